Source: an optimization exercise on an open RTL-to-GDS flow (aim: small area, a short achievable clock period and few clock cycles per item). Production flows keep margins and buffers that such runs may drop. In this exercise RTL edits were held to simulation tests only and were not proved equivalent to the original. The runs stand in the order in which they began. Some may have run side by side, so a run need not build on the results above it, and the first need not be the original design. Not every run is shown, and edits may drop behaviour that the tests do not exercise. Power figures rest on the tool's default switching activity, not on a simulated workload.

**flow/config.mk**
```make
export PLATFORM = sky130hd
export DESIGN_NAME = particle_force_euler_step
export DESIGN_NICKNAME = particle_force_euler_step
export VERILOG_FILES = /design/flow/design.v
export SDC_FILE = /design/flow/constraint.sdc
export NUM_CORES = 4
export LEC_CHECK = 0
export CAP_MARGIN = 20
export CORE_MARGIN = 2
export CORE_UTILIZATION = 40
export SLEW_MARGIN = 20
```
**flow/constraint.sdc**
```tcl
create_clock -name core_clock -period 12.0 [get_ports {aclk}]
set_input_delay 2.4000 -clock core_clock [delete_from_list [all_inputs] [get_ports {aclk}]]
set_output_delay 2.4000 -clock core_clock [all_outputs]
set_load 0.01 [all_outputs]
```
**flow/design.v**
```verilog
package pfe_pkg;
    localparam int unsigned CFG_ADDR_W = 3;
    localparam int unsigned CFG_DATA_W = 32;
    typedef enum logic [CFG_ADDR_W-1:0] {
        REG_MASS        = 3'd0,
        REG_GRAVITY     = 3'd1,
        REG_DRAG        = 3'd2,
        REG_WIND        = 3'd3,
        REG_START_X     = 3'd4,
        REG_START_Y     = 3'd5,
        REG_START_VEL_X = 3'd6,
        REG_START_VEL_Y = 3'd7
    } cfg_reg_t;
    localparam logic signed [31:0] GRAVITY_RESET = -32'sd642908;
    localparam logic [30:0]        MAX31         = 31'h7FFF_FFFF;
    typedef enum logic [4:0] {
        OP_NONE,
        OP_ACCEPT,
        OP_LOAD,
        OP_MUL_KS,
        OP_KS,
        OP_MUL_DX,
        OP_FX,
        OP_MUL_DY,
        OP_FY,
        OP_IMPACT,
        OP_DIV_START,
        OP_DIV_END,
        OP_MUL_AX,
        OP_VX,
        OP_MUL_AY,
        OP_VY,
        OP_MUL_PX,
        OP_PX,
        OP_MUL_PY,
        OP_PY,
        OP_SQ_X,
        OP_SQ_Y,
        OP_SQ_SUM,
        OP_SQRT_START,
        OP_SQRT_END
    } dp_op_t;
    typedef struct packed {
        dp_op_t op;
    } dp_cmd_t;
    typedef struct packed {
        logic restart;
        logic collision;
        logic div_done;
        logic sqrt_done;
    } dp_status_t;
    typedef enum logic [4:0] {
        S_IDLE,
        S_DECODE,
        S_LOAD,
        S_MUL_KS,
        S_KS,
        S_MUL_DX,
        S_FX,
        S_MUL_DY,
        S_FY,
        S_IMPACT,
        S_DIV_START,
        S_DIV_RUN,
        S_DIV_END,
        S_MUL_AX,
        S_VX,
        S_MUL_AY,
        S_VY,
        S_MUL_PX,
        S_PX,
        S_MUL_PY,
        S_PY,
        S_SQ_X,
        S_SQ_Y,
        S_SQ_SUM,
        S_SQRT_START,
        S_SQRT_RUN,
        S_SQRT_END,
        S_OUT
    } ctrl_state_t;
endpackage
module pfe_div #(
    parameter int unsigned NUM_W = 48
) (
    input  logic             aclk,
    input  logic             aresetn,
    input  logic             start,
    input  logic [NUM_W-1:0] numer,
    input  logic [30:0]      denom,
    output logic             done,
    output logic [NUM_W-1:0] quot
);
    localparam int unsigned CNT_W = $clog2(NUM_W + 1);
    logic [CNT_W-1:0] count_reg, count_next;
    logic [NUM_W-1:0] num_reg, num_next;
    logic [30:0]      rem_reg, rem_next;
    logic [31:0]      rem_sh;
    logic [31:0]      diff;
    assign rem_sh = {rem_reg, num_reg[NUM_W-1]};
    assign diff   = rem_sh - {1'b0, denom};
    always_comb begin
        count_next = count_reg;
        num_next   = num_reg;
        rem_next   = rem_reg;
        if (start) begin
            count_next = CNT_W'(NUM_W);
            num_next   = numer;
            rem_next   = '0;
        end else if (count_reg != '0) begin
            count_next = count_reg - 1'b1;
            if (rem_sh >= {1'b0, denom}) begin
                rem_next = diff[30:0];
                num_next = {num_reg[NUM_W-2:0], 1'b1};
            end else begin
                rem_next = rem_sh[30:0];
                num_next = {num_reg[NUM_W-2:0], 1'b0};
            end
        end
    end
    always_ff @(posedge aclk) begin
        if (!aresetn) begin
            count_reg <= '0;
        end else begin
            count_reg <= count_next;
        end
        num_reg <= num_next;
        rem_reg <= rem_next;
    end
    assign done = (count_reg == '0);
    assign quot = num_reg;
endmodule
module pfe_sqrt (
    input  logic        aclk,
    input  logic        aresetn,
    input  logic        start,
    input  logic [63:0] radicand,
    output logic        done,
    output logic [31:0] root
);
    logic [5:0]  count_reg, count_next;
    logic [63:0] rad_reg, rad_next;
    logic [34:0] rem_reg, rem_next;
    logic [31:0] root_reg, root_next;
    logic [34:0] rem_sh;
    logic [34:0] trial;
    assign rem_sh = {rem_reg[32:0], rad_reg[63:62]};
    assign trial  = {1'b0, root_reg, 2'b01};
    always_comb begin
        count_next = count_reg;
        rad_next   = rad_reg;
        rem_next   = rem_reg;
        root_next  = root_reg;
        if (start) begin
            count_next = 6'd32;
            rad_next   = radicand;
            rem_next   = '0;
            root_next  = '0;
        end else if (count_reg != '0) begin
            count_next = count_reg - 1'b1;
            rad_next   = {rad_reg[61:0], 2'b00};
            if (rem_sh >= trial) begin
                rem_next  = rem_sh - trial;
                root_next = {root_reg[30:0], 1'b1};
            end else begin
                rem_next  = rem_sh;
                root_next = {root_reg[30:0], 1'b0};
            end
        end
    end
    always_ff @(posedge aclk) begin
        if (!aresetn) begin
            count_reg <= '0;
        end else begin
            count_reg <= count_next;
        end
        rad_reg  <= rad_next;
        rem_reg  <= rem_next;
        root_reg <= root_next;
    end
    assign done = (count_reg == '0);
    assign root = root_reg;
endmodule
module pfe_ctrl (
    input  logic                aclk,
    input  logic                aresetn,
    input  logic                s_tvalid,
    output logic                s_tready,
    output logic                m_tvalid,
    input  logic                m_tready,
    input  pfe_pkg::dp_status_t status,
    output pfe_pkg::dp_cmd_t    cmd
);
    pfe_pkg::ctrl_state_t state_reg, state_next;
    always_ff @(posedge aclk) begin
        if (!aresetn) begin
            state_reg <= pfe_pkg::S_IDLE;
        end else begin
            state_reg <= state_next;
        end
    end
    always_comb begin
        state_next = state_reg;
        cmd.op     = pfe_pkg::OP_NONE;
        s_tready   = 1'b0;
        m_tvalid   = 1'b0;
        case (state_reg)
            pfe_pkg::S_IDLE: begin
                s_tready = 1'b1;
                if (s_tvalid) begin
                    cmd.op     = pfe_pkg::OP_ACCEPT;
                    state_next = pfe_pkg::S_DECODE;
                end
            end
            pfe_pkg::S_DECODE: begin
                if (status.restart) begin
                    state_next = pfe_pkg::S_LOAD;
                end else if (status.collision) begin
                    state_next = pfe_pkg::S_IMPACT;
                end else begin
                    state_next = pfe_pkg::S_MUL_KS;
                end
            end
            pfe_pkg::S_LOAD:    begin cmd.op = pfe_pkg::OP_LOAD;    state_next = pfe_pkg::S_SQ_X;      end
            pfe_pkg::S_MUL_KS:  begin cmd.op = pfe_pkg::OP_MUL_KS;  state_next = pfe_pkg::S_KS;        end
            pfe_pkg::S_KS:      begin cmd.op = pfe_pkg::OP_KS;      state_next = pfe_pkg::S_MUL_DX;    end
            pfe_pkg::S_MUL_DX:  begin cmd.op = pfe_pkg::OP_MUL_DX;  state_next = pfe_pkg::S_FX;        end
            pfe_pkg::S_FX:      begin cmd.op = pfe_pkg::OP_FX;      state_next = pfe_pkg::S_MUL_DY;    end
            pfe_pkg::S_MUL_DY:  begin cmd.op = pfe_pkg::OP_MUL_DY;  state_next = pfe_pkg::S_FY;        end
            pfe_pkg::S_FY:      begin cmd.op = pfe_pkg::OP_FY;      state_next = pfe_pkg::S_DIV_START; end
            pfe_pkg::S_IMPACT:  begin cmd.op = pfe_pkg::OP_IMPACT;  state_next = pfe_pkg::S_DIV_START; end
            pfe_pkg::S_DIV_START: begin
                cmd.op     = pfe_pkg::OP_DIV_START;
                state_next = pfe_pkg::S_DIV_RUN;
            end
            pfe_pkg::S_DIV_RUN: if (status.div_done) state_next = pfe_pkg::S_DIV_END;
            pfe_pkg::S_DIV_END: begin cmd.op = pfe_pkg::OP_DIV_END; state_next = pfe_pkg::S_MUL_AX;    end
            pfe_pkg::S_MUL_AX:  begin cmd.op = pfe_pkg::OP_MUL_AX;  state_next = pfe_pkg::S_VX;        end
            pfe_pkg::S_VX:      begin cmd.op = pfe_pkg::OP_VX;      state_next = pfe_pkg::S_MUL_AY;    end
            pfe_pkg::S_MUL_AY:  begin cmd.op = pfe_pkg::OP_MUL_AY;  state_next = pfe_pkg::S_VY;        end
            pfe_pkg::S_VY:      begin cmd.op = pfe_pkg::OP_VY;      state_next = pfe_pkg::S_MUL_PX;    end
            pfe_pkg::S_MUL_PX:  begin cmd.op = pfe_pkg::OP_MUL_PX;  state_next = pfe_pkg::S_PX;        end
            pfe_pkg::S_PX:      begin cmd.op = pfe_pkg::OP_PX;      state_next = pfe_pkg::S_MUL_PY;    end
            pfe_pkg::S_MUL_PY:  begin cmd.op = pfe_pkg::OP_MUL_PY;  state_next = pfe_pkg::S_PY;        end
            pfe_pkg::S_PY:      begin cmd.op = pfe_pkg::OP_PY;      state_next = pfe_pkg::S_SQ_X;      end
            pfe_pkg::S_SQ_X:    begin cmd.op = pfe_pkg::OP_SQ_X;    state_next = pfe_pkg::S_SQ_Y;      end
            pfe_pkg::S_SQ_Y:    begin cmd.op = pfe_pkg::OP_SQ_Y;    state_next = pfe_pkg::S_SQ_SUM;    end
            pfe_pkg::S_SQ_SUM:  begin cmd.op = pfe_pkg::OP_SQ_SUM;  state_next = pfe_pkg::S_SQRT_START; end
            pfe_pkg::S_SQRT_START: begin
                cmd.op     = pfe_pkg::OP_SQRT_START;
                state_next = pfe_pkg::S_SQRT_RUN;
            end
            pfe_pkg::S_SQRT_RUN: if (status.sqrt_done) state_next = pfe_pkg::S_SQRT_END;
            pfe_pkg::S_SQRT_END: begin cmd.op = pfe_pkg::OP_SQRT_END; state_next = pfe_pkg::S_OUT;     end
            pfe_pkg::S_OUT: begin
                m_tvalid = 1'b1;
                if (m_tready) state_next = pfe_pkg::S_IDLE;
            end
            default: state_next = pfe_pkg::S_IDLE;
        endcase
    end
endmodule
module pfe_datapath #(
    parameter int unsigned FRAC_BITS = 16
) (
    input  logic                          aclk,
    input  logic                          aresetn,
    input  pfe_pkg::dp_cmd_t              cmd,
    output pfe_pkg::dp_status_t           status,
    input  logic                          cfg_wr_en,
    input  logic [pfe_pkg::CFG_ADDR_W-1:0] cfg_addr,
    input  logic [pfe_pkg::CFG_DATA_W-1:0] cfg_wdata,
    input  logic [1:0]                    in_flags,
    input  logic [80:0]                   in_data,
    output logic [159:0]                  out_data,
    output logic                          out_sat
);
    localparam int unsigned NUM_W = 32 + FRAC_BITS;
    logic [30:0]        mass_reg;
    logic signed [31:0] gravity_reg, wind_reg;
    logic [30:0]        drag_reg;
    logic signed [31:0] start_x_reg, start_y_reg, start_vx_reg, start_vy_reg;
    logic signed [31:0] pos_x_reg, pos_y_reg, vel_x_reg, vel_y_reg;
    logic [30:0]        speed_reg;
    logic               sat_reg;
    logic               restart_reg, coll_reg;
    logic [16:0]        dt_reg;
    logic signed [31:0] imp_x_reg, imp_y_reg;
    logic [30:0]        ks_reg;
    logic signed [31:0] fx_reg, fy_reg, ax_reg, ay_reg;
    logic signed [65:0] prod_reg;
    logic [63:0]        acc_reg;
    logic signed [32:0] mul_a, mul_b;
    logic signed [65:0] prod_sh;
    logic [30:0]        denom;
    logic               div_x_done, div_y_done, sqrt_done;
    logic [NUM_W-1:0]   quot_x, quot_y, numer_x, numer_y;
    logic [31:0]        root;
    logic [63:0]        sq_sum;
    function automatic logic [32:0] clamp32(input logic signed [67:0] x);
        if (x > 68'sd2147483647) begin
            clamp32 = {1'b1, 32'h7FFF_FFFF};
        end else if (x < -68'sd2147483648) begin
            clamp32 = {1'b1, 32'h8000_0000};
        end else begin
            clamp32 = {1'b0, x[31:0]};
        end
    endfunction
    function automatic logic [NUM_W-1:0] mag_shift(input logic signed [31:0] f);
        logic [31:0] m;
        m = f[31] ? 32'(-f) : 32'(f);
        mag_shift = {m, FRAC_BITS'(0)};
    endfunction
    function automatic logic signed [67:0] signed_quot(input logic neg,
                                                       input logic [NUM_W-1:0] q);
        logic signed [67:0] v;
        v = $signed(68'(q));
        signed_quot = neg ? -v : v;
    endfunction
    logic [32:0] c_fx, c_fy, c_ax, c_ay, c_vx, c_vy, c_px, c_py;
    assign prod_sh = prod_reg >>> FRAC_BITS;
    assign c_fx = clamp32(68'(wind_reg) - 68'(prod_sh));
    assign c_fy = clamp32(68'(gravity_reg) - 68'(prod_sh));
    assign c_ax = clamp32(signed_quot(fx_reg[31], quot_x));
    assign c_ay = clamp32(signed_quot(fy_reg[31], quot_y));
    assign c_vx = clamp32(68'(vel_x_reg) + 68'(prod_sh));
    assign c_vy = clamp32(68'(vel_y_reg) + 68'(prod_sh));
    assign c_px = clamp32(68'(pos_x_reg) + 68'(prod_sh));
    assign c_py = clamp32(68'(pos_y_reg) + 68'(prod_sh));
    assign denom   = (mass_reg == '0) ? 31'd1 : mass_reg;
    assign numer_x = mag_shift(fx_reg);
    assign numer_y = mag_shift(fy_reg);
    assign sq_sum  = acc_reg + 64'(prod_reg);
    always_comb begin
        mul_a = '0;
        mul_b = '0;
        case (cmd.op)
            pfe_pkg::OP_MUL_KS: begin
                mul_a = $signed({2'b00, drag_reg});
                mul_b = $signed({2'b00, speed_reg});
            end
            pfe_pkg::OP_MUL_DX: begin
                mul_a = $signed({2'b00, ks_reg});
                mul_b = 33'(vel_x_reg);
            end
            pfe_pkg::OP_MUL_DY: begin
                mul_a = $signed({2'b00, ks_reg});
                mul_b = 33'(vel_y_reg);
            end
            pfe_pkg::OP_MUL_AX: begin
                mul_a = 33'(ax_reg);
                mul_b = $signed({16'd0, dt_reg});
            end
            pfe_pkg::OP_MUL_AY: begin
                mul_a = 33'(ay_reg);
                mul_b = $signed({16'd0, dt_reg});
            end
            pfe_pkg::OP_MUL_PX: begin
                mul_a = 33'(vel_x_reg);
                mul_b = $signed({16'd0, dt_reg});
            end
            pfe_pkg::OP_MUL_PY: begin
                mul_a = 33'(vel_y_reg);
                mul_b = $signed({16'd0, dt_reg});
            end
            pfe_pkg::OP_SQ_X: begin
                mul_a = 33'(vel_x_reg);
                mul_b = 33'(vel_x_reg);
            end
            pfe_pkg::OP_SQ_Y: begin
                mul_a = 33'(vel_y_reg);
                mul_b = 33'(vel_y_reg);
            end
            default: begin
                mul_a = '0;
                mul_b = '0;
            end
        endcase
    end
    always_ff @(posedge aclk) begin
        if (!aresetn) begin
            mass_reg     <= 31'(1 << FRAC_BITS);
            gravity_reg  <= pfe_pkg::GRAVITY_RESET;
            drag_reg     <= '0;
            wind_reg     <= '0;
            start_x_reg  <= '0;
            start_y_reg  <= '0;
            start_vx_reg <= '0;
            start_vy_reg <= '0;
        end else if (cfg_wr_en) begin
            case (cfg_addr)
                pfe_pkg::REG_MASS:        mass_reg     <= cfg_wdata[30:0];
                pfe_pkg::REG_GRAVITY:     gravity_reg  <= cfg_wdata;
                pfe_pkg::REG_DRAG:        drag_reg     <= cfg_wdata[30:0];
                pfe_pkg::REG_WIND:        wind_reg     <= cfg_wdata;
                pfe_pkg::REG_START_X:     start_x_reg  <= cfg_wdata;
                pfe_pkg::REG_START_Y:     start_y_reg  <= cfg_wdata;
                pfe_pkg::REG_START_VEL_X: start_vx_reg <= cfg_wdata;
                pfe_pkg::REG_START_VEL_Y: start_vy_reg <= cfg_wdata;
                default: ;
            endcase
        end
    end
    always_ff @(posedge aclk) begin
        if (!aresetn) begin
            pos_x_reg <= '0;
            pos_y_reg <= '0;
            vel_x_reg <= '0;
            vel_y_reg <= '0;
            speed_reg <= '0;
            sat_reg   <= 1'b0;
        end else begin
            case (cmd.op)
                pfe_pkg::OP_ACCEPT: sat_reg <= 1'b0;
                pfe_pkg::OP_LOAD: begin
                    pos_x_reg <= start_x_reg;
                    pos_y_reg <= start_y_reg;
                    vel_x_reg <= start_vx_reg;
                    vel_y_reg <= start_vy_reg;
                end
                pfe_pkg::OP_KS: if (prod_sh[65:31] != '0) sat_reg <= 1'b1;
                pfe_pkg::OP_FX: if (c_fx[32]) sat_reg <= 1'b1;
                pfe_pkg::OP_FY: if (c_fy[32]) sat_reg <= 1'b1;
                pfe_pkg::OP_DIV_END: if (c_ax[32] || c_ay[32]) sat_reg <= 1'b1;
                pfe_pkg::OP_VX: begin
                    vel_x_reg <= c_vx[31:0];
                    if (c_vx[32]) sat_reg <= 1'b1;
                end
                pfe_pkg::OP_VY: begin
                    vel_y_reg <= c_vy[31:0];
                    if (c_vy[32]) sat_reg <= 1'b1;
                end
                pfe_pkg::OP_PX: begin
                    pos_x_reg <= c_px[31:0];
                    if (c_px[32]) sat_reg <= 1'b1;
                end
                pfe_pkg::OP_PY: begin
                    pos_y_reg <= c_py[31:0];
                    if (c_py[32]) sat_reg <= 1'b1;
                end
                pfe_pkg::OP_SQRT_END: begin
                    if (root[31]) begin
                        speed_reg <= pfe_pkg::MAX31;
                        sat_reg   <= 1'b1;
                    end else begin
                        speed_reg <= root[30:0];
                    end
                end
                default: ;
            endcase
        end
    end
    always_ff @(posedge aclk) begin
        prod_reg <= mul_a * mul_b;
        case (cmd.op)
            pfe_pkg::OP_ACCEPT: begin
                restart_reg <= in_flags[0];
                coll_reg    <= in_flags[1];
                dt_reg      <= in_data[16:0];
                imp_x_reg   <= in_data[48:17];
                imp_y_reg   <= in_data[80:49];
            end
            pfe_pkg::OP_KS:     ks_reg <= (prod_sh[65:31] != '0) ? pfe_pkg::MAX31 : prod_sh[30:0];
            pfe_pkg::OP_FX:     fx_reg <= c_fx[31:0];
            pfe_pkg::OP_FY:     fy_reg <= c_fy[31:0];
            pfe_pkg::OP_IMPACT: begin
                fx_reg <= imp_x_reg;
                fy_reg <= imp_y_reg;
            end
            pfe_pkg::OP_DIV_END: begin
                ax_reg <= c_ax[31:0];
                ay_reg <= c_ay[31:0];
            end
            pfe_pkg::OP_SQ_Y:   acc_reg <= 64'(prod_reg);
            pfe_pkg::OP_SQ_SUM: acc_reg <= sq_sum;
            default: ;
        endcase
    end
    pfe_div #(.NUM_W(NUM_W)) u_div_x (
        .aclk(aclk), .aresetn(aresetn), .start(cmd.op == pfe_pkg::OP_DIV_START),
        .numer(numer_x), .denom(denom), .done(div_x_done), .quot(quot_x)
    );
    pfe_div #(.NUM_W(NUM_W)) u_div_y (
        .aclk(aclk), .aresetn(aresetn), .start(cmd.op == pfe_pkg::OP_DIV_START),
        .numer(numer_y), .denom(denom), .done(div_y_done), .quot(quot_y)
    );
    pfe_sqrt u_sqrt (
        .aclk(aclk), .aresetn(aresetn), .start(cmd.op == pfe_pkg::OP_SQRT_START),
        .radicand(acc_reg), .done(sqrt_done), .root(root)
    );
    assign status.restart   = restart_reg;
    assign status.collision = coll_reg;
    assign status.div_done  = div_x_done & div_y_done;
    assign status.sqrt_done = sqrt_done;
    assign out_data = {1'b0, speed_reg, vel_y_reg, vel_x_reg, pos_y_reg, pos_x_reg};
    assign out_sat  = sat_reg;
endmodule
module particle_force_euler_step #(
    parameter int unsigned FRAC_BITS = 16
) (
    input  logic                           aclk,
    input  logic                           aresetn,
    input  logic                           s_tvalid,
    output logic                           s_tready,
    input  logic [87:0]                    s_tdata,
    input  logic [1:0]                     s_tuser,
    output logic                           m_tvalid,
    input  logic                           m_tready,
    output logic [159:0]                   m_tdata,
    output logic [0:0]                     m_tuser,
    input  logic                           cfg_wr_en,
    input  logic [pfe_pkg::CFG_ADDR_W-1:0] cfg_addr,
    input  logic [pfe_pkg::CFG_DATA_W-1:0] cfg_wdata
);
    pfe_pkg::dp_cmd_t    cmd;
    pfe_pkg::dp_status_t status;
    logic       sat;
    pfe_ctrl u_ctrl (
        .aclk(aclk), .aresetn(aresetn),
        .s_tvalid(s_tvalid), .s_tready(s_tready),
        .m_tvalid(m_tvalid), .m_tready(m_tready),
        .status(status), .cmd(cmd)
    );
    pfe_datapath #(.FRAC_BITS(FRAC_BITS)) u_dp (
        .aclk(aclk), .aresetn(aresetn),
        .cmd(cmd), .status(status),
        .cfg_wr_en(cfg_wr_en), .cfg_addr(cfg_addr), .cfg_wdata(cfg_wdata),
        .in_flags(s_tuser), .in_data(s_tdata[80:0]),
        .out_data(m_tdata), .out_sat(sat)
    );
    assign m_tuser = sat;
endmodule
```
**flow/run.sh**
```bash
#!/bin/bash
# synth_recipe.tcl (not shown) runs the flow's synth.tcl, then flattens the netlist and writes it again
# the make line also repeats each setting of config.mk as NAME=value (left out here)
make -C /OpenROAD-flow-scripts/flow DESIGN_CONFIG=/design/flow/config.mk WORK_HOME=/design/flow/orfs CLKGATE_MAP_FILE= SYNTH_SCRIPT=/design/flow/synth_recipe.tcl finish
```
==> results.yml, run 1 <==
die:
  die_x_um: 531
  io_pins: 293
  core_area_sq_um: 276000
  start_util: 0.402
  rows: 193
  die_area_sq_um: 282000
  fp.dieH_um: 531
placed_design:
  dp_hpwl_mm: 334
  numPortBuffers: 284
  place_ws_ps: 210
  place.gp.congestion: 1.00
yosys:
  yosysWarnings: 4
  syn_area_sq_um: 111000
  synth.most_common_cell: "nand2_1"
  async_flop_share: 0
  synth_nets: 15300
  netlist_top_cells_count: "nand2_1 (2216), inv_1 (1512), fa_1 (1132)"
  ys_types: 105
  yosysSeqAreaShare: 0.237
  yosys.area.top_type: "fa_1"
  synthFlopType: "dfxtp_1"
  ys_ff_latch: 1096
  avgSynthCellArea_sq_um: 8.31
  synth-edff-count: 434
  synth_top_area_frac: 0.204
  synth_area_leaders: "fa_1 (20%), dfxtp_1 (12%), edfxtp_1 (12%)"
  synthCells: 13400
finish:
  layout-drive-gt1-share: 0.0551
  largest_register_ffs: 66
  multiInputGateArea_sq_um: 76800
  regArea_sq_um: 26300
  fin_nets: 15400
  fill_cells: 27600
  syn_to_final_growth_pct: 11.2
setup_path:
  slowest_stage: "o31ai_1"
  r2r_slack_ps: 520
  max_stage_delay_ps: 980
  timing_worst_setup_path_type: "register to register"
  setup.worst_path.start_class: "register"
  reg2reg_from: "u_ctrl.state_reg[0]$_SDFFE_PN0P_"
  required_ps: 12720
  arrival_ps: 12200
  r2r_cells: 37
  cpMostUsedCell: "fa_1"
  rr_endpoint: "u_dp.prod_reg[62]$_DFF_P_"
  end_kind: "register"
  crit_path_max_fanout: 62
routing:
  vias_per_cell: 5.77
  postRouteWirelength_mm: 435
  drc: 0
  drtPass1Iterations: 6
  drtIter0Drc: 10400
  post_drt_wl_per_cell_um: 25.3
  dr_total_vias: 99500
  ant_nets: 0
timing:
  fin_crit_ps: 11480
  rsz0062_at_grt: "no"
  finClkSkew_ps: 102
  fin_setup_tns_ps: 0
  slew_viol_final: 0
  worst_slack_ps: 525
  fmax_mhz: 87.1
  finalSetupViolations: 0
  tightest_slew_ps: 1270
  fin_crit_sh: 0.956
  hold_viol: 0
  relSlewSlack: 0.150
power_and_ir_drop:
  power_density_nw_per_um2: 153
  vdd_ir_drop_max_uv: 122
  leakagePower_nw: 55.5
grt:
  grt_pass1_vias: 95100
  antenna_found_initial: 41
  track_usage: 0.304
  grt_max_degree: 147
  grt_pass1_wl_mm: 635
  overflow: 0
hold_path:
  hold_class: "register to register"
  hold_depth: 2
  holdPathEnd: "u_dp.u_sqrt.rad_reg[25]$_DFFE_PP_"
  hp-start: "u_dp.u_sqrt.rad_reg[23]$_DFFE_PP_"
clock_tree:
  cts_buffers: 144
  clk_pin_slew_worst_paths_ps: 60
  cts_buffer_depth: 4
  cts_max_level: 4
  insertion_delay_ps: 870
  root_buffer: "clkbuf_16"
  cts.sinks: 1096
  cts_tree: "done"
run:
  cap_viol_max_count: 0
status:
  outcome: "timing/DRC/antenna clean"
[routing by layer]
metal / track usage / up-vias / routed length, um
li1: - / 45200 / -
met1: 0.407 / 48600 / 177000
met3: 0.0770 / 880 / 47800
met4: 0.156 / 14 / 25800
met2: 0.453 / 4769 / 185000
met5: 0 / - / 100
[logic make-up after synthesis]
| group | Yosys count | synth area share |
|---|---|---|
| other | 1 | 0.0000338 |
| buffers and inverters | 2235 | 0.0764 |
| AOI/OAI and AO/OA | 3081 | 0.175 |
| adders and majority gates | 1814 | 0.281 |
| DFF | 1096 | 0.237 |
| muxes | 99 | 0.00899 |
| and+or+nand+nor | 4459 | 0.176 |
| xor gates and xnor gates | 581 | 0.0458 |
[critical path: cells and delay by family, from the launching register on]
kind / cells / cell delay (ps)
fa+ha+maj: 9 / 4210
simple gates: 4 / 650
flops: 1 / 480
xor+xnor: 1 / 130
compound gates: 14 / 4450
buf+inv: 9 / 1340
[cells in the final DEF, fill, tap and decap left out, types with 67 or more instances in the layout]
cell                n
nor2b_1            72
and3_1             72
nor2_1           1050
o21ai_0           671
or3_1              76
edfxtp_1          434
fa_1             1132
a31oi_1           129
nand4_1           114
nor3_1            160
clkdlybuf4s50_1   273
dfxtp_1           661
o21bai_1           70
a21oi_1           985
nand2b_1          119
nand3_1           246
xnor2_1           294
inv_1            1511
a211oi_1          125
ha_1              682
nand2_1          2213
o21a_1             89
a21o_1            285
o211ai_1           69
buf_4             324
o31ai_1            67
xor2_1            287
mux2i_1            93
a22oi_1            76
clkbuf_16         148
[cell type report]
type / count / area share
Antenna cell: 20 / 0.000405
Clock buffer: 182 / 0.0316
Clock inverter: 69 / 0.00597
Inverter: 1514 / 0.0461
Multi-Input combinational cell: 10000 / 0.622
Sequential cell: 1096 / 0.213
Tap cell: 3705 / 0.0376
Timing Repair Buffer: 615 / 0.0434
[stage by stage]
step | utilization | hold slack, ps | total power [mW] | cell area [sq um] | instances
after floorplan | - | 433 | 11.3 | 111000 | 13400
after global placement | 0.430 | 440 | 14.3 | 119000 | 17000
after detailed placement | 0.430 | 447 | 14.4 | 119000 | 17000
after CTS | 0.446 | 446 | 18.8 | 123000 | 17200
after global routing | 0.447 | 464 | 19.9 | 123000 | 17200
final | 0.447 | 449 | 18.9 | 123000 | 17200
[timing repair]
item / CTS / global route
setup buffers: 0 / 0
hold buffers: 0 / 0
resized for setup: 0 / 3
endpoints found under the setup margin: 0 / 9
[how the worst max path moves through the flow]
stage,slack (ps),to,startpoint
after floorplan,1980,u_dp.prod_reg[62]$_DFF_P_,u_ctrl.state_reg[1]$_SDFFE_PN0P_
after global placement,280,u_dp.prod_reg[58]$_DFF_P_,u_ctrl.state_reg[3]$_SDFFE_PN0P_
after detailed placement,210,u_dp.prod_reg[58]$_DFF_P_,u_ctrl.state_reg[3]$_SDFFE_PN0P_
after CTS,120,u_dp.prod_reg[58]$_DFF_P_,u_ctrl.state_reg[3]$_SDFFE_PN0P_
after global routing,110,u_dp.prod_reg[62]$_DFF_P_,u_ctrl.state_reg[0]$_SDFFE_PN0P_
final,520,u_dp.prod_reg[62]$_DFF_P_,u_ctrl.state_reg[0]$_SDFFE_PN0P_
[power breakdown]
part / internal [mW] / switching (mW)
clock: 2.55 / 1.82
sequential: 4.96 / 0.948
combinational: 3.13 / 5.50
total: 10.6 / 8.27
Testbench counts, summed over its fixed seeds: cycles 283,435, items 2,880.
==> run 2: changes to the inputs <==
==> flow/design.v (replaced) <==
module particle_force_euler_step #(
    parameter int unsigned FRAC_BITS = 16
) (
    input  logic          aclk,
    input  logic          aresetn,
    input  logic          s_tvalid,
    output logic          s_tready,
    input  logic [87:0]   s_tdata,
    input  logic [1:0]    s_tuser,
    output logic          m_tvalid,
    input  logic          m_tready,
    output logic [159:0]  m_tdata,
    output logic [0:0]    m_tuser,
    input  logic          cfg_wr_en,
    input  logic [2:0]    cfg_addr,
    input  logic [31:0]   cfg_wdata
);
    function automatic logic [2:0] top_pair(input logic [31:0] v);
        logic [32:0] e;
        e = {v, 1'b0};
        top_pair = 3'd0;
        for (int c = 1; c < 8; c++) begin
            if (!(e[4*c +: 5] == 5'b00000 || e[4*c +: 5] == 5'b11111)) top_pair = c[2:0];
        end
    endfunction
    function automatic logic [4:0] pair_bits(input logic [31:0] v, input logic [2:0] c);
        logic [32:0] e;
        e = {v, 1'b0};
        pair_bits = e[4*c +: 5];
    endfunction
    function automatic logic [34:0] booth_row(input logic [2:0] x, input logic [31:0] md,
                                               input logic pneg);
        logic one, two, neg;
        logic [33:0] sel;
        one = x[1] ^ x[0];
        two = (x[2] & ~x[1] & ~x[0]) | (~x[2] & x[1] & x[0]);
        neg = (x[2] & ~(x[1] & x[0])) ^ pneg;
        sel = one ? {{2{md[31]}}, md} : two ? {md[31], md, 1'b0} : 34'd0;
        booth_row = {neg, sel ^ {34{neg}}};
    endfunction
    function automatic logic [63:0] mac_step(input logic [63:0] w, input logic first,
                                             input logic [31:0] md, input logic [4:0] win,
                                             input logic pneg);
        logic [34:0] rh, rl;
        logic [63:0] a, b, c, s, cy;
        rh = booth_row(win[4:2], md, pneg);
        rl = booth_row(win[2:0], md, pneg);
        a = first ? 64'd0 : {w[59:0], 4'd0};
        a[0] = rl[34];
        a[2] = rh[34];
        b = {{28{rh[33]}}, rh[33:0], 2'b00};
        c = {{30{rl[33]}}, rl[33:0]};
        s  = a ^ b ^ c;
        cy = {((a[62:0] & b[62:0]) | (a[62:0] & c[62:0]) | (b[62:0] & c[62:0])), 1'b0};
        mac_step = s + cy;
    endfunction
    function automatic logic [32:0] clamp35(input logic [34:0] x);
        if (!x[34] && x[33:31] != 3'b000)    clamp35 = {1'b1, 32'h7FFF_FFFF};
        else if (x[34] && x[33:31] != 3'b111) clamp35 = {1'b1, 32'h8000_0000};
        else                                  clamp35 = {1'b0, x[31:0]};
    endfunction
    logic [30:0]        mass_r, drag_r;
    logic [31:0]        grav_r, wind_r, sx_r, sy_r, svx_r, svy_r;
    logic [31:0]        px_r, py_r, vx_r, vy_r;
    logic [31:0]        spd_r;           
    logic               sat_r;
    logic               mvalid_r;
    logic [63:0]        wx_r, wy_r;
    logic [35:0]        ax_r;            
    logic [31:0]        ay_r;            
    logic [16:0]        dt_r;
    logic               coll_r, rst_r;
    logic               negx_r, negy_r, ovfx_r, ovfy_r;
    logic               first_r, firsty_r;
    logic [3:0]         cnt_r;
    logic [2:0]         cnty_r;
    typedef enum logic [3:0] {
        S_IDLE, S_KS, S_KSX, S_DX, S_F, S_DSET, S_DIV, S_AX, S_V, S_SQ, S_SUM,
        S_SQRT, S_WAIT
    } st_t;
    typedef enum logic [2:0] {Y_DONE, Y_MX, Y_UX, Y_MY, Y_UY} yst_t;
    st_t  st_r;
    yst_t yst_r;
    logic [30:0] m_div;
    assign m_div = (mass_r == 31'd0) ? 31'd1 : mass_r;
    logic [2:0] drag_tp, dt_tp;
    assign drag_tp = top_pair({1'b0, drag_r});
    assign dt_tp   = top_pair({15'd0, dt_r});
    logic start;        
    assign start = (st_r == S_IDLE) && s_tvalid && (!mvalid_r || m_tready);
    logic y_fin;        
    assign y_fin = (yst_r == Y_DONE) || (yst_r == Y_UY);
    logic sqrt_last;
    assign sqrt_last = (st_r == S_SQRT) && (cnt_r == 4'd0);
    logic accept;
    assign accept = (sqrt_last || st_r == S_WAIT) && y_fin;
    assign s_tready = accept;
    logic [31:0] amd_x, amd_y;
    logic        apn_x, apn_y;
    logic        abig_x, abig_y;
    assign abig_x = ax_r[31] | ovfx_r;
    assign abig_y = ay_r[31] | ovfy_r;
    assign amd_x  = abig_x ? (negx_r ? 32'h8000_0000 : 32'h7FFF_FFFF) : ax_r[31:0];
    assign amd_y  = abig_y ? (negy_r ? 32'h8000_0000 : 32'h7FFF_FFFF) : ay_r[31:0];
    assign apn_x  = negx_r & ~abig_x;
    assign apn_y  = negy_r & ~abig_y;
    logic [31:0] mdx, mrx;
    logic [2:0]  pcx;
    logic        fx1, pnx;
    always_comb begin
        mdx = {1'b0, spd_r[30:0]};
        mrx = {1'b0, drag_r};
        pcx = cnt_r[2:0];
        fx1 = first_r;
        pnx = 1'b0;
        case (st_r)
            S_IDLE: begin pcx = drag_tp; fx1 = 1'b1; end
            S_DX:   begin mdx = vx_r; mrx = {1'b0, ax_r[30:0]}; end
            S_AX:   begin mdx = amd_x; mrx = {15'd0, dt_r}; pnx = apn_x; end
            S_SQ:   begin mdx = vx_r; mrx = vx_r; end
            default: ;
        endcase
    end
    logic [63:0] macx;
    assign macx = mac_step(wx_r, fx1, mdx, pair_bits(mrx, pcx), pnx);
    logic ylock;    
    assign ylock = (st_r == S_DX) || (st_r == S_AX) || (st_r == S_SQ);
    logic [31:0] mdy, mry;
    logic [2:0]  pcy;
    logic        fy1, pny;
    always_comb begin
        mdy = vy_r;
        mry = {15'd0, dt_r};
        pcy = ylock ? cnt_r[2:0] : cnty_r;
        fy1 = ylock ? first_r : firsty_r;
        pny = 1'b0;
        case (st_r)
            S_DX: begin mdy = vy_r; mry = {1'b0, ax_r[30:0]}; end
            S_AX: begin mdy = amd_y; pny = apn_y; end
            S_SQ: begin mdy = vy_r; mry = vy_r; end
            default: mdy = (yst_r == Y_MX) ? vx_r : vy_r;
        endcase
    end
    logic [63:0] macy;
    assign macy = mac_step(wy_r, fy1, mdy, pair_bits(mry, pcy), pny);
    function automatic logic [33:0] force_mag(input logic [63:0] w, input logic [31:0] base,
                                              input logic coll);
        logic [49:0] xo, y, d1;
        logic [32:0] d2;
        logic hi, lo;
        logic [31:0] mag;
        xo = coll ? 50'd0 : {{18{base[31]}}, base};
        y  = {{2{w[63]}}, w[63:16]};
        d1 = xo + (coll ? y : ~y) + {49'd0, ~coll};
        d2 = (coll ? 33'd0 : ~xo[32:0]) + (coll ? ~y[32:0] : y[32:0]) + 33'd1;
        hi = ~d1[49] & (d1[48:31] != 18'd0);
        lo = d1[49] & (d1[48:31] != {18{1'b1}});
        if (!d1[49]) mag = hi ? 32'h7FFF_FFFF : d1[31:0];
        else         mag = lo ? 32'h8000_0000 : d2[31:0];
        force_mag = {hi | lo, d1[49], mag};
    endfunction
    logic [33:0] fmx, fmy;
    assign fmx = force_mag(wx_r, wind_r, coll_r);
    assign fmy = force_mag(wy_r, grav_r, coll_r);
    function automatic logic [65:0] div_step(input logic [63:0] w, input logic [30:0] m);
        logic [31:0] x1, x2;
        logic [32:0] t1, t2;
        logic [30:0] r1, r2;
        x1 = {w[62:32], w[31]};
        t1 = {1'b0, x1} - {2'b00, m};
        r1 = t1[32] ? x1[30:0] : t1[30:0];
        x2 = {r1, w[30]};
        t2 = {1'b0, x2} - {2'b00, m};
        r2 = t2[32] ? x2[30:0] : t2[30:0];
        div_step = {~t1[32], ~t2[32], 1'b0, r2, w[29:0], 2'b00};
    endfunction
    logic [65:0] dvx, dvy;
    assign dvx = div_step(wx_r, m_div);
    assign dvy = div_step(wy_r, m_div);
    logic c32x, c24x, c32y, c24y;
    assign c32x = {16'd0, wx_r[55:40]} >= {1'b0, m_div};
    assign c24x = {8'd0, wx_r[55:32]}  >= {1'b0, m_div};
    assign c32y = {16'd0, wy_r[55:40]} >= {1'b0, m_div};
    assign c24y = {8'd0, wy_r[55:32]}  >= {1'b0, m_div};
    logic asat_x, asat_y;
    assign asat_x = ovfx_r | (ax_r[31] & (~negx_r | (ax_r[30:0] != 31'd0)));
    assign asat_y = ovfy_r | (ay_r[31] & (~negy_r | (ay_r[30:0] != 31'd0)));
    function automatic logic [32:0] add_p(input logic [31:0] base, input logic [63:0] w);
        logic [34:0] s;
        s = {{3{base[31]}}, base} + w[50:16];
        add_p = clamp35(s);
    endfunction
    logic [32:0] nvx, nvy, npx, npy;
    assign nvx = add_p(vx_r, wx_r);
    assign nvy = add_p(vy_r, wy_r);
    assign npx = add_p(px_r, wy_r);
    assign npy = add_p(py_r, wy_r);
    logic [2:0] sq_tp, v_tp, r_tp;
    assign v_tp  = (top_pair(nvx[31:0]) > top_pair(nvy[31:0])) ? top_pair(nvx[31:0]) : top_pair(nvy[31:0]);
    assign r_tp  = (top_pair(svx_r) > top_pair(svy_r)) ? top_pair(svx_r) : top_pair(svy_r);
    logic        ks_sat;
    logic [30:0] ks_val;
    assign ks_sat = wx_r[63:47] != 17'd0;
    assign ks_val = ks_sat ? 31'h7FFF_FFFF : wx_r[46:16];
    logic [63:0] ssum;
    logic        skip16;
    assign ssum   = wx_r + wy_r;
    assign skip16 = (wx_r[63:47] == 17'd0) && (wy_r[63:47] == 17'd0);
    logic [35:0] sx1, sx2, st1, st2;
    logic [36:0] sd1, sd2;
    logic [35:0] sr1, sr2;
    logic [31:0] sq1, sq2;
    always_comb begin
        sx1 = {ax_r[33:0], wx_r[63:62]};
        st1 = {2'b00, spd_r, 2'b01};
        sd1 = {1'b0, sx1} - {1'b0, st1};
        sr1 = sd1[36] ? sx1 : sd1[35:0];
        sq1 = {spd_r[30:0], ~sd1[36]};
        sx2 = {sr1[33:0], wx_r[61:60]};
        st2 = {2'b00, sq1, 2'b01};
        sd2 = {1'b0, sx2} - {1'b0, st2};
        sr2 = sd2[36] ? sx2 : sd2[35:0];
        sq2 = {sq1[30:0], ~sd2[36]};
    end
    always_ff @(posedge aclk) begin
        dt_r <= s_tdata[16:0];
        if (!aresetn) begin
            mass_r   <= 31'(1 << FRAC_BITS);
            grav_r   <= -32'sd642908;
            drag_r   <= '0;
            wind_r   <= '0;
            sx_r     <= '0;
            sy_r     <= '0;
            svx_r    <= '0;
            svy_r    <= '0;
        end else if (cfg_wr_en) begin
            case (cfg_addr)
                3'd0: mass_r <= cfg_wdata[30:0];
                3'd1: grav_r <= cfg_wdata;
                3'd2: drag_r <= cfg_wdata[30:0];
                3'd3: wind_r <= cfg_wdata;
                3'd4: sx_r   <= cfg_wdata;
                3'd5: sy_r   <= cfg_wdata;
                3'd6: svx_r  <= cfg_wdata;
                default: svy_r <= cfg_wdata;
            endcase
        end
    end
    always_ff @(posedge aclk) begin
        if (!aresetn) begin
            st_r     <= S_IDLE;
            yst_r    <= Y_DONE;
            mvalid_r <= 1'b0;
            px_r     <= '0;
            py_r     <= '0;
            vx_r     <= '0;
            vy_r     <= '0;
            spd_r    <= '0;
            sat_r    <= 1'b0;
        end else begin
            if (mvalid_r && m_tready) mvalid_r <= 1'b0;
            if (accept) begin
                mvalid_r <= 1'b1;
                st_r     <= S_IDLE;
            end
            first_r <= 1'b0;
            case (st_r)
                S_IDLE: begin
                    wx_r <= s_tuser[1] ? {{16{s_tdata[48]}}, s_tdata[48:17], 16'd0} : macx;
                    wy_r <= {{16{s_tdata[80]}}, s_tdata[80:49], 16'd0};
                    cnt_r <= {1'b0, drag_tp - 3'd1};
                    if (start) begin
                        rst_r  <= s_tuser[0];
                        coll_r <= s_tuser[1];
                        sat_r  <= 1'b0;
                        if (s_tuser[0]) begin
                            first_r <= 1'b1;
                            px_r <= sx_r;
                            py_r <= sy_r;
                            vx_r <= svx_r;
                            vy_r <= svy_r;
                            cnt_r <= {1'b0, r_tp};
                            st_r <= S_SQ;
                        end else if (s_tuser[1]) begin
                            st_r <= S_F;
                        end else if (drag_tp == 3'd0) begin
                            st_r <= S_KSX;
                        end else begin
                            st_r <= S_KS;
                        end
                    end
                end
                S_KS: begin
                    wx_r  <= macx;
                    cnt_r <= cnt_r - 4'd1;
                    if (cnt_r == 4'd0) st_r <= S_KSX;
                end
                S_KSX: begin
                    ax_r    <= {5'd0, ks_val};
                    if (ks_sat) sat_r <= 1'b1;
                    cnt_r   <= {1'b0, top_pair({1'b0, ks_val})};
                    first_r <= 1'b1;
                    st_r    <= S_DX;
                end
                S_DX: begin
                    wx_r  <= macx;
                    wy_r  <= macy;
                    cnt_r <= cnt_r - 4'd1;
                    if (cnt_r == 4'd0) st_r <= S_F;
                end
                S_F: begin
                    wx_r   <= {8'd0, fmx[31:0], 24'd0};
                    wy_r   <= {8'd0, fmy[31:0], 24'd0};
                    negx_r <= fmx[32];
                    negy_r <= fmy[32];
                    if (fmx[33] | fmy[33]) sat_r <= 1'b1;
                    st_r   <= S_DSET;
                end
                S_DSET: begin
                    ovfx_r <= c32x;
                    ovfy_r <= c32y;
                    ax_r   <= '0;
                    ay_r   <= '0;
                    if (c24x | c24y) begin
                        wx_r  <= {16'd0, wx_r[55:24], 16'd0};
                        wy_r  <= {16'd0, wy_r[55:24], 16'd0};
                        cnt_r <= 4'd15;
                    end else begin
                        cnt_r <= 4'd11;
                    end
                    st_r <= S_DIV;
                end
                S_DIV: begin
                    wx_r  <= dvx[63:0];
                    wy_r  <= dvy[63:0];
                    ax_r  <= {ax_r[33:0], dvx[65:64]};
                    ay_r  <= {ay_r[29:0], dvy[65:64]};
                    cnt_r <= cnt_r - 4'd1;
                    if (cnt_r == 4'd0) begin
                        cnt_r   <= {1'b0, dt_tp};
                        first_r <= 1'b1;
                        st_r    <= S_AX;
                    end
                end
                S_AX: begin
                    wx_r  <= macx;
                    wy_r  <= macy;
                    if (asat_x | asat_y) sat_r <= 1'b1;
                    cnt_r <= cnt_r - 4'd1;
                    if (cnt_r == 4'd0) st_r <= S_V;
                end
                S_V: begin
                    vx_r <= nvx[31:0];
                    vy_r <= nvy[31:0];
                    if (nvx[32] | nvy[32]) sat_r <= 1'b1;
                    cnt_r   <= {1'b0, v_tp};
                    first_r <= 1'b1;
                    st_r    <= S_SQ;
                end
                S_SQ: begin
                    wx_r  <= macx;
                    wy_r  <= macy;
                    cnt_r <= cnt_r - 4'd1;
                    if (cnt_r == 4'd0) st_r <= S_SUM;
                end
                S_SUM: begin
                    wx_r  <= skip16 ? {ssum[47:0], 16'd0} : ssum;
                    cnt_r <= skip16 ? 4'd11 : 4'd15;
                    ax_r  <= '0;
                    spd_r <= '0;
                    st_r  <= S_SQRT;
                end
                S_SQRT: begin
                    wx_r  <= {wx_r[59:0], 4'd0};
                    ax_r  <= sr2;
                    spd_r <= sq2;
                    cnt_r <= cnt_r - 4'd1;
                    if (cnt_r == 4'd0) begin
                        if (sq2[31]) begin
                            spd_r <= 32'h7FFF_FFFF;
                            sat_r <= 1'b1;
                        end
                        if (!y_fin) st_r <= S_WAIT;
                    end
                end
                default: ;    
            endcase
            firsty_r <= 1'b0;
            case (yst_r)
                Y_MX: begin
                    wy_r   <= macy;
                    cnty_r <= cnty_r - 3'd1;
                    if (cnty_r == 3'd0) yst_r <= Y_UX;
                end
                Y_UX: begin
                    px_r <= npx[31:0];
                    if (npx[32]) sat_r <= 1'b1;
                    cnty_r   <= dt_tp;
                    firsty_r <= 1'b1;
                    yst_r    <= Y_MY;
                end
                Y_MY: begin
                    wy_r   <= macy;
                    cnty_r <= cnty_r - 3'd1;
                    if (cnty_r == 3'd0) yst_r <= Y_UY;
                end
                Y_UY: begin
                    py_r <= npy[31:0];
                    if (npy[32]) sat_r <= 1'b1;
                    yst_r <= Y_DONE;
                end
                default: begin
                    if (st_r == S_SUM && !rst_r) begin
                        cnty_r   <= dt_tp;
                        firsty_r <= 1'b1;
                        yst_r    <= Y_MX;
                    end
                end
            endcase
        end
    end
    assign m_tvalid = mvalid_r;
    assign m_tdata  = {1'b0, spd_r[30:0], vy_r, vx_r, py_r, px_r};
    assign m_tuser  = sat_r;
endmodule
==> results.yml, run 2 <==
status:
  outcome: "timing/DRC/antenna clean"
setup_path:
  crit_path_max_fanout: 29
  end_kind: "register"
  required_ps: 12540
  max_stage_delay_ps: 1100
  setup.worst_path.start_class: "register"
  slowest_stage: "dfxtp_1"
  cpMostUsedCell: "a21oi_1"
  arrival_ps: 11760
  r2r_cells: 34
  timing_worst_setup_path_type: "register to register"
die:
  rows: 161
  io_pins: 293
  core_area_sq_um: 193000
  die_x_um: 445
  fp.dieH_um: 445
  die_area_sq_um: 198000
  start_util: 0.403
grt:
  grtUsageMet1: 0.499
  overflow: 0
  gr-usage-met2: 0.534
  track_usage: 0.371
  grt_pass1_wl_mm: 544
  busiest_layer: "met2"
  grt_max_degree: 156
  grt_pass1_vias: 77400
  antenna_found_initial: 36
  grt_util_met3: 0.0881
clock_tree:
  clk_pin_slew_worst_paths_ps: 70
  cts_max_level: 3
  cts_tree: "done"
  cts_buffers: 87
  cts.sinks: 649
  cts_buffer_depth: 3
  insertion_delay_ps: 790
  root_buffer: "clkbuf_16"
  cts_setup_buffers: 0
yosys:
  yosysSeqAreaShare: 0.194
  synthFlopType: "dfxtp_1"
  async_flop_share: 0
  synth_nets: 11400
  synthCells: 10400
  yosysWarnings: 1
  ys_ff_latch: 649
  syn_area_sq_um: 77900
  avgSynthCellArea_sq_um: 7.48
  synth-edff-count: 209
  netlist_top_cells_count: "nand2_1 (1315), a21oi_1 (1019), nor2_1 (824)"
  synth_top_area_frac: 0.123
  synth_area_leaders: "ha_1 (12%), dfxtp_1 (11%), edfxtp_1 (8.1%)"
  yosys.area.top_type: "ha_1"
  synth.most_common_cell: "nand2_1"
  ys_types: 107
timing:
  finClkSkew_ps: 87.1
  fin_crit_ps: 11220
  rsz0062_at_grt: "no"
  hold_viol: 0
  relSlewSlack: 0.193
  fmax_mhz: 89.1
  worst_hold_slack_ps: 454
  finalSetupViolations: 0
  tightest_slew_ps: 1210
  fin_crit_sh: 0.935
  slew_viol_final: 0
  fin_setup_tns_ps: 0
finish:
  layout-drive-gt1-share: 0.0629
  final_common_cell: "nand2_1"
  syn_to_final_growth_pct: 12.0
  mostFrequentLayoutCells: "nand2_1 (1312), a21oi_1 (1015), nor2_1 (805)"
  final_cells: 13100
  fill_cells: 19500
  fin_nets: 11500
  finish.utilization: 0.452
power_and_ir_drop:
  power_density_nw_per_um2: 294
  leakagePower_nw: 36.5
  vdd_ir_drop_max_uv: 176
routing:
  postRouteWirelength_mm: 383
  ant_nets: 0
  vias_per_cell: 6.40
  dr_total_vias: 83900
  drtPass1Iterations: 13
  drc: 0
  drtIter0Drc: 11300
  post_drt_wl_per_cell_um: 29.2
placed_design:
  place_inst: 12900
  place.gp.congestion: 1.01
  dp_hpwl_mm: 285
  numPortBuffers: 284
hold_path:
  hold_class: "register to register"
  hold_depth: 2
run:
  cap_viol_max_count: 0
run 2: cell types whose count changed in the layout (fill, tap and decap cells not counted), moves of 52 or more:
cell	change
a221oi_1	+92
a222oi_1	+56
xnor2_1	+201
o211ai_1	+52
fa_1	-1001
dfxtp_1	-223
nand2_1	-901
clkbuf_16	-53
and2_1	+108
inv_1	-1081
nor2_1	-245
edfxtp_1	-225
ha_1	+84
nor2b_1	+102
run 2: path summary, 6_finish.rpt:
check                                      startpoint                    end  slack [ps]
worst max-delay path               st_r[3]$_SDFF_PN0_     wy_r[61]$_DFFE_PP_         780
worst min-delay path            sy_r[13]$_SDFFE_PN0P_  sy_r[13]$_SDFFE_PN0P_         450
worst max register to register     st_r[3]$_SDFF_PN0_     wy_r[61]$_DFFE_PP_         780
worst min register to register  sy_r[13]$_SDFFE_PN0P_  sy_r[13]$_SDFFE_PN0P_         450
run 2: layer usage:
| metal | wire length [um] | vias to the layer above |
|---|---|---|
| met5 | 122 | - |
| met4 | 27300 | 20 |
| met1 | 156000 | 40200 |
| met3 | 44700 | 913 |
| li1 | - | 37800 |
| met2 | 155000 | 4919 |
run 2: metrics by stage:
stage | worst slack, ps | area [sq um] | power [mW]
after floorplan | 1680 | 77900 | 16.3
after global placement | 935 | 84000 | 21.9
after detailed placement | 802 | 84000 | 22.1
after CTS | 682 | 87100 | 25.1
after global routing | 49.7 | 87100 | 27.3
final | 780 | 87200 | 25.7
run 2: cell families (layout without fill, tap and decap cells):
group | Yosys count | after routing | share of synthesized area
fa+ha+maj | 898 | 898 | 0.157
compound gates | 3309 | 3309 | 0.272
buf+inv | 1030 | 1179 | 0.0521
mux | 164 | 164 | 0.0219
xor+xnor | 808 | 808 | 0.0910
simple gates | 3549 | 3549 | 0.212
flops | 649 | 649 | 0.194
other cells | 1 | 26 | 0.0000482
run 2: power breakdown:
group / internal, mW / total [mW] / switching (mW)
clock: 1.65 / 2.89 / 1.25
combinational: 7.18 / 19.6 / 12.4
sequential: 2.66 / 3.14 / 0.479
total: 11.5 / 25.7 / 14.2
run 2: critical path: cells and delay by family, from the launching register on:
family | cells | cell delay [ps]
adders and majority gates | 2 | 540
muxes | 1 | 300
xor gates and xnor gates | 3 | 790
DFF | 1 | 1100
and+or+nand+nor | 3 | 700
buffers and inverters | 1 | 260
AOI/OAI and AO/OA | 24 | 7220
run 2: cell type report:
type / count / area, sq um / share of cell area
clock inverters: 42 / 510 / 0.00586
diodes: 25 / 62.6 / 0.000718
inverters: 432 / 1630 / 0.0187
flip-flops and latches: 649 / 15100 / 0.173
clock buffers: 120 / 2600 / 0.0298
repair buffers: 585 / 4990 / 0.0572
multi-input cells: 8729 / 59100 / 0.678
well taps: 2526 / 3160 / 0.0362
run 2: repair_timing:
action                                  4_1_cts  5_1_grt
hold buffers                                  0        0
hold endpoints to repair                      0        0
gates resized for setup                       0        3
endpoints found under the setup margin        0       18
Testbench counts for the RTL of run 2, summed over its fixed seeds: cycles 116,358, items 2,880.
==> run 3: changes to the inputs <==
--- a/flow/config.mk
+++ b/flow/config.mk
@@ -8,4 +8,5 @@
 export CAP_MARGIN = 20
 export CORE_MARGIN = 2
 export CORE_UTILIZATION = 40
+export SETUP_SLACK_MARGIN = 5
 export SLEW_MARGIN = 20
==> results.yml, run 3 <==
status:
  outcome: "finished with violations"
  failed_checks: "slew limit"
setup_path:
  required_ps: 12510
  r2r_cells: 49
  rr_endpoint: "wy_r[44]$_DFFE_PP_"
  setup.worst_path.start_class: "register"
  end_kind: "register"
  slowest_stage: "nor4_4"
  max_stage_delay_ps: 370
  crit_path_max_fanout: 5
  arrival_ps: 9320
  r2r_slack_ps: 3190
  crit_end: "wy_r[44]$_DFFE_PP_"
  cpMostUsedCell: "o21ai_2"
  startpoint: "mass_r[27]$_SDFFE_PN0P_"
  timing_worst_setup_path_type: "register to register"
  reg2reg_from: "mass_r[27]$_SDFFE_PN0P_"
yosys:
  synthCells: 10400
  ys_types: 107
  synth_nets: 11400
  yosys.area.top_type: "ha_1"
  ys_ff_latch: 649
  synthAdderAreaFrac: 0.157
  netlist_top_cells_count: "nand2_1 (1315), a21oi_1 (1019), nor2_1 (824)"
  muxShareOfSynthArea: 0.0219
  synth_compound_area_frac: 0.272
  synthFlopType: "dfxtp_1"
  yosysSeqAreaShare: 0.194
  synth-edff-count: 209
  syn_area_sq_um: 77900
  synth_top_area_frac: 0.123
  synth_area_leaders: "ha_1 (12%), dfxtp_1 (11%), edfxtp_1 (8.1%)"
  synth_comb_area_leader: "compound AO/OA/AOI/OAI gates"
  yosysWarnings: 1
  synthSimpleGateAreaFrac: 0.212
  synthXorXnorAreaFrac: 0.0910
  avgSynthCellArea_sq_um: 7.48
  async_flop_share: 0
  synth.most_common_cell: "nand2_1"
timing:
  hold_viol: 0
  relSlewSlack: -0.134
  fin_setup_tns_ps: 0
  finClkSkew_ps: 62.4
  fin_crit_ps: 8810
  finalSetupViolations: 0
  fmax_mhz: 113
  fin_crit_sh: 0.734
  tightest_slew_ps: 1700
  slew_viol_final: 4
  rsz0062_at_grt: "yes"
finish:
  syn_to_final_growth_pct: 25.0
  mostFrequentLayoutCells: "nand2_1 (1286), a21oi_1 (935), nor2_1 (766)"
  finish.utilization: 0.504
  final_common_cell: "nand2_1"
  layout-drive-gt1-share: 0.162
  fin_nets: 12100
grt:
  antenna_found_initial: 26
  overflow: 0
  grt_pass1_wl_mm: 555
  grt_max_degree: 152
  track_usage: 0.379
  grt_pass1_vias: 80600
clock_tree:
  cts_max_level: 3
  holdBufCountCts: 0
  cts_buffer_depth: 3
  insertion_delay_ps: 780
  cts_buffers: 85
  cts_tree: "done"
  root_buffer: "clkbuf_16"
  clk_pin_slew_worst_paths_ps: 60
  cts.sinks: 649
die:
  die_x_um: 445
  io_pins: 293
  start_util: 0.403
  core_area_sq_um: 193000
  die_area_sq_um: 198000
  rows: 161
  fp.dieH_um: 445
placed_design:
  place.gp.congestion: 1.02
  dp_hpwl_mm: 278
  numPortBuffers: 284
routing:
  post_drt_wl_per_cell_um: 29.1
  dr_total_vias: 88000
  postRouteWirelength_mm: 398
  vias_per_cell: 6.43
  drtIter0Drc: 11500
  drtPass1Iterations: 9
  ant_nets: 0
  drc: 0
run:
  cap_viol_max_count: 0
hold_path:
  hold_class: "register to register"
## run 3: changes by cell type in the layout (fill, tap and decap cells not counted), sizes merged, moves of 2 or more
cell           before  now
inv               440  434
mux2               40   43
clkdlybuf4s50     256  262
and2              160  162
clkinv             26   18
bufbuf              0   10
diode              25   31
bufinv              5    8
clkinvlp            3    8
nand2b            152  159
buf               329  877
clkbuf            120  131
## run 3: metal layers
layer	track usage	wire, um	up-vias	share of wire
met1	0.486	155000	42000	0.39
met4	0.265	34200	12	0.086
met2	0.551	162000	5604	0.41
met5	0	79	-	0.00020
li1	-	-	39100	-
met3	0.0962	46900	1365	0.12
## run 3: layout make-up
| cell class | count | area [sq um] |
|---|---|---|
| inverters | 432 | 1660 |
| fillers | 18300 | 95700 |
| clock buffers | 123 | 2490 |
| diodes | 31 | 77.6 |
| flip-flops and latches | 649 | 15100 |
| multi-input cells | 8744 | 63300 |
| repair buffers | 1157 | 11000 |
| clock inverters | 36 | 520 |
| well taps | 2526 | 3160 |
## run 3: stage by stage
step           instances  hold WS [ps]  area, sq um  setup slack (ps)
3_3_place_gp       12900           441        84300              1970
5_1_grt            13700           469        97200              3000
6_report           13700           455        97300              3190
2_1_floorplan      10400           432        78800              4300
4_1_cts            13500           456        93700              3570
3_5_place_dp       12900           447        84400              1760
## run 3: worst min-delay path by stage
stage	end	start	cells past startpoint	slack, ps
2_1_floorplan	wind_r[31]$_SDFFE_PN0P_	wind_r[31]$_SDFFE_PN0P_	2	430
3_3_place_gp	sx_r[29]$_SDFFE_PN0P_	sx_r[29]$_SDFFE_PN0P_	2	440
3_5_place_dp	svy_r[2]$_SDFFE_PN0P_	svy_r[2]$_SDFFE_PN0P_	2	450
4_1_cts	svy_r[2]$_SDFFE_PN0P_	svy_r[2]$_SDFFE_PN0P_	2	460
6_report	sy_r[12]$_SDFFE_PN0P_	sy_r[12]$_SDFFE_PN0P_	2	460
5_1_grt	sx_r[28]$_SDFFE_PN0P_	sx_r[28]$_SDFFE_PN0P_	2	470
## run 3: kinds of logic (layout without fill, tap and decap cells)
family | count (synthesis) | count (layout)
other | 1 | 32
AOI/OAI and AO/OA | 3309 | 3311
muxes | 164 | 167
buffers and inverters | 1030 | 1748
xor gates and xnor gates | 808 | 808
and+or+nand+nor | 3549 | 3559
DFF | 649 | 649
adders and majority gates | 898 | 898
## run 3: critical path, delay by kind of cell (launching register included)
kind | cells | cell delay [ps]
AO/OA/AOI/OAI | 28 | 4690
adder cells (fa/ha/maj) | 3 | 830
buffers and inverters | 7 | 840
flip-flops | 1 | 330
AND/OR/NAND/NOR | 11 | 1790
## run 3: repair_timing
| action | CTS | global route |
|---|---|---|
| endpoints found under the setup margin | 149 | 129 |
| pin swaps | 242 | 260 |
| gates resized for setup | 546 | 423 |
| endpoints found under the hold margin | 0 | 0 |
| setup buffers | 408 | 171 |
| cloned | 31 | 10 |
Power of run 3 is not shown: the default activity estimate is doubtful for this run.
==> run 4: changes to the inputs <==
==> flow/design.v (replaced) <==
module particle_force_euler_step #(
    parameter int unsigned FRAC_BITS = 16
) (
    input  logic          aclk,
    input  logic          aresetn,
    input  logic          s_tvalid,
    output logic          s_tready,
    input  logic [87:0]   s_tdata,
    input  logic [1:0]    s_tuser,
    output logic          m_tvalid,
    input  logic          m_tready,
    output logic [159:0]  m_tdata,
    output logic [0:0]    m_tuser,
    input  logic          cfg_wr_en,
    input  logic [2:0]    cfg_addr,
    input  logic [31:0]   cfg_wdata
);
    function automatic logic [2:0] top_pair(input logic [31:0] v);
        logic [32:0] e;
        e = {v, 1'b0};
        top_pair = 3'd0;
        for (int c = 1; c < 8; c++) begin
            if (!(e[4*c +: 5] == 5'b00000 || e[4*c +: 5] == 5'b11111)) top_pair = c[2:0];
        end
    endfunction
    function automatic logic [4:0] pair_bits(input logic [31:0] v, input logic [2:0] c);
        logic [32:0] e;
        e = {v, 1'b0};
        pair_bits = e[4*c +: 5];
    endfunction
    function automatic logic [34:0] booth_row(input logic [2:0] x, input logic [31:0] md,
                                               input logic pneg);
        logic one, two, neg;
        logic [33:0] sel;
        one = x[1] ^ x[0];
        two = (x[2] & ~x[1] & ~x[0]) | (~x[2] & x[1] & x[0]);
        neg = (x[2] & ~(x[1] & x[0])) ^ pneg;
        sel = one ? {{2{md[31]}}, md} : two ? {md[31], md, 1'b0} : 34'd0;
        booth_row = {neg, sel ^ {34{neg}}};
    endfunction
    function automatic logic [63:0] mac_add(input logic [63:0] base, input logic [34:0] rh,
                                            input logic [34:0] rl, input logic cin);
        logic [63:0] b, c, s, cy;
        b = {{28{rh[33]}}, rh[33:0], 2'b00};
        c = {{30{rl[33]}}, rl[33:0]};
        s  = base ^ b ^ c;
        cy = {((base[62:0] & b[62:0]) | (base[62:0] & c[62:0]) | (b[62:0] & c[62:0])), cin};
        mac_add = s + cy;
    endfunction
    function automatic logic [32:0] clamp64(input logic [63:0] x);
        if (!x[63] && x[62:31] != 32'd0)             clamp64 = {1'b1, 32'h7FFF_FFFF};
        else if (x[63] && x[62:31] != 32'hFFFF_FFFF) clamp64 = {1'b1, 32'h8000_0000};
        else                                         clamp64 = {1'b0, x[31:0]};
    endfunction
    logic [30:0]        mass_r, drag_r;
    logic [31:0]        grav_r, wind_r, sx_r, sy_r, svx_r, svy_r;
    logic [31:0]        px_r, py_r, vx_r, vy_r;
    logic [31:0]        spd_r;           
    logic               sat_r;
    logic               mvalid_r;
    logic [63:0]        wx_r, wy_r;
    logic [35:0]        ax_r;            
    logic [33:0]        ay_r;            
    logic [16:0]        dt_r;
    logic               coll_r, rst_r;
    logic               negx_r, negy_r;
    logic               first_r, firsty_r, dfirst_r;
    logic [4:0]         cnt_r;
    logic [2:0]         cnty_r;
    localparam int I_IDLE = 0, I_KS = 1, I_KSX = 2, I_DX = 3, I_F = 4, I_DIV = 5,
                   I_AX = 6, I_V = 7, I_SQ = 8, I_SUM = 9, I_SQRT = 10, I_WAIT = 11;
    localparam int NS = 12;
    localparam int Y_DONE = 0, Y_MX = 1, Y_UX = 2, Y_MY = 3, Y_UY = 4;
    logic [NS-1:0] st_r, st_n;
    logic [4:0]    yst_r;
    logic s_idle, s_ks, s_ksx, s_dx, s_f, s_div, s_ax, s_v, s_sq, s_sum, s_sqrt, s_wait;
    assign s_idle = st_r[I_IDLE];
    assign s_ks   = st_r[I_KS];
    assign s_ksx  = st_r[I_KSX];
    assign s_dx   = st_r[I_DX];
    assign s_f    = st_r[I_F];
    assign s_div  = st_r[I_DIV];
    assign s_ax   = st_r[I_AX];
    assign s_v    = st_r[I_V];
    assign s_sq   = st_r[I_SQ];
    assign s_sum  = st_r[I_SUM];
    assign s_sqrt = st_r[I_SQRT];
    assign s_wait = st_r[I_WAIT];
    logic [30:0] m_div;
    assign m_div = (mass_r == 31'd0) ? 31'd1 : mass_r;
    logic [31:8] fmask;
    always_comb begin
        for (int i = 8; i < 32; i++) fmask[i] = (m_div >> (i - 7)) == 31'd0;
    end
    logic [2:0] drag_tp, dt_tp;
    always_ff @(posedge aclk) begin
        if (!aresetn)                          drag_tp <= 3'd0;
        else if (cfg_wr_en && cfg_addr == 3'd2) drag_tp <= top_pair({1'b0, cfg_wdata[30:0]});
        dt_tp   <= top_pair({15'd0, s_tdata[16:0]});
    end
    logic start;        
    assign start = s_idle && s_tvalid && (!mvalid_r || m_tready);
    logic y_fin;        
    assign y_fin = yst_r[Y_DONE] || yst_r[Y_UY];
    logic sqrt_last;
    assign sqrt_last = s_sqrt && (cnt_r == 5'd0);
    logic accept;
    assign accept = (sqrt_last || s_wait) && y_fin;
    assign s_tready = accept;
    logic cnt0;
    assign cnt0 = (cnt_r == 5'd0);
    logic [31:0] amd_x, amd_y;
    logic        apn_x, apn_y, abig_x, abig_y, asat_x, asat_y;
    assign abig_x = ax_r[33] | ax_r[32] | ax_r[31];
    assign abig_y = ay_r[33] | ay_r[32] | ay_r[31];
    assign amd_x  = abig_x ? (negx_r ? 32'h8000_0000 : 32'h7FFF_FFFF) : ax_r[31:0];
    assign amd_y  = abig_y ? (negy_r ? 32'h8000_0000 : 32'h7FFF_FFFF) : ay_r[31:0];
    assign apn_x  = negx_r & ~abig_x;
    assign apn_y  = negy_r & ~abig_y;
    assign asat_x = ax_r[33] | ax_r[32] | (ax_r[31] & (~negx_r | (ax_r[30:0] != 31'd0)));
    assign asat_y = ay_r[33] | ay_r[32] | (ay_r[31] & (~negy_r | (ay_r[30:0] != 31'd0)));
    logic [31:0] mdx, mrx;
    logic [2:0]  pcx;
    logic [4:0]  winx;
    logic [2:0]  dhx, dlx;
    logic        fx1, pnx, addx, invx;
    logic [63:0] basex;
    always_comb begin
        mdx = {1'b0, spd_r[30:0]};
        mrx = {1'b0, drag_r};
        if (s_dx)  begin mdx = vx_r;  mrx = {1'b0, ax_r[30:0]}; end
        if (s_ax)  begin mdx = amd_x; mrx = {15'd0, dt_r};       end
        if (s_sq)  begin mdx = vx_r;  mrx = vx_r;                end
        if (s_v)   mdx = vx_r;
        if (s_f)   mdx = wind_r;
        pcx  = s_idle ? drag_tp : cnt_r[2:0];
        fx1  = s_idle | first_r;
        pnx  = s_ax & apn_x;
        addx = s_f | s_v;                
        invx = s_f & ~coll_r;            
        winx = pair_bits(mrx, pcx);
        dhx  = addx ? 3'b000 : winx[4:2];
        dlx  = addx ? {2'b00, ~(s_f & coll_r)} : winx[2:0];
    end
    logic [34:0] rhx, rlx;
    assign rhx = booth_row(dhx, mdx, pnx);
    assign rlx = booth_row(dlx, mdx, pnx);
    always_comb begin
        if (addx) basex = {{16{wx_r[63]}}, wx_r[63:16]} ^ {64{invx}};
        else begin
            basex = fx1 ? 64'd0 : {wx_r[59:0], 4'd0};
            basex[0] = rlx[34];
            basex[2] = rhx[34];
        end
    end
    logic [63:0] macx;
    assign macx = mac_add(basex, rhx, rlx, invx);
    logic ylock;    
    assign ylock = s_dx | s_ax | s_sq;
    logic [31:0] mdy, mry;
    logic [2:0]  pcy;
    logic [4:0]  winy;
    logic [2:0]  dhy, dly;
    logic        fy1, pny, addy, invy;
    logic [63:0] basey;
    always_comb begin
        mdy = vy_r;
        mry = {15'd0, dt_r};
        if (s_dx) mry = {1'b0, ax_r[30:0]};
        if (s_ax) mdy = amd_y;
        if (s_sq) mry = vy_r;
        if (s_f)  mdy = grav_r;
        if (!ylock && !s_f && !s_v) begin
            if (yst_r[Y_MX]) mdy = vx_r;
            if (yst_r[Y_UX]) mdy = px_r;
            if (yst_r[Y_UY]) mdy = py_r;
        end
        pcy  = ylock ? cnt_r[2:0] : cnty_r;
        fy1  = ylock ? first_r : firsty_r;
        pny  = s_ax & apn_y;
        addy = s_f | s_v | yst_r[Y_UX] | yst_r[Y_UY];
        invy = s_f & ~coll_r;
        winy = pair_bits(mry, pcy);
        dhy  = addy ? 3'b000 : winy[4:2];
        dly  = addy ? {2'b00, ~(s_f & coll_r)} : winy[2:0];
    end
    logic [34:0] rhy, rly;
    assign rhy = booth_row(dhy, mdy, pny);
    assign rly = booth_row(dly, mdy, pny);
    always_comb begin
        if (addy) basey = {{16{wy_r[63]}}, wy_r[63:16]} ^ {64{invy}};
        else begin
            basey = fy1 ? 64'd0 : {wy_r[59:0], 4'd0};
            basey[0] = rly[34];
            basey[2] = rhy[34];
        end
    end
    logic [63:0] macy;
    assign macy = mac_add(basey, rhy, rly, invy);
    logic [32:0] d1ax, d1bx, d1tx, d1ay, d1by, d1ty;
    logic [30:0] r1x, r1y, r2x, r2y;
    logic [31:0] x2x, x2y;
    logic [32:0] t2x, t2y;
    always_comb begin
        if (s_f) begin
            d1ax = coll_r ? 33'd0 : wx_r[48:16];
            d1bx = coll_r ? wx_r[48:16] : {wind_r[31], wind_r};
            d1ay = coll_r ? 33'd0 : wy_r[48:16];
            d1by = coll_r ? wy_r[48:16] : {grav_r[31], grav_r};
        end else begin
            d1ax = {1'b0, wx_r[62:32], wx_r[31]};
            d1bx = {2'b00, m_div};
            d1ay = {1'b0, wy_r[62:32], wy_r[31]};
            d1by = {2'b00, m_div};
        end
        d1tx = d1ax - d1bx;
        d1ty = d1ay - d1by;
        r1x  = d1tx[32] ? d1ax[30:0] : d1tx[30:0];
        r1y  = d1ty[32] ? d1ay[30:0] : d1ty[30:0];
        x2x  = {r1x, wx_r[30]};
        x2y  = {r1y, wy_r[30]};
        t2x  = {1'b0, x2x} - {2'b00, m_div};
        t2y  = {1'b0, x2y} - {2'b00, m_div};
        r2x  = t2x[32] ? x2x[30:0] : t2x[30:0];
        r2y  = t2y[32] ? x2y[30:0] : t2y[30:0];
    end
    function automatic logic [33:0] force_mag(input logic [63:0] f, input logic [32:0] negf);
        logic hi, lo;
        logic [31:0] mag;
        hi = ~f[63] & (f[62:31] != 32'd0);
        lo = f[63] & (f[62:31] != 32'hFFFF_FFFF);
        if (!f[63]) mag = hi ? 32'h7FFF_FFFF : f[31:0];
        else        mag = lo ? 32'h8000_0000 : negf[31:0];
        force_mag = {hi | lo, f[63], mag};
    endfunction
    logic [33:0] fmx, fmy;
    assign fmx = force_mag(macx, d1tx);
    assign fmy = force_mag(macy, d1ty);
    logic fastx, fasty;
    assign fastx = (wx_r[55:32] & fmask) == 24'd0;
    assign fasty = (wy_r[55:32] & fmask) == 24'd0;
    logic [32:0] cmx, cmy;
    assign cmx = clamp64(macx);
    assign cmy = clamp64(macy);
    function automatic logic [50:0] signif(input logic [31:0] v, input logic [63:0] w);
        logic [47:0] p, u;
        p = w[63:16];
        u = ({{16{v[31]}}, v} ^ {{17{v[31]}}, v[31:1]}) | (p ^ {p[47], p[47:1]});
        signif = {u, 3'b000};
    endfunction
    function automatic logic [2:0] bound_pair(input logic [50:0] v);
        bound_pair = 3'd0;
        for (int c = 1; c < 8; c++) if (v[4*c +: 4] != 4'd0) bound_pair = c[2:0];
        if (v[50:32] != 19'd0) bound_pair = 3'd7;
    endfunction
    logic [2:0] v_tp, r_tp, vbx, vby;
    assign vbx  = bound_pair(signif(vx_r, wx_r));
    assign vby  = bound_pair(signif(vy_r, wy_r));
    assign v_tp = (vbx > vby) ? vbx : vby;
    assign r_tp = (top_pair(svx_r) > top_pair(svy_r)) ? top_pair(svx_r) : top_pair(svy_r);
    logic        ks_sat;
    logic [30:0] ks_val;
    assign ks_sat = wx_r[63:47] != 17'd0;
    assign ks_val = ks_sat ? 31'h7FFF_FFFF : wx_r[46:16];
    logic [63:0] ssum;
    logic        skip16;
    assign ssum   = wx_r + wy_r;
    assign skip16 = (wx_r[63:47] == 17'd0) && (wy_r[63:47] == 17'd0);
    logic [35:0] sx1, sx2, st1, st2;
    logic [36:0] sd1, sd2;
    logic [35:0] sr1, sr2;
    logic [31:0] sq1, sq2;
    always_comb begin
        sx1 = {ax_r[33:0], wx_r[63:62]};
        st1 = {2'b00, spd_r, 2'b01};
        sd1 = {1'b0, sx1} - {1'b0, st1};
        sr1 = sd1[36] ? sx1 : sd1[35:0];
        sq1 = {spd_r[30:0], ~sd1[36]};
        sx2 = {sr1[33:0], wx_r[61:60]};
        st2 = {2'b00, sq1, 2'b01};
        sd2 = {1'b0, sx2} - {1'b0, st2};
        sr2 = sd2[36] ? sx2 : sd2[35:0];
        sq2 = {sq1[30:0], ~sd2[36]};
    end
    always_ff @(posedge aclk) begin
        if (!aresetn) begin
            mass_r   <= 31'(1 << FRAC_BITS);
            grav_r   <= -32'sd642908;
            drag_r   <= '0;
            wind_r   <= '0;
            sx_r     <= '0;
            sy_r     <= '0;
            svx_r    <= '0;
            svy_r    <= '0;
        end else if (cfg_wr_en) begin
            case (cfg_addr)
                3'd0: mass_r <= cfg_wdata[30:0];
                3'd1: grav_r <= cfg_wdata;
                3'd2: drag_r <= cfg_wdata[30:0];
                3'd3: wind_r <= cfg_wdata;
                3'd4: sx_r   <= cfg_wdata;
                3'd5: sy_r   <= cfg_wdata;
                3'd6: svx_r  <= cfg_wdata;
                default: svy_r <= cfg_wdata;
            endcase
        end
    end
    always_comb begin
        st_n = st_r;
        if (accept) st_n = NS'(1) << I_IDLE;
        if (s_idle && start) begin
            if (s_tuser[0])        st_n = NS'(1) << I_SQ;
            else if (s_tuser[1])   st_n = NS'(1) << I_F;
            else if (drag_tp == 0) st_n = NS'(1) << I_KSX;
            else                   st_n = NS'(1) << I_KS;
        end
        if (s_ks && cnt0)  st_n = NS'(1) << I_KSX;
        if (s_ksx)         st_n = NS'(1) << I_DX;
        if (s_dx && cnt0)  st_n = NS'(1) << I_F;
        if (s_f)           st_n = NS'(1) << I_DIV;
        if (s_div && cnt0 && !(dfirst_r && !(fastx && fasty))) st_n = NS'(1) << I_AX;
        if (s_ax && cnt0)  st_n = NS'(1) << I_V;
        if (s_v)           st_n = NS'(1) << I_SQ;
        if (s_sq && cnt0)  st_n = NS'(1) << I_SUM;
        if (s_sum)         st_n = NS'(1) << I_SQRT;
        if (sqrt_last && !y_fin) st_n = NS'(1) << I_WAIT;
    end
    always_ff @(posedge aclk) begin
        dt_r <= s_tdata[16:0];
        if (!aresetn) begin
            st_r     <= NS'(1) << I_IDLE;
            yst_r    <= 5'(1) << Y_DONE;
            mvalid_r <= 1'b0;
            px_r     <= '0;
            py_r     <= '0;
            vx_r     <= '0;
            vy_r     <= '0;
            spd_r    <= '0;
            sat_r    <= 1'b0;
        end else begin
            st_r <= st_n;
            if (mvalid_r && m_tready) mvalid_r <= 1'b0;
            if (accept) mvalid_r <= 1'b1;
            first_r  <= 1'b0;
            dfirst_r <= 1'b0;
            if (s_idle) begin
                wx_r  <= s_tuser[1] ? {{16{s_tdata[48]}}, s_tdata[48:17], 16'd0} : macx;
                wy_r  <= {{16{s_tdata[80]}}, s_tdata[80:49], 16'd0};
                cnt_r <= {2'b00, drag_tp - 3'd1};
                if (start) begin
                    rst_r  <= s_tuser[0];
                    coll_r <= s_tuser[1];
                    sat_r  <= 1'b0;
                    if (s_tuser[0]) begin
                        px_r    <= sx_r;
                        py_r    <= sy_r;
                        vx_r    <= svx_r;
                        vy_r    <= svy_r;
                        cnt_r   <= {2'b00, r_tp};
                        first_r <= 1'b1;
                    end
                end
            end
            if (s_ks) begin
                wx_r  <= macx;
                cnt_r <= cnt_r - 5'd1;
            end
            if (s_ksx) begin
                ax_r    <= {5'd0, ks_val};
                if (ks_sat) sat_r <= 1'b1;
                cnt_r   <= {2'b00, top_pair({1'b0, ks_val})};
                first_r <= 1'b1;
            end
            if (s_dx || s_ax || s_sq) begin
                wx_r  <= macx;
                wy_r  <= macy;
                cnt_r <= cnt_r - 5'd1;
            end
            if (s_f) begin
                wx_r     <= {8'd0, fmx[31:0], 24'd0};
                wy_r     <= {8'd0, fmy[31:0], 24'd0};
                negx_r   <= fmx[32];
                negy_r   <= fmy[32];
                if (fmx[33] | fmy[33]) sat_r <= 1'b1;
                ax_r     <= '0;
                ay_r     <= '0;
                cnt_r    <= 5'd11;
                dfirst_r <= 1'b1;
            end
            if (s_div) begin
                if (dfirst_r && !(fastx && fasty)) begin
                    wx_r  <= {10'd0, wx_r[63:10]};
                    wy_r  <= {10'd0, wy_r[63:10]};
                    cnt_r <= 5'd16;
                end else begin
                    wx_r  <= {1'b0, r2x, wx_r[29:0], 2'b00};
                    wy_r  <= {1'b0, r2y, wy_r[29:0], 2'b00};
                    ax_r  <= {ax_r[33:0], ~d1tx[32], ~t2x[32]};
                    ay_r  <= {ay_r[31:0], ~d1ty[32], ~t2y[32]};
                    cnt_r <= cnt_r - 5'd1;
                    if (cnt0) begin
                        cnt_r   <= {2'b00, dt_tp};
                        first_r <= 1'b1;
                    end
                end
            end
            if (s_ax) begin
                if (asat_x | asat_y) sat_r <= 1'b1;
            end
            if (s_v) begin
                vx_r    <= cmx[31:0];
                vy_r    <= cmy[31:0];
                if (cmx[32] | cmy[32]) sat_r <= 1'b1;
                cnt_r   <= {2'b00, v_tp};
                first_r <= 1'b1;
            end
            if (s_sum) begin
                wx_r  <= skip16 ? {ssum[47:0], 16'd0} : ssum;
                cnt_r <= skip16 ? 5'd11 : 5'd15;
                ax_r  <= '0;
                spd_r <= '0;
            end
            if (s_sqrt) begin
                wx_r  <= {wx_r[59:0], 4'd0};
                ax_r  <= sr2;
                spd_r <= sq2;
                cnt_r <= cnt_r - 5'd1;
                if (cnt0 && sq2[31]) begin
                    spd_r <= 32'h7FFF_FFFF;
                    sat_r <= 1'b1;
                end
            end
            firsty_r <= 1'b0;
            if (yst_r[Y_MX] || yst_r[Y_MY]) begin
                wy_r   <= macy;
                cnty_r <= cnty_r - 3'd1;
                if (cnty_r == 3'd0) yst_r <= yst_r << 1;
            end
            if (yst_r[Y_UX]) begin
                px_r <= cmy[31:0];
                if (cmy[32]) sat_r <= 1'b1;
                cnty_r   <= dt_tp;
                firsty_r <= 1'b1;
                yst_r    <= 5'(1) << Y_MY;
            end
            if (yst_r[Y_UY]) begin
                py_r <= cmy[31:0];
                if (cmy[32]) sat_r <= 1'b1;
                yst_r <= 5'(1) << Y_DONE;
            end
            if (yst_r[Y_DONE] && s_sum && !rst_r) begin
                cnty_r   <= dt_tp;
                firsty_r <= 1'b1;
                yst_r    <= 5'(1) << Y_MX;
            end
        end
    end
    assign m_tvalid = mvalid_r;
    assign m_tdata  = {1'b0, spd_r[30:0], vy_r, vx_r, py_r, px_r};
    assign m_tuser  = sat_r;
endmodule
==> results.yml, run 4 <==
status:
  outcome: "timing/DRC/antenna clean"
yosys:
  synth_area_leaders: "dfxtp_1 (13%), edfxtp_1 (8.7%), a21oi_1 (8.3%)"
  synth-edff-count: 211
  synth_top_area_frac: 0.125
  synth_nets: 10800
  synth.most_common_cell: "nand2_1"
  avgSynthCellArea_sq_um: 7.19
  netlist_top_cells_count: "nand2_1 (1531), a21oi_1 (1209), o21ai_0 (832)"
  async_flop_share: 0
  yosysWarnings: 1
  synthCells: 10100
  ys_types: 103
  ys_ff_latch: 667
  syn_area_sq_um: 72800
  yosysSeqAreaShare: 0.213
  yosys.area.top_type: "dfxtp_1"
  synthFlopType: "dfxtp_1"
placed_design:
  place.gp.congestion: 1.10
  numPortBuffers: 284
  place_inst: 12400
  place_ws_ps: 1380
  dp_hpwl_mm: 339
routing:
  ant_nets: 0
  post_drt_wl_per_cell_um: 36.2
  vias_per_cell: 6.90
  drtPass1Iterations: 11
  postRouteWirelength_mm: 472
  drc: 0
  dr_total_vias: 90100
  drtIter0Drc: 14600
timing:
  fin_setup_tns_ps: 0
  fin_crit_ps: 8710
  rsz0062_at_grt: "yes"
  slew_viol_final: 0
  tightest_slew_ps: 1360
  finClkSkew_ps: 75.2
  hold_viol: 0
  fmax_mhz: 115
  finalSetupViolations: 0
  relSlewSlack: 0.0936
  worst_hold_slack_ps: 456
  worst_slack_ps: 3290
  fin_crit_sh: 0.726
setup_path:
  arrival_ps: 9200
  slowest_stage: "edfxtp_1"
  path_buf_inv: 8
  critPathTopFamily: "compound AO/OA/AOI/OAI gates"
  end_kind: "register"
  crit_path_max_fanout: 8
  timing_worst_setup_path_type: "register to register"
  required_ps: 12500
  setup.worst_path.start_class: "register"
  cpMostUsedCell: "buf_12"
  max_stage_delay_ps: 620
clock_tree:
  cts_max_level: 3
  cts_buffers: 85
  cts_buffer_depth: 3
  cts.sinks: 667
  holdBufCountCts: 0
  root_buffer: "clkbuf_16"
  cts_tree: "done"
  insertion_delay_ps: 760
  clk_pin_slew_worst_paths_ps: 60
hold_path:
  hold_class: "register to register"
grt:
  grt_pass1_wl_mm: 633
  antenna_found_initial: 36
  track_usage: 0.480
  grt_pass1_vias: 80100
  grt_max_degree: 182
  overflow: 0
die:
  rows: 156
  die_area_sq_um: 185000
  die_x_um: 431
  io_pins: 293
  start_util: 0.403
  fp.dieH_um: 431
  core_area_sq_um: 181000
finish:
  mostFrequentLayoutCells: "nand2_1 (1481), a21oi_1 (1060), o21ai_0 (697)"
  final_cells: 13100
  regArea_sq_um: 15500
  fill_cells: 17500
  syn_to_final_growth_pct: 29.7
  final_common_cell: "nand2_1"
  multiInputGateArea_sq_um: 59700
  layout-drive-gt1-share: 0.199
  fin_nets: 11300
power_and_ir_drop:
  vdd_ir_drop_max_uv: 133
  leakagePower_nw: 36.2
  power_density_nw_per_um2: 225
run:
  cap_viol_max_count: 0
==> run 4: timing repair <==
item,in CTS,in global routing
setup buffers,316,152
resized for setup,885,513
gates cloned,38,8
endpoints found under the setup margin,276,261
pin swaps,228,232
==> run 4: report_power, final <==
| group | internal [mW] | switching [mW] |
|---|---|---|
| sequential | 2.53 | 0.259 |
| combinational | 5.96 | 9.67 |
| clock | 1.56 | 1.27 |
| total | 10.0 | 11.2 |
==> run 4: worst register-to-register path: cells and delay by family (launching register included) <==
kind                     cells  cell delay [ps]
flip-flops                   1              620
AND/OR/NAND/NOR              7             2450
AO/OA/AOI/OAI               11             2620
adder cells (fa/ha/maj)      2              840
XOR/XNOR                     2              330
multiplexers                 1              380
buffers and inverters        8             1240
==> run 4: cell type report <==
type / count / area share
Tap cell: 2370 / 0.0314
Clock buffer: 120 / 0.0258
Timing Repair Buffer: 1128 / 0.121
Inverter: 440 / 0.0184
Antenna cell: 31 / 0.000822
Clock inverter: 39 / 0.00548
Sequential cell: 667 / 0.165
Multi-Input combinational cell: 8262 / 0.633
==> run 4: metrics by stage <==
stage / utilization / power [mW] / area (sq um)
2_1_floorplan: - / 9.81 / 74300
3_3_place_gp: 0.439 / 13.9 / 79400
3_5_place_dp: 0.439 / 14.0 / 79400
4_1_cts: 0.499 / 19.2 / 90300
5_1_grt: 0.522 / 21.6 / 94300
6_report: 0.522 / 21.2 / 94400
==> run 4: cells by family after synthesis <==
group	share of synthesized area
compound gates	0.297
simple gates	0.203
buf+inv	0.0651
flops	0.213
xor+xnor	0.0661
fa+ha+maj	0.106
mux	0.0504
other cells	0.0000515
==> run 4: path summary, 6_finish.rpt <==
path         slack [ps]  cells past startpoint               endpoint                  start
max                3290                     31     wx_r[33]$_DFFE_PP_     ax_r[15]$_DFFE_PP_
min                 460                      2  sy_r[24]$_SDFFE_PN0P_  sy_r[24]$_SDFFE_PN0P_
max reg2reg        3290                     31     wx_r[33]$_DFFE_PP_     ax_r[15]$_DFFE_PP_
min reg2reg         460                      2  sy_r[24]$_SDFFE_PN0P_  sy_r[24]$_SDFFE_PN0P_
==> run 4: layer usage <==
layer  track usage  routed length [um]
met1         0.613              176000
met2         0.657              183000
met3         0.174               68900
met4         0.354               43500
met5       0.00546                 473
Testbench counts for the RTL of run 4, summed over its fixed seeds: cycles 114,115, items 2,880.
==> run 5: changes to the inputs <==
--- a/flow/design.v
+++ b/flow/design.v
@@ -19,14 +19,14 @@
         logic [32:0] e;
         e = {v, 1'b0};
         top_pair = 3'd0;
-        for (int c = 1; c < 8; c++) begin
-            if (!(e[4*c +: 5] == 5'b00000 || e[4*c +: 5] == 5'b11111)) top_pair = c[2:0];
+        for (int c = 1; c < 4; c++) begin
+            if (!(e[8*c +: 9] == 9'h000 || e[8*c +: 9] == 9'h1FF)) top_pair = c[2:0];
         end
     endfunction
-    function automatic logic [4:0] pair_bits(input logic [31:0] v, input logic [2:0] c);
+    function automatic logic [8:0] pair_bits(input logic [31:0] v, input logic [2:0] c);
         logic [32:0] e;
         e = {v, 1'b0};
-        pair_bits = e[4*c +: 5];
+        pair_bits = e[8*c[1:0] +: 9];
     endfunction
     function automatic logic [34:0] booth_row(input logic [2:0] x, input logic [31:0] md,
                                                input logic pneg);
@@ -38,14 +38,19 @@
         sel = one ? {{2{md[31]}}, md} : two ? {md[31], md, 1'b0} : 34'd0;
         booth_row = {neg, sel ^ {34{neg}}};
     endfunction
-    function automatic logic [63:0] mac_add(input logic [63:0] base, input logic [34:0] rh,
-                                            input logic [34:0] rl, input logic cin);
-        logic [63:0] b, c, s, cy;
-        b = {{28{rh[33]}}, rh[33:0], 2'b00};
-        c = {{30{rl[33]}}, rl[33:0]};
-        s  = base ^ b ^ c;
-        cy = {((base[62:0] & b[62:0]) | (base[62:0] & c[62:0]) | (b[62:0] & c[62:0])), cin};
-        mac_add = s + cy;
+    function automatic logic [127:0] csa(input logic [63:0] a, input logic [63:0] b,
+                                         input logic [63:0] c, input logic cin);
+        csa = {((a[62:0] & b[62:0]) | (a[62:0] & c[62:0]) | (b[62:0] & c[62:0])), cin,
+               a ^ b ^ c};
+    endfunction
+    function automatic logic [63:0] mac_add(input logic [63:0] base, input logic [34:0] r3,
+                                            input logic [34:0] r2, input logic [34:0] r1,
+                                            input logic [34:0] r0, input logic cin);
+        logic [127:0] l1, l2, l3;
+        l1 = csa(base, {{24{r3[33]}}, r3[33:0], 6'd0}, {{26{r2[33]}}, r2[33:0], 4'd0}, 1'b0);
+        l2 = csa(l1[63:0], l1[127:64], {{28{r1[33]}}, r1[33:0], 2'd0}, 1'b0);
+        l3 = csa(l2[63:0], l2[127:64], {{30{r0[33]}}, r0[33:0]}, cin);
+        mac_add = l3[63:0] + l3[127:64];
     endfunction
     function automatic logic [32:0] clamp64(input logic [63:0] x);
         if (!x[63] && x[62:31] != 32'd0)             clamp64 = {1'b1, 32'h7FFF_FFFF};
@@ -86,8 +91,13 @@
     assign s_sum  = st_r[I_SUM];
     assign s_sqrt = st_r[I_SQRT];
     assign s_wait = st_r[I_WAIT];
+    logic        mzero_r;
     logic [30:0] m_div;
-    assign m_div = (mass_r == 31'd0) ? 31'd1 : mass_r;
+    always_ff @(posedge aclk) begin
+        if (!aresetn)                           mzero_r <= 1'b0;
+        else if (cfg_wr_en && cfg_addr == 3'd0) mzero_r <= cfg_wdata[30:0] == 31'd0;
+    end
+    assign m_div = {mass_r[30:1], mass_r[0] | mzero_r};
     logic [31:8] fmask;
     always_comb begin
         for (int i = 8; i < 32; i++) fmask[i] = (m_div >> (i - 7)) == 31'd0;
@@ -121,8 +131,8 @@
     assign asat_y = ay_r[33] | ay_r[32] | (ay_r[31] & (~negy_r | (ay_r[30:0] != 31'd0)));
     logic [31:0] mdx, mrx;
     logic [2:0]  pcx;
-    logic [4:0]  winx;
-    logic [2:0]  dhx, dlx;
+    logic [8:0]  winx;
+    logic [2:0]  d3x, d2x, d1x, d0x;
     logic        fx1, pnx, addx, invx;
     logic [63:0] basex;
     always_comb begin
@@ -139,28 +149,34 @@
         addx = s_f | s_v;                
         invx = s_f & ~coll_r;            
         winx = pair_bits(mrx, pcx);
-        dhx  = addx ? 3'b000 : winx[4:2];
-        dlx  = addx ? {2'b00, ~(s_f & coll_r)} : winx[2:0];
+        d3x  = addx ? 3'b000 : winx[8:6];
+        d2x  = addx ? 3'b000 : winx[6:4];
+        d1x  = addx ? 3'b000 : winx[4:2];
+        d0x  = addx ? {2'b00, ~(s_f & coll_r)} : winx[2:0];
     end
-    logic [34:0] rhx, rlx;
-    assign rhx = booth_row(dhx, mdx, pnx);
-    assign rlx = booth_row(dlx, mdx, pnx);
+    logic [34:0] br3x, br2x, br1x, br0x;
+    assign br3x = booth_row(d3x, mdx, pnx);
+    assign br2x = booth_row(d2x, mdx, pnx);
+    assign br1x = booth_row(d1x, mdx, pnx);
+    assign br0x = booth_row(d0x, mdx, pnx);
     always_comb begin
         if (addx) basex = {{16{wx_r[63]}}, wx_r[63:16]} ^ {64{invx}};
         else begin
-            basex = fx1 ? 64'd0 : {wx_r[59:0], 4'd0};
-            basex[0] = rlx[34];
-            basex[2] = rhx[34];
+            basex = fx1 ? 64'd0 : {wx_r[55:0], 8'd0};
+            basex[0] = br0x[34];
+            basex[2] = br1x[34];
+            basex[4] = br2x[34];
+            basex[6] = br3x[34];
         end
     end
     logic [63:0] macx;
-    assign macx = mac_add(basex, rhx, rlx, invx);
+    assign macx = mac_add(basex, br3x, br2x, br1x, br0x, invx);
     logic ylock;    
     assign ylock = s_dx | s_ax | s_sq;
     logic [31:0] mdy, mry;
     logic [2:0]  pcy;
-    logic [4:0]  winy;
-    logic [2:0]  dhy, dly;
+    logic [8:0]  winy;
+    logic [2:0]  d3y, d2y, d1y, d0y;
     logic        fy1, pny, addy, invy;
     logic [63:0] basey;
     always_comb begin
@@ -181,24 +197,30 @@
         addy = s_f | s_v | yst_r[Y_UX] | yst_r[Y_UY];
         invy = s_f & ~coll_r;
         winy = pair_bits(mry, pcy);
-        dhy  = addy ? 3'b000 : winy[4:2];
-        dly  = addy ? {2'b00, ~(s_f & coll_r)} : winy[2:0];
+        d3y  = addy ? 3'b000 : winy[8:6];
+        d2y  = addy ? 3'b000 : winy[6:4];
+        d1y  = addy ? 3'b000 : winy[4:2];
+        d0y  = addy ? {2'b00, ~(s_f & coll_r)} : winy[2:0];
     end
-    logic [34:0] rhy, rly;
-    assign rhy = booth_row(dhy, mdy, pny);
-    assign rly = booth_row(dly, mdy, pny);
+    logic [34:0] br3y, br2y, br1y, br0y;
+    assign br3y = booth_row(d3y, mdy, pny);
+    assign br2y = booth_row(d2y, mdy, pny);
+    assign br1y = booth_row(d1y, mdy, pny);
+    assign br0y = booth_row(d0y, mdy, pny);
     always_comb begin
         if (addy) basey = {{16{wy_r[63]}}, wy_r[63:16]} ^ {64{invy}};
         else begin
-            basey = fy1 ? 64'd0 : {wy_r[59:0], 4'd0};
-            basey[0] = rly[34];
-            basey[2] = rhy[34];
+            basey = fy1 ? 64'd0 : {wy_r[55:0], 8'd0};
+            basey[0] = br0y[34];
+            basey[2] = br1y[34];
+            basey[4] = br2y[34];
+            basey[6] = br3y[34];
         end
     end
     logic [63:0] macy;
-    assign macy = mac_add(basey, rhy, rly, invy);
+    assign macy = mac_add(basey, br3y, br2y, br1y, br0y, invy);
     logic [32:0] d1ax, d1bx, d1tx, d1ay, d1by, d1ty;
-    logic [30:0] r1x, r1y, r2x, r2y;
+    logic [30:0] dr1x, dr1y, dr2x, dr2y;
     logic [31:0] x2x, x2y;
     logic [32:0] t2x, t2y;
     always_comb begin
@@ -215,14 +237,14 @@
         end
         d1tx = d1ax - d1bx;
         d1ty = d1ay - d1by;
-        r1x  = d1tx[32] ? d1ax[30:0] : d1tx[30:0];
-        r1y  = d1ty[32] ? d1ay[30:0] : d1ty[30:0];
-        x2x  = {r1x, wx_r[30]};
-        x2y  = {r1y, wy_r[30]};
+        dr1x  = d1tx[32] ? d1ax[30:0] : d1tx[30:0];
+        dr1y  = d1ty[32] ? d1ay[30:0] : d1ty[30:0];
+        x2x  = {dr1x, wx_r[30]};
+        x2y  = {dr1y, wy_r[30]};
         t2x  = {1'b0, x2x} - {2'b00, m_div};
         t2y  = {1'b0, x2y} - {2'b00, m_div};
-        r2x  = t2x[32] ? x2x[30:0] : t2x[30:0];
-        r2y  = t2y[32] ? x2y[30:0] : t2y[30:0];
+        dr2x  = t2x[32] ? x2x[30:0] : t2x[30:0];
+        dr2y  = t2y[32] ? x2y[30:0] : t2y[30:0];
     end
     function automatic logic [33:0] force_mag(input logic [63:0] f, input logic [32:0] negf);
         logic hi, lo;
@@ -250,8 +272,8 @@
     endfunction
     function automatic logic [2:0] bound_pair(input logic [50:0] v);
         bound_pair = 3'd0;
-        for (int c = 1; c < 8; c++) if (v[4*c +: 4] != 4'd0) bound_pair = c[2:0];
-        if (v[50:32] != 19'd0) bound_pair = 3'd7;
+        for (int c = 1; c < 4; c++) if (v[1 + 8*c +: 8] != 8'd0) bound_pair = c[2:0];
+        if (v[50:33] != 18'd0) bound_pair = 3'd3;
     endfunction
     logic [2:0] v_tp, r_tp, vbx, vby;
     assign vbx  = bound_pair(signif(vx_r, wx_r));
@@ -263,9 +285,10 @@
     assign ks_sat = wx_r[63:47] != 17'd0;
     assign ks_val = ks_sat ? 31'h7FFF_FFFF : wx_r[46:16];
     logic [63:0] ssum;
-    logic        skip16;
+    logic        skip16, skip20;
     assign ssum   = wx_r + wy_r;
     assign skip16 = (wx_r[63:47] == 17'd0) && (wy_r[63:47] == 17'd0);
+    assign skip20 = (wx_r[63:43] == 21'd0) && (wy_r[63:43] == 21'd0);
     logic [35:0] sx1, sx2, st1, st2;
     logic [36:0] sd1, sd2;
     logic [35:0] sr1, sr2;
@@ -393,8 +416,8 @@
                     wy_r  <= {10'd0, wy_r[63:10]};
                     cnt_r <= 5'd16;
                 end else begin
-                    wx_r  <= {1'b0, r2x, wx_r[29:0], 2'b00};
-                    wy_r  <= {1'b0, r2y, wy_r[29:0], 2'b00};
+                    wx_r  <= {1'b0, dr2x, wx_r[29:0], 2'b00};
+                    wy_r  <= {1'b0, dr2y, wy_r[29:0], 2'b00};
                     ax_r  <= {ax_r[33:0], ~d1tx[32], ~t2x[32]};
                     ay_r  <= {ay_r[31:0], ~d1ty[32], ~t2y[32]};
                     cnt_r <= cnt_r - 5'd1;
@@ -415,8 +438,8 @@
                 first_r <= 1'b1;
             end
             if (s_sum) begin
-                wx_r  <= skip16 ? {ssum[47:0], 16'd0} : ssum;
-                cnt_r <= skip16 ? 5'd11 : 5'd15;
+                wx_r  <= skip20 ? {ssum[43:0], 20'd0} : skip16 ? {ssum[47:0], 16'd0} : ssum;
+                cnt_r <= skip20 ? 5'd10 : skip16 ? 5'd11 : 5'd15;
                 ax_r  <= '0;
                 spd_r <= '0;
             end
--- a/flow/config.mk
+++ b/flow/config.mk
@@ -9,4 +9,4 @@
 export CORE_MARGIN = 2
 export CORE_UTILIZATION = 40
 export SETUP_SLACK_MARGIN = 5
-export SLEW_MARGIN = 20
+export SLEW_MARGIN = 30
==> results.yml, run 5 <==
placed_design:
  place_inst: 13900
  dp_hpwl_mm: 379
  place.gp.congestion: 1.10
  numPortBuffers: 284
setup_path:
  cpMostUsedCell: "buf_6"
  startpoint: "st_r[8]$_SDFFE_PP0P_"
  arrival_ps: 9980
  crit_path_max_fanout: 7
  setup.worst_path.start_class: "register"
  required_ps: 12480
  reg2reg_from: "st_r[8]$_SDFFE_PP0P_"
  timing_worst_setup_path_type: "register to register"
  r2r_slack_ps: 2500
  r2r_cells: 39
  slowest_stage: "fa_1"
  max_stage_delay_ps: 550
  end_kind: "register"
yosys:
  ys_types: 116
  syn_area_sq_um: 81100
  async_flop_share: 0
  yosysSeqAreaShare: 0.190
  synth_nets: 12000
  yosys.area.top_type: "dfxtp_1"
  synthFlopType: "dfxtp_1"
  synthCells: 11000
  yosysWarnings: 1
  synth-edff-count: 211
  synth.most_common_cell: "nand2_1"
  avgSynthCellArea_sq_um: 7.35
  netlist_top_cells_count: "nand2_1 (1668), a21oi_1 (1229), inv_1 (762)"
  ys_ff_latch: 666
  synth_top_area_frac: 0.112
  synth_area_leaders: "dfxtp_1 (11%), fa_1 (8.8%), edfxtp_1 (7.8%)"
die:
  fp.dieH_um: 454
  die_area_sq_um: 206000
  io_pins: 293
  core_area_sq_um: 202000
  start_util: 0.402
  rows: 165
  die_x_um: 454
clock_tree:
  clk_pin_slew_worst_paths_ps: 60
  root_buffer: "clkbuf_16"
  cts_max_level: 3
  insertion_delay_ps: 750
  cts_tree: "done"
  cts.sinks: 666
  cts_buffers: 82
  cts_buffer_depth: 3
timing:
  finalSetupViolations: 0
  rsz0062_at_grt: "yes"
  slew_viol_final: 0
  hold_viol: 0
  fin_crit_sh: 0.792
  tightest_slew_ps: 1180
  fin_setup_tns_ps: 0
  relSlewSlack: 0.204
  fmax_mhz: 105
  finClkSkew_ps: 84.0
  fin_crit_ps: 9500
grt:
  grt_pass1_vias: 90400
  grt_max_degree: 160
  overflow: 0
  grt_pass1_wl_mm: 704
  antenna_found_initial: 46
  track_usage: 0.480
routing:
  drtIter0Drc: 14800
  dr_total_vias: 97500
  post_drt_wl_per_cell_um: 35.6
  vias_per_cell: 6.65
  drc: 0
  postRouteWirelength_mm: 521
  drtPass1Iterations: 10
  ant_nets: 0
finish:
  mostFrequentLayoutCells: "nand2_1 (1622), a21oi_1 (1008), buf_4 (979)"
  layout-drive-gt1-share: 0.232
  fin_nets: 12800
  final_common_cell: "nand2_1"
  syn_to_final_growth_pct: 33.4
  final_cells: 14700
hold_path:
  hold_class: "register to register"
  hold_depth: 2
  hp-start: "mzero_r$_SDFFE_PN0P_"
status:
  outcome: "timing/DRC/antenna clean"
run:
  cap_viol_max_count: 0
-- run 5: cell types whose count changed after synthesis, moves of 43 or more --
cell	before	now
o21ai_1	6	83
mux2i_1	254	199
inv_1	436	762
clkbuf_1	633	683
o21ai_0	832	751
nand2_1	1531	1668
fa_1	129	357
o22ai_1	265	88
xor2_1	167	342
nor2_1	736	682
o22a_1	51	8
a22oi_1	74	400
-- run 5: worst paths after layout --
path,end
worst min-delay path,mzero_r$_SDFFE_PN0P_
worst max-delay path,wx_r[38]$_DFFE_PP_
worst max register to register,wx_r[38]$_DFFE_PP_
worst min register to register,mzero_r$_SDFFE_PN0P_
-- run 5: layer usage --
| metal | vias up | part of all wire | GRT usage |
|---|---|---|---|
| met3 | 2030 | 0.13 | 0.151 |
| met2 | 7274 | 0.40 | 0.693 |
| met4 | 34 | 0.10 | 0.382 |
| met1 | 47400 | 0.36 | 0.588 |
| li1 | 40800 | - | - |
| met5 | - | 0.00058 | 0 |
-- run 5: what timing repair did --
action,4_1_cts,5_1_grt
gates resized for setup,1090,785
setup buffers,357,215
hold buffers,0,0
setup endpoints to repair,282,276
pin swaps,396,377
cloned,37,12
-- run 5: final cells by class --
cell class                      instances  area [sq um]
Clock buffer                          111          2340
Timing Repair Buffer                 1592         15800
Fill cell                           19100         93600
Clock inverter                         43           578
Multi-Input combinational cell       8773         67700
Inverter                              770          2940
Sequential cell                       666         15500
Tap cell                             2672          3340
Antenna cell                           27          67.6
-- run 5: logic make-up (layout without fill, tap and decap cells) --
group           count (synthesis)  after routing  synth area share
compound gates               3654           3654             0.280
simple gates                 3340           3347             0.183
buf+inv                      1602           2516            0.0775
fa+ha+maj                     793            793             0.155
xor+xnor                      696            697            0.0769
flops                         666            666             0.190
mux                           281            281            0.0368
other cells                     1             28         0.0000462
-- run 5: critical path, delay by kind of cell (launching register included) --
family	cells	cell delay (ps)
xor+xnor	2	400
flops	1	410
simple gates	9	2050
buf+inv	11	1550
fa+ha+maj	4	1830
compound gates	13	2980
-- run 5: through the flow --
stage | hold slack [ps] | setup WS (ps) | area [sq um] | util
finish | 447 | 2500 | 108000 | 0.536
global route | 468 | 2270 | 108000 | 0.536
CTS | 448 | 2680 | 102000 | 0.507
detailed placement | 442 | 804 | 90200 | 0.447
global placement | 439 | 813 | 90000 | 0.446
floorplan | 427 | 3000 | 81900 | -
Testbench counts for the RTL of run 5, summed over its fixed seeds: cycles 95,178, items 2,880.
Power of run 5 is left out: the tool's default activity adds up to more than one toggle a clock period on the data nets, which glitch-free logic cannot reach.
==> run 6: changes to the inputs <==
==> flow/design.v (replaced) <==
module particle_force_euler_step #(
    parameter int unsigned FRAC_BITS = 16
) (
    input  logic          aclk,
    input  logic          aresetn,
    input  logic          s_tvalid,
    output logic          s_tready,
    input  logic [87:0]   s_tdata,
    input  logic [1:0]    s_tuser,
    output logic          m_tvalid,
    input  logic          m_tready,
    output logic [159:0]  m_tdata,
    output logic [0:0]    m_tuser,
    input  logic          cfg_wr_en,
    input  logic [2:0]    cfg_addr,
    input  logic [31:0]   cfg_wdata
);
    function automatic logic [1:0] top_quad(input logic [31:0] v);
        logic [32:0] e;
        e = {v, 1'b0};
        top_quad = 2'd0;
        for (int c = 1; c < 4; c++) begin
            if (!(e[8*c +: 9] == 9'h000 || e[8*c +: 9] == 9'h1FF)) top_quad = c[1:0];
        end
    endfunction
    function automatic logic [11:0] quad_digits(input logic [31:0] v, input logic [1:0] c);
        logic [32:0] e;
        logic [8:0]  w;
        e = {v, 1'b0};
        w = e[8*c +: 9];
        quad_digits = {w[8:6], w[6:4], w[4:2], w[2:0]};
    endfunction
    localparam logic [11:0] DIG_ADD  = 12'b000_000_000_001;    
    localparam logic [11:0] DIG_ZERO = 12'd0;
    function automatic logic [34:0] booth_row(input logic [2:0] x, input logic [31:0] md,
                                               input logic pneg);
        logic one, two, neg;
        logic [33:0] sel;
        one = x[1] ^ x[0];
        two = (x[2] & ~x[1] & ~x[0]) | (~x[2] & x[1] & x[0]);
        neg = (x[2] & ~(x[1] & x[0])) ^ pneg;
        sel = one ? {{2{md[31]}}, md} : two ? {md[31], md, 1'b0} : 34'd0;
        booth_row = {neg, sel ^ {34{neg}}};
    endfunction
    function automatic logic [63:0] bk_add(input logic [63:0] x, input logic [63:0] z);
        logic [63:0] g, p, gg, pp;
        g = x & z;
        p = x ^ z;
        gg = g;
        pp = p;
        for (int l = 1; l < 64; l = l * 2)
            for (int i = 2 * l - 1; i < 64; i += 2 * l) begin
                gg[i] = gg[i] | (pp[i] & gg[i - l]);
                pp[i] = pp[i] & pp[i - l];
            end
        for (int l = 16; l >= 1; l = l / 2)
            for (int i = 3 * l - 1; i < 64; i += 2 * l) begin
                gg[i] = gg[i] | (pp[i] & gg[i - l]);
                pp[i] = pp[i] & pp[i - l];
            end
        bk_add = p ^ {gg[62:0], 1'b0};
    endfunction
    function automatic logic [127:0] csa(input logic [63:0] a, input logic [63:0] b,
                                         input logic [63:0] c, input logic cin);
        csa = {((a[62:0] & b[62:0]) | (a[62:0] & c[62:0]) | (b[62:0] & c[62:0])), cin,
               a ^ b ^ c};
    endfunction
    function automatic logic [63:0] mac_add(input logic [63:0] base, input logic [34:0] r3,
                                            input logic [34:0] r2, input logic [34:0] r1,
                                            input logic [34:0] r0, input logic cin);
        logic [127:0] l1, l2, l3;
        logic [63:0]  q3, q2, q1, q0;
        q3 = {24'hFF_FFFF, ~r3[33], r3[32:0], 6'd0};
        q2 = {26'd0, ~r2[33], r2[32:0], 4'd0};
        q1 = {28'd0, ~r1[33], r1[32:0], 2'd0};
        q0 = {25'd0, 1'b1, 1'b0, 1'b1, ~r0[33], r0[33], r0[33], r0[32:0]};
        l1 = csa(base, q3, q2, 1'b0);
        l2 = csa(l1[63:0], l1[127:64], q1, 1'b0);
        l3 = csa(l2[63:0], l2[127:64], q0, cin);
        mac_add = bk_add(l3[63:0], l3[127:64]);
    endfunction
    function automatic logic [32:0] clamp64(input logic [63:0] x);
        if (!x[63] && x[62:31] != 32'd0)             clamp64 = {1'b1, 32'h7FFF_FFFF};
        else if (x[63] && x[62:31] != 32'hFFFF_FFFF) clamp64 = {1'b1, 32'h8000_0000};
        else                                         clamp64 = {1'b0, x[31:0]};
    endfunction
    function automatic logic small32(input logic [31:0] v);
        small32 = v[31] == v[30];
    endfunction
    function automatic logic smallp(input logic [63:0] w);
        smallp = (w[63:46] == 18'd0) || (w[63:46] == 18'h3FFFF);
    endfunction
    function automatic logic [1:0] bound_quad(input logic [31:0] v, input logic [63:0] w);
        logic [47:0] p, u;
        logic [49:0] s;
        p = w[63:16];
        u = ({{16{v[31]}}, v} ^ {{17{v[31]}}, v[31:1]}) | (p ^ {p[47], p[47:1]});
        s = {u, 2'b00};
        bound_quad = 2'd0;
        for (int c = 1; c < 4; c++) if (s[8*c +: 8] != 8'd0) bound_quad = c[1:0];
        if (s[49:32] != 18'd0) bound_quad = 2'd3;
    endfunction
    function automatic logic [1:0] max2(input logic [1:0] a, input logic [1:0] b);
        max2 = (a > b) ? a : b;
    endfunction
    logic [30:0]        mass_r, drag_r;
    logic               mzero_r;
    logic [1:0]         drag_tq;
    logic [31:0]        grav_r, wind_r, sx_r, sy_r, svx_r, svy_r;
    logic [31:0]        px_r, py_r, vx_r, vy_r;
    logic [31:0]        spd_r;           
    logic               sat_r;
    logic               mvalid_r;
    logic [63:0]        wx_r, wy_r;
    logic [35:0]        ax_r;            
    logic [33:0]        ay_r;            
    logic [16:0]        dt_r;
    logic [1:0]         dt_tq;
    logic               coll_r, rst_r;
    logic               negx_r, negy_r, dfirst_r;
    logic [4:0]         cnt_r;
    logic [1:0]         cnty_r;
    logic [11:0]        digx_r, digy_r;  
    logic               firstx_r, firsty_r;
    localparam int I_IDLE = 0, I_KS = 1, I_KSX = 2, I_DX = 3, I_F = 4, I_FS = 5, I_DIV = 6,
                   I_AX = 7, I_V = 8, I_VS = 9, I_SQ = 10, I_SUM = 11, I_SQRT = 12,
                   I_WAIT = 13;
    localparam int NS = 14;
    localparam int Y_DONE = 0, Y_MX = 1, Y_UX = 2, Y_MY = 3, Y_UY = 4, Y_FIN = 5;
    localparam int NY = 6;
    logic [NS-1:0] st_r, st_n;
    logic [NY-1:0] yst_r, yst_n;
    logic s_idle, s_ks, s_ksx, s_dx, s_f, s_fs, s_div, s_ax, s_v, s_vs, s_sq, s_sum, s_sqrt,
          s_wait;
    assign s_idle = st_r[I_IDLE];
    assign s_ks   = st_r[I_KS];
    assign s_ksx  = st_r[I_KSX];
    assign s_dx   = st_r[I_DX];
    assign s_f    = st_r[I_F];
    assign s_fs   = st_r[I_FS];
    assign s_div  = st_r[I_DIV];
    assign s_ax   = st_r[I_AX];
    assign s_v    = st_r[I_V];
    assign s_vs   = st_r[I_VS];
    assign s_sq   = st_r[I_SQ];
    assign s_sum  = st_r[I_SUM];
    assign s_sqrt = st_r[I_SQRT];
    assign s_wait = st_r[I_WAIT];
    logic [30:0] m_div;
    assign m_div = {mass_r[30:1], mass_r[0] | mzero_r};
    logic [31:8] fmask;
    always_comb begin
        for (int i = 8; i < 32; i++) fmask[i] = (m_div >> (i - 7)) == 31'd0;
    end
    logic start;        
    assign start = s_idle && s_tvalid && (!mvalid_r || m_tready);
    logic y_fin;        
    assign y_fin = yst_r[Y_DONE] || yst_r[Y_FIN];
    logic cnt0;
    assign cnt0 = (cnt_r == 5'd0);
    logic sqrt_last;
    assign sqrt_last = s_sqrt && cnt0;
    logic accept;
    assign accept = (sqrt_last || s_wait) && y_fin;
    assign s_tready = accept;
    logic        drag_wr;
    logic [30:0] drag_nx;
    logic [1:0]  drag_tq_nx;
    assign drag_wr    = cfg_wr_en && cfg_addr == 3'd2;
    assign drag_nx    = drag_wr ? cfg_wdata[30:0] : drag_r;
    assign drag_tq_nx = drag_wr ? top_quad({1'b0, cfg_wdata[30:0]}) : drag_tq;
    logic [31:0] amd_x, amd_y;
    logic        apn_x, apn_y, abig_x, abig_y, asat_x, asat_y;
    assign abig_x = ax_r[33] | ax_r[32] | ax_r[31];
    assign abig_y = ay_r[33] | ay_r[32] | ay_r[31];
    assign amd_x  = abig_x ? (negx_r ? 32'h8000_0000 : 32'h7FFF_FFFF) : ax_r[31:0];
    assign amd_y  = abig_y ? (negy_r ? 32'h8000_0000 : 32'h7FFF_FFFF) : ay_r[31:0];
    assign apn_x  = negx_r & ~abig_x;
    assign apn_y  = negy_r & ~abig_y;
    assign asat_x = ax_r[33] | ax_r[32] | (ax_r[31] & (~negx_r | (ax_r[30:0] != 31'd0)));
    assign asat_y = ay_r[33] | ay_r[32] | (ay_r[31] & (~negy_r | (ay_r[30:0] != 31'd0)));
    logic y_mx, y_ux, y_my, y_uy;
    assign y_mx = yst_r[Y_MX];
    assign y_ux = yst_r[Y_UX];
    assign y_my = yst_r[Y_MY];
    assign y_uy = yst_r[Y_UY];
    logic [31:0] mdx, mdy;
    always_comb begin
        mdx = {1'b0, spd_r[30:0]};
        if (s_dx | s_sq | s_v) mdx = vx_r;
        if (s_ax)              mdx = amd_x;
        if (s_f)               mdx = wind_r;
        mdy = vy_r;
        if (s_ax) mdy = amd_y;
        if (s_f)  mdy = grav_r;
        if (y_mx) mdy = vx_r;
        if (y_ux) mdy = px_r;
        if (y_uy) mdy = py_r;
    end
    logic addx, addy, inv;
    assign addx = s_f | s_v;                     
    assign addy = s_f | s_v | y_ux | y_uy;
    assign inv  = s_f & ~coll_r;                 
    logic [34:0] r3x, r2x, r1x, r0x, r3y, r2y, r1y, r0y;
    assign r3x = booth_row(digx_r[11:9], mdx, s_ax & apn_x);
    assign r2x = booth_row(digx_r[8:6],  mdx, s_ax & apn_x);
    assign r1x = booth_row(digx_r[5:3],  mdx, s_ax & apn_x);
    assign r0x = booth_row(digx_r[2:0],  mdx, s_ax & apn_x);
    assign r3y = booth_row(digy_r[11:9], mdy, s_ax & apn_y);
    assign r2y = booth_row(digy_r[8:6],  mdy, s_ax & apn_y);
    assign r1y = booth_row(digy_r[5:3],  mdy, s_ax & apn_y);
    assign r0y = booth_row(digy_r[2:0],  mdy, s_ax & apn_y);
    logic [63:0] basex, basey;
    always_comb begin
        if (addx) basex = {{16{wx_r[63]}}, wx_r[63:16]} ^ {64{inv}};
        else begin
            basex = firstx_r ? 64'd0 : {wx_r[55:0], 8'd0};
            basex[0] = r0x[34];
            basex[2] = r1x[34];
            basex[4] = r2x[34];
            basex[6] = r3x[34];
        end
        if (addy) basey = {{16{wy_r[63]}}, wy_r[63:16]} ^ {64{inv}};
        else begin
            basey = firsty_r ? 64'd0 : {wy_r[55:0], 8'd0};
            basey[0] = r0y[34];
            basey[2] = r1y[34];
            basey[4] = r2y[34];
            basey[6] = r3y[34];
        end
    end
    logic [63:0] macx, macy;
    assign macx = mac_add(basex, r3x, r2x, r1x, r0x, inv);
    assign macy = mac_add(basey, r3y, r2y, r1y, r0y, inv);
    logic [32:0] d1ax, d1bx, d1tx, d1ay, d1by, d1ty;
    logic [30:0] dr1x, dr1y, dr2x, dr2y;
    logic [31:0] x2x, x2y;
    logic [32:0] t2x, t2y;
    always_comb begin
        if (s_f) begin
            d1ax = coll_r ? 33'd0 : wx_r[48:16];
            d1bx = coll_r ? wx_r[48:16] : {wind_r[31], wind_r};
            d1ay = coll_r ? 33'd0 : wy_r[48:16];
            d1by = coll_r ? wy_r[48:16] : {grav_r[31], grav_r};
        end else if (s_fs) begin
            d1ax = 33'd0;
            d1bx = wx_r[32:0];
            d1ay = 33'd0;
            d1by = wy_r[32:0];
        end else begin
            d1ax = {1'b0, wx_r[62:32], wx_r[31]};
            d1bx = {2'b00, m_div};
            d1ay = {1'b0, wy_r[62:32], wy_r[31]};
            d1by = {2'b00, m_div};
        end
        d1tx = d1ax - d1bx;
        d1ty = d1ay - d1by;
        dr1x = d1tx[32] ? d1ax[30:0] : d1tx[30:0];
        dr1y = d1ty[32] ? d1ay[30:0] : d1ty[30:0];
        x2x  = {dr1x, wx_r[30]};
        x2y  = {dr1y, wy_r[30]};
        t2x  = {1'b0, x2x} - {2'b00, m_div};
        t2y  = {1'b0, x2y} - {2'b00, m_div};
        dr2x = t2x[32] ? x2x[30:0] : t2x[30:0];
        dr2y = t2y[32] ? x2y[30:0] : t2y[30:0];
    end
    logic fsmall;
    assign fsmall = coll_r || (smallp(wx_r) && smallp(wy_r) && small32(wind_r) && small32(grav_r));
    logic [31:0] fmagx, fmagy;
    assign fmagx = d1tx[32] ? macx[31:0] : d1tx[31:0];
    assign fmagy = d1ty[32] ? macy[31:0] : d1ty[31:0];
    function automatic logic [33:0] force_mag(input logic [63:0] f, input logic [32:0] negf);
        logic hi, lo;
        logic [31:0] mag;
        hi = ~f[63] & (f[62:31] != 32'd0);
        lo = f[63] & (f[62:31] != 32'hFFFF_FFFF);
        if (!f[63]) mag = hi ? 32'h7FFF_FFFF : f[31:0];
        else        mag = lo ? 32'h8000_0000 : negf[31:0];
        force_mag = {hi | lo, f[63], mag};
    endfunction
    logic [33:0] fsx, fsy;
    assign fsx = force_mag(wx_r, d1tx);
    assign fsy = force_mag(wy_r, d1ty);
    logic fastx, fasty;
    assign fastx = (wx_r[55:32] & fmask) == 24'd0;
    assign fasty = (wy_r[55:32] & fmask) == 24'd0;
    logic vsmall;
    assign vsmall = small32(vx_r) && small32(vy_r) && smallp(wx_r) && smallp(wy_r);
    logic [1:0] v_tq;
    assign v_tq = max2(bound_quad(vx_r, wx_r), bound_quad(vy_r, wy_r));
    logic [32:0] cwx, cwy;      
    assign cwx = clamp64(wx_r);
    assign cwy = clamp64(wy_r);
    logic [1:0] vs_tq, r_tq;
    assign vs_tq = max2(top_quad(cwx[31:0]), top_quad(cwy[31:0]));
    assign r_tq  = max2(top_quad(svx_r), top_quad(svy_r));
    logic        ks_sat;
    logic [30:0] ks_val;
    assign ks_sat = wx_r[63:47] != 17'd0;
    assign ks_val = ks_sat ? 31'h7FFF_FFFF : wx_r[46:16];
    logic [1:0] ks_tq;
    assign ks_tq = top_quad({1'b0, ks_val});
    logic [63:0] ssum;
    logic        skip16, skip20;
    assign ssum   = bk_add(wx_r, wy_r);
    assign skip16 = (wx_r[63:47] == 17'd0) && (wy_r[63:47] == 17'd0);
    assign skip20 = (wx_r[63:43] == 21'd0) && (wy_r[63:43] == 21'd0);
    logic [35:0] sx1, sx2, st1, st2;
    logic [36:0] sd1, sd2;
    logic [35:0] sr1, sr2;
    logic [31:0] sq1, sq2;
    always_comb begin
        sx1 = {ax_r[33:0], wx_r[63:62]};
        st1 = {2'b00, spd_r, 2'b01};
        sd1 = {1'b0, sx1} - {1'b0, st1};
        sr1 = sd1[36] ? sx1 : sd1[35:0];
        sq1 = {spd_r[30:0], ~sd1[36]};
        sx2 = {sr1[33:0], wx_r[61:60]};
        st2 = {2'b00, sq1, 2'b01};
        sd2 = {1'b0, sx2} - {1'b0, st2};
        sr2 = sd2[36] ? sx2 : sd2[35:0];
        sq2 = {sq1[30:0], ~sd2[36]};
    end
    always_ff @(posedge aclk) begin
        if (!aresetn) begin
            mass_r   <= 31'(1 << FRAC_BITS);
            mzero_r  <= 1'b0;
            grav_r   <= -32'sd642908;
            drag_r   <= '0;
            drag_tq  <= 2'd0;
            wind_r   <= '0;
            sx_r     <= '0;
            sy_r     <= '0;
            svx_r    <= '0;
            svy_r    <= '0;
        end else if (cfg_wr_en) begin
            case (cfg_addr)
                3'd0: begin
                    mass_r  <= cfg_wdata[30:0];
                    mzero_r <= cfg_wdata[30:0] == 31'd0;
                end
                3'd1: grav_r <= cfg_wdata;
                3'd2: begin
                    drag_r  <= cfg_wdata[30:0];
                    drag_tq <= drag_tq_nx;
                end
                3'd3: wind_r <= cfg_wdata;
                3'd4: sx_r   <= cfg_wdata;
                3'd5: sy_r   <= cfg_wdata;
                3'd6: svx_r  <= cfg_wdata;
                default: svy_r <= cfg_wdata;
            endcase
        end
    end
    logic [4:0]  cnt_n;
    logic [1:0]  cnty_n;
    logic [11:0] digx_n, digy_n;
    logic        firstx_n, firsty_n;
    logic        div_go;        
    assign div_go = s_div && !(dfirst_r && !(fastx && fasty));
    always_comb begin
        st_n     = st_r;
        cnt_n    = cnt_r - 5'd1;
        digx_n   = DIG_ZERO;
        digy_n   = DIG_ZERO;
        firstx_n = 1'b0;
        if (accept || s_idle) begin
            st_n     = NS'(1) << I_IDLE;
            digx_n   = quad_digits({1'b0, drag_nx}, drag_tq_nx);
            firstx_n = 1'b1;
        end
        if (start) begin
            if (s_tuser[0]) begin
                st_n     = NS'(1) << I_SQ;
                cnt_n    = {3'd0, r_tq};
                digx_n   = quad_digits(svx_r, r_tq);
                digy_n   = quad_digits(svy_r, r_tq);
                firstx_n = 1'b1;
            end else if (s_tuser[1]) begin
                st_n     = NS'(1) << I_F;
                digx_n   = DIG_ZERO;
                firstx_n = 1'b0;
            end else if (drag_tq == 2'd0) begin
                st_n     = NS'(1) << I_KSX;
                firstx_n = 1'b0;
            end else begin
                st_n     = NS'(1) << I_KS;
                cnt_n    = {3'd0, drag_tq - 2'd1};
                digx_n   = quad_digits({1'b0, drag_r}, drag_tq - 2'd1);
                firstx_n = 1'b0;
            end
        end
        if (s_ks) begin
            if (cnt0) st_n = NS'(1) << I_KSX;
            else      digx_n = quad_digits({1'b0, drag_r}, cnt_n[1:0]);
        end
        if (s_ksx) begin
            st_n     = NS'(1) << I_DX;
            cnt_n    = {3'd0, ks_tq};
            digx_n   = quad_digits({1'b0, ks_val}, ks_tq);
            digy_n   = quad_digits({1'b0, ks_val}, ks_tq);
            firstx_n = 1'b1;
        end
        if (s_dx) begin
            if (cnt0) begin
                st_n   = NS'(1) << I_F;
                digx_n = DIG_ADD;
                digy_n = DIG_ADD;
            end else begin
                digx_n = quad_digits({1'b0, ax_r[30:0]}, cnt_n[1:0]);
                digy_n = quad_digits({1'b0, ax_r[30:0]}, cnt_n[1:0]);
            end
        end
        if (s_f) begin
            st_n  = fsmall ? NS'(1) << I_DIV : NS'(1) << I_FS;
            cnt_n = 5'd11;
        end
        if (s_fs) begin
            st_n  = NS'(1) << I_DIV;
            cnt_n = 5'd11;
        end
        if (s_div) begin
            if (!div_go) cnt_n = 5'd16;
            else if (cnt0) begin
                st_n     = NS'(1) << I_AX;
                cnt_n    = {3'd0, dt_tq};
                digx_n   = quad_digits({15'd0, dt_r}, dt_tq);
                digy_n   = quad_digits({15'd0, dt_r}, dt_tq);
                firstx_n = 1'b1;
            end
        end
        if (s_ax) begin
            if (cnt0) begin
                st_n   = NS'(1) << I_V;
                digx_n = DIG_ADD;
                digy_n = DIG_ADD;
            end else begin
                digx_n = quad_digits({15'd0, dt_r}, cnt_n[1:0]);
                digy_n = quad_digits({15'd0, dt_r}, cnt_n[1:0]);
            end
        end
        if (s_v) begin
            if (vsmall) begin
                st_n     = NS'(1) << I_SQ;
                cnt_n    = {3'd0, v_tq};
                digx_n   = quad_digits(macx[31:0], v_tq);
                digy_n   = quad_digits(macy[31:0], v_tq);
                firstx_n = 1'b1;
            end else begin
                st_n = NS'(1) << I_VS;
            end
        end
        if (s_vs) begin
            st_n     = NS'(1) << I_SQ;
            cnt_n    = {3'd0, vs_tq};
            digx_n   = quad_digits(cwx[31:0], vs_tq);
            digy_n   = quad_digits(cwy[31:0], vs_tq);
            firstx_n = 1'b1;
        end
        if (s_sq) begin
            if (cnt0) st_n = NS'(1) << I_SUM;
            else begin
                digx_n = quad_digits(vx_r, cnt_n[1:0]);
                digy_n = quad_digits(vy_r, cnt_n[1:0]);
            end
        end
        if (s_sum) begin
            st_n  = NS'(1) << I_SQRT;
            cnt_n = skip20 ? 5'd10 : skip16 ? 5'd11 : 5'd15;
        end
        if (sqrt_last && !y_fin) st_n = NS'(1) << I_WAIT;
        if (s_wait && !y_fin)    st_n = NS'(1) << I_WAIT;
        yst_n    = yst_r;
        cnty_n   = cnty_r - 2'd1;
        firsty_n = 1'b0;
        if (s_sum && !rst_r) begin
            yst_n    = NY'(1) << Y_MX;
            cnty_n   = dt_tq;
            digy_n   = quad_digits({15'd0, dt_r}, dt_tq);
            firsty_n = 1'b1;
        end
        if (y_mx || y_my) begin
            if (cnty_r == 2'd0) begin
                yst_n  = yst_r << 1;
                digy_n = DIG_ADD;
            end else begin
                digy_n = quad_digits({15'd0, dt_r}, cnty_n);
            end
        end
        if (y_ux) begin
            yst_n    = NY'(1) << Y_MY;
            cnty_n   = dt_tq;
            digy_n   = quad_digits({15'd0, dt_r}, dt_tq);
            firsty_n = 1'b1;
        end
        if (y_uy)          yst_n = NY'(1) << Y_FIN;
        if (yst_r[Y_FIN])  yst_n = NY'(1) << Y_DONE;
        if (st_n[I_DX] || st_n[I_AX] || st_n[I_SQ]) firsty_n = firstx_n;
    end
    always_ff @(posedge aclk) begin
        dt_r  <= s_tdata[16:0];
        dt_tq <= top_quad({15'd0, s_tdata[16:0]});
        digx_r   <= digx_n;
        digy_r   <= digy_n;
        firstx_r <= firstx_n;
        firsty_r <= firsty_n;
        cnt_r    <= cnt_n;
        cnty_r   <= cnty_n;
        if (!aresetn) begin
            st_r     <= NS'(1) << I_IDLE;
            yst_r    <= NY'(1) << Y_DONE;
            mvalid_r <= 1'b0;
            px_r     <= '0;
            py_r     <= '0;
            vx_r     <= '0;
            vy_r     <= '0;
            spd_r    <= '0;
            sat_r    <= 1'b0;
        end else begin
            st_r  <= st_n;
            yst_r <= yst_n;
            if (mvalid_r && m_tready) mvalid_r <= 1'b0;
            if (accept) mvalid_r <= 1'b1;
            dfirst_r <= 1'b0;
            if (s_idle) begin
                wx_r <= s_tuser[1] ? {{16{s_tdata[48]}}, s_tdata[48:17], 16'd0} : macx;
                wy_r <= {{16{s_tdata[80]}}, s_tdata[80:49], 16'd0};
                if (start) begin
                    rst_r  <= s_tuser[0];
                    coll_r <= s_tuser[1];
                    sat_r  <= 1'b0;
                    if (s_tuser[0]) begin
                        px_r <= sx_r;
                        py_r <= sy_r;
                        vx_r <= svx_r;
                        vy_r <= svy_r;
                    end
                end
            end
            if (s_ks) wx_r <= macx;
            if (s_ksx) begin
                ax_r <= {5'd0, ks_val};
                if (ks_sat) sat_r <= 1'b1;
            end
            if (s_dx || s_ax || s_sq) begin
                wx_r <= macx;
                wy_r <= macy;
            end
            if (s_f) begin
                ax_r <= '0;
                ay_r <= '0;
                if (fsmall) begin
                    wx_r     <= {8'd0, fmagx, 24'd0};
                    wy_r     <= {8'd0, fmagy, 24'd0};
                    negx_r   <= ~d1tx[32];
                    negy_r   <= ~d1ty[32];
                    dfirst_r <= 1'b1;
                end else begin
                    wx_r <= macx;
                    wy_r <= macy;
                end
            end
            if (s_fs) begin
                wx_r     <= {8'd0, fsx[31:0], 24'd0};
                wy_r     <= {8'd0, fsy[31:0], 24'd0};
                negx_r   <= fsx[32];
                negy_r   <= fsy[32];
                if (fsx[33] | fsy[33]) sat_r <= 1'b1;
                dfirst_r <= 1'b1;
            end
            if (s_div) begin
                if (!div_go) begin
                    wx_r <= {10'd0, wx_r[63:10]};
                    wy_r <= {10'd0, wy_r[63:10]};
                end else begin
                    wx_r <= {1'b0, dr2x, wx_r[29:0], 2'b00};
                    wy_r <= {1'b0, dr2y, wy_r[29:0], 2'b00};
                    ax_r <= {ax_r[33:0], ~d1tx[32], ~t2x[32]};
                    ay_r <= {ay_r[31:0], ~d1ty[32], ~t2y[32]};
                end
            end
            if (s_ax) begin
                if (asat_x | asat_y) sat_r <= 1'b1;
            end
            if (s_v) begin
                if (vsmall) begin
                    vx_r <= macx[31:0];
                    vy_r <= macy[31:0];
                end else begin
                    wx_r <= macx;
                    wy_r <= macy;
                end
            end
            if (s_vs) begin
                vx_r <= cwx[31:0];
                vy_r <= cwy[31:0];
                if (cwx[32] | cwy[32]) sat_r <= 1'b1;
            end
            if (s_sum) begin
                wx_r  <= skip20 ? {ssum[43:0], 20'd0} : skip16 ? {ssum[47:0], 16'd0} : ssum;
                ax_r  <= '0;
                spd_r <= '0;
            end
            if (s_sqrt) begin
                wx_r  <= {wx_r[59:0], 4'd0};
                ax_r  <= sr2;
                spd_r <= sq2;
                if (cnt0 && sq2[31]) begin
                    spd_r <= 32'h7FFF_FFFF;
                    sat_r <= 1'b1;
                end
            end
            if (y_mx || y_my || y_ux || y_uy) wy_r <= macy;
            if (y_my && firsty_r) begin
                px_r <= cwy[31:0];
                if (cwy[32]) sat_r <= 1'b1;
            end
            if (yst_r[Y_FIN]) begin
                py_r <= cwy[31:0];
                if (cwy[32]) sat_r <= 1'b1;
            end
        end
    end
    assign m_tvalid = mvalid_r;
    assign m_tdata  = {1'b0, spd_r[30:0], vy_r, vx_r, py_r, px_r};
    assign m_tuser  = sat_r;
endmodule
==> results.yml, run 6 <==
die:
  die_area_sq_um: 214000
  die_x_um: 462
  io_pins: 293
  start_util: 0.402
  core_area_sq_um: 209000
  rows: 168
  fp.dieH_um: 462
routing:
  vias_per_cell: 6.96
  ant_nets: 0
  drtPass1Iterations: 14
  postRouteWirelength_mm: 566
  post_drt_wl_per_cell_um: 39.3
  drtIter0Drc: 16900
  drc: 0
  dr_total_vias: 100000
finish:
  mostFrequentLayoutCells: "nand2_1 (1528), nor2_1 (800), a21oi_1 (740)"
  fill_cells: 20600
  fin_nets: 12500
  layout-drive-gt1-share: 0.187
  final_common_cell: "nand2_1"
  syn_to_final_growth_pct: 25.1
setup_path:
  required_ps: 12450
  arrival_ps: 8770
  end_kind: "register"
  slowest_stage: "edfxtp_1"
  crit_path_max_fanout: 15
  setup.worst_path.start_class: "register"
  reg2reg_from: "negy_r$_DFFE_PP_"
  max_stage_delay_ps: 580
  startpoint: "negy_r$_DFFE_PP_"
  cpMostUsedCell: "fa_1"
  timing_worst_setup_path_type: "register to register"
clock_tree:
  cts_tree: "done"
  cts_buffers: 91
  cts.sinks: 686
  holdBufCountCts: 0
  cts_buffer_depth: 3
  clk_pin_slew_worst_paths_ps: 70
  cts_max_level: 3
  root_buffer: "clkbuf_16"
  insertion_delay_ps: 800
timing:
  fin_crit_ps: 8320
  finalSetupViolations: 0
  slew_viol_final: 0
  hold_viol: 0
  fin_crit_sh: 0.693
  relSlewSlack: 0.215
  fin_setup_tns_ps: 0
  tightest_slew_ps: 1170
  rsz0062_at_grt: "yes"
  fmax_mhz: 120
  finClkSkew_ps: 84.1
yosys:
  synthFlopType: "dfxtp_1"
  ys_types: 104
  ys_ff_latch: 686
  yosys.area.top_type: "dfxtp_1"
  synth_nets: 12200
  async_flop_share: 0
  synthCells: 11100
  synth_top_area_frac: 0.116
  syn_area_sq_um: 84100
  synth.most_common_cell: "nand2_1"
  yosysWarnings: 1
  netlist_top_cells_count: "nand2_1 (1592), nor2_1 (861), a21oi_1 (860)"
  yosysSeqAreaShare: 0.187
  synth_area_leaders: "dfxtp_1 (12%), ha_1 (9.3%), edfxtp_1 (7.2%)"
  avgSynthCellArea_sq_um: 7.55
  synth-edff-count: 201
placed_design:
  numPortBuffers: 284
  place.gp.congestion: 1.09
  dp_hpwl_mm: 409
grt:
  grt_pass1_wl_mm: 757
  overflow: 0
  antenna_found_initial: 74
  grt_max_degree: 185
  track_usage: 0.502
  grt_pass1_vias: 91300
hold_path:
  hp-start: "mass_r[0]$_SDFFE_PN0P_"
  hold_class: "register to register"
run:
  cap_viol_max_count: 0
status:
  outcome: "timing/DRC/antenna clean"
-- run 6: changes by cell type in the layout (fill, tap and decap cells not counted), moves of 108 or more --
cell | before | now
nor2_1 | 610 | 800
a21oi_1 | 1008 | 740
inv_1 | 729 | 534
buf_4 | 979 | 654
a21boi_0 | 10 | 245
o21ai_0 | 601 | 493
ha_1 | 323 | 568
fa_1 | 343 | 224
-- run 6: per-stage QoR --
stage | worst slack [ps] | cell area (sq um) | util | hold WS, ps | instances
after floorplan | 4890 | 85100 | - | 429 | 11100
after global placement | 2330 | 91000 | 0.435 | 448 | 13700
after detailed placement | 2410 | 91100 | 0.436 | 455 | 13700
after CTS | 3890 | 102000 | 0.489 | 463 | 14200
after global routing | 3430 | 105000 | 0.502 | 481 | 14400
final | 3680 | 105000 | 0.503 | 460 | 14400
-- run 6: final cells by class --
type / instances / area, sq um / area share
Multi-Input combinational cell: 8973 / 69000 / 0.656
Sequential cell: 686 / 15800 / 0.150
Timing Repair Buffer: 1142 / 11300 / 0.107
Tap cell: 2805 / 3510 / 0.0334
Clock buffer: 125 / 2620 / 0.0249
Inverter: 574 / 2220 / 0.0211
Clock inverter: 45 / 603 / 0.00573
Antenna cell: 59 / 148 / 0.00140
Timing Repair inverter: 1 / 8.76 / 0.0000833
-- run 6: timing repair --
action                                  CTS  global route
setup buffers                           310           110
cloned                                   31             1
endpoints found under the setup margin  203           181
hold endpoints to repair                  0             0
pin swaps                               378           299
gates resized for setup                 985           383
-- run 6: critical path, delay by kind of cell, from the launching register on --
| kind | cells | cell delay [ps] |
|---|---|---|
| fa+ha+maj | 5 | 2120 |
| simple gates | 6 | 840 |
| buf+inv | 3 | 410 |
| flops | 1 | 580 |
| xor+xnor | 3 | 650 |
| compound gates | 18 | 3370 |
-- run 6: layer usage --
metal,part of all wire,GRT usage,vias to the layer above,wire (um)
li1,-,-,40700,-
met1,0.37,0.627,48700,210000
met2,0.38,0.675,8646,216000
met3,0.15,0.222,2239,86800
met4,0.091,0.368,48,51700
met5,0.0012,0.00423,-,668
-- run 6: path summary, 6_finish.rpt --
| path | end | slack [ps] | cells after the start |
|---|---|---|---|
| max | wy_r[63]$_DFFE_PP_ | 3680 | 35 |
| min | mass_r[0]$_SDFFE_PN0P_ | 460 | 2 |
| max reg2reg | wy_r[63]$_DFFE_PP_ | 3680 | 35 |
| min reg2reg | mass_r[0]$_SDFFE_PN0P_ | 460 | 2 |
-- run 6: cell families after synthesis --
logic type,count (synthesis),share of synthesized area
muxes,355,0.0535
DFF,686,0.187
adders and majority gates,915,0.162
buffers and inverters,1481,0.0687
other,1,0.0000446
AOI/OAI and AO/OA,3520,0.276
xor gates and xnor gates,619,0.0646
and+or+nand+nor,3554,0.188
Testbench counts for the RTL of run 6, summed over its fixed seeds: cycles 95,178, items 2,880.
Power of run 6 is not shown: the default activity estimate is doubtful for this run.
==> run 7: changes to the inputs <==
--- a/flow/design.v
+++ b/flow/design.v
@@ -15,23 +15,23 @@
     input  logic [2:0]    cfg_addr,
     input  logic [31:0]   cfg_wdata
 );
-    function automatic logic [1:0] top_quad(input logic [31:0] v);
+    function automatic logic [2:0] top_quad(input logic [31:0] v);
         logic [32:0] e;
         e = {v, 1'b0};
-        top_quad = 2'd0;
-        for (int c = 1; c < 4; c++) begin
-            if (!(e[8*c +: 9] == 9'h000 || e[8*c +: 9] == 9'h1FF)) top_quad = c[1:0];
+        top_quad = 3'd0;
+        for (int c = 1; c < 8; c++) begin
+            if (!(e[4*c +: 5] == 5'h00 || e[4*c +: 5] == 5'h1F)) top_quad = c[2:0];
         end
     endfunction
-    function automatic logic [11:0] quad_digits(input logic [31:0] v, input logic [1:0] c);
+    function automatic logic [5:0] quad_digits(input logic [31:0] v, input logic [2:0] c);
         logic [32:0] e;
-        logic [8:0]  w;
+        logic [4:0]  w;
         e = {v, 1'b0};
-        w = e[8*c +: 9];
-        quad_digits = {w[8:6], w[6:4], w[4:2], w[2:0]};
+        w = e[4*c +: 5];
+        quad_digits = {w[4:2], w[2:0]};
     endfunction
-    localparam logic [11:0] DIG_ADD  = 12'b000_000_000_001;    
-    localparam logic [11:0] DIG_ZERO = 12'd0;
+    localparam logic [5:0] DIG_ADD  = 6'b000_001;    
+    localparam logic [5:0] DIG_ZERO = 6'd0;
     function automatic logic [34:0] booth_row(input logic [2:0] x, input logic [31:0] md,
                                                input logic pneg);
         logic one, two, neg;
@@ -65,19 +65,14 @@
         csa = {((a[62:0] & b[62:0]) | (a[62:0] & c[62:0]) | (b[62:0] & c[62:0])), cin,
                a ^ b ^ c};
     endfunction
-    function automatic logic [63:0] mac_add(input logic [63:0] base, input logic [34:0] r3,
-                                            input logic [34:0] r2, input logic [34:0] r1,
+    function automatic logic [63:0] mac_add(input logic [63:0] base, input logic [34:0] r1,
                                             input logic [34:0] r0, input logic cin);
-        logic [127:0] l1, l2, l3;
-        logic [63:0]  q3, q2, q1, q0;
-        q3 = {24'hFF_FFFF, ~r3[33], r3[32:0], 6'd0};
-        q2 = {26'd0, ~r2[33], r2[32:0], 4'd0};
-        q1 = {28'd0, ~r1[33], r1[32:0], 2'd0};
-        q0 = {25'd0, 1'b1, 1'b0, 1'b1, ~r0[33], r0[33], r0[33], r0[32:0]};
-        l1 = csa(base, q3, q2, 1'b0);
-        l2 = csa(l1[63:0], l1[127:64], q1, 1'b0);
-        l3 = csa(l2[63:0], l2[127:64], q0, cin);
-        mac_add = bk_add(l3[63:0], l3[127:64]);
+        logic [127:0] l1;
+        logic [63:0]  q1, q0;
+        q1 = {28'hFFF_FFFF, ~r1[33], r1[32:0], 2'd0};
+        q0 = {29'd0, ~r0[33], r0[33], r0[33], r0[32:0]};
+        l1 = csa(base, q1, q0, cin);
+        mac_add = bk_add(l1[63:0], l1[127:64]);
     endfunction
     function automatic logic [32:0] clamp64(input logic [63:0] x);
         if (!x[63] && x[62:31] != 32'd0)             clamp64 = {1'b1, 32'h7FFF_FFFF};
@@ -90,22 +85,22 @@
     function automatic logic smallp(input logic [63:0] w);
         smallp = (w[63:46] == 18'd0) || (w[63:46] == 18'h3FFFF);
     endfunction
-    function automatic logic [1:0] bound_quad(input logic [31:0] v, input logic [63:0] w);
+    function automatic logic [2:0] bound_quad(input logic [31:0] v, input logic [63:0] w);
         logic [47:0] p, u;
         logic [49:0] s;
         p = w[63:16];
         u = ({{16{v[31]}}, v} ^ {{17{v[31]}}, v[31:1]}) | (p ^ {p[47], p[47:1]});
         s = {u, 2'b00};
-        bound_quad = 2'd0;
-        for (int c = 1; c < 4; c++) if (s[8*c +: 8] != 8'd0) bound_quad = c[1:0];
-        if (s[49:32] != 18'd0) bound_quad = 2'd3;
+        bound_quad = 3'd0;
+        for (int c = 1; c < 8; c++) if (s[4*c +: 4] != 4'd0) bound_quad = c[2:0];
+        if (s[49:32] != 18'd0) bound_quad = 3'd7;
     endfunction
-    function automatic logic [1:0] max2(input logic [1:0] a, input logic [1:0] b);
+    function automatic logic [2:0] max2(input logic [2:0] a, input logic [2:0] b);
         max2 = (a > b) ? a : b;
     endfunction
     logic [30:0]        mass_r, drag_r;
     logic               mzero_r;
-    logic [1:0]         drag_tq;
+    logic [2:0]         drag_tq;
     logic [31:0]        grav_r, wind_r, sx_r, sy_r, svx_r, svy_r;
     logic [31:0]        px_r, py_r, vx_r, vy_r;
     logic [31:0]        spd_r;           
@@ -115,12 +110,12 @@
     logic [35:0]        ax_r;            
     logic [33:0]        ay_r;            
     logic [16:0]        dt_r;
-    logic [1:0]         dt_tq;
+    logic [2:0]         dt_tq;
     logic               coll_r, rst_r;
     logic               negx_r, negy_r, dfirst_r;
     logic [4:0]         cnt_r;
-    logic [1:0]         cnty_r;
-    logic [11:0]        digx_r, digy_r;  
+    logic [2:0]         cnty_r;
+    logic [5:0]         digx_r, digy_r;  
     logic               firstx_r, firsty_r;
     localparam int I_IDLE = 0, I_KS = 1, I_KSX = 2, I_DX = 3, I_F = 4, I_FS = 5, I_DIV = 6,
                    I_AX = 7, I_V = 8, I_VS = 9, I_SQ = 10, I_SUM = 11, I_SQRT = 12,
@@ -165,7 +160,7 @@
     assign s_tready = accept;
     logic        drag_wr;
     logic [30:0] drag_nx;
-    logic [1:0]  drag_tq_nx;
+    logic [2:0]  drag_tq_nx;
     assign drag_wr    = cfg_wr_en && cfg_addr == 3'd2;
     assign drag_nx    = drag_wr ? cfg_wdata[30:0] : drag_r;
     assign drag_tq_nx = drag_wr ? top_quad({1'b0, cfg_wdata[30:0]}) : drag_tq;
@@ -201,37 +196,29 @@
     assign addx = s_f | s_v;                     
     assign addy = s_f | s_v | y_ux | y_uy;
     assign inv  = s_f & ~coll_r;                 
-    logic [34:0] r3x, r2x, r1x, r0x, r3y, r2y, r1y, r0y;
-    assign r3x = booth_row(digx_r[11:9], mdx, s_ax & apn_x);
-    assign r2x = booth_row(digx_r[8:6],  mdx, s_ax & apn_x);
+    logic [34:0] r1x, r0x, r1y, r0y;
     assign r1x = booth_row(digx_r[5:3],  mdx, s_ax & apn_x);
     assign r0x = booth_row(digx_r[2:0],  mdx, s_ax & apn_x);
-    assign r3y = booth_row(digy_r[11:9], mdy, s_ax & apn_y);
-    assign r2y = booth_row(digy_r[8:6],  mdy, s_ax & apn_y);
     assign r1y = booth_row(digy_r[5:3],  mdy, s_ax & apn_y);
     assign r0y = booth_row(digy_r[2:0],  mdy, s_ax & apn_y);
     logic [63:0] basex, basey;
     always_comb begin
         if (addx) basex = {{16{wx_r[63]}}, wx_r[63:16]} ^ {64{inv}};
         else begin
-            basex = firstx_r ? 64'd0 : {wx_r[55:0], 8'd0};
+            basex = firstx_r ? 64'd0 : {wx_r[59:0], 4'd0};
             basex[0] = r0x[34];
             basex[2] = r1x[34];
-            basex[4] = r2x[34];
-            basex[6] = r3x[34];
         end
         if (addy) basey = {{16{wy_r[63]}}, wy_r[63:16]} ^ {64{inv}};
         else begin
-            basey = firsty_r ? 64'd0 : {wy_r[55:0], 8'd0};
+            basey = firsty_r ? 64'd0 : {wy_r[59:0], 4'd0};
             basey[0] = r0y[34];
             basey[2] = r1y[34];
-            basey[4] = r2y[34];
-            basey[6] = r3y[34];
         end
     end
     logic [63:0] macx, macy;
-    assign macx = mac_add(basex, r3x, r2x, r1x, r0x, inv);
-    assign macy = mac_add(basey, r3y, r2y, r1y, r0y, inv);
+    assign macx = mac_add(basex, r1x, r0x, inv);
+    assign macy = mac_add(basey, r1y, r0y, inv);
     logic [32:0] d1ax, d1bx, d1tx, d1ay, d1by, d1ty;
     logic [30:0] dr1x, dr1y, dr2x, dr2y;
     logic [31:0] x2x, x2y;
@@ -286,19 +273,19 @@
     assign fasty = (wy_r[55:32] & fmask) == 24'd0;
     logic vsmall;
     assign vsmall = small32(vx_r) && small32(vy_r) && smallp(wx_r) && smallp(wy_r);
-    logic [1:0] v_tq;
+    logic [2:0] v_tq;
     assign v_tq = max2(bound_quad(vx_r, wx_r), bound_quad(vy_r, wy_r));
     logic [32:0] cwx, cwy;      
     assign cwx = clamp64(wx_r);
     assign cwy = clamp64(wy_r);
-    logic [1:0] vs_tq, r_tq;
+    logic [2:0] vs_tq, r_tq;
     assign vs_tq = max2(top_quad(cwx[31:0]), top_quad(cwy[31:0]));
     assign r_tq  = max2(top_quad(svx_r), top_quad(svy_r));
     logic        ks_sat;
     logic [30:0] ks_val;
     assign ks_sat = wx_r[63:47] != 17'd0;
     assign ks_val = ks_sat ? 31'h7FFF_FFFF : wx_r[46:16];
-    logic [1:0] ks_tq;
+    logic [2:0] ks_tq;
     assign ks_tq = top_quad({1'b0, ks_val});
     logic [63:0] ssum;
     logic        skip16, skip20;
@@ -327,7 +314,7 @@
             mzero_r  <= 1'b0;
             grav_r   <= -32'sd642908;
             drag_r   <= '0;
-            drag_tq  <= 2'd0;
+            drag_tq  <= 3'd0;
             wind_r   <= '0;
             sx_r     <= '0;
             sy_r     <= '0;
@@ -353,8 +340,8 @@
         end
     end
     logic [4:0]  cnt_n;
-    logic [1:0]  cnty_n;
-    logic [11:0] digx_n, digy_n;
+    logic [2:0]  cnty_n;
+    logic [5:0]  digx_n, digy_n;
     logic        firstx_n, firsty_n;
     logic        div_go;        
     assign div_go = s_div && !(dfirst_r && !(fastx && fasty));
@@ -372,7 +359,7 @@
         if (start) begin
             if (s_tuser[0]) begin
                 st_n     = NS'(1) << I_SQ;
-                cnt_n    = {3'd0, r_tq};
+                cnt_n    = {2'd0, r_tq};
                 digx_n   = quad_digits(svx_r, r_tq);
                 digy_n   = quad_digits(svy_r, r_tq);
                 firstx_n = 1'b1;
@@ -380,23 +367,23 @@
                 st_n     = NS'(1) << I_F;
                 digx_n   = DIG_ZERO;
                 firstx_n = 1'b0;
-            end else if (drag_tq == 2'd0) begin
+            end else if (drag_tq == 3'd0) begin
                 st_n     = NS'(1) << I_KSX;
                 firstx_n = 1'b0;
             end else begin
                 st_n     = NS'(1) << I_KS;
-                cnt_n    = {3'd0, drag_tq - 2'd1};
-                digx_n   = quad_digits({1'b0, drag_r}, drag_tq - 2'd1);
+                cnt_n    = {2'd0, drag_tq - 3'd1};
+                digx_n   = quad_digits({1'b0, drag_r}, drag_tq - 3'd1);
                 firstx_n = 1'b0;
             end
         end
         if (s_ks) begin
             if (cnt0) st_n = NS'(1) << I_KSX;
-            else      digx_n = quad_digits({1'b0, drag_r}, cnt_n[1:0]);
+            else      digx_n = quad_digits({1'b0, drag_r}, cnt_n[2:0]);
         end
         if (s_ksx) begin
             st_n     = NS'(1) << I_DX;
-            cnt_n    = {3'd0, ks_tq};
+            cnt_n    = {2'd0, ks_tq};
             digx_n   = quad_digits({1'b0, ks_val}, ks_tq);
             digy_n   = quad_digits({1'b0, ks_val}, ks_tq);
             firstx_n = 1'b1;
@@ -407,8 +394,8 @@
                 digx_n = DIG_ADD;
                 digy_n = DIG_ADD;
             end else begin
-                digx_n = quad_digits({1'b0, ax_r[30:0]}, cnt_n[1:0]);
-                digy_n = quad_digits({1'b0, ax_r[30:0]}, cnt_n[1:0]);
+                digx_n = quad_digits({1'b0, ax_r[30:0]}, cnt_n[2:0]);
+                digy_n = quad_digits({1'b0, ax_r[30:0]}, cnt_n[2:0]);
             end
         end
         if (s_f) begin
@@ -423,7 +410,7 @@
             if (!div_go) cnt_n = 5'd16;
             else if (cnt0) begin
                 st_n     = NS'(1) << I_AX;
-                cnt_n    = {3'd0, dt_tq};
+                cnt_n    = {2'd0, dt_tq};
                 digx_n   = quad_digits({15'd0, dt_r}, dt_tq);
                 digy_n   = quad_digits({15'd0, dt_r}, dt_tq);
                 firstx_n = 1'b1;
@@ -435,14 +422,14 @@
                 digx_n = DIG_ADD;
                 digy_n = DIG_ADD;
             end else begin
-                digx_n = quad_digits({15'd0, dt_r}, cnt_n[1:0]);
-                digy_n = quad_digits({15'd0, dt_r}, cnt_n[1:0]);
+                digx_n = quad_digits({15'd0, dt_r}, cnt_n[2:0]);
+                digy_n = quad_digits({15'd0, dt_r}, cnt_n[2:0]);
             end
         end
         if (s_v) begin
             if (vsmall) begin
                 st_n     = NS'(1) << I_SQ;
-                cnt_n    = {3'd0, v_tq};
+                cnt_n    = {2'd0, v_tq};
                 digx_n   = quad_digits(macx[31:0], v_tq);
                 digy_n   = quad_digits(macy[31:0], v_tq);
                 firstx_n = 1'b1;
@@ -452,7 +439,7 @@
         end
         if (s_vs) begin
             st_n     = NS'(1) << I_SQ;
-            cnt_n    = {3'd0, vs_tq};
+            cnt_n    = {2'd0, vs_tq};
             digx_n   = quad_digits(cwx[31:0], vs_tq);
             digy_n   = quad_digits(cwy[31:0], vs_tq);
             firstx_n = 1'b1;
@@ -460,8 +447,8 @@
         if (s_sq) begin
             if (cnt0) st_n = NS'(1) << I_SUM;
             else begin
-                digx_n = quad_digits(vx_r, cnt_n[1:0]);
-                digy_n = quad_digits(vy_r, cnt_n[1:0]);
+                digx_n = quad_digits(vx_r, cnt_n[2:0]);
+                digy_n = quad_digits(vy_r, cnt_n[2:0]);
             end
         end
         if (s_sum) begin
@@ -471,7 +458,7 @@
         if (sqrt_last && !y_fin) st_n = NS'(1) << I_WAIT;
         if (s_wait && !y_fin)    st_n = NS'(1) << I_WAIT;
         yst_n    = yst_r;
-        cnty_n   = cnty_r - 2'd1;
+        cnty_n   = cnty_r - 3'd1;
         firsty_n = 1'b0;
         if (s_sum && !rst_r) begin
             yst_n    = NY'(1) << Y_MX;
@@ -480,7 +467,7 @@
             firsty_n = 1'b1;
         end
         if (y_mx || y_my) begin
-            if (cnty_r == 2'd0) begin
+            if (cnty_r == 3'd0) begin
                 yst_n  = yst_r << 1;
                 digy_n = DIG_ADD;
             end else begin
==> results.yml, run 7 <==
status:
  outcome: "timing/DRC/antenna clean"
hold_path:
  hp-start: "sy_r[19]$_SDFFE_PN0P_"
  hold_class: "register to register"
  hold_depth: 2
  holdPathEnd: "sy_r[19]$_SDFFE_PN0P_"
clock_tree:
  clk_pin_slew_worst_paths_ps: 70
  cts_max_level: 3
  cts_buffers: 93
  cts.sinks: 681
  holdBufCountCts: 0
  root_buffer: "clkbuf_16"
  cts_tree: "done"
  insertion_delay_ps: 850
  cts_buffer_depth: 3
setup_path:
  required_ps: 12550
  reg2reg_from: "mass_r[24]$_SDFFE_PN0P_"
  end_kind: "register"
  timing_worst_setup_path_type: "register to register"
  setup.worst_path.start_class: "register"
  rr_endpoint: "wx_r[50]$_DFFE_PP_"
  slowest_stage: "inv_1"
  crit_path_max_fanout: 7
  r2r_cells: 29
  critPathTopFamily: "compound AO/OA/AOI/OAI gates"
  arrival_ps: 8150
  path_buf_inv: 4
  max_stage_delay_ps: 480
  r2r_slack_ps: 4400
placed_design:
  dp_hpwl_mm: 406
  place.gp.congestion: 1.14
  place_area_sq_um: 86100
  numPortBuffers: 284
yosys:
  synth-edff-count: 201
  ys_ff_latch: 681
  synth_area_leaders: "dfxtp_1 (12%), ha_1 (7.8%), nand2_1 (7.6%)"
  synth_nets: 11600
  synth_top_area_frac: 0.121
  yosys.area.top_type: "dfxtp_1"
  synthFlopType: "dfxtp_1"
  netlist_top_cells_count: "nand2_1 (1610), a21oi_1 (991), nor2_1 (844)"
  synthCells: 10800
  ys_types: 113
  yosysWarnings: 1
  async_flop_share: 0
  avgSynthCellArea_sq_um: 7.39
  synth.most_common_cell: "nand2_1"
  yosysSeqAreaShare: 0.197
  syn_area_sq_um: 79500
power_and_ir_drop:
  leakagePower_nw: 38.6
  switching_power_mw: 12.6
  swShare: 0.549
  p_seq_frac: 0.128
  combPwrFrac: 0.732
  power_frac_clock: 0.140
  power.total_mw: 22.9
  vdd_ir_drop_max_uv: 149
  p_int_mw: 10.3
  power_density_nw_per_um2: 232
routing:
  drtPass1Iterations: 11
  ant_nets: 0
  postRouteWirelength_mm: 567
  drc: 0
  dr_total_vias: 99400
  vias_per_cell: 7.15
  post_drt_wl_per_cell_um: 40.7
  drtIter0Drc: 18500
timing:
  rsz0062_at_grt: "yes"
  finClkSkew_ps: 53.6
  finalSetupViolations: 0
  fin_crit_ps: 7600
  relSlewSlack: 0.178
  hold_viol: 0
  fmax_mhz: 132
  tightest_slew_ps: 1220
  fin_crit_sh: 0.633
  slew_viol_final: 0
  fin_setup_tns_ps: 0
die:
  io_pins: 293
  fp.dieH_um: 450
  rows: 163
  die_x_um: 450
  core_area_sq_um: 197000
  start_util: 0.403
  die_area_sq_um: 202000
grt:
  grt_pass1_wl_mm: 755
  antenna_found_initial: 76
  grt_pass1_vias: 89500
  overflow: 0
  track_usage: 0.534
  grt_max_degree: 226
finish:
  finalInstanceArea_sq_um: 98800
  fill_cells: 19600
  syn_to_final_growth_pct: 24.2
  mostFrequentLayoutCells: "nand2_1 (1580), a21oi_1 (855), nor2_1 (756)"
  layout-drive-gt1-share: 0.184
  final_common_cell: "nand2_1"
  fin_nets: 11900
run:
  cap_viol_max_count: 0
[run 7: changes by cell type after synthesis, moves of 35 or more]
cell and change:
a21oi_1 +131, a221oi_1 -63, a22oi_1 -87, clkbuf_1 -57, fa_1 -124, ha_1 -126
inv_1 -134, mux2_2 +80, mux2i_1 +129, mux4_2 -35, or4_1 +36, xnor2_1 -75
xor2_1 -61
[run 7: cell type report]
type	instances	area, sq um	share of cell area
flip-flops and latches	681	15700	0.159
diodes	67	168	0.00170
inverters	435	1760	0.0178
well taps	2640	3300	0.0334
clock buffers	129	2830	0.0286
repair buffers	1121	10700	0.109
clock inverters	46	591	0.00598
multi-input cells	8795	63700	0.645
[run 7: tightest hold or removal path, stage by stage (launching register included)]
cell	delay, ps
dfxtp_1	310
nand2_1	50
a21boi_0	60
[run 7: how the worst max path moves through the flow]
| stage | from | endpoint | slack [ps] | cells after the start |
|---|---|---|---|---|
| 2_1_floorplan | st_r[4]$_SDFF_PP0_ | wy_r[51]$_DFFE_PP_ | 4980 | 32 |
| 3_3_place_gp | st_r[4]$_SDFF_PP0_ | wy_r[34]$_DFFE_PP_ | 2110 | 27 |
| 3_5_place_dp | st_r[4]$_SDFF_PP0_ | wy_r[34]$_DFFE_PP_ | 2090 | 27 |
| 4_1_cts | coll_r$_DFFE_PP_ | wx_r[50]$_DFFE_PP_ | 4670 | 33 |
| 5_1_grt | ay_r[31]$_DFFE_PP_ | wy_r[51]$_DFFE_PP_ | 4330 | 34 |
| 6_report | mass_r[24]$_SDFFE_PN0P_ | wx_r[50]$_DFFE_PP_ | 4400 | 29 |
[run 7: power by group through the flow]
stage	combinational (mW)	sequential [mW]	clock, mW
final	16.8	2.93	3.21
after global routing	17.0	2.92	3.26
after CTS	15.1	2.90	3.17
after detailed placement	13.2	3.02	0
after global placement	13.1	3.02	0
after floorplan	7.60	2.87	0
[run 7: cell families (layout without fill, tap and decap cells)]
family,count (synthesis),in the layout,synth area share
xor+xnor,484,484,0.0535
mux,526,526,0.0732
fa+ha+maj,665,665,0.120
compound gates,3477,3480,0.285
buf+inv,1305,1731,0.0648
other cells,1,68,0.0000471
flops,681,681,0.197
simple gates,3631,3639,0.207
[run 7: repair_timing]
item / CTS / global route
setup endpoints to repair: 170 / 124
pin swaps: 242 / 201
resized for setup: 916 / 258
setup buffers: 328 / 62
endpoints found under the hold margin: 0 / 0
gates cloned: 29 / 1
[run 7: metrics by stage]
| stage | instances | hold slack [ps] | setup slack [ps] | util |
|---|---|---|---|---|
| CTS | 13800 | 467 | 4670 | 0.490 |
| detailed placement | 13200 | 459 | 2090 | 0.436 |
| floorplan | 10800 | 429 | 4980 | - |
| global placement | 13200 | 446 | 2110 | 0.436 |
| global route | 13900 | 484 | 4330 | 0.500 |
| finish | 13900 | 467 | 4400 | 0.500 |
[run 7: layer usage]
layer | track usage | part of all wire | vias up
met5 | 0.00710 | 0.00094 | -
met4 | 0.473 | 0.11 | 46
met3 | 0.238 | 0.15 | 2755
met2 | 0.714 | 0.38 | 9039
met1 | 0.637 | 0.35 | 47900
li1 | - | - | 39700
Testbench counts for the RTL of run 7, summed over its fixed seeds: cycles 111,121, items 2,880.
==> run 8: changes to the inputs <==
--- a/flow/design.v
+++ b/flow/design.v
@@ -219,43 +219,51 @@
     logic [63:0] macx, macy;
     assign macx = mac_add(basex, r1x, r0x, inv);
     assign macy = mac_add(basey, r1y, r0y, inv);
-    logic [32:0] d1ax, d1bx, d1tx, d1ay, d1by, d1ty;
-    logic [30:0] dr1x, dr1y, dr2x, dr2y;
-    logic [31:0] x2x, x2y;
-    logic [32:0] t2x, t2y;
+    logic [32:0] m3_r;            
+    logic [63:0] m3_sum;
+    assign m3_sum = bk_add({33'd0, m_div}, {32'd0, m_div, 1'b0});
+    always_ff @(posedge aclk) m3_r <= m3_sum[32:0];
+    logic [32:0] xqx, xqy;
+    logic [34:0] d1ax, d1bx, d1tx, d1ay, d1by, d1ty, t2x, t3x, t2y, t3y;
+    logic [1:0]  qx, qy;
+    logic [30:0] drx, dry;
     always_comb begin
+        xqx = {wx_r[62:32], wx_r[31:30]};
+        xqy = {wy_r[62:32], wy_r[31:30]};
         if (s_f) begin
-            d1ax = coll_r ? 33'd0 : wx_r[48:16];
-            d1bx = coll_r ? wx_r[48:16] : {wind_r[31], wind_r};
-            d1ay = coll_r ? 33'd0 : wy_r[48:16];
-            d1by = coll_r ? wy_r[48:16] : {grav_r[31], grav_r};
+            d1ax = coll_r ? 35'd0 : {{2{wx_r[48]}}, wx_r[48:16]};
+            d1bx = coll_r ? {{2{wx_r[48]}}, wx_r[48:16]} : {{3{wind_r[31]}}, wind_r};
+            d1ay = coll_r ? 35'd0 : {{2{wy_r[48]}}, wy_r[48:16]};
+            d1by = coll_r ? {{2{wy_r[48]}}, wy_r[48:16]} : {{3{grav_r[31]}}, grav_r};
         end else if (s_fs) begin
-            d1ax = 33'd0;
-            d1bx = wx_r[32:0];
-            d1ay = 33'd0;
-            d1by = wy_r[32:0];
+            d1ax = 35'd0;
+            d1bx = {{2{wx_r[32]}}, wx_r[32:0]};
+            d1ay = 35'd0;
+            d1by = {{2{wy_r[32]}}, wy_r[32:0]};
         end else begin
-            d1ax = {1'b0, wx_r[62:32], wx_r[31]};
-            d1bx = {2'b00, m_div};
-            d1ay = {1'b0, wy_r[62:32], wy_r[31]};
-            d1by = {2'b00, m_div};
+            d1ax = {2'b00, xqx};
+            d1bx = {4'd0, m_div};
+            d1ay = {2'b00, xqy};
+            d1by = {4'd0, m_div};
         end
         d1tx = d1ax - d1bx;
         d1ty = d1ay - d1by;
-        dr1x = d1tx[32] ? d1ax[30:0] : d1tx[30:0];
-        dr1y = d1ty[32] ? d1ay[30:0] : d1ty[30:0];
-        x2x  = {dr1x, wx_r[30]};
-        x2y  = {dr1y, wy_r[30]};
-        t2x  = {1'b0, x2x} - {2'b00, m_div};
-        t2y  = {1'b0, x2y} - {2'b00, m_div};
-        dr2x = t2x[32] ? x2x[30:0] : t2x[30:0];
-        dr2y = t2y[32] ? x2y[30:0] : t2y[30:0];
+        t2x  = {2'b00, xqx} - {3'd0, m_div, 1'b0};
+        t2y  = {2'b00, xqy} - {3'd0, m_div, 1'b0};
+        t3x  = {2'b00, xqx} - {2'b00, m3_r};
+        t3y  = {2'b00, xqy} - {2'b00, m3_r};
+        qx   = {~t2x[34], ~t3x[34] | (~d1tx[34] & t2x[34])};
+        qy   = {~t2y[34], ~t3y[34] | (~d1ty[34] & t2y[34])};
+        drx  = !t3x[34] ? t3x[30:0] : !t2x[34] ? t2x[30:0] : !d1tx[34] ? d1tx[30:0] : xqx[30:0];
+        dry  = !t3y[34] ? t3y[30:0] : !t2y[34] ? t2y[30:0] : !d1ty[34] ? d1ty[30:0] : xqy[30:0];
     end
     logic fsmall;
     assign fsmall = coll_r || (smallp(wx_r) && smallp(wy_r) && small32(wind_r) && small32(grav_r));
     logic [31:0] fmagx, fmagy;
-    assign fmagx = d1tx[32] ? macx[31:0] : d1tx[31:0];
-    assign fmagy = d1ty[32] ? macy[31:0] : d1ty[31:0];
+    assign fmagx = d1tx[34] ? macx[31:0] : d1tx[31:0];
+    assign fmagy = d1ty[34] ? macy[31:0] : d1ty[31:0];
+    logic fwr;            
+    assign fwr = (s_f && fsmall) || s_fs;
     function automatic logic [33:0] force_mag(input logic [63:0] f, input logic [32:0] negf);
         logic hi, lo;
         logic [31:0] mag;
@@ -266,8 +274,8 @@
         force_mag = {hi | lo, f[63], mag};
     endfunction
     logic [33:0] fsx, fsy;
-    assign fsx = force_mag(wx_r, d1tx);
-    assign fsy = force_mag(wy_r, d1ty);
+    assign fsx = force_mag(wx_r, d1tx[32:0]);
+    assign fsy = force_mag(wy_r, d1ty[32:0]);
     logic fastx, fasty;
     assign fastx = (wx_r[55:32] & fmask) == 24'd0;
     assign fasty = (wy_r[55:32] & fmask) == 24'd0;
@@ -292,21 +300,27 @@
     assign ssum   = bk_add(wx_r, wy_r);
     assign skip16 = (wx_r[63:47] == 17'd0) && (wy_r[63:47] == 17'd0);
     assign skip20 = (wx_r[63:43] == 21'd0) && (wy_r[63:43] == 21'd0);
-    logic [35:0] sx1, sx2, st1, st2;
-    logic [36:0] sd1, sd2;
-    logic [35:0] sr1, sr2;
-    logic [31:0] sq1, sq2;
+    logic [33:0] zr_r;
+    logic [37:0] sxq;
+    logic [38:0] ss1, ss2, ss3;
+    logic [1:0]  sdg;
+    logic [35:0] sr2;
+    logic [31:0] sq2;
+    logic [35:0] zn;
     always_comb begin
-        sx1 = {ax_r[33:0], wx_r[63:62]};
-        st1 = {2'b00, spd_r, 2'b01};
-        sd1 = {1'b0, sx1} - {1'b0, st1};
-        sr1 = sd1[36] ? sx1 : sd1[35:0];
-        sq1 = {spd_r[30:0], ~sd1[36]};
-        sx2 = {sr1[33:0], wx_r[61:60]};
-        st2 = {2'b00, sq1, 2'b01};
-        sd2 = {1'b0, sx2} - {1'b0, st2};
-        sr2 = sd2[36] ? sx2 : sd2[35:0];
-        sq2 = {sq1[30:0], ~sd2[36]};
+        sxq = {ax_r[33:0], wx_r[63:60]};
+        ss1 = {1'b0, sxq} - {4'd0, spd_r, 3'b001};
+        ss2 = {1'b0, sxq} - {3'd0, spd_r, 4'b0100};
+        ss3 = {1'b0, sxq} - {2'd0, zr_r, 3'b001};
+        sdg = {~ss2[38], ~ss3[38] | (~ss1[38] & ss2[38])};
+        sr2 = !ss3[38] ? ss3[35:0] : !ss2[38] ? ss2[35:0] : !ss1[38] ? ss1[35:0] : sxq[35:0];
+        sq2 = {spd_r[29:0], sdg};
+        case (sdg)
+            2'd0:    zn = {zr_r - 34'd1, 2'b01};
+            2'd1:    zn = {zr_r, 2'b00};
+            2'd2:    zn = {zr_r, 2'b11};
+            default: zn = {zr_r + 34'd1, 2'b10};
+        endcase
     end
     always_ff @(posedge aclk) begin
         if (!aresetn) begin
@@ -536,34 +550,28 @@
             if (s_f) begin
                 ax_r <= '0;
                 ay_r <= '0;
-                if (fsmall) begin
-                    wx_r     <= {8'd0, fmagx, 24'd0};
-                    wy_r     <= {8'd0, fmagy, 24'd0};
-                    negx_r   <= ~d1tx[32];
-                    negy_r   <= ~d1ty[32];
-                    dfirst_r <= 1'b1;
-                end else begin
+                if (!fsmall) begin
                     wx_r <= macx;
                     wy_r <= macy;
                 end
             end
-            if (s_fs) begin
-                wx_r     <= {8'd0, fsx[31:0], 24'd0};
-                wy_r     <= {8'd0, fsy[31:0], 24'd0};
-                negx_r   <= fsx[32];
-                negy_r   <= fsy[32];
-                if (fsx[33] | fsy[33]) sat_r <= 1'b1;
+            if (fwr) begin
+                wx_r     <= {8'd0, s_fs ? fsx[31:0] : fmagx, 24'd0};
+                wy_r     <= {8'd0, s_fs ? fsy[31:0] : fmagy, 24'd0};
+                negx_r   <= s_fs ? fsx[32] : ~d1tx[34];
+                negy_r   <= s_fs ? fsy[32] : ~d1ty[34];
                 dfirst_r <= 1'b1;
             end
+            if (s_fs && (fsx[33] | fsy[33])) sat_r <= 1'b1;
             if (s_div) begin
                 if (!div_go) begin
                     wx_r <= {10'd0, wx_r[63:10]};
                     wy_r <= {10'd0, wy_r[63:10]};
                 end else begin
-                    wx_r <= {1'b0, dr2x, wx_r[29:0], 2'b00};
-                    wy_r <= {1'b0, dr2y, wy_r[29:0], 2'b00};
-                    ax_r <= {ax_r[33:0], ~d1tx[32], ~t2x[32]};
-                    ay_r <= {ay_r[31:0], ~d1ty[32], ~t2y[32]};
+                    wx_r <= {1'b0, drx, wx_r[29:0], 2'b00};
+                    wy_r <= {1'b0, dry, wy_r[29:0], 2'b00};
+                    ax_r <= {ax_r[33:0], qx};
+                    ay_r <= {ay_r[31:0], qy};
                 end
             end
             if (s_ax) begin
@@ -587,11 +595,13 @@
                 wx_r  <= skip20 ? {ssum[43:0], 20'd0} : skip16 ? {ssum[47:0], 16'd0} : ssum;
                 ax_r  <= '0;
                 spd_r <= '0;
+                zr_r  <= 34'd1;
             end
             if (s_sqrt) begin
                 wx_r  <= {wx_r[59:0], 4'd0};
                 ax_r  <= sr2;
                 spd_r <= sq2;
+                zr_r  <= zn[33:0];
                 if (cnt0 && sq2[31]) begin
                     spd_r <= 32'h7FFF_FFFF;
                     sat_r <= 1'b1;
==> results.yml, run 8 <==
power_and_ir_drop:
  switching_power_mw: 14.3
  power_density_nw_per_um2: 244
  vdd_ir_drop_max_uv: 375
  power.total_mw: 25.3
  p_seq_frac: 0.132
  combPwrFrac: 0.731
  leakagePower_nw: 40.6
  swShare: 0.567
  p_int_mw: 11.0
  power_frac_clock: 0.137
setup_path:
  r2r_slack_ps: 4360
  path_buf_inv: 2
  timing_worst_setup_path_type: "register to register"
  crit_end: "wx_r[62]$_DFFE_PP_"
  end_kind: "register"
  arrival_ps: 8190
  r2r_cells: 29
  startpoint: "vx_r[0]$_SDFF_PN0_"
  required_ps: 12550
  reg2reg_from: "vx_r[0]$_SDFF_PN0_"
  critPathTopFamily: "compound AO/OA/AOI/OAI gates"
  cpMostUsedCell: "mux2i_1"
  max_stage_delay_ps: 990
  crit_path_max_fanout: 5
  setup.worst_path.start_class: "register"
  critical_path_depth: 29
  slowest_stage: "dfxtp_1"
  rr_endpoint: "wx_r[62]$_DFFE_PP_"
timing:
  fin_setup_tns_ps: 0
  hold_viol: 0
  fmax_mhz: 131
  rsz0062_at_grt: "yes"
  finalSetupViolations: 0
  fin_crit_sh: 0.637
  relSlewSlack: 0.173
  tightest_slew_ps: 1240
  slew_viol_final: 0
  finClkSkew_ps: 85.5
  fin_crit_ps: 7640
die:
  core_area_sq_um: 217000
  rows: 171
  io_pins: 293
  fp.dieH_um: 471
  die_x_um: 471
  start_util: 0.402
  die_area_sq_um: 222000
yosys:
  avgSynthCellArea_sq_um: 7.38
  async_flop_share: 0
  synth-edff-count: 235
  synth.most_common_cell: "nand2_1"
  synth_top_area_frac: 0.118
  synth_nets: 12800
  yosysWarnings: 1
  ys_ff_latch: 748
  synth_compound_area_frac: 0.285
  muxShareOfSynthArea: 0.0547
  synthFlopType: "dfxtp_1"
  synthSimpleGateAreaFrac: 0.198
  yosysSeqAreaShare: 0.199
  synth_area_leaders: "dfxtp_1 (12%), ha_1 (9.9%), edfxtp_1 (8.1%)"
  synthXorXnorAreaFrac: 0.0599
  yosys.area.top_type: "dfxtp_1"
  synth_comb_area_leader: "compound AO/OA/AOI/OAI gates"
  netlist_top_cells_count: "nand2_1 (1564), a21oi_1 (1336), nor2_1 (1118)"
  synthCells: 11800
  ys_types: 104
  syn_area_sq_um: 87100
  synthAdderAreaFrac: 0.142
grt:
  antenna_found_initial: 74
  grt_pass1_wl_mm: 793
  grt_pass1_vias: 95700
  overflow: 0
  track_usage: 0.509
  grt_max_degree: 226
placed_design:
  dp_hpwl_mm: 436
  place.gp.congestion: 1.09
  numPortBuffers: 284
routing:
  postRouteWirelength_mm: 595
  dr_total_vias: 107000
  ant_nets: 0
  drtIter0Drc: 19600
  post_drt_wl_per_cell_um: 39.6
  drc: 0
  vias_per_cell: 7.14
  drtPass1Iterations: 9
hold_path:
  hold_class: "register to register"
clock_tree:
  clk_pin_slew_worst_paths_ps: 60
  cts.sinks: 748
  cts_buffer_depth: 3
  cts_tree: "done"
  root_buffer: "clkbuf_16"
  cts_buffers: 101
  cts_max_level: 3
  insertion_delay_ps: 880
status:
  outcome: "timing/DRC/antenna clean"
finish:
  final_common_cell: "nand2_1"
  layout-drive-gt1-share: 0.138
  syn_to_final_growth_pct: 18.9
  fin_nets: 13000
  mostFrequentLayoutCells: "nand2_1 (1543), a21oi_1 (1249), nor2_1 (1061)"
run:
  cap_viol_max_count: 0
[run 8: cell types whose count changed after synthesis, sizes merged, moves of 47 or more]
cell | previous run | this run
a21oi | 993 | 1337
nor2 | 846 | 1119
a21boi | 255 | 15
ha | 497 | 692
a211oi | 130 | 215
inv | 430 | 501
xor2 | 178 | 247
mux2i | 355 | 290
nor2b | 160 | 96
nor3 | 139 | 196
clkbuf | 702 | 755
nand2 | 1611 | 1564
[run 8: metal layers]
metal	track usage	part of all wire
met4	0.392	0.096
met2	0.689	0.38
met5	0.00130	0.00062
met1	0.641	0.37
met3	0.199	0.15
[run 8: how the worst min path moves through the flow]
stage / to / cells after the start / slack (ps) / start
3_5_place_dp: sy_r[11]$_SDFFE_PN0P_ / 2 / 440 / sy_r[11]$_SDFFE_PN0P_
5_1_grt: sy_r[24]$_SDFFE_PN0P_ / 2 / 470 / sy_r[24]$_SDFFE_PN0P_
2_1_floorplan: mzero_r$_SDFFE_PN0P_ / 2 / 430 / mzero_r$_SDFFE_PN0P_
6_report: sy_r[11]$_SDFFE_PN0P_ / 2 / 450 / sy_r[11]$_SDFFE_PN0P_
4_1_cts: sy_r[11]$_SDFFE_PN0P_ / 2 / 450 / sy_r[11]$_SDFFE_PN0P_
3_3_place_gp: sy_r[20]$_SDFFE_PN0P_ / 2 / 440 / sy_r[20]$_SDFFE_PN0P_
[run 8: area by class of cell]
type                            instances  area [sq um]
Tap cell                             2854          3570
Multi-Input combinational cell       9671         68100
Timing Repair Buffer                  943          8740
Fill cell                           21600        113000
Clock inverter                         54           657
Sequential cell                       748         17400
Antenna cell                           82           205
Inverter                              513          1950
Clock buffer                          136          2990
[run 8: logic make-up after synthesis]
| family | after synthesis |
|---|---|
| simple gates | 3867 |
| mux | 423 |
| other cells | 1 |
| buf+inv | 1394 |
| compound gates | 3900 |
| fa+ha+maj | 878 |
| flops | 748 |
| xor+xnor | 596 |
[run 8: metrics by stage]
step | worst slack (ps) | cells | cell area [sq um] | utilization | hold WS (ps)
5_1_grt | 4270 | 14900 | 103000 | 0.477 | 467
2_1_floorplan | 4910 | 11800 | 87200 | - | 427
6_report | 4360 | 15000 | 104000 | 0.478 | 450
3_5_place_dp | 2250 | 14500 | 94100 | 0.434 | 444
3_3_place_gp | 2200 | 14500 | 93800 | 0.433 | 437
4_1_cts | 4410 | 14800 | 101000 | 0.466 | 452
[run 8: power by group through the flow]
stage          Clock, mW  Combinational, mW  Sequential (mW)
2_1_floorplan          0               8.04             3.21
3_3_place_gp           0               15.0             3.35
3_5_place_dp           0               15.2             3.35
4_1_cts             3.44               16.3             3.29
5_1_grt             3.53               18.6             3.31
6_report            3.47               18.5             3.33
[run 8: repair_timing]
item                                    in CTS  in global routing
cloned                                      11                  4
hold buffers                                 0                  0
gates resized for setup                    465                314
endpoints found under the setup margin     162                100
setup buffers                              130                 84
pin swaps                                  144                184
[run 8: worst reg2reg max path: cells and delay by family, from the launching register on]
family	cells	cell delay, ps
AOI/OAI and AO/OA	17	3580
buffers and inverters	2	210
DFF	1	990
muxes	3	560
xor gates and xnor gates	1	160
and+or+nand+nor	3	590
adders and majority gates	3	1250
Testbench counts for the RTL of run 8, summed over its fixed seeds: cycles 111,121, items 2,880.
==> run 9: changes to the inputs <==
--- a/flow/design.v
+++ b/flow/design.v
@@ -32,14 +32,17 @@
     endfunction
     localparam logic [5:0] DIG_ADD  = 6'b000_001;    
     localparam logic [5:0] DIG_ZERO = 6'd0;
-    function automatic logic [34:0] booth_row(input logic [2:0] x, input logic [31:0] md,
+    function automatic logic [2:0] booth_dec(input logic [2:0] x);
+        booth_dec = {x[2] & ~(x[1] & x[0]),
+                     (x[2] & ~x[1] & ~x[0]) | (~x[2] & x[1] & x[0]),
+                     x[1] ^ x[0]};
+    endfunction
+    function automatic logic [34:0] booth_row(input logic [2:0] d, input logic [31:0] md,
                                                input logic pneg);
-        logic one, two, neg;
+        logic neg;
         logic [33:0] sel;
-        one = x[1] ^ x[0];
-        two = (x[2] & ~x[1] & ~x[0]) | (~x[2] & x[1] & x[0]);
-        neg = (x[2] & ~(x[1] & x[0])) ^ pneg;
-        sel = one ? {{2{md[31]}}, md} : two ? {md[31], md, 1'b0} : 34'd0;
+        neg = d[2] ^ pneg;
+        sel = d[0] ? {{2{md[31]}}, md} : d[1] ? {md[31], md, 1'b0} : 34'd0;
         booth_row = {neg, sel ^ {34{neg}}};
     endfunction
     function automatic logic [63:0] bk_add(input logic [63:0] x, input logic [63:0] z);
@@ -72,7 +75,7 @@
         q1 = {28'hFFF_FFFF, ~r1[33], r1[32:0], 2'd0};
         q0 = {29'd0, ~r0[33], r0[33], r0[33], r0[32:0]};
         l1 = csa(base, q1, q0, cin);
-        mac_add = bk_add(l1[63:0], l1[127:64]);
+        mac_add = l1[63:0] + l1[127:64];
     endfunction
     function automatic logic [32:0] clamp64(input logic [63:0] x);
         if (!x[63] && x[62:31] != 32'd0)             clamp64 = {1'b1, 32'h7FFF_FFFF};
@@ -164,14 +167,22 @@
     assign drag_wr    = cfg_wr_en && cfg_addr == 3'd2;
     assign drag_nx    = drag_wr ? cfg_wdata[30:0] : drag_r;
     assign drag_tq_nx = drag_wr ? top_quad({1'b0, cfg_wdata[30:0]}) : drag_tq;
+    logic        div_go;        
+    logic        pnx_n, pny_n;  
     logic [31:0] amd_x, amd_y;
     logic        apn_x, apn_y, abig_x, abig_y, asat_x, asat_y;
-    assign abig_x = ax_r[33] | ax_r[32] | ax_r[31];
-    assign abig_y = ay_r[33] | ay_r[32] | ay_r[31];
+    always_ff @(posedge aclk) begin
+        if (div_go) begin
+            abig_x <= ax_r[31] | ax_r[30] | ax_r[29];
+            abig_y <= ay_r[31] | ay_r[30] | ay_r[29];
+        end
+    end
     assign amd_x  = abig_x ? (negx_r ? 32'h8000_0000 : 32'h7FFF_FFFF) : ax_r[31:0];
     assign amd_y  = abig_y ? (negy_r ? 32'h8000_0000 : 32'h7FFF_FFFF) : ay_r[31:0];
     assign apn_x  = negx_r & ~abig_x;
     assign apn_y  = negy_r & ~abig_y;
+    assign pnx_n  = st_n[I_AX] & negx_r & ~(s_div ? (ax_r[31] | ax_r[30] | ax_r[29]) : abig_x);
+    assign pny_n  = st_n[I_AX] & negy_r & ~(s_div ? (ay_r[31] | ay_r[30] | ay_r[29]) : abig_y);
     assign asat_x = ax_r[33] | ax_r[32] | (ax_r[31] & (~negx_r | (ax_r[30:0] != 31'd0)));
     assign asat_y = ay_r[33] | ay_r[32] | (ay_r[31] & (~negy_r | (ay_r[30:0] != 31'd0)));
     logic y_mx, y_ux, y_my, y_uy;
@@ -197,10 +208,10 @@
     assign addy = s_f | s_v | y_ux | y_uy;
     assign inv  = s_f & ~coll_r;                 
     logic [34:0] r1x, r0x, r1y, r0y;
-    assign r1x = booth_row(digx_r[5:3],  mdx, s_ax & apn_x);
-    assign r0x = booth_row(digx_r[2:0],  mdx, s_ax & apn_x);
-    assign r1y = booth_row(digy_r[5:3],  mdy, s_ax & apn_y);
-    assign r0y = booth_row(digy_r[2:0],  mdy, s_ax & apn_y);
+    assign r1x = booth_row(digx_r[5:3],  mdx, 1'b0);
+    assign r0x = booth_row(digx_r[2:0],  mdx, 1'b0);
+    assign r1y = booth_row(digy_r[5:3],  mdy, 1'b0);
+    assign r0y = booth_row(digy_r[2:0],  mdy, 1'b0);
     logic [63:0] basex, basey;
     always_comb begin
         if (addx) basex = {{16{wx_r[63]}}, wx_r[63:16]} ^ {64{inv}};
@@ -230,12 +241,7 @@
     always_comb begin
         xqx = {wx_r[62:32], wx_r[31:30]};
         xqy = {wy_r[62:32], wy_r[31:30]};
-        if (s_f) begin
-            d1ax = coll_r ? 35'd0 : {{2{wx_r[48]}}, wx_r[48:16]};
-            d1bx = coll_r ? {{2{wx_r[48]}}, wx_r[48:16]} : {{3{wind_r[31]}}, wind_r};
-            d1ay = coll_r ? 35'd0 : {{2{wy_r[48]}}, wy_r[48:16]};
-            d1by = coll_r ? {{2{wy_r[48]}}, wy_r[48:16]} : {{3{grav_r[31]}}, grav_r};
-        end else if (s_fs) begin
+        if (s_fs) begin
             d1ax = 35'd0;
             d1bx = {{2{wx_r[32]}}, wx_r[32:0]};
             d1ay = 35'd0;
@@ -258,7 +264,7 @@
         dry  = !t3y[34] ? t3y[30:0] : !t2y[34] ? t2y[30:0] : !d1ty[34] ? d1ty[30:0] : xqy[30:0];
     end
     logic fsmall;
-    assign fsmall = coll_r || (smallp(wx_r) && smallp(wy_r) && small32(wind_r) && small32(grav_r));
+    assign fsmall = 1'b0;
     logic [31:0] fmagx, fmagy;
     assign fmagx = d1tx[34] ? macx[31:0] : d1tx[31:0];
     assign fmagy = d1ty[34] ? macy[31:0] : d1ty[31:0];
@@ -280,7 +286,7 @@
     assign fastx = (wx_r[55:32] & fmask) == 24'd0;
     assign fasty = (wy_r[55:32] & fmask) == 24'd0;
     logic vsmall;
-    assign vsmall = small32(vx_r) && small32(vy_r) && smallp(wx_r) && smallp(wy_r);
+    assign vsmall = 1'b0;
     logic [2:0] v_tq;
     assign v_tq = max2(bound_quad(vx_r, wx_r), bound_quad(vy_r, wy_r));
     logic [32:0] cwx, cwy;      
@@ -300,27 +306,23 @@
     assign ssum   = bk_add(wx_r, wy_r);
     assign skip16 = (wx_r[63:47] == 17'd0) && (wy_r[63:47] == 17'd0);
     assign skip20 = (wx_r[63:43] == 21'd0) && (wy_r[63:43] == 21'd0);
-    logic [33:0] zr_r;
     logic [37:0] sxq;
     logic [38:0] ss1, ss2, ss3;
+    logic [77:0] ss3c;
     logic [1:0]  sdg;
     logic [35:0] sr2;
     logic [31:0] sq2;
-    logic [35:0] zn;
     always_comb begin
-        sxq = {ax_r[33:0], wx_r[63:60]};
-        ss1 = {1'b0, sxq} - {4'd0, spd_r, 3'b001};
-        ss2 = {1'b0, sxq} - {3'd0, spd_r, 4'b0100};
-        ss3 = {1'b0, sxq} - {2'd0, zr_r, 3'b001};
-        sdg = {~ss2[38], ~ss3[38] | (~ss1[38] & ss2[38])};
-        sr2 = !ss3[38] ? ss3[35:0] : !ss2[38] ? ss2[35:0] : !ss1[38] ? ss1[35:0] : sxq[35:0];
-        sq2 = {spd_r[29:0], sdg};
-        case (sdg)
-            2'd0:    zn = {zr_r - 34'd1, 2'b01};
-            2'd1:    zn = {zr_r, 2'b00};
-            2'd2:    zn = {zr_r, 2'b11};
-            default: zn = {zr_r + 34'd1, 2'b10};
-        endcase
+        sxq  = {ax_r[33:0], wx_r[63:60]};
+        ss1  = {1'b0, sxq} - {4'd0, spd_r, 3'b001};
+        ss2  = {1'b0, sxq} - {3'd0, spd_r, 4'b0100};
+        ss3c = {({1'b0, sxq} & ~{3'd0, spd_r, 4'b0000}) | ({1'b0, sxq} & ~{4'd0, spd_r, 3'b111}) |
+                (~{3'd0, spd_r, 4'b0000} & ~{4'd0, spd_r, 3'b111}),
+                {1'b0, sxq} ^ ~{3'd0, spd_r, 4'b0000} ^ ~{4'd0, spd_r, 3'b111}};
+        ss3  = ss3c[38:0] + {ss3c[76:39], 1'b0};
+        sdg  = {~ss2[38], ~ss3[38] | (~ss1[38] & ss2[38])};
+        sr2  = !ss3[38] ? ss3[35:0] : !ss2[38] ? ss2[35:0] : !ss1[38] ? ss1[35:0] : sxq[35:0];
+        sq2  = {spd_r[29:0], sdg};
     end
     always_ff @(posedge aclk) begin
         if (!aresetn) begin
@@ -357,7 +359,6 @@
     logic [2:0]  cnty_n;
     logic [5:0]  digx_n, digy_n;
     logic        firstx_n, firsty_n;
-    logic        div_go;        
     assign div_go = s_div && !(dfirst_r && !(fastx && fasty));
     always_comb begin
         st_n     = st_r;
@@ -501,8 +502,8 @@
     always_ff @(posedge aclk) begin
         dt_r  <= s_tdata[16:0];
         dt_tq <= top_quad({15'd0, s_tdata[16:0]});
-        digx_r   <= digx_n;
-        digy_r   <= digy_n;
+        digx_r   <= {booth_dec(digx_n[5:3]), booth_dec(digx_n[2:0])} ^ {pnx_n, 2'b00, pnx_n, 2'b00};
+        digy_r   <= {booth_dec(digy_n[5:3]), booth_dec(digy_n[2:0])} ^ {pny_n, 2'b00, pny_n, 2'b00};
         firstx_r <= firstx_n;
         firsty_r <= firsty_n;
         cnt_r    <= cnt_n;
@@ -524,8 +525,6 @@
             if (accept) mvalid_r <= 1'b1;
             dfirst_r <= 1'b0;
             if (s_idle) begin
-                wx_r <= s_tuser[1] ? {{16{s_tdata[48]}}, s_tdata[48:17], 16'd0} : macx;
-                wy_r <= {{16{s_tdata[80]}}, s_tdata[80:49], 16'd0};
                 if (start) begin
                     rst_r  <= s_tuser[0];
                     coll_r <= s_tuser[1];
@@ -538,38 +537,22 @@
                     end
                 end
             end
-            if (s_ks) wx_r <= macx;
             if (s_ksx) begin
                 ax_r <= {5'd0, ks_val};
                 if (ks_sat) sat_r <= 1'b1;
             end
-            if (s_dx || s_ax || s_sq) begin
-                wx_r <= macx;
-                wy_r <= macy;
-            end
             if (s_f) begin
                 ax_r <= '0;
                 ay_r <= '0;
-                if (!fsmall) begin
-                    wx_r <= macx;
-                    wy_r <= macy;
-                end
             end
             if (fwr) begin
-                wx_r     <= {8'd0, s_fs ? fsx[31:0] : fmagx, 24'd0};
-                wy_r     <= {8'd0, s_fs ? fsy[31:0] : fmagy, 24'd0};
                 negx_r   <= s_fs ? fsx[32] : ~d1tx[34];
                 negy_r   <= s_fs ? fsy[32] : ~d1ty[34];
                 dfirst_r <= 1'b1;
             end
             if (s_fs && (fsx[33] | fsy[33])) sat_r <= 1'b1;
             if (s_div) begin
-                if (!div_go) begin
-                    wx_r <= {10'd0, wx_r[63:10]};
-                    wy_r <= {10'd0, wy_r[63:10]};
-                end else begin
-                    wx_r <= {1'b0, drx, wx_r[29:0], 2'b00};
-                    wy_r <= {1'b0, dry, wy_r[29:0], 2'b00};
+                if (div_go) begin
                     ax_r <= {ax_r[33:0], qx};
                     ay_r <= {ay_r[31:0], qy};
                 end
@@ -581,9 +564,6 @@
                 if (vsmall) begin
                     vx_r <= macx[31:0];
                     vy_r <= macy[31:0];
-                end else begin
-                    wx_r <= macx;
-                    wy_r <= macy;
                 end
             end
             if (s_vs) begin
@@ -592,22 +572,17 @@
                 if (cwx[32] | cwy[32]) sat_r <= 1'b1;
             end
             if (s_sum) begin
-                wx_r  <= skip20 ? {ssum[43:0], 20'd0} : skip16 ? {ssum[47:0], 16'd0} : ssum;
                 ax_r  <= '0;
                 spd_r <= '0;
-                zr_r  <= 34'd1;
             end
             if (s_sqrt) begin
-                wx_r  <= {wx_r[59:0], 4'd0};
                 ax_r  <= sr2;
                 spd_r <= sq2;
-                zr_r  <= zn[33:0];
                 if (cnt0 && sq2[31]) begin
                     spd_r <= 32'h7FFF_FFFF;
                     sat_r <= 1'b1;
                 end
             end
-            if (y_mx || y_my || y_ux || y_uy) wy_r <= macy;
             if (y_my && firsty_r) begin
                 px_r <= cwy[31:0];
                 if (cwy[32]) sat_r <= 1'b1;
@@ -618,6 +593,33 @@
             end
         end
     end
+    logic wmx, wmy;
+    assign wmx = (s_idle & ~s_tuser[1]) | s_ks | s_dx | s_ax | s_sq | (s_f & ~fsmall) |
+                 (s_v & ~vsmall);
+    assign wmy = s_dx | s_ax | s_sq | (s_f & ~fsmall) | (s_v & ~vsmall) | y_mx | y_my |
+                 y_ux | y_uy;
+    always_ff @(posedge aclk) begin
+        if (s_idle) begin
+            wx_r <= {{16{s_tdata[48]}}, s_tdata[48:17], 16'd0};
+            wy_r <= {{16{s_tdata[80]}}, s_tdata[80:49], 16'd0};
+        end
+        if (s_div && !div_go) begin
+            wx_r <= {10'd0, wx_r[63:10]};
+            wy_r <= {10'd0, wy_r[63:10]};
+        end
+        if (s_sum)  wx_r <= skip20 ? {ssum[43:0], 20'd0} : skip16 ? {ssum[47:0], 16'd0} : ssum;
+        if (s_sqrt) wx_r <= {wx_r[59:0], 4'd0};
+        if (fwr) begin
+            wx_r <= {8'd0, s_fs ? fsx[31:0] : fmagx, 24'd0};
+            wy_r <= {8'd0, s_fs ? fsy[31:0] : fmagy, 24'd0};
+        end
+        if (div_go) begin
+            wx_r <= {1'b0, drx, wx_r[29:0], 2'b00};
+            wy_r <= {1'b0, dry, wy_r[29:0], 2'b00};
+        end
+        if (wmx) wx_r <= macx;
+        if (wmy) wy_r <= macy;
+    end
     assign m_tvalid = mvalid_r;
     assign m_tdata  = {1'b0, spd_r[30:0], vy_r, vx_r, py_r, px_r};
     assign m_tuser  = sat_r;
==> results.yml, run 9 <==
die:
  die_x_um: 448
  rows: 162
  io_pins: 293
  start_util: 0.403
  fp.dieH_um: 448
  die_area_sq_um: 201000
  core_area_sq_um: 195000
routing:
  drtPass1Iterations: 7
  post_drt_wl_per_cell_um: 32.9
  drtIter0Drc: 12500
  drc: 0
  postRouteWirelength_mm: 438
  dr_total_vias: 87700
  ant_nets: 0
  vias_per_cell: 6.58
yosys:
  netlist_top_cells_count: "nand2_1 (1405), a21oi_1 (1205), nor2_1 (857)"
  yosysWarnings: 1
  synth_top_area_frac: 0.131
  yosys.area.top_type: "dfxtp_1"
  yosysSeqAreaShare: 0.208
  ys_types: 114
  synth.most_common_cell: "nand2_1"
  synthCells: 10600
  async_flop_share: 0
  syn_area_sq_um: 78800
  synthFlopType: "dfxtp_1"
  avgSynthCellArea_sq_um: 7.42
  ys_ff_latch: 718
  synth_area_leaders: "dfxtp_1 (13%), ha_1 (8.9%), edfxtp_1 (7.7%)"
  synth-edff-count: 203
  synth_nets: 11500
clock_tree:
  root_buffer: "clkbuf_16"
  holdBufCountCts: 0
  cts_max_level: 3
  cts_buffer_depth: 3
  cts_buffers: 94
  clk_pin_slew_worst_paths_ps: 60
  cts.sinks: 718
  cts_tree: "done"
  insertion_delay_ps: 810
hold_path:
  hold_class: "register to register"
  holdPathEnd: "mzero_r$_SDFFE_PN0P_"
  hp-start: "mzero_r$_SDFFE_PN0P_"
  hold_depth: 2
timing:
  relSlewSlack: 0.230
  tightest_slew_ps: 1150
  fin_setup_tns_ps: 0
  worst_hold_slack_ps: 454
  slew_viol_final: 0
  fmax_mhz: 141
  rsz0062_at_grt: "yes"
  hold_viol: 0
  finClkSkew_ps: 69.3
  fin_crit_ps: 7100
  finalSetupViolations: 0
  fin_crit_sh: 0.592
grt:
  antenna_found_initial: 36
  grt_max_degree: 184
  grt_pass1_wl_mm: 605
  track_usage: 0.419
  grt_pass1_vias: 80000
  overflow: 0
setup_path:
  rr_endpoint: "digy_r[2]$_DFF_P_"
  r2r_cells: 25
  r2r_slack_ps: 5040
  required_ps: 12630
  crit_path_max_fanout: 10
  arrival_ps: 7730
  end_kind: "register"
  setup.worst_path.start_class: "primary input"
  reg2reg_from: "wx_r[42]$_DFFE_PP_"
  timing_worst_setup_path_type: "primary input to register"
power_and_ir_drop:
  combPwrFrac: 0.668
  power_frac_clock: 0.162
  switching_power_mw: 10.4
  power.total_mw: 19.4
  vdd_ir_drop_max_uv: 143
  power_density_nw_per_um2: 218
  p_seq_frac: 0.170
  leakagePower_nw: 34.6
  swShare: 0.538
  p_int_mw: 8.97
run:
  cap_viol_max_count: 0
placed_design:
  numPortBuffers: 284
  dp_hpwl_mm: 330
  place_area_sq_um: 84700
  place.gp.congestion: 1.04
finish:
  mostFrequentLayoutCells: "nand2_1 (1392), a21oi_1 (1177), nor2_1 (838)"
  layout-drive-gt1-share: 0.0837
  finish.utilization: 0.457
  final_common_cell: "nand2_1"
  syn_to_final_growth_pct: 13.2
  finalInstanceArea_sq_um: 89200
  fin_nets: 11400
status:
  outcome: "timing/DRC/antenna clean"
[run 9: cell count changes in the layout (fill, tap and decap cells not counted), sizes merged, moves of 47 or more]
cell   delta
buf     -306
nor2    -258
nand2   -161
a21oi   -130
ha      -129
a22oi   -101
o21ai    -87
diode    -56
o22a     -47
[run 9: worst max-delay path by stage]
| stage | from | to | slack [ps] | cells after the start |
|---|---|---|---|---|
| floorplan | st_r[4]$_SDFF_PP0_ | wx_r[63]$_DFFE_PP_ | 5440 | 23 |
| global placement | st_r[7]$_SDFF_PN0_ | wy_r[63]$_DFFE_PP_ | 3580 | 26 |
| detailed placement | st_r[7]$_SDFF_PN0_ | wy_r[63]$_DFFE_PP_ | 3570 | 26 |
| CTS | abig_y$_DFFE_PP_ | wy_r[63]$_DFFE_PP_ | 4910 | 28 |
| global route | st_r[8]$_SDFF_PP0_ | wx_r[62]$_DFFE_PP_ | 4910 | 25 |
| finish | s_tuser[1] | digy_r[2]$_DFF_P_ | 4900 | 16 |
[run 9: power groups by stage]
| stage | clock network (mW) | logic, mW | registers [mW] |
|---|---|---|---|
| floorplan | 0 | 7.86 | 3.11 |
| global placement | 0 | 12.1 | 3.34 |
| detailed placement | 0 | 12.2 | 3.34 |
| CTS | 3.14 | 12.3 | 3.26 |
| global route | 3.23 | 13.6 | 3.29 |
| finish | 3.15 | 13.0 | 3.30 |
[run 9: cell families after synthesis]
| group | count (synthesis) | share of synthesized area |
|---|---|---|
| AOI/OAI and AO/OA | 3488 | 0.281 |
| and+or+nand+nor | 3379 | 0.194 |
| muxes | 391 | 0.0543 |
| DFF | 718 | 0.208 |
| buffers and inverters | 1304 | 0.0651 |
| other | 1 | 0.0000476 |
| adders and majority gates | 719 | 0.129 |
| xor gates and xnor gates | 617 | 0.0686 |
[run 9: layer usage]
| metal | up-vias | share of wire | track usage |
|---|---|---|---|
| li1 | 38300 | - | - |
| met1 | 42200 | 0.39 | 0.535 |
| met2 | 5836 | 0.41 | 0.597 |
| met3 | 1310 | 0.13 | 0.142 |
| met4 | 20 | 0.075 | 0.274 |
| met5 | - | 0.00048 | 0.00337 |
[run 9: area by class of cell]
cell class | count | area, sq um
clock inverter | 50 | 654
multi-input combinational | 8596 | 58200
tap | 2624 | 3280
fill | 20000 | 106000
antenna | 26 | 65.1
timing repair buffer | 656 | 5900
inverter | 523 | 1990
clock buffer | 126 | 2680
sequential | 718 | 16400
[run 9: what timing repair did]
| item | CTS | global route |
|---|---|---|
| endpoints found under the setup margin | 63 | 55 |
| cloned | 0 | 2 |
| setup buffers | 13 | 18 |
| gates resized for setup | 96 | 85 |
| pin swaps | 9 | 24 |
[run 9: worst max-delay path: stages]
cell and delay [ps]:
clkdlybuf4s50_1 790, nor4_1 650, a22oi_1 120, o21ai_0 530, mux2i_1 280, a21oi_1 390
nor2_2 260, or3b_2 490, a21oi_1 160, nor3_1 100, o21ai_1 560, a21oi_1 180
o21ai_2 250, ha_1 180, nand2b_1 120, xnor2_1 240
[run 9: through the flow]
step           setup slack, ps  cells
2_1_floorplan             5440  10600
3_3_place_gp              3580  13100
3_5_place_dp              3570  13100
4_1_cts                   4910  13300
5_1_grt                   4910  13300
6_report                  4900  13300
Testbench counts for the RTL of run 9, summed over its fixed seeds: cycles 116,073, items 2,880.
==> run 10: changes to the inputs <==
--- a/flow/design.v
+++ b/flow/design.v
@@ -191,18 +191,8 @@
     assign y_my = yst_r[Y_MY];
     assign y_uy = yst_r[Y_UY];
     logic [31:0] mdx, mdy;
-    always_comb begin
-        mdx = {1'b0, spd_r[30:0]};
-        if (s_dx | s_sq | s_v) mdx = vx_r;
-        if (s_ax)              mdx = amd_x;
-        if (s_f)               mdx = wind_r;
-        mdy = vy_r;
-        if (s_ax) mdy = amd_y;
-        if (s_f)  mdy = grav_r;
-        if (y_mx) mdy = vx_r;
-        if (y_ux) mdy = px_r;
-        if (y_uy) mdy = py_r;
-    end
+    assign mdx = s_ax ? amd_x : (s_idle | s_ks) ? {1'b0, spd_r[30:0]} : mdx_r;
+    assign mdy = s_ax ? amd_y : mdy_r;
     logic addx, addy, inv;
     assign addx = s_f | s_v;                     
     assign addy = s_f | s_v | y_ux | y_uy;
@@ -366,32 +356,6 @@
         digx_n   = DIG_ZERO;
         digy_n   = DIG_ZERO;
         firstx_n = 1'b0;
-        if (accept || s_idle) begin
-            st_n     = NS'(1) << I_IDLE;
-            digx_n   = quad_digits({1'b0, drag_nx}, drag_tq_nx);
-            firstx_n = 1'b1;
-        end
-        if (start) begin
-            if (s_tuser[0]) begin
-                st_n     = NS'(1) << I_SQ;
-                cnt_n    = {2'd0, r_tq};
-                digx_n   = quad_digits(svx_r, r_tq);
-                digy_n   = quad_digits(svy_r, r_tq);
-                firstx_n = 1'b1;
-            end else if (s_tuser[1]) begin
-                st_n     = NS'(1) << I_F;
-                digx_n   = DIG_ZERO;
-                firstx_n = 1'b0;
-            end else if (drag_tq == 3'd0) begin
-                st_n     = NS'(1) << I_KSX;
-                firstx_n = 1'b0;
-            end else begin
-                st_n     = NS'(1) << I_KS;
-                cnt_n    = {2'd0, drag_tq - 3'd1};
-                digx_n   = quad_digits({1'b0, drag_r}, drag_tq - 3'd1);
-                firstx_n = 1'b0;
-            end
-        end
         if (s_ks) begin
             if (cnt0) st_n = NS'(1) << I_KSX;
             else      digx_n = quad_digits({1'b0, drag_r}, cnt_n[2:0]);
@@ -498,6 +462,50 @@
         if (y_uy)          yst_n = NY'(1) << Y_FIN;
         if (yst_r[Y_FIN])  yst_n = NY'(1) << Y_DONE;
         if (st_n[I_DX] || st_n[I_AX] || st_n[I_SQ]) firsty_n = firstx_n;
+        if (accept || s_idle) begin
+            st_n     = NS'(1) << I_IDLE;
+            digx_n   = quad_digits({1'b0, drag_nx}, drag_tq_nx);
+            firstx_n = 1'b1;
+        end
+        if (start) begin
+            digy_n   = DIG_ZERO;
+            firsty_n = 1'b0;
+            if (s_tuser[0]) begin
+                st_n     = NS'(1) << I_SQ;
+                cnt_n    = {2'd0, r_tq};
+                digx_n   = quad_digits(svx_r, r_tq);
+                digy_n   = quad_digits(svy_r, r_tq);
+                firstx_n = 1'b1;
+                firsty_n = 1'b1;
+            end else if (s_tuser[1]) begin
+                st_n     = NS'(1) << I_F;
+                digx_n   = DIG_ZERO;
+                firstx_n = 1'b0;
+            end else if (drag_tq == 3'd0) begin
+                st_n     = NS'(1) << I_KSX;
+                firstx_n = 1'b0;
+            end else begin
+                st_n     = NS'(1) << I_KS;
+                cnt_n    = {2'd0, drag_tq - 3'd1};
+                digx_n   = quad_digits({1'b0, drag_r}, drag_tq - 3'd1);
+                firstx_n = 1'b0;
+            end
+        end
+    end
+    logic [31:0] mdx_r, mdy_r;
+    always_ff @(posedge aclk) begin
+        mdx_r <= '0;
+        if (st_n[I_DX] || st_n[I_V]) mdx_r <= vx_r;
+        if (st_n[I_F])               mdx_r <= wind_r;
+        if (st_n[I_SQ])              mdx_r <= s_idle ? svx_r : s_vs ? cwx[31:0] : vx_r;
+        mdy_r <= '0;
+        if (st_n[I_DX] || st_n[I_V]) mdy_r <= vy_r;
+        if (st_n[I_F])               mdy_r <= grav_r;
+        if (st_n[I_SQ])              mdy_r <= s_idle ? svy_r : s_vs ? cwy[31:0] : vy_r;
+        if (yst_n[Y_MX])             mdy_r <= vx_r;
+        if (yst_n[Y_UX])             mdy_r <= px_r;
+        if (yst_n[Y_MY])             mdy_r <= vy_r;
+        if (yst_n[Y_UY])             mdy_r <= py_r;
     end
     always_ff @(posedge aclk) begin
         dt_r  <= s_tdata[16:0];
==> flow/flow/run.sh (new file) <==
#!/bin/bash
set -euo pipefail
export SETUP_SLACK_MARGIN=7
bash standard.sh > standard_flow.log 2>&1
==> flow/standard.sh (new file) <==
#!/bin/bash
# synth_recipe.tcl (not shown) runs the flow's synth.tcl, then flattens the netlist and writes it again
# the make line also repeats each setting of config.mk as NAME=value (left out here)
make -C /OpenROAD-flow-scripts/flow DESIGN_CONFIG=/design/flow/config.mk WORK_HOME=/design/flow/orfs CLKGATE_MAP_FILE= SYNTH_SCRIPT=/design/flow/synth_recipe.tcl "${@:-finish}"
--- a/flow/config.mk
+++ b/flow/config.mk
@@ -8,5 +8,4 @@
 export CAP_MARGIN = 20
 export CORE_MARGIN = 2
 export CORE_UTILIZATION = 40
-export SETUP_SLACK_MARGIN = 5
 export SLEW_MARGIN = 30
removed: flow/run.sh
==> results.yml, run 10 <==
finish:
  layout-drive-gt1-share: 0.169
  fill_cells: 19600
  mostFrequentLayoutCells: "nand2_1 (1382), a21oi_1 (1238), nor2_1 (1043)"
  multiInputGateArea_sq_um: 64100
  final_common_cell: "nand2_1"
  regArea_sq_um: 17800
  syn_to_final_growth_pct: 25.1
  fin_nets: 12300
setup_path:
  r2r_slack_ps: 6140
  reg2reg_from: "wx_r[61]$_DFFE_PP_"
  rr_endpoint: "digx_r[5]$_DFF_P_"
  required_ps: 12660
  critPathTopFamily: "simple AND/OR/NAND/NOR gates"
  cpMostUsedCell: "buf_12"
  timing_worst_setup_path_type: "register to register"
  crit_path_max_fanout: 6
  setup.worst_path.start_class: "register"
  end_kind: "register"
  max_stage_delay_ps: 430
  r2r_cells: 29
  path_buf_inv: 8
  slowest_stage: "and4_4"
  arrival_ps: 6520
placed_design:
  place.gp.congestion: 1.06
  dp_hpwl_mm: 344
  numPortBuffers: 284
  place_ws_ps: 4200
die:
  fp.dieH_um: 455
  start_util: 0.403
  die_area_sq_um: 207000
  rows: 165
  die_x_um: 455
  io_pins: 293
  core_area_sq_um: 202000
routing:
  ant_nets: 0
  dr_total_vias: 94800
  drtIter0Drc: 14000
  drtPass1Iterations: 10
  drc: 0
  postRouteWirelength_mm: 483
  post_drt_wl_per_cell_um: 34.0
  vias_per_cell: 6.67
hold_path:
  hold_depth: 2
  holdPathEnd: "sx_r[3]$_SDFFE_PN0P_"
  hold_class: "register to register"
  hp-start: "sx_r[3]$_SDFFE_PN0P_"
yosys:
  synth_nets: 12000
  netlist_top_cells_count: "nand2_1 (1404), a21oi_1 (1381), nor2_1 (1108)"
  async_flop_share: 0
  yosysWarnings: 1
  synth.most_common_cell: "nand2_1"
  synth-edff-count: 203
  synthCells: 11100
  yosysSeqAreaShare: 0.217
  synth_area_leaders: "dfxtp_1 (14%), ha_1 (8.6%), a21oi_1 (8.5%)"
  ys_ff_latch: 782
  yosys.area.top_type: "dfxtp_1"
  synthFlopType: "dfxtp_1"
  ys_types: 99
  synth_top_area_frac: 0.142
  avgSynthCellArea_sq_um: 7.33
  syn_area_sq_um: 81500
clock_tree:
  clk_pin_slew_worst_paths_ps: 70
  cts.sinks: 782
  root_buffer: "clkbuf_16"
  cts_tree: "done"
  cts_max_level: 3
  cts_buffer_depth: 3
  holdBufCountCts: 0
  cts_buffers: 100
  insertion_delay_ps: 830
timing:
  hold_viol: 0
  tightest_slew_ps: 1150
  finalSetupViolations: 0
  fin_crit_sh: 0.488
  fmax_mhz: 171
  relSlewSlack: 0.226
  finClkSkew_ps: 96.0
  worst_slack_ps: 6140
  fin_setup_tns_ps: 0
  fin_crit_ps: 5860
  rsz0062_at_grt: "yes"
  slew_viol_final: 0
grt:
  grt_pass1_wl_mm: 658
  grt_max_degree: 166
  antenna_found_initial: 24
  track_usage: 0.438
  overflow: 0
  grt_pass1_vias: 86000
status:
  outcome: "timing/DRC/antenna clean"
power_and_ir_drop:
  vdd_ir_drop_max_uv: 191
  power_density_nw_per_um2: 214
  leakagePower_nw: 39.6
run:
  cap_viol_max_count: 0
[run 10: repair_timing]
action	CTS	global route
endpoints found under the setup margin	316	161
setup buffers	269	169
pin swaps	236	240
cloned	44	15
gates resized for setup	751	471
hold endpoints to repair	0	0
[run 10: through the flow]
stage / total power, mW / cell area (sq um) / hold slack, ps / utilization / instances
CTS: 20.1 / 98000 / 455 / 0.485 / 14000
floorplan: 10.9 / 82700 / 407 / - / 11100
finish: 21.9 / 102000 / 456 / 0.504 / 14200
global placement: 15.4 / 87700 / 439 / 0.433 / 13500
global route: 22.5 / 102000 / 468 / 0.504 / 14200
detailed placement: 15.5 / 87800 / 443 / 0.434 / 13500
[run 10: cell families (layout without fill, tap and decap cells)]
logic type	Yosys count	count (layout)	synth area share
muxes	277	277	0.0390
xor gates and xnor gates	605	605	0.0650
buffers and inverters	1387	1783	0.0664
AOI/OAI and AO/OA	3768	3769	0.293
adders and majority gates	719	719	0.125
and+or+nand+nor	3583	3590	0.195
other	1	14	0.0000460
DFF	782	782	0.217
[run 10: worst max-delay path by stage]
stage | start | end | slack (ps) | depth (start not counted)
6_report | wx_r[61]$_DFFE_PP_ | digx_r[5]$_DFF_P_ | 6140 | 29
3_3_place_gp | wy_r[45]$_DFFE_PP_ | digy_r[5]$_DFF_P_ | 4040 | 26
5_1_grt | st_r[0]$_SDFF_PN1_ | wx_r[56]$_DFFE_PP_ | 6040 | 24
2_1_floorplan | cfg_wdata[11] | digx_r[2]$_DFF_P_ | 6700 | 14
3_5_place_dp | wy_r[47]$_DFFE_PP_ | digx_r[5]$_DFF_P_ | 4200 | 25
4_1_cts | st_r[0]$_SDFF_PN1_ | wx_r[63]$_DFFE_PP_ | 6260 | 26
[run 10: final cells by class]
cell class	count	area share
Timing Repair inverter	2	0.000172
Multi-Input combinational cell	8961	0.629
Inverter	537	0.0213
Sequential cell	782	0.174
Clock buffer	135	0.0277
Timing Repair Buffer	1056	0.108
Clock inverter	53	0.00692
Tap cell	2672	0.0328
Antenna cell	13	0.000319
[run 10: power by group]
| group | internal (mW) | total, mW | switching, mW |
|---|---|---|---|
| Combinational | 5.56 | 15.1 | 9.51 |
| Sequential | 3.03 | 3.49 | 0.454 |
| Clock | 1.85 | 3.32 | 1.47 |
| Total | 10.4 | 21.9 | 11.4 |
[run 10: metal layers]
layer | global-route usage | share of wire | vias up
met3 | 0.131 | 0.13 | 1567
met2 | 0.611 | 0.39 | 6873
met4 | 0.298 | 0.088 | 10
li1 | - | - | 40600
met1 | 0.576 | 0.39 | 45700
met5 | 0 | 0.00024 | -
[run 10: worst register-to-register path, delay by kind of cell, from the launching register on]
family,cells,cell delay (ps)
adder cells (fa/ha/maj),3,730
multiplexers,3,600
buffers and inverters,8,1170
AO/OA/AOI/OAI,8,1310
flip-flops,1,410
XOR/XNOR,1,120
AND/OR/NAND/NOR,6,1390
Testbench counts for the RTL of run 10, summed over its fixed seeds: cycles 116,073, items 2,880.
==> run 11: changes to the inputs <==
--- a/flow/design.v
+++ b/flow/design.v
@@ -151,7 +151,8 @@
         for (int i = 8; i < 32; i++) fmask[i] = (m_div >> (i - 7)) == 31'd0;
     end
     logic start;        
-    assign start = s_idle && s_tvalid && (!mvalid_r || m_tready);
+    logic drag_wr_r;
+    assign start = s_idle && s_tvalid && (!mvalid_r || m_tready) && !drag_wr_r;
     logic y_fin;        
     assign y_fin = yst_r[Y_DONE] || yst_r[Y_FIN];
     logic cnt0;
@@ -162,11 +163,10 @@
     assign accept = (sqrt_last || s_wait) && y_fin;
     assign s_tready = accept;
     logic        drag_wr;
-    logic [30:0] drag_nx;
     logic [2:0]  drag_tq_nx;
     assign drag_wr    = cfg_wr_en && cfg_addr == 3'd2;
-    assign drag_nx    = drag_wr ? cfg_wdata[30:0] : drag_r;
-    assign drag_tq_nx = drag_wr ? top_quad({1'b0, cfg_wdata[30:0]}) : drag_tq;
+    assign drag_tq_nx = top_quad({1'b0, cfg_wdata[30:0]});
+    always_ff @(posedge aclk) drag_wr_r <= aresetn && drag_wr;
     logic        div_go;        
     logic        pnx_n, pny_n;  
     logic [31:0] amd_x, amd_y;
@@ -464,7 +464,7 @@
         if (st_n[I_DX] || st_n[I_AX] || st_n[I_SQ]) firsty_n = firstx_n;
         if (accept || s_idle) begin
             st_n     = NS'(1) << I_IDLE;
-            digx_n   = quad_digits({1'b0, drag_nx}, drag_tq_nx);
+            digx_n   = quad_digits({1'b0, drag_r}, drag_tq);
             firstx_n = 1'b1;
         end
         if (start) begin
==> results.yml, run 11 <==
timing:
  tightest_slew_ps: 1130
  hold_viol: 0
  fin_crit_ps: 5900
  slew_viol_final: 0
  worst_hold_slack_ps: 455
  rsz0062_at_grt: "yes"
  finalSetupViolations: 0
  fin_setup_tns_ps: 0
  fin_crit_sh: 0.492
  fmax_mhz: 169
  relSlewSlack: 0.244
  finClkSkew_ps: 59.0
  worst_slack_ps: 6100
clock_tree:
  cts_tree: "done"
  cts.sinks: 783
  cts_buffer_depth: 3
  root_buffer: "clkbuf_16"
  cts_max_level: 3
  clk_pin_slew_worst_paths_ps: 60
  insertion_delay_ps: 780
  cts_buffers: 95
setup_path:
  arrival_ps: 6520
  timing_worst_setup_path_type: "register to register"
  crit_path_max_fanout: 8
  required_ps: 12620
  setup.worst_path.start_class: "register"
  end_kind: "register"
finish:
  mostFrequentLayoutCells: "nand2_1 (1389), a21oi_1 (1158), nor2_1 (879)"
  layout-drive-gt1-share: 0.190
  final_common_cell: "nand2_1"
  syn_to_final_growth_pct: 26.5
  fin_nets: 12300
yosys:
  muxShareOfSynthArea: 0.0428
  synthCells: 11000
  netlist_top_cells_count: "nand2_1 (1423), a21oi_1 (1296), nor2_1 (965)"
  synthSimpleGateAreaFrac: 0.194
  yosysWarnings: 1
  synth.most_common_cell: "nand2_1"
  yosysSeqAreaShare: 0.217
  syn_area_sq_um: 81500
  synth_compound_area_frac: 0.293
  ys_types: 101
  synth_top_area_frac: 0.142
  yosys.area.top_type: "dfxtp_1"
  synth-edff-count: 203
  synthXorXnorAreaFrac: 0.0644
  synth_nets: 11900
  async_flop_share: 0
  avgSynthCellArea_sq_um: 7.39
  synthAdderAreaFrac: 0.125
  synthFlopType: "dfxtp_1"
  ys_ff_latch: 783
  synth_comb_area_leader: "compound AO/OA/AOI/OAI gates"
  synth_area_leaders: "dfxtp_1 (14%), ha_1 (8.6%), a21oi_1 (8.0%)"
status:
  outcome: "timing/DRC/antenna clean"
die:
  start_util: 0.403
  die_x_um: 455
  die_area_sq_um: 207000
  rows: 165
  core_area_sq_um: 202000
  io_pins: 293
  fp.dieH_um: 455
placed_design:
  dp_hpwl_mm: 336
  place_ws_ps: 4200
  place.gp.congestion: 1.03
  numPortBuffers: 284
power_and_ir_drop:
  leakagePower_nw: 39.3
  power_density_nw_per_um2: 190
  vdd_ir_drop_max_uv: 196
routing:
  ant_nets: 0
  vias_per_cell: 6.68
  postRouteWirelength_mm: 477
  drc: 0
  dr_total_vias: 95000
  drtIter0Drc: 14900
  drtPass1Iterations: 10
  post_drt_wl_per_cell_um: 33.6
grt:
  antenna_found_initial: 24
  track_usage: 0.433
  grt_pass1_wl_mm: 654
  grt_max_degree: 173
  overflow: 0
  grt_pass1_vias: 86400
run:
  cap_viol_max_count: 0
hold_path:
  hold_class: "register to register"
-- run 11: what timing repair did --
action                                 in CTS  in global routing
setup buffers                             327                172
setup endpoints to repair                 252                203
gates cloned                               46                  7
pin swaps                                 304                309
hold buffers                                0                  0
endpoints found under the hold margin       0                  0
gates resized for setup                   967                511
-- run 11: layer usage --
layer | track usage | share of wire | up-vias
met5 | 0 | 0.00050 | -
met4 | 0.297 | 0.086 | 15
met3 | 0.122 | 0.13 | 1504
met2 | 0.608 | 0.40 | 6770
met1 | 0.571 | 0.39 | 46000
li1 | - | - | 40700
-- run 11: stage by stage --
stage	instance area (sq um)	util	power, mW	std cells
after floorplan	82000	-	9.76	11000
after global placement	87500	0.432	13.6	13500
after detailed placement	87600	0.433	13.7	13500
after CTS	99100	0.490	18.1	14000
after global routing	103000	0.510	20.1	14200
final	103000	0.510	19.5	14200
-- run 11: path summary, 6_finish.rpt --
path | slack, ps | cells after the start | startpoint | end
hold / removal | 460 | 2 | grav_r[9]$_SDFFE_PN0P_ | grav_r[9]$_SDFFE_PN0P_
hold reg to reg | 460 | 2 | grav_r[9]$_SDFFE_PN0P_ | grav_r[9]$_SDFFE_PN0P_
setup / recovery | 6100 | 24 | wx_r[44]$_DFFE_PP_ | digx_r[5]$_DFF_P_
setup reg to reg | 6100 | 24 | wx_r[44]$_DFFE_PP_ | digx_r[5]$_DFF_P_
-- run 11: worst max-delay path, cell delays in order (launching register included) --
cell      delay [ps]
edfxtp_1         550
or4_4            680
or4_4            510
buf_12           160
o21ai_4          200
a22oi_2          140
nor2_2           140
o31ai_2           90
ha_1             330
nor2b_4          140
o21ai_2          170
nand2b_4         100
nand2_4          120
mux2i_4          280
buf_12           140
mux2_8           210
mux4_2           550
mux2i_2          230
o21ai_1          100
o21ai_2          320
inv_2             90
ha_4             170
a31oi_2          160
xnor2_1          130
a21oi_1           50
-- run 11: kinds of logic after synthesis --
group,count (synthesis)
AO/OA/AOI/OAI,3770
AND/OR/NAND/NOR,3525
buffers and inverters,1355
flip-flops,783
adder cells (fa/ha/maj),719
XOR/XNOR,599
multiplexers,285
other,1
-- run 11: final cells by class --
| class | instances | area [sq um] |
|---|---|---|
| Multi-Input combinational cell | 8908 | 65300 |
| Tap cell | 2672 | 3340 |
| Inverter | 519 | 2100 |
| Timing Repair Buffer | 1139 | 11400 |
| Fill cell | 19400 | 99200 |
| Clock buffer | 136 | 2750 |
| Clock inverter | 40 | 417 |
| Timing Repair inverter | 1 | 5.00 |
| Sequential cell | 783 | 17800 |
| Antenna cell | 10 | 25.0 |
-- run 11: report_power, final --
part / internal (mW) / leakage, nW / switching (mW) / total, mW
Sequential: 2.98 / 6.82 / 0.293 / 3.27
Clock: 1.66 / 1.54 / 1.38 / 3.04
Combinational: 4.82 / 30.9 / 8.42 / 13.2
Total: 9.45 / 39.3 / 10.1 / 19.5
Testbench counts for the RTL of run 11, summed over its fixed seeds: cycles 116,073, items 2,880.
==> run 12: changes to the inputs <==
--- a/flow/config.mk
+++ b/flow/config.mk
@@ -8,4 +8,5 @@
 export CAP_MARGIN = 20
 export CORE_MARGIN = 2
 export CORE_UTILIZATION = 40
+export PLACE_DENSITY = 0.7
 export SLEW_MARGIN = 30
==> results.yml, run 12 <==
timing:
  hold_viol: 0
  fin_crit_sh: 0.494
  rsz0062_at_grt: "yes"
  fin_crit_ps: 5930
  fin_setup_tns_ps: 0
  worst_slack_ps: 6070
  fmax_mhz: 169
  tightest_slew_ps: 1180
  relSlewSlack: 0.212
  finClkSkew_ps: 56.7
  slew_viol_final: 0
  finalSetupViolations: 0
finish:
  final_common_cell: "nand2_1"
  finish.utilization: 0.502
  layout-drive-gt1-share: 0.173
  fin_nets: 12200
  mostFrequentLayoutCells: "nand2_1 (1393), a21oi_1 (1163), nor2_1 (904)"
  syn_to_final_growth_pct: 24.6
  finalInstanceArea_sq_um: 102000
  fill_cells: 19000
status:
  outcome: "timing/DRC/antenna clean"
yosys:
  async_flop_share: 0
  synth-edff-count: 203
  ys_ff_latch: 783
  synthFlopType: "dfxtp_1"
  ys_types: 101
  avgSynthCellArea_sq_um: 7.39
  synth_top_area_frac: 0.142
  synth_area_leaders: "dfxtp_1 (14%), ha_1 (8.6%), a21oi_1 (8.0%)"
  synth.most_common_cell: "nand2_1"
  yosysWarnings: 1
  netlist_top_cells_count: "nand2_1 (1423), a21oi_1 (1296), nor2_1 (965)"
  synthCells: 11000
  yosys.area.top_type: "dfxtp_1"
  yosysSeqAreaShare: 0.217
  syn_area_sq_um: 81500
  synth_nets: 11900
power_and_ir_drop:
  p_int_mw: 9.51
  combPwrFrac: 0.663
  power_density_nw_per_um2: 191
  power_frac_clock: 0.165
  leakagePower_nw: 38.7
  vdd_ir_drop_max_uv: 129
  switching_power_mw: 9.91
  power.total_mw: 19.4
  p_seq_frac: 0.172
  swShare: 0.510
grt:
  grt_max_degree: 106
  grt_pass1_vias: 87500
  track_usage: 0.409
  antenna_found_initial: 35
  grt_pass1_wl_mm: 627
  overflow: 0
routing:
  post_drt_wl_per_cell_um: 32.0
  drtIter0Drc: 16100
  dr_total_vias: 96300
  drc: 0
  postRouteWirelength_mm: 453
  ant_nets: 0
  drtPass1Iterations: 11
  vias_per_cell: 6.81
clock_tree:
  holdBufCountCts: 0
  clk_pin_slew_worst_paths_ps: 60
  cts_buffer_depth: 3
  root_buffer: "clkbuf_16"
  cts_max_level: 3
  cts_buffers: 93
  cts_tree: "done"
  insertion_delay_ps: 800
  cts.sinks: 783
placed_design:
  place_area_sq_um: 87500
  place.gp.congestion: 1.11
  numPortBuffers: 284
  dp_hpwl_mm: 314
  place_ws_ps: 4440
die:
  die_x_um: 455
  core_area_sq_um: 202000
  io_pins: 293
  start_util: 0.403
  fp.dieH_um: 455
  rows: 165
  die_area_sq_um: 207000
setup_path:
  end_kind: "register"
  setup.worst_path.start_class: "register"
  required_ps: 12650
  crit_path_max_fanout: 41
  arrival_ps: 6580
  timing_worst_setup_path_type: "register to register"
hold_path:
  hold_class: "register to register"
run:
  cap_viol_max_count: 0
-- run 12: logic make-up after synthesis --
group | Yosys count | synth area share
compound gates | 3770 | 0.293
xor+xnor | 599 | 0.0644
fa+ha+maj | 719 | 0.125
buf+inv | 1355 | 0.0642
flops | 783 | 0.217
mux | 285 | 0.0428
other cells | 1 | 0.0000460
simple gates | 3525 | 0.194
-- run 12: power groups by stage --
stage / clock [mW] / sequential [mW] / combinational [mW]
6_report: 3.20 / 3.34 / 12.9
5_1_grt: 3.26 / 3.34 / 13.3
4_1_cts: 3.18 / 3.31 / 11.4
3_5_place_dp: 0 / 3.45 / 9.97
3_3_place_gp: 0 / 3.44 / 9.81
2_1_floorplan: 0 / 3.24 / 6.52
-- run 12: critical path, stage by stage (launching register included) --
cell      delay (ps)
edfxtp_1         350
buf_6            260
buf_12           280
inv_1            320
nor4_4           420
buf_8            170
a22oi_2          170
a211oi_2         430
ha_1             310
nor2b_1          130
o21ai_1          130
nand2b_1         150
nand2_4          140
mux2i_4          270
buf_12           150
buf_6            230
mux2i_1          110
a21oi_1          210
a21boi_0         270
o32ai_2          170
o211a_1          170
o21ai_2          280
inv_2             80
ha_4             160
a31oi_2          150
xnor2_1          140
a21oi_1           60
-- run 12: layout make-up --
class                           instances  area (sq um)  area share
Tap cell                             2672          3340      0.0329
Antenna cell                           23          57.6    0.000567
Multi-Input combinational cell       8906         64400       0.634
Timing Repair Buffer                 1076         10600       0.105
Clock buffer                          127          2650      0.0261
Sequential cell                       783         17800       0.175
Clock inverter                         46           658     0.00648
Timing Repair inverter                  1          5.00   0.0000493
Inverter                              519          2010      0.0198
-- run 12: timing repair --
item,CTS,global route
pin swaps,291,262
gates cloned,29,5
setup buffers,320,154
resized for setup,844,431
hold endpoints to repair,0,0
endpoints found under the setup margin,304,194
-- run 12: worst paths after layout --
path | startpoint | to | slack, ps | cells past startpoint
max | wy_r[63]$_DFFE_PP_ | digx_r[5]$_DFF_P_ | 6070 | 26
min | sx_r[1]$_SDFFE_PN0P_ | sx_r[1]$_SDFFE_PN0P_ | 450 | 2
max reg2reg | wy_r[63]$_DFFE_PP_ | digx_r[5]$_DFF_P_ | 6070 | 26
min reg2reg | sx_r[1]$_SDFFE_PN0P_ | sx_r[1]$_SDFFE_PN0P_ | 450 | 2
-- run 12: stage by stage --
stage | hold WS, ps | std cells
CTS | 453 | 14000
floorplan | 430 | 11000
global route | 467 | 14100
finish | 455 | 14200
detailed placement | 445 | 13400
global placement | 438 | 13400
-- run 12: metal layers --
layer | global-route usage | routed length (um)
met2 | 0.569 | 177000
met5 | 0.00344 | 423
met1 | 0.497 | 158000
met4 | 0.345 | 49300
met3 | 0.151 | 67600
==> run 13: changes to the inputs <==
==> flow/flow/run.sh (replaced) <==
#!/bin/bash
set -euo pipefail
export SETUP_SLACK_MARGIN=6
bash standard.sh > standard_flow.log 2>&1
--- a/flow/config.mk
+++ b/flow/config.mk
@@ -8,5 +8,4 @@
 export CAP_MARGIN = 20
 export CORE_MARGIN = 2
 export CORE_UTILIZATION = 40
-export PLACE_DENSITY = 0.7
 export SLEW_MARGIN = 30
==> results.yml, run 13 <==
status:
  outcome: "timing/DRC/antenna clean"
placed_design:
  dp_hpwl_mm: 335
  place_inst: 13500
  place.gp.congestion: 1.03
  numPortBuffers: 284
yosys:
  syn_area_sq_um: 81500
  yosysWarnings: 1
  yosys.area.top_type: "dfxtp_1"
  synth_top_area_frac: 0.142
  ys_types: 101
  ys_ff_latch: 783
  synth_nets: 11900
  synth-edff-count: 203
  async_flop_share: 0
  synth.most_common_cell: "nand2_1"
  synth_area_leaders: "dfxtp_1 (14%), ha_1 (8.6%), a21oi_1 (8.0%)"
  avgSynthCellArea_sq_um: 7.39
  synthFlopType: "dfxtp_1"
  yosysSeqAreaShare: 0.217
  netlist_top_cells_count: "nand2_1 (1423), a21oi_1 (1296), nor2_1 (965)"
  synthCells: 11000
routing:
  vias_per_cell: 6.64
  postRouteWirelength_mm: 453
  drtIter0Drc: 13800
  drtPass1Iterations: 7
  ant_nets: 0
  dr_total_vias: 91600
  post_drt_wl_per_cell_um: 32.8
  drc: 0
timing:
  rsz0062_at_grt: "yes"
  relSlewSlack: 0.189
  slew_viol_final: 0
  finClkSkew_ps: 51.8
  fin_crit_sh: 0.505
  fin_setup_tns_ps: 0
  tightest_slew_ps: 1220
  fmax_mhz: 165
  hold_viol: 0
  finalSetupViolations: 0
  fin_crit_ps: 6060
finish:
  multiInputGateArea_sq_um: 60200
  fin_nets: 11900
  final_common_cell: "nand2_1"
  syn_to_final_growth_pct: 15.0
  regArea_sq_um: 17800
  final_cells: 13800
  mostFrequentLayoutCells: "nand2_1 (1410), a21oi_1 (1252), nor2_1 (942)"
  layout-drive-gt1-share: 0.0927
  fill_cells: 20200
die:
  rows: 165
  core_area_sq_um: 202000
  io_pins: 293
  die_area_sq_um: 207000
  die_x_um: 455
  fp.dieH_um: 455
  start_util: 0.403
grt:
  antenna_found_initial: 25
  grt_max_degree: 101
  overflow: 0
  grt_pass1_vias: 83000
  grt_pass1_wl_mm: 622
  track_usage: 0.411
power_and_ir_drop:
  power.total_mw: 17.9
  combPwrFrac: 0.626
  swShare: 0.517
  leakagePower_nw: 36.2
  power_frac_clock: 0.186
  p_seq_frac: 0.188
  switching_power_mw: 9.24
  p_int_mw: 8.62
  power_density_nw_per_um2: 191
  vdd_ir_drop_max_uv: 176
setup_path:
  arrival_ps: 6740
  required_ps: 12680
  timing_worst_setup_path_type: "register to register"
  reg2reg_from: "wx_r[23]$_DFFE_PP_"
  rr_endpoint: "digy_r[2]$_DFF_P_"
  r2r_slack_ps: 5940
  r2r_cells: 15
  end_kind: "register"
  setup.worst_path.start_class: "register"
  crit_path_max_fanout: 16
hold_path:
  hp-start: "sy_r[13]$_SDFFE_PN0P_"
  hold_class: "register to register"
  hold_depth: 2
  holdPathEnd: "sy_r[13]$_SDFFE_PN0P_"
clock_tree:
  cts_buffers: 98
  cts_tree: "done"
  cts.sinks: 783
  clk_pin_slew_worst_paths_ps: 60
  cts_buffer_depth: 3
  insertion_delay_ps: 780
  root_buffer: "clkbuf_16"
  cts_max_level: 3
run:
  cap_viol_max_count: 0
-- run 13: cell types whose count changed in the layout (fill, tap and decap cells not counted), sizes merged, moves of 2 or more --
cell / before / now
buf: 782 / 438
clkinv: 23 / 43
diode: 23 / 8
clkinvlp: 19 / 7
inv: 513 / 523
clkbuf: 133 / 125
bufbuf: 10 / 4
clkdlybuf4s50: 278 / 283
bufinv: 11 / 13
-- run 13: metrics by stage --
step	setup WS (ps)	cell area [sq um]	hold slack, ps	util
6_report	5940	93700	454	0.463
5_1_grt	5880	93700	466	0.463
4_1_cts	5910	92500	455	0.457
3_5_place_dp	3500	87400	447	0.432
3_3_place_gp	3550	87200	439	0.431
2_1_floorplan	6040	81500	429	-
-- run 13: layer usage --
metal	vias up	GRT usage	share of wire	wire length (um)
li1	39900	-	-	-
met1	44300	0.543	0.39	178000
met2	6165	0.583	0.40	182000
met3	1275	0.108	0.12	56600
met4	24	0.279	0.080	36400
met5	-	0	0.00035	159
-- run 13: final cells by class --
class | count | area share
Multi-Input combinational cell | 8902 | 0.642
Sequential cell | 783 | 0.189
Timing Repair Buffer | 732 | 0.0743
Tap cell | 2672 | 0.0357
Clock buffer | 118 | 0.0286
Inverter | 519 | 0.0210
Clock inverter | 67 | 0.00898
Antenna cell | 8 | 0.000214
-- run 13: worst max-delay path by stage --
stage                       start                  to  slack [ps]  cells after the start
6_report       wx_r[23]$_DFFE_PP_   digy_r[2]$_DFF_P_        5940                     15
5_1_grt        wx_r[33]$_DFFE_PP_   digx_r[5]$_DFF_P_        5880                     23
4_1_cts         wx_r[0]$_DFFE_PP_  wx_r[63]$_DFFE_PP_        5910                     26
3_5_place_dp   wx_r[62]$_DFFE_PP_   digx_r[5]$_DFF_P_        3500                     25
3_3_place_gp   wx_r[62]$_DFFE_PP_   digx_r[5]$_DFF_P_        3550                     25
2_1_floorplan  wx_r[44]$_DFFE_PP_   digx_r[5]$_DFF_P_        6040                     29
-- run 13: what timing repair did --
action                                 4_1_cts  5_1_grt
gates cloned                                 9        8
setup buffers                               73       43
endpoints found under the hold margin        0        0
resized for setup                          180      152
setup endpoints to repair                  147       81
hold buffers                                 0        0
pin swaps                                   19       39
-- run 13: cells by family (layout without fill, tap and decap cells) --
kind of cell / after synthesis / count (layout) / share of synthesized area
and+or+nand+nor: 3525 / 3526 / 0.194
AOI/OAI and AO/OA: 3770 / 3770 / 0.293
muxes: 285 / 287 / 0.0428
buffers and inverters: 1355 / 1436 / 0.0642
other: 1 / 9 / 0.0000460
adders and majority gates: 719 / 719 / 0.125
xor gates and xnor gates: 599 / 599 / 0.0644
DFF: 783 / 783 / 0.217
-- run 13: worst max-delay path, cell delays in order (launching register included) --
cell	delay (ps)
edfxtp_1	360
buf_4	270
or4_1	670
mux2i_1	570
o211ai_1	370
a2111o_1	550
nand2_1	490
a211oi_1	160
a31oi_1	310
a211oi_1	160
o21ai_0	870
a31oi_1	300
o31ai_2	460
ha_1	220
nor2b_1	50
xnor2_1	160
-- run 13: power by group through the flow --
| stage | Clock [mW] | Sequential, mW | Combinational, mW |
|---|---|---|---|
| floorplan | 0 | 3.24 | 6.45 |
| global placement | 0 | 3.44 | 10.1 |
| detailed placement | 0 | 3.44 | 10.2 |
| CTS | 3.32 | 3.33 | 10.6 |
| global route | 3.42 | 3.36 | 11.7 |
| finish | 3.32 | 3.36 | 11.2 |
==> run 14: changes to the inputs <==
--- a/flow/design.v
+++ b/flow/design.v
@@ -151,8 +151,7 @@
         for (int i = 8; i < 32; i++) fmask[i] = (m_div >> (i - 7)) == 31'd0;
     end
     logic start;        
-    logic drag_wr_r;
-    assign start = s_idle && s_tvalid && (!mvalid_r || m_tready) && !drag_wr_r;
+    assign start = s_idle && s_tvalid && (!mvalid_r || m_tready);
     logic y_fin;        
     assign y_fin = yst_r[Y_DONE] || yst_r[Y_FIN];
     logic cnt0;
@@ -163,10 +162,11 @@
     assign accept = (sqrt_last || s_wait) && y_fin;
     assign s_tready = accept;
     logic        drag_wr;
+    logic [30:0] drag_nx;
     logic [2:0]  drag_tq_nx;
     assign drag_wr    = cfg_wr_en && cfg_addr == 3'd2;
-    assign drag_tq_nx = top_quad({1'b0, cfg_wdata[30:0]});
-    always_ff @(posedge aclk) drag_wr_r <= aresetn && drag_wr;
+    assign drag_nx    = drag_wr ? cfg_wdata[30:0] : drag_r;
+    assign drag_tq_nx = drag_wr ? top_quad({1'b0, cfg_wdata[30:0]}) : drag_tq;
     logic        div_go;        
     logic        pnx_n, pny_n;  
     logic [31:0] amd_x, amd_y;
@@ -464,7 +464,7 @@
         if (st_n[I_DX] || st_n[I_AX] || st_n[I_SQ]) firsty_n = firstx_n;
         if (accept || s_idle) begin
             st_n     = NS'(1) << I_IDLE;
-            digx_n   = quad_digits({1'b0, drag_r}, drag_tq);
+            digx_n   = quad_digits({1'b0, drag_nx}, drag_tq_nx);
             firstx_n = 1'b1;
         end
         if (start) begin
==> flow/flow/run.sh (replaced) <==
#!/bin/bash
set -euo pipefail
export SETUP_SLACK_MARGIN=7
bash standard.sh > standard_flow.log 2>&1
--- a/flow/config.mk
+++ b/flow/config.mk
@@ -9,3 +9,4 @@
 export CORE_MARGIN = 2
 export CORE_UTILIZATION = 40
 export SLEW_MARGIN = 30
+export TNS_END_PERCENT = 30
==> results.yml, run 14 <==
status:
  outcome: "timing/DRC/antenna clean"
grt:
  grt_pass1_wl_mm: 653
  grt_pass1_vias: 86100
  track_usage: 0.434
  antenna_found_initial: 36
  overflow: 0
  grt_max_degree: 165
clock_tree:
  cts_buffer_depth: 3
  cts_buffers: 101
  cts_tree: "done"
  clk_pin_slew_worst_paths_ps: 60
  root_buffer: "clkbuf_16"
  holdBufCountCts: 0
  cts_max_level: 3
  insertion_delay_ps: 840
  cts.sinks: 782
yosys:
  synth.most_common_cell: "nand2_1"
  async_flop_share: 0
  synth_area_leaders: "dfxtp_1 (14%), ha_1 (8.6%), a21oi_1 (8.5%)"
  yosysSeqAreaShare: 0.217
  synth_top_area_frac: 0.142
  yosys.area.top_type: "dfxtp_1"
  ys_ff_latch: 782
  synth-edff-count: 203
  avgSynthCellArea_sq_um: 7.33
  syn_area_sq_um: 81500
  netlist_top_cells_count: "nand2_1 (1404), a21oi_1 (1381), nor2_1 (1108)"
  ys_types: 99
  synthFlopType: "dfxtp_1"
  synth_nets: 12000
  synthCells: 11100
  yosysWarnings: 1
die:
  start_util: 0.403
  io_pins: 293
  die_x_um: 455
  die_area_sq_um: 207000
  rows: 165
  core_area_sq_um: 202000
  fp.dieH_um: 455
timing:
  relSlewSlack: 0.213
  worst_slack_ps: 6080
  fin_crit_ps: 5920
  fin_setup_tns_ps: 0
  fin_crit_sh: 0.493
  slew_viol_final: 0
  finClkSkew_ps: 98.4
  tightest_slew_ps: 1180
  fmax_mhz: 169
  hold_viol: 0
  rsz0062_at_grt: "yes"
  finalSetupViolations: 0
routing:
  post_drt_wl_per_cell_um: 33.8
  ant_nets: 0
  drtIter0Drc: 14900
  vias_per_cell: 6.67
  drtPass1Iterations: 9
  postRouteWirelength_mm: 479
  drc: 0
  dr_total_vias: 94600
finish:
  mostFrequentLayoutCells: "nand2_1 (1383), a21oi_1 (1270), nor2_1 (1051)"
  fill_cells: 19600
  final_common_cell: "nand2_1"
  finalInstanceArea_sq_um: 101000
  fin_nets: 12300
  syn_to_final_growth_pct: 23.7
  final_cells: 14200
  layout-drive-gt1-share: 0.155
setup_path:
  required_ps: 12650
  arrival_ps: 6570
  cpMostUsedCell: "buf_12"
  setup.worst_path.start_class: "register"
  end_kind: "register"
  slowest_stage: "edfxtp_1"
  startpoint: "wx_r[61]$_DFFE_PP_"
  reg2reg_from: "wx_r[61]$_DFFE_PP_"
  crit_path_max_fanout: 5
  max_stage_delay_ps: 460
  timing_worst_setup_path_type: "register to register"
power_and_ir_drop:
  combPwrFrac: 0.677
  power_density_nw_per_um2: 213
  leakagePower_nw: 39.3
  vdd_ir_drop_max_uv: 265
  power_frac_clock: 0.161
  swShare: 0.520
  switching_power_mw: 11.2
  p_int_mw: 10.3
  p_seq_frac: 0.162
hold_path:
  hp-start: "sy_r[1]$_SDFFE_PN0P_"
  hold_class: "register to register"
placed_design:
  place.gp.congestion: 1.04
  place_ws_ps: 4000
  place_area_sq_um: 87700
  numPortBuffers: 284
  place_inst: 13500
  dp_hpwl_mm: 336
run:
  cap_viol_max_count: 0
run 14: power groups by stage:
stage | logic (mW) | registers, mW | clock network (mW)
floorplan | 7.55 | 3.33 | 0
global placement | 11.5 | 3.62 | 0
detailed placement | 11.7 | 3.63 | 0
CTS | 13.2 | 3.43 | 3.45
global route | 15.1 | 3.47 | 3.55
finish | 14.6 | 3.48 | 3.46
run 14: through the flow:
| step | hold WS [ps] | power [mW] | util |
|---|---|---|---|
| finish | 454 | 21.5 | 0.498 |
| global route | 467 | 22.1 | 0.498 |
| CTS | 454 | 20.1 | 0.484 |
| detailed placement | 446 | 15.3 | 0.433 |
| global placement | 436 | 15.2 | 0.433 |
| floorplan | 407 | 10.9 | - |
run 14: cell families after synthesis:
logic type | after synthesis | synth area share
AO/OA/AOI/OAI | 3768 | 0.293
XOR/XNOR | 605 | 0.0650
adder cells (fa/ha/maj) | 719 | 0.125
buffers and inverters | 1387 | 0.0664
flip-flops | 782 | 0.217
multiplexers | 277 | 0.0390
other | 1 | 0.0000460
AND/OR/NAND/NOR | 3583 | 0.195
run 14: layer usage:
layer / routed length (um) / share of wire / track usage / up-vias
met2: 190000 / 0.40 / 0.609 / 6715
met4: 42400 / 0.088 / 0.309 / 20
met1: 183000 / 0.38 / 0.559 / 45800
li1: - / - / - / 40600
met3: 63100 / 0.13 / 0.138 / 1503
met5: 364 / 0.00076 / 0 / -
run 14: final timing paths:
path              cells after the start              endpoint  slack [ps]
setup / recovery                     29     digx_r[5]$_DFF_P_        6080
hold reg to reg                       2  sy_r[1]$_SDFFE_PN0P_         450
setup reg to reg                     29     digx_r[5]$_DFF_P_        6080
hold / removal                        2  sy_r[1]$_SDFFE_PN0P_         450
run 14: timing repair:
action                     4_1_cts  5_1_grt
setup buffers                  293      118
gates resized for setup        738      299
pin swaps                      234      200
cloned                          40       12
setup endpoints to repair      411      226
run 14: cell type report:
| cell class | count | area [sq um] | share of cell area |
|---|---|---|---|
| well taps | 2672 | 3340 | 0.0332 |
| repair buffers | 1021 | 10500 | 0.105 |
| clock inverters | 32 | 528 | 0.00524 |
| repair inverters | 1 | 8.76 | 0.0000869 |
| diodes | 22 | 55.1 | 0.000546 |
| flip-flops and latches | 782 | 17700 | 0.176 |
| clock buffers | 157 | 3180 | 0.0316 |
| inverters | 537 | 2090 | 0.0208 |
| multi-input cells | 8963 | 63300 | 0.628 |
run 14: critical path, delay by kind of cell (launching register included):
| kind | cells | cell delay, ps |
|---|---|---|
| AOI/OAI and AO/OA | 8 | 1270 |
| and+or+nand+nor | 6 | 1310 |
| DFF | 1 | 460 |
| adders and majority gates | 3 | 780 |
| buffers and inverters | 8 | 1210 |
| muxes | 3 | 600 |
| xor gates and xnor gates | 1 | 130 |
Testbench counts for the RTL of run 14, summed over its fixed seeds: cycles 116,073, items 2,880.
==> run 15: changes to the inputs <==
--- a/flow/design.v
+++ b/flow/design.v
@@ -151,7 +151,8 @@
         for (int i = 8; i < 32; i++) fmask[i] = (m_div >> (i - 7)) == 31'd0;
     end
     logic start;        
-    assign start = s_idle && s_tvalid && (!mvalid_r || m_tready);
+    logic drag_wr_r;
+    assign start = s_idle && s_tvalid && (!mvalid_r || m_tready) && !drag_wr_r;
     logic y_fin;        
     assign y_fin = yst_r[Y_DONE] || yst_r[Y_FIN];
     logic cnt0;
@@ -162,11 +163,10 @@
     assign accept = (sqrt_last || s_wait) && y_fin;
     assign s_tready = accept;
     logic        drag_wr;
-    logic [30:0] drag_nx;
     logic [2:0]  drag_tq_nx;
     assign drag_wr    = cfg_wr_en && cfg_addr == 3'd2;
-    assign drag_nx    = drag_wr ? cfg_wdata[30:0] : drag_r;
-    assign drag_tq_nx = drag_wr ? top_quad({1'b0, cfg_wdata[30:0]}) : drag_tq;
+    assign drag_tq_nx = top_quad({1'b0, cfg_wdata[30:0]});
+    always_ff @(posedge aclk) drag_wr_r <= aresetn && drag_wr;
     logic        div_go;        
     logic        pnx_n, pny_n;  
     logic [31:0] amd_x, amd_y;
@@ -464,7 +464,7 @@
         if (st_n[I_DX] || st_n[I_AX] || st_n[I_SQ]) firsty_n = firstx_n;
         if (accept || s_idle) begin
             st_n     = NS'(1) << I_IDLE;
-            digx_n   = quad_digits({1'b0, drag_nx}, drag_tq_nx);
+            digx_n   = quad_digits({1'b0, drag_r}, drag_tq);
             firstx_n = 1'b1;
         end
         if (start) begin
==> flow/flow/run.sh (replaced) <==
#!/bin/bash
set -euo pipefail
export SETUP_SLACK_MARGIN=6
bash standard.sh > standard_flow.log 2>&1
==> results.yml, run 15 <==
power_and_ir_drop:
  power_density_nw_per_um2: 191
  vdd_ir_drop_max_uv: 175
  combPwrFrac: 0.626
  p_seq_frac: 0.188
  power_frac_clock: 0.186
  switching_power_mw: 9.25
  swShare: 0.518
  p_int_mw: 8.62
  power.total_mw: 17.9
  leakagePower_nw: 36.1
timing:
  fin_crit_sh: 0.520
  finClkSkew_ps: 55.2
  slew_viol_final: 0
  worst_hold_slack_ps: 454
  finalSetupViolations: 0
  tightest_slew_ps: 1200
  fmax_mhz: 160
  hold_viol: 0
  fin_setup_tns_ps: 0
  rsz0062_at_grt: "yes"
  fin_crit_ps: 6240
  relSlewSlack: 0.198
setup_path:
  required_ps: 12610
  crit_path_max_fanout: 20
  r2r_cells: 22
  setup.worst_path.start_class: "register"
  arrival_ps: 6840
  end_kind: "register"
  r2r_slack_ps: 5760
  timing_worst_setup_path_type: "register to register"
clock_tree:
  cts.sinks: 783
  cts_buffers: 98
  root_buffer: "clkbuf_16"
  clk_pin_slew_worst_paths_ps: 70
  cts_max_level: 3
  cts_tree: "done"
  insertion_delay_ps: 790
  holdBufCountCts: 0
  cts_buffer_depth: 3
finish:
  mostFrequentLayoutCells: "nand2_1 (1409), a21oi_1 (1248), nor2_1 (942)"
  layout-drive-gt1-share: 0.0927
  syn_to_final_growth_pct: 15.1
  final_cells: 13800
  fin_nets: 11900
  finish.utilization: 0.464
  final_common_cell: "nand2_1"
grt:
  grt_pass1_wl_mm: 622
  grt_max_degree: 101
  track_usage: 0.411
  antenna_found_initial: 23
  grt_pass1_vias: 82900
  overflow: 0
routing:
  postRouteWirelength_mm: 452
  dr_total_vias: 91700
  vias_per_cell: 6.65
  ant_nets: 0
  drc: 0
  post_drt_wl_per_cell_um: 32.8
  drtIter0Drc: 13500
  drtPass1Iterations: 9
die:
  core_area_sq_um: 202000
  io_pins: 293
  rows: 165
  die_area_sq_um: 207000
  fp.dieH_um: 455
  die_x_um: 455
  start_util: 0.403
yosys:
  synth_nets: 11900
  ys_types: 101
  yosysWarnings: 1
  async_flop_share: 0
  syn_area_sq_um: 81500
  netlist_top_cells_count: "nand2_1 (1423), a21oi_1 (1296), nor2_1 (965)"
  synth_top_area_frac: 0.142
  synth_area_leaders: "dfxtp_1 (14%), ha_1 (8.6%), a21oi_1 (8.0%)"
  synth-edff-count: 203
  synthCells: 11000
  yosysSeqAreaShare: 0.217
  ys_ff_latch: 783
  avgSynthCellArea_sq_um: 7.39
  yosys.area.top_type: "dfxtp_1"
  synth.most_common_cell: "nand2_1"
  synthFlopType: "dfxtp_1"
hold_path:
  hold_class: "register to register"
  hold_depth: 2
placed_design:
  place_inst: 13500
  numPortBuffers: 284
  dp_hpwl_mm: 335
  place.gp.congestion: 1.03
run:
  cap_viol_max_count: 0
status:
  outcome: "timing/DRC/antenna clean"
## run 15: power by group through the flow
stage                     combinational (mW)  clock (mW)  sequential (mW)
final                                   11.2        3.32             3.36
after global routing                    11.7        3.42             3.36
after CTS                               10.6        3.32             3.33
after detailed placement                10.2           0             3.44
after global placement                  10.1           0             3.44
after floorplan                         6.45           0             3.24
## run 15: layout make-up
type / count / area [sq um]
fillers: 20100 / 109000
multi-input cells: 8901 / 60200
flip-flops and latches: 783 / 17800
repair buffers: 725 / 6960
well taps: 2672 / 3340
clock buffers: 118 / 2680
inverters: 519 / 1970
clock inverters: 67 / 842
diodes: 13 / 32.5
## run 15: repair_timing
| item | 4_1_cts | 5_1_grt |
|---|---|---|
| pin swaps | 19 | 40 |
| setup buffers | 73 | 36 |
| endpoints found under the hold margin | 0 | 0 |
| cloned | 9 | 7 |
| setup endpoints to repair | 147 | 91 |
| gates resized for setup | 177 | 167 |
## run 15: metal layers
metal | part of all wire | vias to the layer above | GRT usage
li1 | - | 39900 | -
met1 | 0.39 | 44400 | 0.544
met2 | 0.40 | 6114 | 0.583
met3 | 0.12 | 1278 | 0.110
met4 | 0.080 | 16 | 0.276
met5 | 0.00024 | - | 0
## run 15: final timing paths
path / to / startpoint
hold / removal: sy_r[13]$_SDFFE_PN0P_ / sy_r[13]$_SDFFE_PN0P_
setup / recovery: digx_r[5]$_DFF_P_ / wx_r[62]$_DFFE_PP_
setup reg to reg: digx_r[5]$_DFF_P_ / wx_r[62]$_DFFE_PP_
hold reg to reg: sy_r[13]$_SDFFE_PN0P_ / sy_r[13]$_SDFFE_PN0P_
## run 15: critical path, stage by stage, from the launching register on
cell	delay (ps)
edfxtp_1	410
buf_12	200
clkinvlp_4	90
buf_4	220
ha_2	340
nor4b_1	250
nand4_1	130
buf_4	210
buf_4	180
or2_2	520
nor2_1	760
nor2_1	90
a21oi_1	940
mux2i_1	180
or3_1	360
o31ai_1	80
o41ai_1	140
a21oi_2	280
inv_1	80
ha_1	210
a31oi_1	170
xnor2_1	140
a21oi_1	70
## run 15: kinds of logic after synthesis
family,synth area share
XOR/XNOR,0.0644
adder cells (fa/ha/maj),0.125
flip-flops,0.217
AO/OA/AOI/OAI,0.293
multiplexers,0.0428
other,0.0000460
AND/OR/NAND/NOR,0.194
buffers and inverters,0.0642
## run 15: metrics by stage
| stage | instance area [sq um] | setup WS, ps |
|---|---|---|
| after floorplan | 81500 | 6040 |
| after global placement | 87200 | 3550 |
| after detailed placement | 87400 | 3500 |
| after CTS | 92500 | 5890 |
| after global routing | 93800 | 5890 |
| final | 93800 | 5760 |
Testbench counts for the RTL of run 15, summed over its fixed seeds: cycles 116,073, items 2,880.
==> run 16: changes to the inputs <==
==> flow/flow/run.sh (replaced) <==
#!/bin/bash
set -euo pipefail
export SETUP_SLACK_MARGIN=6.5
bash standard.sh > standard_flow.log 2>&1
--- a/flow/config.mk
+++ b/flow/config.mk
@@ -9,4 +9,3 @@
 export CORE_MARGIN = 2
 export CORE_UTILIZATION = 40
 export SLEW_MARGIN = 30
-export TNS_END_PERCENT = 30
==> results.yml, run 16 <==
timing:
  fin_crit_sh: 0.486
  fin_setup_tns_ps: 0
  worst_slack_ps: 6160
  slew_viol_final: 0
  worst_hold_slack_ps: 454
  rsz0062_at_grt: "yes"
  relSlewSlack: 0.152
  finClkSkew_ps: 80.5
  tightest_slew_ps: 1260
  hold_viol: 0
  finalSetupViolations: 0
  fmax_mhz: 171
  fin_crit_ps: 5840
placed_design:
  dp_hpwl_mm: 331
  place_inst: 13500
  place_ws_ps: 3670
  place.gp.congestion: 1.05
  numPortBuffers: 284
die:
  rows: 165
  fp.dieH_um: 455
  die_x_um: 455
  die_area_sq_um: 207000
  io_pins: 293
  core_area_sq_um: 202000
  start_util: 0.403
routing:
  postRouteWirelength_mm: 459
  drtIter0Drc: 14800
  drc: 0
  dr_total_vias: 93500
  vias_per_cell: 6.68
  ant_nets: 0
  post_drt_wl_per_cell_um: 32.8
  drtPass1Iterations: 9
grt:
  track_usage: 0.415
  grt_pass1_vias: 84700
  grt_max_degree: 176
  grt_pass1_wl_mm: 631
  antenna_found_initial: 35
  overflow: 0
power_and_ir_drop:
  vdd_ir_drop_max_uv: 170
  leakagePower_nw: 37.6
  power_density_nw_per_um2: 190
  power.total_mw: 18.7
finish:
  final_common_cell: "nand2_1"
  fin_nets: 12100
  mostFrequentLayoutCells: "nand2_1 (1399), a21oi_1 (1201), nor2_1 (931)"
  layout-drive-gt1-share: 0.138
  final_cells: 14000
  syn_to_final_growth_pct: 20.6
  fill_cells: 19800
status:
  outcome: "timing/DRC/antenna clean"
setup_path:
  critical_path_depth: 21
  reg2reg_from: "wx_r[62]$_DFFE_PP_"
  r2r_slack_ps: 6160
  setup.worst_path.start_class: "register"
  path_buf_inv: 6
  end_kind: "register"
  startpoint: "wx_r[62]$_DFFE_PP_"
  rr_endpoint: "digy_r[2]$_DFF_P_"
  timing_worst_setup_path_type: "register to register"
  crit_end: "digy_r[2]$_DFF_P_"
  required_ps: 12670
  critPathTopFamily: "compound AO/OA/AOI/OAI gates"
  arrival_ps: 6500
  crit_path_max_fanout: 35
  cpMostUsedCell: "buf_4"
  path_cells: "buf_12, clkinvlp_4, buf_4, ha_4, nor3b_2, nand4_1, buf_4, nand2b_1, buf_4, a2111o_1, nand2_1, a211oi_1, a31oi_1, a211oi_1, o21ai_0, a31oi_1, o31ai_2, buf_4, ha_4, nor2b_2, xnor2_1"
  r2r_cells: 21
  slowest_stage: "o21ai_0"
  max_stage_delay_ps: 1030
yosys:
  synthFlopType: "dfxtp_1"
  syn_area_sq_um: 81500
  synth_top_area_frac: 0.142
  yosys.area.top_type: "dfxtp_1"
  muxShareOfSynthArea: 0.0428
  synthAdderAreaFrac: 0.125
  ys_ff_latch: 783
  ys_types: 101
  synth.most_common_cell: "nand2_1"
  synth-edff-count: 203
  yosysSeqAreaShare: 0.217
  avgSynthCellArea_sq_um: 7.39
  synthCells: 11000
  netlist_top_cells_count: "nand2_1 (1423), a21oi_1 (1296), nor2_1 (965)"
  yosysWarnings: 1
  synth_comb_area_leader: "compound AO/OA/AOI/OAI gates"
  async_flop_share: 0
  synthSimpleGateAreaFrac: 0.194
  synth_compound_area_frac: 0.293
  synth_nets: 11900
  synthXorXnorAreaFrac: 0.0644
  synth_area_leaders: "dfxtp_1 (14%), ha_1 (8.6%), a21oi_1 (8.0%)"
clock_tree:
  insertion_delay_ps: 790
  cts_buffer_depth: 3
  cts_max_level: 3
  root_buffer: "clkbuf_16"
  cts.sinks: 783
  cts_tree: "done"
  clk_pin_slew_worst_paths_ps: 60
  cts_buffers: 96
hold_path:
  hold_class: "register to register"
run:
  cap_viol_max_count: 0
-- run 16: cell counts after synthesis --
No cell type changed its count.
-- run 16: worst register-to-register path: cells and delay by family, from the launching register on --
family | cells | cell delay, ps
xor gates and xnor gates | 1 | 110
AOI/OAI and AO/OA | 7 | 2750
adders and majority gates | 2 | 360
DFF | 1 | 410
and+or+nand+nor | 5 | 980
buffers and inverters | 6 | 1170
-- run 16: cells by family after synthesis --
kind of cell             Yosys count
AND/OR/NAND/NOR                 3525
adder cells (fa/ha/maj)          719
XOR/XNOR                         599
AO/OA/AOI/OAI                   3770
buffers and inverters           1355
flip-flops                       783
multiplexers                     285
other                              1
-- run 16: worst min-delay path by stage --
stage / start / end / slack (ps) / cells after the start
3_5_place_dp: wind_r[15]$_SDFFE_PN0P_ / wind_r[15]$_SDFFE_PN0P_ / 450 / 2
4_1_cts: sx_r[11]$_SDFFE_PN0P_ / sx_r[11]$_SDFFE_PN0P_ / 450 / 2
2_1_floorplan: st_r[5]$_SDFF_PP0_ / dfirst_r$_DFFE_PP_ / 430 / 0
6_report: sx_r[7]$_SDFFE_PN0P_ / sx_r[7]$_SDFFE_PN0P_ / 450 / 2
3_3_place_gp: mass_r[0]$_SDFFE_PN0P_ / mass_r[0]$_SDFFE_PN0P_ / 440 / 2
5_1_grt: wind_r[15]$_SDFFE_PN0P_ / wind_r[15]$_SDFFE_PN0P_ / 470 / 2
-- run 16: layer usage --
layer	vias up	global-route usage	part of all wire
li1	40200	-	-
met1	45100	0.549	0.39
met2	6651	0.587	0.40
met3	1485	0.111	0.13
met4	30	0.283	0.085
met5	-	0	0.00063
-- run 16: where the power goes --
part           internal [mW]  switching, mW
Clock                   1.78           1.40
Combinational           4.32           7.84
Sequential              2.98          0.353
Total                   9.08           9.59
-- run 16: what timing repair did --
| item | 4_1_cts | 5_1_grt |
|---|---|---|
| cloned | 16 | 9 |
| pin swaps | 79 | 194 |
| setup endpoints to repair | 175 | 130 |
| hold buffers | 0 | 0 |
| resized for setup | 401 | 498 |
| setup buffers | 171 | 155 |
-- run 16: layout make-up --
| cell class | count | area [sq um] | area share |
|---|---|---|---|
| timing repair inverter | 1 | 5.00 | 0.0000509 |
| multi-input combinational | 8900 | 62700 | 0.637 |
| inverter | 519 | 2000 | 0.0203 |
| clock inverter | 54 | 629 | 0.00640 |
| antenna | 7 | 17.5 | 0.000178 |
| sequential | 783 | 17800 | 0.181 |
| tap | 2672 | 3340 | 0.0340 |
| timing repair buffer | 938 | 9220 | 0.0938 |
| clock buffer | 127 | 2690 | 0.0274 |
-- run 16: stage by stage --
| step | cell area (sq um) | util |
|---|---|---|
| after global placement | 87200 | 0.431 |
| final | 98300 | 0.486 |
| after detailed placement | 87200 | 0.431 |
| after global routing | 98300 | 0.486 |
| after floorplan | 81600 | - |
| after CTS | 94200 | 0.466 |

-- separate check: timing with driven ports --
The results above use ideal ports. As a check the final layouts listed here were re-extracted and re-timed, cells and wires unchanged.
Step 1 assumes that a clkbuf_16 drives the clock port and a buf_2 every other input.
Step 2 also shifts input and output timing later by t, the mid clock arrival at the registers, as if the neighbouring blocks saw the same clock.
Three values: ideal, step 1, step 2; two values: the first two.
run	t (ns)	setup slack, ns	worst setup path after step 2	latest minus earliest clock arrival (ns)	pins driven straight from the clock port
run 1	0.912	0.525 / 0.525 / 0.525	register to register	0.104 / 0.104	1
run 2	0.838	0.780 / 0.780 / 0.780	register to register	0.087 / 0.087	1
run 3	0.845	3.189 / 3.189 / 3.189	register to register	0.063 / 0.063	1
run 4	0.821	3.293 / 3.293 / 3.293	register to register	0.076 / 0.076	1
run 5	0.800	2.499 / 2.499 / 2.499	register to register	0.086 / 0.085	1
run 6	0.853	3.679 / 3.679 / 3.679	register to register	0.084 / 0.084	1
run 7	0.902	4.399 / 4.399 / 4.399	register to register	0.054 / 0.054	1
run 8	0.942	4.358 / 4.358 / 4.358	register to register	0.088 / 0.088	1
run 9	0.861	4.897 / 4.948 / 4.086	input to register	0.071 / 0.071	1
run 10	0.892	6.140 / 6.140 / 5.577	input to register	0.107 / 0.106	1
run 11	0.840	6.098 / 6.098 / 5.905	input to register	0.059 / 0.059	1
run 12	0.856	6.070 / 6.070 / 5.895	input to register	0.059 / 0.058	1
run 13	0.849	5.943 / 5.940 / 5.290	input to register	0.054 / 0.055	1
run 14	0.888	6.079 / 6.079 / 5.496	input to register	0.100 / 0.099	1
run 15	0.853	5.762 / 5.762 / 5.424	input to register	0.055 / 0.055	1
run 16	0.848	6.163 / 6.163 / 5.687	input to register	0.081 / 0.081	1
The setup slack of run 9, which loses most, moves by +0.051 ns with the drivers and by -0.811 ns with both steps.
